This is an optimization exercise on Yosys and OpenROAD, whose aim is small area, not a production implementation. Where RTL was checked, it was by simulation tests only, not by an equivalence proof against the original. Runs are listed by start time; runs that overlapped did not see each other's results, and the first one shown may already differ from the original design. Some runs may be left out. An edit can pass the tests and still lose a function that they never use. Function not checked in runs 1 to 9 and 21: the RTL went through the layout flow alone.

[flow/design.v]
`default_nettype none
package motor_pkg;
	typedef struct packed {
		logic a;
		logic b;
	} quad_t;
	typedef struct packed {
		logic [7:0]            rpm;   
		logic [1:0]            dir;   
		logic [17-1:0] kp;
		logic [17-1:0] ki;
		logic [17-1:0] kd;
	} ctrl_cmd_t;
	typedef struct packed {
		logic signed [16-1:0] setpoint;
		logic [17-1:0]         kp;
		logic [17-1:0]         ki;
		logic [17-1:0]         kd;
	} ctrl_set_t;
	typedef struct packed {
		logic [8-1:0] duty;
		logic                  fwd;
		logic                  rev;
	} drive_t;
endpackage
`default_nettype wire
`default_nettype none
`timescale 1ns/1ps
module quad_debounce
(
	input  wire             fpga_clk_50,
	input  wire             hps_fpga_reset_n,
	input  motor_pkg::quad_t enc,         
	output motor_pkg::quad_t enc_clean    
);
	localparam int DEB = 8;
	localparam int CW  = $clog2(DEB + 1);
	motor_pkg::quad_t           sync_1;            
	motor_pkg::quad_t           sync_2;
	motor_pkg::quad_t           sample_q;          
	logic [CW-1:0]   stable_cnt;        
	always_ff @(posedge fpga_clk_50 or negedge hps_fpga_reset_n)
	begin
		if (!hps_fpga_reset_n)
		begin
			sync_1     <= '0;
			sync_2     <= '0;
			sample_q   <= '0;
			stable_cnt <= '0;
			enc_clean  <= '0;
		end
		else
		begin
			sync_1   <= enc;
			sync_2   <= sync_1;
			sample_q <= sync_2;
			if (sync_2 != sample_q)
				stable_cnt <= '0;                   
			else if (stable_cnt != CW'(DEB))
				stable_cnt <= stable_cnt + 1'b1;    
			if (stable_cnt == CW'(DEB))
				enc_clean <= sample_q;              
		end
	end
endmodule
`default_nettype wire
`default_nettype none
`timescale 1ns/1ps
module quad_decoder
(
	input  wire                             fpga_clk_50,
	input  wire                             hps_fpga_reset_n,
	input  motor_pkg::quad_t                enc_clean,
	output logic signed [32-1:0]   count
);
	motor_pkg::quad_t      prev;        
	logic [3:0] step;        
	logic       inc, dec;
	assign step = {prev, enc_clean};
	always_comb
	begin
		inc = 1'b0;
		dec = 1'b0;
		case (step)
			4'b00_01, 4'b01_11, 4'b11_10, 4'b10_00:
				inc = 1'b1;
			4'b01_00, 4'b11_01, 4'b10_11, 4'b00_10:
				dec = 1'b1;
			default:
				;                    
		endcase
	end
	always_ff @(posedge fpga_clk_50 or negedge hps_fpga_reset_n)
	begin
		if (!hps_fpga_reset_n)
		begin
			prev  <= '0;
			count <= '0;
		end
		else
		begin
			prev <= enc_clean;
			if (inc)
				count <= count + 1'b1;
			else if (dec)
				count <= count - 1'b1;    
		end
	end
endmodule
`default_nettype wire
`default_nettype none
`timescale 1ns/1ps
module speed_meter
(
	input  wire                             fpga_clk_50,
	input  wire                             hps_fpga_reset_n,
	input  wire signed [32-1:0]    count,
	output logic signed [16-1:0]   speed,
	output logic                            sample_valid
);
	localparam int PERIOD = 4096;
	localparam int PW     = $clog2(PERIOD);
	logic [PW-1:0]                  tick;       
	logic                           strobe;
	logic signed [32-1:0]  snap;       
	logic signed [32-1:0]  delta;
	assign strobe = (tick == PW'(PERIOD - 1));
	assign delta  = count - snap;               
	always_ff @(posedge fpga_clk_50 or negedge hps_fpga_reset_n)
	begin
		if (!hps_fpga_reset_n)
		begin
			tick         <= '0;
			snap         <= '0;
			speed        <= '0;
			sample_valid <= 1'b0;
		end
		else
		begin
			sample_valid <= strobe;    
			if (strobe)
			begin
				tick  <= '0;
				snap  <= count;
				speed <= delta[16-1:0];
			end
			else
			begin
				tick <= tick + 1'b1;
			end
		end
	end
endmodule
`default_nettype wire
`default_nettype none
`timescale 1ns/1ps
module cmd_port
(
	input  wire                   fpga_clk_50,
	input  wire                   hps_fpga_reset_n,
	input  wire                   cmd_req,
	input  motor_pkg::ctrl_cmd_t  cmd,
	output logic                  cmd_ack,
	output motor_pkg::ctrl_set_t  set
);
	localparam logic [1:0] DIR_FWD = 2'b01;
	localparam logic [1:0] DIR_REV = 2'b11;
	logic                          req_s1, req_s2;    
	logic signed [16-1:0] rpm_ext;
	motor_pkg::ctrl_set_t                     set_n;
	assign rpm_ext = $signed({{(16 - $bits(cmd.rpm)){1'b0}}, cmd.rpm});
	always_comb
	begin
		set_n.kp = cmd.kp;
		set_n.ki = cmd.ki;
		set_n.kd = cmd.kd;
		case (cmd.dir)
			DIR_FWD: set_n.setpoint = rpm_ext;
			DIR_REV: set_n.setpoint = -rpm_ext;
			default: set_n.setpoint = '0;      
		endcase
	end
	always_ff @(posedge fpga_clk_50 or negedge hps_fpga_reset_n)
	begin
		if (!hps_fpga_reset_n)
		begin
			req_s1  <= 1'b0;
			req_s2  <= 1'b0;
			cmd_ack <= 1'b0;
			set     <= '0;
		end
		else
		begin
			req_s1  <= cmd_req;
			req_s2  <= req_s1;
			cmd_ack <= req_s2;
			if (req_s2 && !cmd_ack)
				set <= set_n;                  
		end
	end
endmodule
`default_nettype wire
`default_nettype none
`timescale 1ns/1ps
module pid_regulator
(
	input  wire                             fpga_clk_50,
	input  wire                             hps_fpga_reset_n,
	input  motor_pkg::ctrl_set_t            set,
	input  wire signed [16-1:0]    speed,
	input  wire                             sample_valid,
	output motor_pkg::drive_t               drive
);
	localparam int SW       = 16;
	localparam int ACC_W    = 17 + SW + 4;           
	localparam int LIM      = 4095;
	localparam int DUTY_MAX = (1 << 8) - 1;
	logic signed [SW-1:0]     integ;
	logic signed [SW-1:0]     err_q;
	logic signed [SW-1:0]     err_n;
	logic signed [SW:0]       integ_sum;
	logic signed [SW-1:0]     integ_n;
	logic signed [SW:0]       deriv_n;
	logic signed [ACC_W-1:0]  acc;
	logic signed [ACC_W-1:0]  u;
	logic [ACC_W-1:0]         u_mag;
	motor_pkg::drive_t                   drive_n;
	always_comb
	begin
		err_n     = $signed(set.setpoint) - speed;       
		integ_sum = integ + err_n;
		if (integ_sum > LIM)
			integ_n = SW'(LIM);
		else if (integ_sum < -LIM)
			integ_n = SW'(-LIM);       
		else
			integ_n = integ_sum[SW-1:0];
		deriv_n   = err_n - err_q;
		acc = $signed({1'b0, set.kp}) * err_n
			+ $signed({1'b0, set.ki}) * integ_n
			+ $signed({1'b0, set.kd}) * deriv_n;
		u   = acc >>> 8;
		u_mag = u[ACC_W-1] ? -u : u;
		if (u_mag > ACC_W'(DUTY_MAX))
			drive_n.duty = 8'(DUTY_MAX);         
		else
			drive_n.duty = u_mag[8-1:0];
		drive_n.fwd = !u[ACC_W-1] && (u != '0);
		drive_n.rev = u[ACC_W-1];
	end
	always_ff @(posedge fpga_clk_50 or negedge hps_fpga_reset_n)
	begin
		if (!hps_fpga_reset_n)
		begin
			integ <= '0;
			err_q <= '0;
			drive <= '0;
		end
		else if (sample_valid)
		begin
			integ <= integ_n;
			err_q <= err_n;
			drive <= drive_n;      
		end
	end
endmodule
`default_nettype wire
`default_nettype none
`timescale 1ns/1ps
module pwm_driver
(
	input  wire                fpga_clk_50,
	input  wire                hps_fpga_reset_n,
	input  motor_pkg::drive_t  drive,
	output logic               pwm
);
	logic [8-1:0] cnt;         
	logic [8-1:0] duty_q;      
	logic                  wrap;
	assign wrap = &cnt;                 
	always_ff @(posedge fpga_clk_50 or negedge hps_fpga_reset_n)
	begin
		if (!hps_fpga_reset_n)
		begin
			cnt    <= '0;
			duty_q <= '0;
			pwm    <= 1'b0;
		end
		else
		begin
			cnt <= cnt + 1'b1;
			if (wrap)
				duty_q <= drive.duty;    
			pwm <= (cnt < duty_q);       
		end
	end
endmodule
`default_nettype wire
`default_nettype none
`timescale 1ns/1ps
module motor_channel
(
	input  wire                             fpga_clk_50,
	input  wire                             hps_fpga_reset_n,
	input  wire [1:0]                       enc,       
	input  wire                             cmd_req,
	input  wire [60:0]                      cmd,       
	output logic                            cmd_ack,
	output logic signed [32-1:0]   count,
	output logic signed [16-1:0]   speed,
	output logic [8-1:0]           duty,
	output logic                            fwd,
	output logic                            rev,
	output logic                            pwm
);
	motor_pkg::quad_t      enc_in;
	motor_pkg::ctrl_cmd_t  cmd_in;
	motor_pkg::quad_t      enc_clean;
	logic       sample_valid;      
	motor_pkg::ctrl_set_t  set;
	motor_pkg::drive_t     drive;
	assign enc_in = enc;
	assign cmd_in = cmd;
	assign duty = drive.duty;
	assign fwd  = drive.fwd;
	assign rev  = drive.rev;
	quad_debounce u_quad_debounce (
		.fpga_clk_50 (fpga_clk_50), .hps_fpga_reset_n (hps_fpga_reset_n),
		.enc (enc_in), .enc_clean (enc_clean)
	);
	quad_decoder u_quad_decoder (
		.fpga_clk_50 (fpga_clk_50), .hps_fpga_reset_n (hps_fpga_reset_n),
		.enc_clean (enc_clean), .count (count)
	);
	speed_meter u_speed_meter (
		.fpga_clk_50 (fpga_clk_50), .hps_fpga_reset_n (hps_fpga_reset_n),
		.count (count), .speed (speed), .sample_valid (sample_valid)
	);
	cmd_port u_cmd_port (
		.fpga_clk_50 (fpga_clk_50), .hps_fpga_reset_n (hps_fpga_reset_n),
		.cmd_req (cmd_req), .cmd (cmd_in), .cmd_ack (cmd_ack), .set (set)
	);
	pid_regulator u_pid_regulator (
		.fpga_clk_50 (fpga_clk_50), .hps_fpga_reset_n (hps_fpga_reset_n),
		.set (set), .speed (speed), .sample_valid (sample_valid), .drive (drive)
	);
	pwm_driver u_pwm_driver (
		.fpga_clk_50 (fpga_clk_50), .hps_fpga_reset_n (hps_fpga_reset_n),
		.drive (drive), .pwm (pwm)
	);
endmodule
`default_nettype wire
[flow/run.sh]
#!/bin/bash
# synth_recipe.tcl (not shown) runs the flow's synth.tcl, then flattens the netlist and writes it again
# the make line also repeats each setting of config.mk as NAME=value (left out here)
make -C /OpenROAD-flow-scripts/flow DESIGN_CONFIG=/design/flow/config.mk WORK_HOME=/design/flow/orfs CLKGATE_MAP_FILE= SYNTH_SCRIPT=/design/flow/synth_recipe.tcl finish
[flow/config.mk]
export PLATFORM = sky130hd
export DESIGN_NAME = motor_channel
export DESIGN_NICKNAME = motor_channel
export VERILOG_FILES = /design/flow/design.v
export SDC_FILE = /design/flow/constraint.sdc
export NUM_CORES = 4
export LEC_CHECK = 0
export CAP_MARGIN = 20
export CORE_MARGIN = 2
export CORE_UTILIZATION = 40
export SLEW_MARGIN = 20
[flow/constraint.sdc]
create_clock -name core_clock -period 20.0 [get_ports {fpga_clk_50}]
set_input_delay 4.0000 -clock core_clock [delete_from_list [all_inputs] [get_ports {fpga_clk_50}]]
set_output_delay 4.0000 -clock core_clock [all_outputs]
set_load 0.01 [all_outputs]
==> flow_summary_export.csv, run 1 <==
group,metric,value,unit
cells_and_area,fillCellCount,10600,
cells_and_area,diodes,0,
critical_path,slowest_delay,660,ps
cts,insertion_delay,630,ps
logic_synthesis,synth_common_cells,"inv_1, nand2_1, fa_1",
critical_path,cp-end-kind,"flip-flop",
critical_path,path_max_fanout,20,
cells_and_area,area_delta_synth_final,9.34,%
cells_and_area,multi_input_area,34100,µm²
logic_synthesis,avgSynthCellArea,8.78,µm²
global_routing,grt_usage,20.6,%
critical_path,critical_path_required,20480,ps
drt,drt-wirelength-per-cell,17.5,µm
cts,cts_tree,"built",
worst_hold_path,hold_class,"flip-flop to flip-flop",
cells_and_area,layout.area.seq,5480,µm²
logic_synthesis,async_flop_share,100,%
drt,firstDrtPassIters,7,
timing,period_needed,18640,ps
logic_synthesis,synth_area_leaders,"fa_1, ha_1, dfrtp_1",
global_routing,grt-ovfl-total,0,
cells_and_area,drive_gt1_share,4.42,%
logic_synthesis,synth.most_common_cell,"inv_1",
status,status,"finished clean",
logic_synthesis,synth_edf_count,0,
placement,numPortBuffers,125,
critical_path,arrival,19120,ps
logic_synthesis,synth_largest_area_cell,"fa_1",
timing,max_freq,0.0536,GHz
global_routing,grt_pass1_wl,185000,µm
logic_synthesis,yosysTopAreaCellShare,32.5,%
timing,setup_violations,0,
cts,postCtsHoldBufs,0,
floorplan,core,109000,µm²
timing,slew_headroom,35.6,%
timing,slew_violations,0,
timing,min_period_over_period,93.2,%
logic_synthesis,synth_flop_cell,"dfrtp_1",
drt,antenna_left,0,
critical_path,crit_type,"flip-flop to flip-flop",
logic_synthesis,yosys_register_bits,219,
timing,rsz0062_at_grt,"no",
cts,clkTransAtPathRegs,60,ps
drt,first_iter_violations,1659,
critical_path,critPathMostFrequentCell,"fa_1",
drt,finalWirelength,113000,µm
logic_synthesis,synth_cell_type_count,94,
logic_synthesis,synth_fp_nets,6284,
floorplan,die-area,112000,µm²
logic_synthesis,syn_inst,4998,
drt,num_vias,33000,
placement,hpwl,92100,µm
cells_and_area,layout.nets,6335,
floorplan,die_x,335,µm
placement,gp_congestion,0.864,
drt,viasPerCell,5.09,
cts,cts_made_buffers,30,
job,maxCapViolCount,0,
global_routing,grt_max_degree,66,
timing,hold_violations,0,
timing,fin_skew,40.4,ps
floorplan,die_h,335,µm
global_routing,grt_pass1_vias,34100,
floorplan,rows,121,
timing,tightest_slew,966,ps
cts,cts.sinks,219,
cts,cts_buffer_depth,3,
critical_path,cp_slowest_cell,"o21ai_2",
drt,drc,0,
cts,cts-root-buf,"clkbuf_16",
timing,fin_tns_setup,0,ps
cts,cts_setup_buffers,0,
cts,htree_num_levels,1,
cts,cts-resized-gates,0,
logic_synthesis,yosysSeqAreaShare,12.5,%
critical_path,startpoint_type,"flip-flop",
logic_synthesis,yosysWarnings,6,
floorplan,num_io_pins,126,
floorplan,start_util,40.3,%
global_routing,antenna_found_initial,0,
logic_synthesis,syn_area,43900,µm²
[path summary, 6_finish.rpt]
kind                            cells after the start                    endpoint                       from  slack, ps
worst max-delay path                               65    u_pid_regulator.drive[6]         u_cmd_port.set[51]       1360
worst min-delay path                                0   u_quad_debounce.sync_2[0]  u_quad_debounce.sync_1[0]        350
worst max register to register                     65    u_pid_regulator.drive[6]         u_cmd_port.set[51]       1360
worst min register to register                      0   u_quad_debounce.sync_2[0]  u_quad_debounce.sync_1[0]        350
max in group asynchronous                           3  u_speed_meter.sample_valid           hps_fpga_reset_n      14740
min in group asynchronous                           1           u_cmd_port.req_s1           hps_fpga_reset_n       3280
[cell families after synthesis]
group	synth area share, %
xor gates and xnor gates	3.69
DFF	12.5
adders and majority gates	47.0
and+or+nand+nor	17.3
AOI/OAI and AO/OA	8.95
muxes	0.553
buffers and inverters	10.0
[sequential cells by signal, summed over array words and instances (netlist names)]
register / count
u_cmd_port.cmd_ack: 1
u_cmd_port.req_s1: 1
u_cmd_port.req_s2: 1
u_cmd_port.set: 66
u_pid_regulator.drive: 10
u_pid_regulator.err_q: 16
u_pid_regulator.integ: 16
u_pwm_driver.cnt: 8
u_pwm_driver.duty_q: 8
u_pwm_driver.pwm: 1
u_quad_debounce.enc_clean: 2
u_quad_debounce.sample_q: 2
u_quad_debounce.stable_cnt: 4
u_quad_debounce.sync_1: 2
u_quad_debounce.sync_2: 2
u_quad_decoder.count: 32
u_quad_decoder.prev: 2
u_speed_meter.sample_valid: 1
u_speed_meter.snap: 16
u_speed_meter.speed: 16
u_speed_meter.tick: 12
[placed cells by master, fill, tap and decap left out, drive strengths merged, types with 37 or more instances in the layout]
cell type      instances
or2                   41
xnor2                119
nor2                 154
inv                  988
nand2b                62
and2                 240
ha                   508
clkdlybuf4s50        124
dfrtp                219
clkbuf                37
a21o                  50
o21ai                176
nand2                771
nor3                  48
a21oi                166
nor2b                 88
buf                   72
nand3                 50
xor2                  66
fa                   712
[metal layers]
| layer | GRT usage, % | up-vias | part of all wire [%] |
|---|---|---|---|
| met5 | 0 | - | 0 |
| met4 | 5.97 | 0 | 3.2 |
| met3 | 1.72 | 143 | 3.7 |
| met2 | 36.4 | 623 | 50 |
| met1 | 26.7 | 16600 | 43 |
| li1 | - | 15700 | - |
[worst max-delay path: cells and delay by family (launching register included)]
kind            cells  cell delay [ps]
fa+ha+maj          18             8140
compound gates     23             5620
simple gates       12             2810
xor+xnor            3              860
buf+inv             9              720
flops               1              360
[final cells by class]
cell class                 instances  share of cell area [%]
multi-input combinational       3618                    71.1
sequential                       219                    11.4
inverter                         984                    7.70
timing repair buffer             196                    3.73
tap                             1414                    3.69
clock buffer                      37                    1.72
clock inverter                    19                   0.631
[through the flow]
| stage | area [µm²] | std cells | util, % | setup WS (ps) | hold slack [ps] |
|---|---|---|---|---|---|
| 4_1_cts | 48000 | 6487 | 44.1 | 1200 | 353 |
| 6_report | 48000 | 6487 | 44.1 | 1360 | 350 |
| 5_1_grt | 48000 | 6487 | 44.1 | 128 | 356 |
| 3_3_place_gp | 46800 | 6431 | 43.0 | 1130 | 334 |
| 2_1_floorplan | 43900 | 4998 | - | 2930 | 331 |
| 3_5_place_dp | 46800 | 6431 | 43.0 | 1270 | 339 |
Power of run 1 is not shown: default switching activity piles up to over one toggle a cycle in this logic, so the estimate is an artifact.
==> run 2, diff against run 1 <==
==> flow/design.v (replaced) <==
`default_nettype none
package motor_pkg;
	typedef struct packed {
		logic a;
		logic b;
	} quad_t;
	typedef struct packed {
		logic [7:0]            rpm;   
		logic [1:0]            dir;   
		logic [17-1:0] kp;
		logic [17-1:0] ki;
		logic [17-1:0] kd;
	} ctrl_cmd_t;
	typedef struct packed {
		logic signed [16-1:0] setpoint;
		logic [17-1:0]         kp;
		logic [17-1:0]         ki;
		logic [17-1:0]         kd;
	} ctrl_set_t;
	typedef struct packed {
		logic [8-1:0] duty;
		logic                  fwd;
		logic                  rev;
	} drive_t;
endpackage
`default_nettype wire
`default_nettype none
`timescale 1ns/1ps
module quad_debounce
(
	input  wire             fpga_clk_50,
	input  wire             hps_fpga_reset_n,
	input  motor_pkg::quad_t enc,         
	output motor_pkg::quad_t enc_clean    
);
	localparam int DEB = 8;
	localparam int CW  = $clog2(DEB + 1);
	motor_pkg::quad_t           sync_1;            
	motor_pkg::quad_t           sync_2;
	motor_pkg::quad_t           sample_q;          
	logic [CW-1:0]   stable_cnt;        
	always_ff @(posedge fpga_clk_50 or negedge hps_fpga_reset_n)
	begin
		if (!hps_fpga_reset_n)
		begin
			sync_1     <= '0;
			sync_2     <= '0;
			sample_q   <= '0;
			stable_cnt <= '0;
			enc_clean  <= '0;
		end
		else
		begin
			sync_1   <= enc;
			sync_2   <= sync_1;
			sample_q <= sync_2;
			if (sync_2 != sample_q)
				stable_cnt <= '0;                   
			else if (stable_cnt != CW'(DEB))
				stable_cnt <= stable_cnt + 1'b1;    
			if (stable_cnt == CW'(DEB))
				enc_clean <= sample_q;              
		end
	end
endmodule
`default_nettype wire
`default_nettype none
`timescale 1ns/1ps
module quad_decoder
(
	input  wire                             fpga_clk_50,
	input  wire                             hps_fpga_reset_n,
	input  motor_pkg::quad_t                enc_clean,
	output logic signed [32-1:0]   count,
	output logic                            inc,         
	output logic                            dec          
);
	motor_pkg::quad_t      prev;        
	logic [3:0] step;        
	assign step = {prev, enc_clean};
	always_comb
	begin
		inc = 1'b0;
		dec = 1'b0;
		case (step)
			4'b00_01, 4'b01_11, 4'b11_10, 4'b10_00:
				inc = 1'b1;
			4'b01_00, 4'b11_01, 4'b10_11, 4'b00_10:
				dec = 1'b1;
			default:
				;                    
		endcase
	end
	always_ff @(posedge fpga_clk_50 or negedge hps_fpga_reset_n)
	begin
		if (!hps_fpga_reset_n)
		begin
			prev  <= '0;
			count <= '0;
		end
		else
		begin
			prev <= enc_clean;
			if (inc)
				count <= count + 1'b1;
			else if (dec)
				count <= count - 1'b1;    
		end
	end
endmodule
`default_nettype wire
`default_nettype none
`timescale 1ns/1ps
module speed_meter
(
	input  wire                             fpga_clk_50,
	input  wire                             hps_fpga_reset_n,
	input  wire                             inc,
	input  wire                             dec,
	output logic [11:0]                     tick,       
	output logic signed [9:0]               speed,
	output logic                            armed       
);
	logic                  strobe;
	logic signed [9:0]     delta;      
	logic signed [9:0]     step;
	assign strobe = &tick;
	assign step   = inc ? 10'sd1 : (dec ? -10'sd1 : 10'sd0);
	always_ff @(posedge fpga_clk_50 or negedge hps_fpga_reset_n)
	begin
		if (!hps_fpga_reset_n)
		begin
			tick  <= '0;
			delta <= '0;
			speed <= '0;
			armed <= 1'b0;
		end
		else
		begin
			tick <= tick + 1'b1;
			if (strobe)
			begin
				delta <= step;
				speed <= delta;
				armed <= 1'b1;
			end
			else
				delta <= delta + step;
		end
	end
endmodule
`default_nettype wire
`default_nettype none
`timescale 1ns/1ps
module cmd_port
(
	input  wire                   fpga_clk_50,
	input  wire                   hps_fpga_reset_n,
	input  wire                   cmd_req,
	input  motor_pkg::ctrl_cmd_t  cmd,
	output logic                  cmd_ack,
	output logic [7:0]            sp_mag,      
	output logic                  sp_neg,      
	output logic [17-1:0] kp,
	output logic [17-1:0] ki,
	output logic [17-1:0] kd
);
	logic req_s1, req_s2;    
	always_ff @(posedge fpga_clk_50 or negedge hps_fpga_reset_n)
	begin
		if (!hps_fpga_reset_n)
		begin
			req_s1  <= 1'b0;
			req_s2  <= 1'b0;
			cmd_ack <= 1'b0;
			sp_mag  <= '0;
			sp_neg  <= 1'b0;
			kp      <= '0;
			ki      <= '0;
			kd      <= '0;
		end
		else
		begin
			req_s1  <= cmd_req;
			req_s2  <= req_s1;
			cmd_ack <= req_s2;
			if (req_s2 && !cmd_ack)
			begin
				sp_mag <= cmd.rpm & {8{cmd.dir[0]}};
				sp_neg <= cmd.dir[1];
				kp     <= cmd.kp;
				ki     <= cmd.ki;
				kd     <= cmd.kd;
			end
		end
	end
endmodule
`default_nettype wire
`default_nettype none
`timescale 1ns/1ps
module pid_regulator
(
	input  wire                             fpga_clk_50,
	input  wire                             hps_fpga_reset_n,
	input  wire [11:0]                      tick,
	input  wire                             armed,
	input  wire [7:0]                       sp_mag,
	input  wire                             sp_neg,
	input  wire [17-1:0]            kp,
	input  wire [17-1:0]            ki,
	input  wire [17-1:0]            kd,
	input  wire signed [9:0]                speed,
	output logic [8-1:0]           duty,
	output logic                            fwd,
	output logic                            rev
);
	localparam int RW = 15;
	localparam int NW = 53;        
	logic signed [12:0]   integ;
	logic signed [10:0]   err_q;
	logic signed [10:0]   err_n;
	logic signed [RW-1:0] R;
	logic [NW-1:0]        W;
	logic [1:0]           ph;      
	logic                 dly;     
	logic                 cy;      
	logic [6:0]  t;
	logic        act, t0, t1, t2, t3, t57, last;
	logic        g, s;
	logic [RW-1:0] a, b, sum;
	logic        cin;
	logic signed [12:0] integ_c;
	logic [RW-1:0] speed_x, integ_x, errq_x, errn_x;
	assign speed_x = {{(RW-10){speed[9]}}, speed};
	assign integ_x = {{(RW-13){integ[12]}}, integ};
	assign errq_x  = {{(RW-11){err_q[10]}}, err_q};
	assign errn_x  = {{(RW-11){err_n[10]}}, err_n};
	assign t    = tick[6:0];
	assign act  = armed && (tick[11:7] == 5'd0);
	assign t0   = act && (t == 7'd0);
	assign t1   = act && (t == 7'd1);
	assign t2   = act && (t == 7'd2);
	assign t3   = act && (t == 7'd3);
	assign t57  = act && (t == 7'd57);
	assign last = (t >= 7'd54);
	assign g = W[0] & ~last;
	assign s = g ^ dly ^ cy;
	always_comb
	begin
		a   = (t0 || t3) ? '0 : R;
		b   = '0;
		cin = 1'b0;
		if (t0)
		begin
			b   = {{(RW-8){1'b0}}, sp_mag} ^ {RW{sp_neg}};
			cin = sp_neg;
		end
		else if (t1)
		begin
			b   = ~speed_x;
			cin = 1'b1;
		end
		else if (t2)
			b = integ_x;
		else
		begin
			case (ph)
				2'd0:    b = g ? integ_x : '0;
				2'd1:
				begin
					b   = g ? ~errq_x : '0;
					cin = g;
				end
				default: b = s ? errn_x : '0;
			endcase
		end
		sum = a + b + {{(RW-1){1'b0}}, cin};
	end
	always_comb
	begin
		if ($signed(sum) > 4095)
			integ_c = 13'sd4095;
		else if ($signed(sum) < -4095)
			integ_c = -13'sd4095;
		else
			integ_c = sum[12:0];
	end
	logic [9:0]  ulo;
	logic        un, sat;
	logic [7:0]  mag;
	always_comb
	begin
		for (int j = 0; j < 10; j++)
			ulo[j] = W[1 + 3 * (j + 8)];
		un = R[RW-1];
		if (!un)
		begin
			sat = (|R) || (|ulo[9:8]);
			mag = ulo[7:0];
		end
		else
		begin
			sat = !((&R) && (&ulo[9:8])) || (ulo[7:0] == 8'd0);
			mag = ~ulo[7:0] + 8'd1;
		end
	end
	always_ff @(posedge fpga_clk_50)
	begin
		R   <= (ph == 2'd2) ? {sum[RW-1], sum[RW-1:1]} : sum;
		ph  <= (&tick || ph == 2'd2) ? 2'd0 : ph + 2'd1;
		dly <= g;
		cy  <= t0 ? 1'b0 : ((ph == 2'd2) ? ((g & dly) | (g & cy) | (dly & cy)) : cy);
		if (t1)
			err_n <= sum[10:0];
		if (t0)
		begin
			W[1:0] <= 2'b00;
			for (int j = 0; j < 17; j++)
			begin
				W[2 + 3 * j] <= ki[j];
				W[3 + 3 * j] <= kd[j];
				W[4 + 3 * j] <= kp[j];
			end
		end
		else
			W <= {sum[0], W[NW-1:1]};
	end
	always_ff @(posedge fpga_clk_50 or negedge hps_fpga_reset_n)
	begin
		if (!hps_fpga_reset_n)
		begin
			integ <= '0;
			err_q <= '0;
			duty  <= '0;
			fwd   <= 1'b0;
			rev   <= 1'b0;
		end
		else
		begin
			if (t2)
				integ <= integ_c;
			if (t57)
			begin
				err_q <= err_n;
				duty  <= sat ? 8'hff : mag;
				fwd   <= !un && ((|R) || (|ulo));
				rev   <= un;
			end
		end
	end
endmodule
`default_nettype wire
`default_nettype none
`timescale 1ns/1ps
module pwm_driver
(
	input  wire                fpga_clk_50,
	input  wire                hps_fpga_reset_n,
	input  wire [7:0]          cnt,
	input  wire [7:0]          duty,
	output logic               pwm
);
	logic [7:0] duty_q;      
	always_ff @(posedge fpga_clk_50 or negedge hps_fpga_reset_n)
	begin
		if (!hps_fpga_reset_n)
		begin
			duty_q <= '0;
			pwm    <= 1'b0;
		end
		else
		begin
			if (&cnt)
				duty_q <= duty;         
			pwm <= (cnt < duty_q);
		end
	end
endmodule
`default_nettype wire
`default_nettype none
`timescale 1ns/1ps
module motor_channel
(
	input  wire                             fpga_clk_50,
	input  wire                             hps_fpga_reset_n,
	input  wire [1:0]                       enc,       
	input  wire                             cmd_req,
	input  wire [60:0]                      cmd,       
	output logic                            cmd_ack,
	output logic signed [32-1:0]   count,
	output logic signed [16-1:0]   speed,
	output logic [8-1:0]           duty,
	output logic                            fwd,
	output logic                            rev,
	output logic                            pwm
);
	motor_pkg::quad_t      enc_in;
	motor_pkg::ctrl_cmd_t  cmd_in;
	motor_pkg::quad_t      enc_clean;
	logic                  inc, dec;
	logic [11:0]           tick;
	logic signed [9:0]     speed_s;
	logic                  armed;
	logic [7:0]            sp_mag;
	logic                  sp_neg;
	logic [17-1:0] kp, ki, kd;
	assign enc_in = enc;
	assign cmd_in = cmd;
	assign speed = {{(16-10){speed_s[9]}}, speed_s};
	quad_debounce u_quad_debounce (
		.fpga_clk_50 (fpga_clk_50), .hps_fpga_reset_n (hps_fpga_reset_n),
		.enc (enc_in), .enc_clean (enc_clean)
	);
	quad_decoder u_quad_decoder (
		.fpga_clk_50 (fpga_clk_50), .hps_fpga_reset_n (hps_fpga_reset_n),
		.enc_clean (enc_clean), .count (count), .inc (inc), .dec (dec)
	);
	speed_meter u_speed_meter (
		.fpga_clk_50 (fpga_clk_50), .hps_fpga_reset_n (hps_fpga_reset_n),
		.inc (inc), .dec (dec), .tick (tick), .speed (speed_s), .armed (armed)
	);
	cmd_port u_cmd_port (
		.fpga_clk_50 (fpga_clk_50), .hps_fpga_reset_n (hps_fpga_reset_n),
		.cmd_req (cmd_req), .cmd (cmd_in), .cmd_ack (cmd_ack),
		.sp_mag (sp_mag), .sp_neg (sp_neg), .kp (kp), .ki (ki), .kd (kd)
	);
	pid_regulator u_pid_regulator (
		.fpga_clk_50 (fpga_clk_50), .hps_fpga_reset_n (hps_fpga_reset_n),
		.tick (tick), .armed (armed), .sp_mag (sp_mag), .sp_neg (sp_neg),
		.kp (kp), .ki (ki), .kd (kd), .speed (speed_s),
		.duty (duty), .fwd (fwd), .rev (rev)
	);
	pwm_driver u_pwm_driver (
		.fpga_clk_50 (fpga_clk_50), .hps_fpga_reset_n (hps_fpga_reset_n),
		.cnt (tick[7:0]), .duty (duty), .pwm (pwm)
	);
endmodule
`default_nettype wire
==> flow_summary_export.csv, run 2 <==
group,metric,value,unit
floorplan,die_x,184,µm
cts,clkTransAtPathRegs,60,ps
logic_synthesis,synth_comb_area_leader,"simple AND/OR/NAND/NOR gates",
logic_synthesis,synth_common_cells,"nand2_1, dfrtp_1, a21oi_1",
cells_and_area,layout.nets,1658,
global_routing,grt_usage,18.1,%
critical_path,cp_slowest_cell,"fa_1",
worst_hold_path,min_path_cells,0,
logic_synthesis,synth_area_leaders,"dfrtp_1, nand2_1, dfxtp_1",
critical_path,cp-end-kind,"flip-flop",
drt,first_iter_violations,582,
logic_synthesis,synth_mux_area_share,2.20,%
timing,tightest_slew,935,ps
logic_synthesis,syn_area,13000,µm²
cts,cts.sinks,268,
cts,insertion_delay,550,ps
critical_path,critical_path_required,20430,ps
worst_hold_path,hold_class,"flip-flop to flip-flop",
critical_path,cp_cell_sequence,"inv_1, ha_1, o21ai_0, a21oi_1, nor2b_1, fa_1, and3_1, a22oi_1, o211ai_1, a31oi_1, fa_1, inv_1, fa_1, a21o_1, a211oi_2, a21oi_2, or4_1, or4_1, nor4_1, a31oi_1, a31o_2, a221o_2",
global_routing,grt_max_degree,66,
logic_synthesis,avgSynthCellArea,9.16,µm²
timing,period_needed,5960,ps
cells_and_area,final_cell_mix,"nand2_1, dfrtp_1, clkdlybuf4s50_1",
cts,cts-root-buf,"clkbuf_16",
cells_and_area,largest_reg_flops,53,
cells_and_area,final_cells,1944,
cts,cts_setup_buffers,0,
logic_synthesis,yosys.area_share.adder,7.43,%
placement,hpwl,21500,µm
floorplan,die-area,33900,µm²
floorplan,start_util,40.9,%
logic_synthesis,synth_largest_area_cell,"dfrtp_1",
drt,firstDrtPassIters,5,
floorplan,core,31700,µm²
logic_synthesis,synth_simple_gate_area_share,19.7,%
critical_path,path_max_fanout,12,
logic_synthesis,yosys_register_bits,268,
cells_and_area,drive_gt1_share,6.87,%
cells_and_area,regMostFlops,"u_pid_regulator.W",
placement,numPortBuffers,125,
cells_and_area,diodes,0,
timing,fin_ws,14040,ps
critical_path,startpoint_type,"flip-flop",
critical_path,crit_type,"flip-flop to flip-flop",
placement,pre_cts_ws,14050,ps
drt,finalWirelength,30400,µm
logic_synthesis,synth_fp_nets,1556,
cells_and_area,top_regs,"u_pid_regulator.W: 53 flops, u_quad_decoder.count: 32 flops",
cts,cts_made_buffers,30,
status,status,"finished clean",
critical_path,slowest_delay,470,ps
logic_synthesis,yosysWarnings,6,
drt,antenna_left,0,
job,maxCapViolCount,0,
critical_path,critPathMostFrequentCell,"fa_1",
floorplan,num_io_pins,126,
logic_synthesis,synth_edf_count,11,
timing,setup_violations,0,
cts,htree_num_levels,1,
placement,dp_cells,1887,
logic_synthesis,yosysTopAreaCellShare,35.7,%
logic_synthesis,synth.most_common_cell,"nand2_1",
global_routing,grt-ovfl-total,0,
timing,min_period_over_period,29.8,%
logic_synthesis,synth_compound_area_share,12.5,%
global_routing,grt_pass1_wl,49800,µm
timing,slew_headroom,37.7,%
timing,rsz0062_at_grt,"no",
timing,fin_tns_setup,0,ps
cts,postCtsHoldBufs,0,
floorplan,die_h,184,µm
logic_synthesis,yosysSeqAreaShare,49.4,%
placement,gp_congestion,0.892,
drt,drt-wirelength-per-cell,15.6,µm
floorplan,rows,65,
cts,cts_tree,"built",
global_routing,antenna_found_initial,0,
timing,slew_violations,0,
critical_path,arrival,6390,ps
drt,drc,0,
global_routing,grt_pass1_vias,9699,
logic_synthesis,synth_cell_type_count,69,
timing,hold_violations,0,
timing,fin_skew,12.4,ps
cells_and_area,area_delta_synth_final,19.9,%
cts,cts_buffer_depth,3,
cts,cts-resized-gates,0,
logic_synthesis,synth_flop_cell,"dfrtp_1",
drt,viasPerCell,5.05,
logic_synthesis,syn_inst,1416,
logic_synthesis,async_flop_share,69.0,%
drt,num_vias,9814,
logic_synthesis,synthXorXnorAreaFrac,5.53,%
timing,max_freq,0.168,GHz
critical_path,reg2reg_depth,22,
cells_and_area,final_common_cell,"nand2_1",
[run 2: worst paths after layout]
path	startpoint	to	slack, ps
setup / recovery	u_speed_meter.tick[0]	u_pid_regulator.integ[3]	14040
hold / removal	u_cmd_port.req_s1	u_cmd_port.req_s2	350
setup reg to reg	u_speed_meter.tick[0]	u_pid_regulator.integ[3]	14040
hold reg to reg	u_cmd_port.req_s1	u_cmd_port.req_s2	350
max in group asynchronous	hps_fpga_reset_n	u_cmd_port.kp[9]	15280
min in group asynchronous	hps_fpga_reset_n	u_speed_meter.speed[6]	3450
[run 2: critical path: cells and delay by family, from the launching register on]
kind	cells	cell delay, ps
AOI/OAI and AO/OA	11	2250
and+or+nand+nor	5	1630
adders and majority gates	4	1370
DFF	1	400
buffers and inverters	2	170
[run 2: cell families after synthesis]
| group | Yosys count |
|---|---|
| flops | 268 |
| buf+inv | 103 |
| simple gates | 610 |
| mux | 26 |
| fa+ha+maj | 74 |
| xor+xnor | 81 |
| compound gates | 254 |
[run 2: per-layer routing]
layer	vias up	share of wire [%]	routed length, µm	track usage [%]
met5	-	0	0	0
met4	0	1.5	470	4.03
met3	33	4.4	1340	2.56
met2	198	47	14200	30.1
met1	4611	47	14400	25.2
li1	4972	-	-	-
[run 2: stage by stage]
stage | cell area [µm²] | utilization, % | hold slack [ps]
after floorplan | 13000 | - | 331
after global placement | 14500 | 45.8 | 334
after detailed placement | 14500 | 45.8 | 336
after CTS | 15500 | 48.9 | 354
after global routing | 15500 | 49.0 | 375
final | 15500 | 49.0 | 351
[run 2: area by class of cell]
cell class              instances  area, µm²
clock buffers                  45        888
fillers                      3020      16200
multi-input cells            1045       6170
well taps                     402        503
flip-flops and latches        268       6400
inverters                      37        139
repair buffers                136       1360
clock inverters                11       83.8
Power of run 2 is not shown: the default activity estimate is doubtful for this run.
==> run 3, diff against run 2 <==
==> flow/flow/run.sh (new file) <==
#!/bin/bash
# standard layout, with the port buffers made of the smallest buffer cell
cp standard.sh standard_copy.txt
export BUFFER_PORTS_ARGS="-buffer_cell sky130_fd_sc_hd__buf_1"
bash standard.sh > standard.log 2>&1
==> flow/standard.sh (new file) <==
#!/bin/bash
# synth_recipe.tcl (not shown) runs the flow's synth.tcl, then flattens the netlist and writes it again
# the make line also repeats each setting of config.mk as NAME=value (left out here)
make -C /OpenROAD-flow-scripts/flow DESIGN_CONFIG=/design/flow/config.mk WORK_HOME=/design/flow/orfs CLKGATE_MAP_FILE= SYNTH_SCRIPT=/design/flow/synth_recipe.tcl "${@:-finish}"
--- a/flow/config.mk
+++ b/flow/config.mk
@@ -8,4 +8,5 @@
 export CAP_MARGIN = 20
 export CORE_MARGIN = 2
 export CORE_UTILIZATION = 40
+export CTS_BUF_LIST = sky130_fd_sc_hd__clkbuf_4
 export SLEW_MARGIN = 20
removed: flow/run.sh
==> flow_summary_export.csv, run 3 <==
group,metric,value,unit
global_routing,grt_pass1_vias,10000,
critical_path,critPathMostFrequentCell,"fa_1",
logic_synthesis,synth.most_common_cell,"nand2_1",
cts,cts_made_buffers,74,
logic_synthesis,synth_flop_cell,"dfrtp_1",
drt,num_vias,10200,
timing,fin_skew,83.6,ps
critical_path,r2r_slack,13960,ps
cells_and_area,layout.nets,1701,
drt,antenna_left,0,
critical_path,arrival,6600,ps
logic_synthesis,yosysWarnings,6,
logic_synthesis,avgSynthCellArea,9.16,µm²
global_routing,grt_usage,18.3,%
cells_and_area,drive_gt1_share,11.1,%
floorplan,rows,65,
timing,hold_violations,0,
placement,placed_area,13800,µm²
placement,hpwl,20900,µm
cells_and_area,design_area,14700,µm²
worst_hold_path,hold_class,"flip-flop to flip-flop",
drt,viasPerCell,5.03,
logic_synthesis,synth_simple_gate_area_share,19.7,%
critical_path,path_max_fanout,12,
status,status,"finished clean",
timing,period_needed,6040,ps
cells_and_area,area_delta_synth_final,13.6,%
timing,max_freq,0.166,GHz
logic_synthesis,syn_inst,1416,
floorplan,core,31700,µm²
cells_and_area,fillCellCount,3145,
logic_synthesis,synthXorXnorAreaFrac,5.53,%
timing,fin_tns_setup,0,ps
logic_synthesis,async_flop_share,69.0,%
timing,slew_headroom,31.9,%
cells_and_area,top_regs,"u_pid_regulator.W: 53 flops, u_quad_decoder.count: 32 flops",
timing,min_period_over_period,30.2,%
floorplan,die_x,184,µm
logic_synthesis,synth_edf_count,11,
drt,first_iter_violations,578,
critical_path,critical_path_required,20560,ps
cts,htree_num_levels,3,
logic_synthesis,yosysSeqAreaShare,49.4,%
global_routing,grt-ovfl-total,0,
logic_synthesis,yosys.area_share.adder,7.43,%
drt,drc,0,
timing,rsz0062_at_grt,"no",
logic_synthesis,yosys_register_bits,268,
logic_synthesis,synth_compound_area_share,12.5,%
cts,insertion_delay,700,ps
critical_path,slowest_delay,480,ps
logic_synthesis,synth_common_cells,"nand2_1, dfrtp_1, a21oi_1",
logic_synthesis,syn_area,13000,µm²
cts,cts.sinks,268,
logic_synthesis,synth_fp_nets,1556,
cells_and_area,final_cell_mix,"nand2_1, dfrtp_1, buf_1",
logic_synthesis,synth_mux_area_share,2.20,%
cells_and_area,final_common_cell,"nand2_1",
placement,dp_cells,1887,
drt,drt-wirelength-per-cell,15.1,µm
critical_path,crit_type,"flip-flop to flip-flop",
logic_synthesis,yosysTopAreaCellShare,35.7,%
cts,postCtsHoldBufs,0,
placement,numPortBuffers,125,
logic_synthesis,synth_cell_type_count,69,
cells_and_area,final_cells,2022,
drt,firstDrtPassIters,5,
drt,finalWirelength,30400,µm
global_routing,grt_max_degree,66,
global_routing,grt_pass1_wl,49900,µm
cells_and_area,regMostFlops,"u_pid_regulator.W",
global_routing,antenna_found_initial,1,
floorplan,die_h,184,µm
cts,clkTransAtPathRegs,70,ps
critical_path,cp-end-kind,"flip-flop",
floorplan,num_io_pins,126,
critical_path,startpoint_type,"flip-flop",
logic_synthesis,synth_largest_area_cell,"dfrtp_1",
timing,setup_violations,0,
cts,cts-resized-gates,0,
placement,gp_congestion,0.829,
cells_and_area,largest_reg_flops,53,
cts,cts-root-buf,"clkbuf_4",
cts,cts_setup_buffers,0,
logic_synthesis,synth_area_leaders,"dfrtp_1, nand2_1, dfxtp_1",
cts,cts_buffer_depth,3,
floorplan,start_util,40.9,%
job,maxCapViolCount,0,
cts,cts_tree,"built",
critical_path,cp_cell_sequence,"inv_1, ha_1, o21ai_0, a21oi_1, nor2b_1, fa_1, and3_1, a22oi_1, o211ai_1, a31oi_1, fa_1, inv_1, fa_1, a21o_1, a211oi_2, a21oi_2, or4_1, or4_1, nor4_1, a31oi_1, a31o_2, a221o_2",
timing,slew_violations,0,
logic_synthesis,synth_comb_area_leader,"simple AND/OR/NAND/NOR gates",
timing,tightest_slew,1020,ps
critical_path,cp_slowest_cell,"fa_1",
floorplan,die-area,33900,µm²
[run 3: final timing paths]
path,start,to,cells after the start
setup reg to reg,u_speed_meter.tick[0],u_pid_regulator.integ[2],22
min in group asynchronous,hps_fpga_reset_n,u_cmd_port.sp_mag[2],1
setup / recovery,u_speed_meter.tick[0],u_pid_regulator.integ[2],22
hold / removal,u_quad_debounce.sync_1[0],u_quad_debounce.sync_2[0],0
hold reg to reg,u_quad_debounce.sync_1[0],u_quad_debounce.sync_2[0],0
max in group asynchronous,hps_fpga_reset_n,u_cmd_port.ki[8],2
[run 3: cell type report]
type | instances | area, µm² | share of cell area [%]
Clock buffer | 117 | 878 | 5.96
Clock inverter | 17 | 88.8 | 0.603
Antenna cell | 1 | 2.50 | 0.0170
Multi-Input combinational cell | 1045 | 6170 | 41.9
Sequential cell | 268 | 6400 | 43.5
Inverter | 37 | 139 | 0.943
Timing Repair Buffer | 135 | 548 | 3.72
Tap cell | 402 | 503 | 3.41
[run 3: logic make-up (layout without fill, tap and decap cells)]
| group | count (synthesis) | count (layout) |
|---|---|---|
| other | 0 | 1 |
| and+or+nand+nor | 610 | 610 |
| DFF | 268 | 268 |
| xor gates and xnor gates | 81 | 81 |
| adders and majority gates | 74 | 74 |
| muxes | 26 | 26 |
| buffers and inverters | 103 | 306 |
| AOI/OAI and AO/OA | 254 | 254 |
[run 3: metal layers]
metal  global-route usage (%)  part of all wire (%)  wire, µm  vias up
met2                     29.3                    47     14200      209
met5                        0                     0         0        -
met3                     4.06                   4.8      1450       53
li1                         -                     -         -     5101
met1                     24.4                    47     14200     4806
met4                     6.59                   1.9       587        0
[run 3: worst max-delay path: cells and delay by family, from the launching register on]
| kind | cells | cell delay [ps] |
|---|---|---|
| compound gates | 11 | 2260 |
| fa+ha+maj | 4 | 1410 |
| buf+inv | 2 | 170 |
| flops | 1 | 410 |
| simple gates | 5 | 1660 |
[run 3: per-stage QoR]
step                utilization [%]  hold WS (ps)  worst slack [ps]
finish                         46.4           352             13960
global route                   46.4           371             13550
CTS                            46.4           357             13950
detailed placement             43.4           338             13990
global placement               43.4           335             14120
floorplan                         -           331             14540
Power of run 3 is not shown: the default activity estimate is doubtful for this run.
==> run 4, diff against run 3 <==
--- a/flow/design.v
+++ b/flow/design.v
@@ -77,7 +77,18 @@
 );
 	motor_pkg::quad_t      prev;        
 	logic [3:0] step;        
+	logic [32:0]   cy;       
+	logic [32-1:0] tgl;
 	assign step = {prev, enc_clean};
+	assign cy[0] = inc | dec;
+	genvar gi;
+	generate
+		for (gi = 0; gi < 32; gi++)
+		begin : g_chain
+			assign tgl[gi]    = cy[gi];
+			assign cy[gi + 1] = cy[gi] & (count[gi] ^ dec);
+		end
+	endgenerate
 	always_comb
 	begin
 		inc = 1'b0;
@@ -100,11 +111,8 @@
 		end
 		else
 		begin
-			prev <= enc_clean;
-			if (inc)
-				count <= count + 1'b1;
-			else if (dec)
-				count <= count - 1'b1;    
+			prev  <= enc_clean;
+			count <= count ^ tgl;     
 		end
 	end
 endmodule
@@ -123,9 +131,24 @@
 );
 	logic                  strobe;
 	logic signed [9:0]     delta;      
-	logic signed [9:0]     step;
+	logic [9:0]            dbase;      
+	logic [10:0]           dcy;
+	logic [11:0]           tcy;
 	assign strobe = &tick;
-	assign step   = inc ? 10'sd1 : (dec ? -10'sd1 : 10'sd0);
+	assign dbase  = strobe ? 10'd0 : delta;
+	assign dcy[0] = inc | dec;
+	assign tcy[0] = 1'b1;
+	genvar gi;
+	generate
+		for (gi = 0; gi < 10; gi++)
+		begin : g_dchain
+			assign dcy[gi + 1] = dcy[gi] & (dbase[gi] ^ dec);
+		end
+		for (gi = 0; gi < 11; gi++)
+		begin : g_tchain
+			assign tcy[gi + 1] = tcy[gi] & tick[gi];
+		end
+	endgenerate
 	always_ff @(posedge fpga_clk_50 or negedge hps_fpga_reset_n)
 	begin
 		if (!hps_fpga_reset_n)
@@ -137,15 +160,13 @@
 		end
 		else
 		begin
-			tick <= tick + 1'b1;
+			tick  <= tick ^ tcy;
+			delta <= dbase ^ dcy[9:0];
 			if (strobe)
 			begin
-				delta <= step;
 				speed <= delta;
 				armed <= 1'b1;
 			end
-			else
-				delta <= delta + step;
 		end
 	end
 endmodule
@@ -163,7 +184,8 @@
 	output logic                  sp_neg,      
 	output logic [17-1:0] kp,
 	output logic [17-1:0] ki,
-	output logic [17-1:0] kd
+	output logic [17-1:0] kd,
+	output logic                  gv           
 );
 	logic req_s1, req_s2;    
 	always_ff @(posedge fpga_clk_50 or negedge hps_fpga_reset_n)
@@ -175,9 +197,7 @@
 			cmd_ack <= 1'b0;
 			sp_mag  <= '0;
 			sp_neg  <= 1'b0;
-			kp      <= '0;
-			ki      <= '0;
-			kd      <= '0;
+			gv      <= 1'b0;
 		end
 		else
 		begin
@@ -188,12 +208,19 @@
 			begin
 				sp_mag <= cmd.rpm & {8{cmd.dir[0]}};
 				sp_neg <= cmd.dir[1];
-				kp     <= cmd.kp;
-				ki     <= cmd.ki;
-				kd     <= cmd.kd;
+				gv     <= 1'b1;
 			end
 		end
 	end
+	always_ff @(posedge fpga_clk_50)
+	begin
+		if (req_s2 && !cmd_ack)
+		begin
+			kp <= cmd.kp;
+			ki <= cmd.ki;
+			kd <= cmd.kd;
+		end
+	end
 endmodule
 `default_nettype wire
 `default_nettype none
@@ -209,6 +236,7 @@
 	input  wire [17-1:0]            kp,
 	input  wire [17-1:0]            ki,
 	input  wire [17-1:0]            kd,
+	input  wire                             gv,
 	input  wire signed [9:0]                speed,
 	output logic [8-1:0]           duty,
 	output logic                            fwd,
@@ -317,9 +345,9 @@
 			W[1:0] <= 2'b00;
 			for (int j = 0; j < 17; j++)
 			begin
-				W[2 + 3 * j] <= ki[j];
-				W[3 + 3 * j] <= kd[j];
-				W[4 + 3 * j] <= kp[j];
+				W[2 + 3 * j] <= ki[j] & gv;
+				W[3 + 3 * j] <= kd[j] & gv;
+				W[4 + 3 * j] <= kp[j] & gv;
 			end
 		end
 		else
@@ -404,6 +432,7 @@
 	logic [7:0]            sp_mag;
 	logic                  sp_neg;
 	logic [17-1:0] kp, ki, kd;
+	logic                  gv;
 	assign enc_in = enc;
 	assign cmd_in = cmd;
 	assign speed = {{(16-10){speed_s[9]}}, speed_s};
@@ -422,12 +451,12 @@
 	cmd_port u_cmd_port (
 		.fpga_clk_50 (fpga_clk_50), .hps_fpga_reset_n (hps_fpga_reset_n),
 		.cmd_req (cmd_req), .cmd (cmd_in), .cmd_ack (cmd_ack),
-		.sp_mag (sp_mag), .sp_neg (sp_neg), .kp (kp), .ki (ki), .kd (kd)
+		.sp_mag (sp_mag), .sp_neg (sp_neg), .kp (kp), .ki (ki), .kd (kd), .gv (gv)
 	);
 	pid_regulator u_pid_regulator (
 		.fpga_clk_50 (fpga_clk_50), .hps_fpga_reset_n (hps_fpga_reset_n),
 		.tick (tick), .armed (armed), .sp_mag (sp_mag), .sp_neg (sp_neg),
-		.kp (kp), .ki (ki), .kd (kd), .speed (speed_s),
+		.kp (kp), .ki (ki), .kd (kd), .gv (gv), .speed (speed_s),
 		.duty (duty), .fwd (fwd), .rev (rev)
 	);
 	pwm_driver u_pwm_driver (
--- a/flow/config.mk
+++ b/flow/config.mk
@@ -8,5 +8,7 @@
 export CAP_MARGIN = 20
 export CORE_MARGIN = 2
 export CORE_UTILIZATION = 40
-export CTS_BUF_LIST = sky130_fd_sc_hd__clkbuf_4
+export CTS_BUF_LIST = sky130_fd_sc_hd__clkbuf_8
+export CTS_CLUSTER_DIAMETER = 50
+export CTS_CLUSTER_SIZE = 12
 export SLEW_MARGIN = 20
==> flow_summary_export.csv, run 4 <==
group,metric,value,unit
logic_synthesis,avgSynthCellArea,10.3,µm²
drt,antenna_left,0,
global_routing,antenna_found_initial,0,
cells_and_area,area_delta_synth_final,12.2,%
logic_synthesis,yosysWarnings,6,
timing,slew_headroom,31.8,%
logic_synthesis,synth.most_common_cell,"nand2_1",
timing,hold_violations,0,
floorplan,die_h,178,µm
placement,gp_congestion,0.899,
cells_and_area,top_regs,"u_pid_regulator.W: 53 flops, u_quad_decoder.count: 32 flops",
global_routing,met2_usage,26.5,%
global_routing,grt-ovfl-total,0,
drt,drc,0,
drt,drt-wirelength-per-cell,15.5,µm
logic_synthesis,yosys_register_bits,269,
cts,cts.sinks,269,
cells_and_area,regMostFlops,"u_pid_regulator.W",
cells_and_area,diodes,0,
timing,fin_skew,31.7,ps
logic_synthesis,async_flop_share,50.2,%
timing,period_needed,6410,ps
critical_path,cp-end-kind,"flip-flop",
worst_hold_path,min_path_cells,0,
logic_synthesis,yosysSeqAreaShare,55.1,%
placement,dp_cells,1643,
global_routing,gr-usage-met3,3.82,%
cts,clkTransAtPathRegs,70,ps
logic_synthesis,synth_cell_type_count,71,
placement,hpwl,18500,µm
drt,viasPerCell,5.13,
critical_path,crit_start,"u_speed_meter.tick[0]",
logic_synthesis,synth_area_leaders,"dfrtp_1, edfxtp_1, dfxtp_1",
cts,htree_num_levels,2,
cells_and_area,final_cells,1703,
cts,cts_made_buffers,34,
status,status,"finished clean",
cts,postCtsHoldBufs,0,
floorplan,die_x,178,µm
cells_and_area,largest_reg_flops,53,
logic_synthesis,synth_common_cells,"nand2_1, dfrtp_1, dfxtp_1",
critical_path,arrival,6850,ps
logic_synthesis,syn_area,12100,µm²
critical_path,reg2reg_depth,24,
worst_hold_path,hold_class,"flip-flop to flip-flop",
floorplan,die-area,31700,µm²
cts,cts_tree,"built",
logic_synthesis,synth_fp_nets,1284,
global_routing,grt_max_degree,79,
critical_path,path_max_fanout,11,
global_routing,grt_usage,17.4,%
timing,slew_violations,0,
drt,num_vias,8734,
cts,cts-resized-gates,0,
critical_path,startpoint_type,"flip-flop",
placement,numPortBuffers,125,
cells_and_area,fillCellCount,2850,
job,maxCapViolCount,0,
floorplan,start_util,40.8,%
logic_synthesis,synth_largest_area_cell,"dfrtp_1",
cts,cts_buffer_depth,3,
cells_and_area,final_common_cell,"nand2_1",
floorplan,core,29700,µm²
drt,finalWirelength,26500,µm
critical_path,timing.rr.start,"u_speed_meter.tick[0]",
logic_synthesis,yosysTopAreaCellShare,27.9,%
cells_and_area,final_cell_mix,"nand2_1, dfrtp_1, buf_1",
worst_hold_path,worstHoldStart,"u_quad_debounce.sync_1[1]",
timing,fin_tns_setup,0,ps
cts,insertion_delay,530,ps
critical_path,critical_path_required,20450,ps
timing,setup_violations,0,
timing,min_period_over_period,32.0,%
logic_synthesis,syn_inst,1176,
timing,max_freq,0.156,GHz
timing,rsz0062_at_grt,"no",
cts,cts-root-buf,"clkbuf_8",
drt,first_iter_violations,619,
global_routing,met1_usage,24.4,%
drt,firstDrtPassIters,5,
global_routing,top_usage_layer,"met2",
floorplan,num_io_pins,126,
floorplan,rows,63,
timing,tightest_slew,1020,ps
cts,cts_setup_buffers,0,
cells_and_area,layout.nets,1398,
cells_and_area,drive_gt1_share,8.38,%
logic_synthesis,synth_edf_count,62,
critical_path,crit_type,"flip-flop to flip-flop",
global_routing,grt_pass1_wl,43900,µm
global_routing,grt_pass1_vias,8460,
logic_synthesis,synth_flop_cell,"dfrtp_1",
run 4: cell count changes in the layout (fill, tap and decap cells not counted), moves of 12 or more:
cell,previous run,this run
o21ai_1,2,14
clkbuf_4,118,0
clkbuf_8,0,37
ha_1,69,39
nand3_1,24,66
a21oi_1,74,58
nand2_1,432,205
o21ai_0,66,51
dfrtp_1,185,135
edfxtp_1,11,62
run 4: metrics by stage:
| stage | cell area [µm²] | hold WS [ps] | utilization, % | worst slack [ps] |
|---|---|---|---|---|
| 5_1_grt | 13600 | 340 | 45.8 | 13170 |
| 4_1_cts | 13600 | 345 | 45.7 | 13590 |
| 6_report | 13600 | 342 | 45.8 | 13590 |
| 3_3_place_gp | 12900 | 333 | 43.6 | 13800 |
| 3_5_place_dp | 12900 | 337 | 43.6 | 13690 |
| 2_1_floorplan | 12100 | 331 | - | 14640 |
run 4: kinds of logic (layout without fill, tap and decap cells):
group           count (synthesis)  after routing  synth area share [%]
compound gates                218            218                  11.8
xor+xnor                       79             79                  5.83
fa+ha+maj                      42             42                  4.52
buf+inv                        90            227                  3.09
flops                         269            269                  55.1
mux                            26             26                  2.35
simple gates                  452            452                  17.3
run 4: worst paths after layout:
path                                             endpoint  slack, ps
worst max register to register   u_pid_regulator.integ[0]      13590
worst min-delay path            u_quad_debounce.sync_2[1]        340
worst min register to register  u_quad_debounce.sync_2[1]        340
worst max-delay path             u_pid_regulator.integ[0]      13590
max in group asynchronous        u_pid_regulator.err_q[6]      15230
min in group asynchronous       u_quad_debounce.sync_2[1]       3500
run 4: layout make-up:
cell class	count	area, µm²	area share, %
Clock buffer	37	509	3.74
Clock inverter	22	129	0.947
Inverter	31	116	0.855
Multi-Input combinational cell	817	5110	37.5
Sequential cell	269	6680	49.1
Tap cell	390	488	3.59
Timing Repair Buffer	137	574	4.22
run 4: routing by layer:
| layer | vias to the layer above | part of all wire [%] | wire length [µm] |
|---|---|---|---|
| li1 | 4343 | - | - |
| met1 | 4110 | 47 | 12600 |
| met2 | 221 | 44 | 11600 |
| met3 | 60 | 5.9 | 1550 |
| met4 | 0 | 2.8 | 731 |
| met5 | - | 0 | 0 |
run 4: worst max-delay path, stage by stage, from the launching register on:
cell	delay, ps
dfrtp_1	390
inv_1	90
ha_1	200
or3_1	380
a21oi_1	370
fa_1	460
nor3b_1	150
buf_4	180
nand2_1	70
o21ai_0	100
a21oi_1	160
o21ba_2	170
nor2_1	90
a221oi_1	80
fa_1	490
fa_1	430
a211o_1	340
o21a_1	140
xnor2_1	240
inv_1	130
nor4_1	270
and4_1	250
a311oi_1	110
o21ai_1	750
o22a_1	260
Power of run 4 is not shown: the default activity estimate is doubtful for this run.
==> run 5, diff against run 4 <==
--- a/flow/config.mk
+++ b/flow/config.mk
@@ -8,7 +8,7 @@
 export CAP_MARGIN = 20
 export CORE_MARGIN = 2
 export CORE_UTILIZATION = 40
-export CTS_BUF_LIST = sky130_fd_sc_hd__clkbuf_8
-export CTS_CLUSTER_DIAMETER = 50
-export CTS_CLUSTER_SIZE = 12
+export CTS_BUF_LIST = sky130_fd_sc_hd__clkbuf_16
+export CTS_CLUSTER_DIAMETER = 60
+export CTS_CLUSTER_SIZE = 16
 export SLEW_MARGIN = 20
==> flow_summary_export.csv, run 5 <==
group,metric,value,unit
status,status,"finished clean",
timing,rsz0062_at_grt,"no",
critical_path,path_max_fanout,11,
floorplan,die_x,178,µm
logic_synthesis,yosysSeqAreaShare,55.1,%
cells_and_area,drive_gt1_share,8.51,%
placement,hpwl,18500,µm
logic_synthesis,synth_edf_count,62,
timing,max_freq,0.155,GHz
floorplan,die_h,178,µm
drt,viasPerCell,5.11,
logic_synthesis,async_flop_share,50.2,%
timing,fin_ws,13570,ps
critical_path,reg2reg_depth,24,
logic_synthesis,yosysWarnings,6,
cts,cts_made_buffers,27,
cells_and_area,final_common_cell,"nand2_1",
cells_and_area,design_area,13900,µm²
floorplan,die-area,31700,µm²
logic_synthesis,yosysTopAreaCellShare,27.9,%
timing,hold_violations,0,
cells_and_area,multi_input_area,5110,µm²
cts,clkTransAtPathRegs,70,ps
global_routing,grt_pass1_wl,43800,µm
critical_path,cp-endpoint,"u_pid_regulator.integ[0]",
critical_path,cp_cell_sequence,"inv_1, ha_1, or3_1, a21oi_1, fa_1, nor3b_1, buf_4, nand2_1, o21ai_0, a21oi_1, o21ba_2, nor2_1, a221oi_1, fa_1, fa_1, a211o_1, o21a_1, xnor2_1, inv_1, nor4_1, and4_1, a311oi_1, o21ai_1, o22a_1",
cells_and_area,largest_reg_flops,53,
cells_and_area,area_delta_synth_final,14.4,%
drt,num_vias,8664,
placement,gp_congestion,0.899,
critical_path,cp_slowest_cell,"o21ai_1",
logic_synthesis,syn_area,12100,µm²
global_routing,grt_usage,17.2,%
logic_synthesis,synth_flop_cell,"dfrtp_1",
cts,postCtsHoldBufs,0,
drt,finalWirelength,26300,µm
logic_synthesis,synth_area_leaders,"dfrtp_1, edfxtp_1, dfxtp_1",
critical_path,critPathMostFrequentCell,"fa_1",
cells_and_area,layout.nets,1391,
timing,fin_skew,13.9,ps
floorplan,num_io_pins,126,
logic_synthesis,synth_fp_nets,1284,
logic_synthesis,yosys_register_bits,269,
drt,firstDrtPassIters,6,
critical_path,crit_start,"u_speed_meter.tick[0]",
timing,slew_headroom,31.7,%
timing,min_period_over_period,32.2,%
critical_path,arrival,6910,ps
placement,numPortBuffers,125,
cells_and_area,final_cell_mix,"nand2_1, dfrtp_1, buf_1",
critical_path,slowest_delay,760,ps
cts,cts_buffer_depth,3,
timing,fin_tns_setup,0,ps
logic_synthesis,synth_common_cells,"nand2_1, dfrtp_1, dfxtp_1",
critical_path,startpoint_type,"flip-flop",
critical_path,timing.rr.start,"u_speed_meter.tick[0]",
cts,cts-root-buf,"clkbuf_16",
critical_path,cp-end-kind,"flip-flop",
cells_and_area,diodes,0,
job,maxCapViolCount,0,
placement,pre_cts_ws,13690,ps
worst_hold_path,hold_class,"flip-flop to flip-flop",
drt,first_iter_violations,669,
critical_path,critical_path_required,20480,ps
cts,insertion_delay,540,ps
floorplan,core,29700,µm²
timing,setup_violations,0,
global_routing,grt_pass1_vias,8431,
cells_and_area,layout.area.seq,6680,µm²
cts,cts_setup_buffers,0,
cells_and_area,top_regs,"u_pid_regulator.W: 53 flops, u_quad_decoder.count: 32 flops",
global_routing,grt_max_degree,79,
cells_and_area,fin_util,46.7,%
timing,slew_violations,0,
floorplan,rows,63,
logic_synthesis,synth_largest_area_cell,"dfrtp_1",
global_routing,antenna_found_initial,0,
cts,htree_num_levels,1,
cells_and_area,fillCellCount,2792,
logic_synthesis,syn_inst,1176,
drt,drt-wirelength-per-cell,15.5,µm
drt,drc,0,
drt,antenna_left,0,
cts,cts_tree,"built",
timing,period_needed,6430,ps
global_routing,grt-ovfl-total,0,
logic_synthesis,avgSynthCellArea,10.3,µm²
logic_synthesis,synth_cell_type_count,71,
cells_and_area,regMostFlops,"u_pid_regulator.W",
floorplan,start_util,40.8,%
critical_path,crit_type,"flip-flop to flip-flop",
critical_path,r2r_end,"u_pid_regulator.integ[0]",
logic_synthesis,synth.most_common_cell,"nand2_1",
cts,cts-resized-gates,0,
timing,tightest_slew,1020,ps
placement,placed_area,12900,µm²
critical_path,r2r_slack,13570,ps
cts,cts.sinks,269,
-- run 5: how the worst min path moves through the flow --
stage                                         start                         to  slack, ps  cells past startpoint
after floorplan                   u_cmd_port.req_s1          u_cmd_port.req_s2        330                      0
after global placement            u_cmd_port.req_s1          u_cmd_port.req_s2        330                      0
after detailed placement  u_quad_debounce.sync_1[0]  u_quad_debounce.sync_2[0]        340                      0
after CTS                 u_quad_debounce.sync_1[1]  u_quad_debounce.sync_2[1]        350                      0
after global routing      u_quad_debounce.sync_1[1]  u_quad_debounce.sync_2[1]        360                      0
final                     u_quad_debounce.sync_1[1]  u_quad_debounce.sync_2[1]        350                      0
-- run 5: metal layers --
metal	part of all wire [%]	vias up	global-route usage, %
li1	-	4329	-
met1	48	4068	24.3
met2	44	210	26.6
met3	5.6	57	3.47
met4	2.8	0	5.19
met5	0	-	0
-- run 5: cells by family after synthesis --
kind of cell	synth area share [%]
multiplexers	2.35
adder cells (fa/ha/maj)	4.52
AND/OR/NAND/NOR	17.3
flip-flops	55.1
XOR/XNOR	5.83
AO/OA/AOI/OAI	11.8
buffers and inverters	3.09
-- run 5: per-stage QoR --
step,hold slack [ps],std cells
2_1_floorplan,331,1176
3_3_place_gp,333,1643
3_5_place_dp,337,1643
4_1_cts,352,1693
5_1_grt,355,1694
6_report,348,1694
-- run 5: worst max-delay path, delay by kind of cell, from the launching register on --
kind	cells	cell delay, ps
AO/OA/AOI/OAI	10	2510
flip-flops	1	390
buffers and inverters	3	400
adder cells (fa/ha/maj)	4	1570
AND/OR/NAND/NOR	6	1230
XOR/XNOR	1	240
-- run 5: cell type report --
type,count,area share [%]
Multi-Input combinational cell,817,36.8
Sequential cell,269,48.2
Clock inverter,22,1.33
Timing Repair Buffer,137,4.23
Inverter,31,0.839
Clock buffer,28,5.05
Tap cell,390,3.52
Power of run 5 is not shown: the default activity estimate is doubtful for this run.
==> run 6, diff against run 5 <==
--- a/flow/config.mk
+++ b/flow/config.mk
@@ -9,6 +9,6 @@
 export CORE_MARGIN = 2
 export CORE_UTILIZATION = 40
 export CTS_BUF_LIST = sky130_fd_sc_hd__clkbuf_16
-export CTS_CLUSTER_DIAMETER = 60
-export CTS_CLUSTER_SIZE = 16
+export CTS_CLUSTER_DIAMETER = 80
+export CTS_CLUSTER_SIZE = 30
 export SLEW_MARGIN = 20
==> flow_summary_export.csv, run 6 <==
group,metric,value,unit
status,status,"finished clean",
critical_path,cp-end-kind,"flip-flop",
timing,max_freq,0.156,GHz
timing,setup_violations,0,
cells_and_area,final_cell_mix,"nand2_1, dfrtp_1, buf_1",
timing,tightest_slew,1020,ps
timing,slew_violations,0,
cts,postCtsHoldBufs,0,
floorplan,die-area,31700,µm²
cells_and_area,drive_gt1_share,6.81,%
global_routing,grt_usage,16.9,%
placement,hpwl,18500,µm
cts,cts_setup_buffers,0,
timing,min_period_over_period,32.0,%
critical_path,path_max_fanout,11,
global_routing,grt_pass1_vias,8239,
drt,finalWirelength,25900,µm
logic_synthesis,yosysTopAreaCellShare,27.9,%
cells_and_area,fin_util,45.2,%
worst_hold_path,hold_class,"flip-flop to flip-flop",
logic_synthesis,synth_largest_area_cell,"dfrtp_1",
cells_and_area,diodes,0,
timing,fin_tns_setup,0,ps
logic_synthesis,syn_area,12100,µm²
drt,first_iter_violations,663,
cts,cts-root-buf,"clkbuf_16",
placement,numPortBuffers,125,
critical_path,slowest_delay,760,ps
logic_synthesis,synth.most_common_cell,"nand2_1",
cts,cts-resized-gates,0,
floorplan,rows,63,
job,maxCapViolCount,0,
timing,rsz0062_at_grt,"no",
drt,num_vias,8607,
cells_and_area,regMostFlops,"u_pid_regulator.W",
floorplan,die_h,178,µm
logic_synthesis,synth_cell_type_count,71,
drt,drc,0,
cells_and_area,area_delta_synth_final,10.7,%
placement,gp_congestion,0.899,
logic_synthesis,syn_inst,1176,
critical_path,r2r_slack,13610,ps
drt,drt-wirelength-per-cell,15.5,µm
critical_path,reg2reg_depth,24,
timing,fin_skew,22.0,ps
drt,firstDrtPassIters,5,
floorplan,core,29700,µm²
worst_hold_path,worstHoldStart,"u_quad_debounce.sync_1[1]",
logic_synthesis,synth_fp_nets,1284,
cells_and_area,final_common_cell,"nand2_1",
global_routing,grt_pass1_wl,43100,µm
cells_and_area,largest_reg_flops,53,
floorplan,num_io_pins,126,
cts,cts.sinks,269,
global_routing,antenna_found_initial,0,
logic_synthesis,yosysSeqAreaShare,55.1,%
cts,clkTransAtPathRegs,100,ps
timing,period_needed,6390,ps
cells_and_area,layout.nets,1378,
critical_path,arrival,6830,ps
logic_synthesis,avgSynthCellArea,10.3,µm²
cts,htree_num_levels,1,
cells_and_area,top_regs,"u_pid_regulator.W: 53 flops, u_quad_decoder.count: 32 flops",
logic_synthesis,yosysWarnings,6,
global_routing,grt-ovfl-total,0,
critical_path,crit_type,"flip-flop to flip-flop",
logic_synthesis,yosys_register_bits,269,
cts,cts_buffer_depth,3,
critical_path,critPathMostFrequentCell,"fa_1",
worst_hold_path,min_to,"u_quad_debounce.sync_2[1]",
logic_synthesis,synth_common_cells,"nand2_1, dfrtp_1, dfxtp_1",
logic_synthesis,synth_area_leaders,"dfrtp_1, edfxtp_1, dfxtp_1",
cts,insertion_delay,490,ps
timing,hold_violations,0,
logic_synthesis,async_flop_share,50.2,%
critical_path,timing.rr.start,"u_speed_meter.tick[0]",
logic_synthesis,synth_edf_count,62,
floorplan,start_util,40.8,%
worst_hold_path,min_path_cells,0,
critical_path,crit_family,"compound AO/OA/AOI/OAI gates",
critical_path,critical_path_required,20440,ps
critical_path,r2r_end,"u_pid_regulator.integ[0]",
critical_path,startpoint_type,"flip-flop",
floorplan,die_x,178,µm
critical_path,crit_buf_inv,3,
global_routing,grt_max_degree,79,
timing,slew_headroom,32.1,%
cts,cts_tree,"built",
cts,cts_made_buffers,15,
critical_path,cp_slowest_cell,"o21ai_1",
drt,viasPerCell,5.16,
critical_path,cp_cell_sequence,"inv_1, ha_1, or3_1, a21oi_1, fa_1, nor3b_1, buf_4, nand2_1, o21ai_0, a21oi_1, o21ba_2, nor2_1, a221oi_1, fa_1, fa_1, a211o_1, o21a_1, xnor2_1, inv_1, nor4_1, and4_1, a311oi_1, o21ai_1, o22a_1",
logic_synthesis,synth_flop_cell,"dfrtp_1",
critical_path,crit_cells,24,
drt,antenna_left,0,
-- run 6: layer usage --
layer,vias to the layer above,wire length [µm],track usage (%)
li1,4279,-,-
met1,4052,12300,24.3
met2,227,11300,26.1
met3,49,1590,2.88
met4,0,745,4.88
met5,-,0,0
-- run 6: final cells by class --
| class | instances | area, µm² |
|---|---|---|
| Clock buffer | 15 | 375 |
| Fill cell | 2844 | 16300 |
| Multi-Input combinational cell | 817 | 5110 |
| Sequential cell | 269 | 6680 |
| Inverter | 31 | 116 |
| Tap cell | 390 | 488 |
| Clock inverter | 10 | 93.8 |
| Timing Repair Buffer | 136 | 559 |
-- run 6: stage by stage --
step | instances | area [µm²] | worst slack (ps) | hold slack (ps)
finish | 1668 | 13400 | 13610 | 355
global route | 1668 | 13400 | 13170 | 362
CTS | 1668 | 13400 | 13640 | 358
detailed placement | 1643 | 12900 | 13690 | 337
global placement | 1643 | 12900 | 13800 | 333
floorplan | 1176 | 12100 | 14640 | 331
-- run 6: logic make-up (layout without fill, tap and decap cells) --
| logic type | after synthesis | after routing | share of synthesized area, % |
|---|---|---|---|
| mux | 26 | 26 | 2.35 |
| flops | 269 | 269 | 55.1 |
| compound gates | 218 | 218 | 11.8 |
| fa+ha+maj | 42 | 42 | 4.52 |
| simple gates | 452 | 452 | 17.3 |
| buf+inv | 90 | 192 | 3.09 |
| xor+xnor | 79 | 79 | 5.83 |
-- run 6: worst max-delay path by stage --
stage | startpoint | endpoint | slack, ps
after floorplan | u_speed_meter.tick[0] | u_pid_regulator.integ[11] | 14640
after global placement | u_speed_meter.tick[0] | u_pid_regulator.integ[0] | 13800
after detailed placement | u_speed_meter.tick[0] | u_pid_regulator.integ[0] | 13690
after CTS | u_speed_meter.tick[0] | u_pid_regulator.integ[0] | 13640
after global routing | u_speed_meter.tick[2] | u_pid_regulator.integ[11] | 13170
final | u_speed_meter.tick[0] | u_pid_regulator.integ[0] | 13610
Power of run 6 is not shown: the default activity estimate is doubtful for this run.
==> run 7, diff against run 6 <==
--- a/flow/config.mk
+++ b/flow/config.mk
@@ -8,7 +8,7 @@
 export CAP_MARGIN = 20
 export CORE_MARGIN = 2
 export CORE_UTILIZATION = 40
-export CTS_BUF_LIST = sky130_fd_sc_hd__clkbuf_16
-export CTS_CLUSTER_DIAMETER = 80
-export CTS_CLUSTER_SIZE = 30
+export CTS_BUF_LIST = sky130_fd_sc_hd__clkbuf_8
+export CTS_CLUSTER_DIAMETER = 60
+export CTS_CLUSTER_SIZE = 20
 export SLEW_MARGIN = 20
==> flow_summary_export.csv, run 7 <==
group,metric,value,unit
global_routing,grt_pass1_vias,8381,
worst_hold_path,hold_class,"flip-flop to flip-flop",
cells_and_area,layout.nets,1390,
job,maxCapViolCount,0,
logic_synthesis,synth_area_leaders,"dfrtp_1, edfxtp_1, dfxtp_1",
placement,pre_cts_ws,13690,ps
logic_synthesis,synth_simple_gate_area_share,17.3,%
cells_and_area,regMostFlops,"u_pid_regulator.W",
floorplan,start_util,40.8,%
floorplan,rows,63,
logic_synthesis,synth_common_cells,"nand2_1, dfrtp_1, dfxtp_1",
logic_synthesis,yosys.area_share.adder,4.52,%
global_routing,antenna_found_initial,0,
cells_and_area,top_regs,"u_pid_regulator.W: 53 flops, u_quad_decoder.count: 32 flops",
logic_synthesis,synth.most_common_cell,"nand2_1",
logic_synthesis,synthXorXnorAreaFrac,5.83,%
critical_path,crit_type,"flip-flop to flip-flop",
logic_synthesis,synth_edf_count,62,
timing,slew_violations,0,
cells_and_area,final_cell_mix,"nand2_1, dfrtp_1, buf_1",
timing,slew_headroom,31.9,%
timing,rsz0062_at_grt,"no",
cts,cts_made_buffers,27,
critical_path,path_max_fanout,11,
drt,drt-wirelength-per-cell,15.6,µm
cts,cts-root-buf,"clkbuf_8",
cells_and_area,drive_gt1_share,8.75,%
floorplan,die_h,178,µm
placement,hpwl,18500,µm
critical_path,cp-end-kind,"flip-flop",
logic_synthesis,syn_inst,1176,
logic_synthesis,synth_flop_cell,"dfrtp_1",
cts,cts.sinks,269,
timing,max_freq,0.156,GHz
cells_and_area,fillCellCount,2826,
floorplan,core,29700,µm²
timing,period_needed,6420,ps
global_routing,grt_max_degree,79,
logic_synthesis,yosys_register_bits,269,
drt,num_vias,8708,
logic_synthesis,yosysWarnings,6,
drt,firstDrtPassIters,5,
critical_path,critical_path_required,20520,ps
logic_synthesis,synth_fp_nets,1284,
cts,postCtsHoldBufs,0,
logic_synthesis,yosysTopAreaCellShare,27.9,%
global_routing,grt_pass1_wl,43800,µm
logic_synthesis,synth_compound_area_share,11.8,%
placement,numPortBuffers,125,
critical_path,arrival,6940,ps
global_routing,grt_usage,17.1,%
cells_and_area,diodes,0,
logic_synthesis,synth_largest_area_cell,"dfrtp_1",
timing,fin_skew,31.5,ps
drt,antenna_left,0,
logic_synthesis,synth_mux_area_share,2.35,%
cts,cts_buffer_depth,3,
drt,drc,0,
cts,cts_tree,"built",
timing,setup_violations,0,
logic_synthesis,async_flop_share,50.2,%
cells_and_area,largest_reg_flops,53,
floorplan,num_io_pins,126,
drt,finalWirelength,26400,µm
drt,first_iter_violations,660,
cells_and_area,area_delta_synth_final,11.9,%
timing,fin_tns_setup,0,ps
cts,cts-resized-gates,0,
timing,hold_violations,0,
floorplan,die_x,178,µm
status,status,"finished clean",
placement,gp_congestion,0.899,
cells_and_area,fin_util,45.7,%
logic_synthesis,avgSynthCellArea,10.3,µm²
logic_synthesis,yosysSeqAreaShare,55.1,%
drt,viasPerCell,5.14,
cts,clkTransAtPathRegs,110,ps
cts,insertion_delay,590,ps
critical_path,startpoint_type,"flip-flop",
cells_and_area,final_common_cell,"nand2_1",
floorplan,die-area,31700,µm²
logic_synthesis,syn_area,12100,µm²
timing,min_period_over_period,32.1,%
logic_synthesis,synth_comb_area_leader,"simple AND/OR/NAND/NOR gates",
cts,htree_num_levels,1,
cts,cts_setup_buffers,0,
timing,tightest_slew,1020,ps
global_routing,grt-ovfl-total,0,
timing,fin_ws,13580,ps
logic_synthesis,synth_cell_type_count,71,
run 7: cell type report:
class / count / area (µm²) / area share, %
clock buffers: 27 / 372 / 2.74
flip-flops and latches: 269 / 6680 / 49.2
well taps: 390 / 488 / 3.60
multi-input cells: 817 / 5110 / 37.7
inverters: 31 / 116 / 0.858
clock inverters: 23 / 243 / 1.79
repair buffers: 136 / 559 / 4.12
run 7: critical path, stage by stage, from the launching register on:
cell	delay [ps]
dfrtp_1	410
inv_1	90
ha_1	200
or3_1	380
a21oi_1	370
fa_1	460
nor3b_1	150
buf_4	180
nand2_1	70
o21ai_0	100
a21oi_1	150
o21ba_2	170
nor2_1	80
a221oi_1	80
fa_1	490
fa_1	430
a211o_1	350
o21a_1	140
xnor2_1	240
inv_1	130
nor4_1	280
and4_1	260
a311oi_1	120
o21ai_1	770
o22a_1	260
run 7: worst paths after layout:
path	to	slack, ps	startpoint	depth (start not counted)
worst max register to register	u_pid_regulator.integ[0]	13580	u_speed_meter.tick[0]	24
min in group asynchronous	u_cmd_port.req_s1	3430	hps_fpga_reset_n	1
worst min-delay path	u_quad_debounce.sync_2[0]	360	u_quad_debounce.sync_1[0]	0
max in group asynchronous	u_pid_regulator.integ[6]	15310	hps_fpga_reset_n	2
worst min register to register	u_quad_debounce.sync_2[0]	360	u_quad_debounce.sync_1[0]	0
worst max-delay path	u_pid_regulator.integ[0]	13580	u_speed_meter.tick[0]	24
run 7: kinds of logic (layout without fill, tap and decap cells):
| kind of cell | count (synthesis) | after routing |
|---|---|---|
| AOI/OAI and AO/OA | 218 | 218 |
| xor gates and xnor gates | 79 | 79 |
| adders and majority gates | 42 | 42 |
| buffers and inverters | 90 | 217 |
| DFF | 269 | 269 |
| muxes | 26 | 26 |
| and+or+nand+nor | 452 | 452 |
run 7: stage by stage:
stage               hold WS, ps  cells  cell area, µm²
floorplan                   331   1176           12100
global placement            333   1643           12900
detailed placement          337   1643           12900
CTS                         360   1693           13600
global route                364   1693           13600
finish                      358   1693           13600
run 7: metal layers:
layer / GRT usage, % / wire length [µm] / vias to the layer above
li1: - / - / 4322
met1: 24.4 / 12700 / 4129
met2: 26.7 / 11700 / 211
met3: 3.35 / 1420 / 46
met4: 4.64 / 650 / 0
met5: 0 / 0 / -
Power of run 7 is not shown: the default activity estimate is doubtful for this run.
==> run 8, diff against run 7 <==
--- a/flow/config.mk
+++ b/flow/config.mk
@@ -8,7 +8,7 @@
 export CAP_MARGIN = 20
 export CORE_MARGIN = 2
 export CORE_UTILIZATION = 40
-export CTS_BUF_LIST = sky130_fd_sc_hd__clkbuf_8
-export CTS_CLUSTER_DIAMETER = 60
-export CTS_CLUSTER_SIZE = 20
+export CTS_BUF_LIST = sky130_fd_sc_hd__clkbuf_4 sky130_fd_sc_hd__clkbuf_8
+export CTS_CLUSTER_DIAMETER = 50
+export CTS_CLUSTER_SIZE = 16
 export SLEW_MARGIN = 20
==> flow_summary_export.csv, run 8 <==
group,metric,value,unit
status,status,"finished clean",
floorplan,die-area,31700,µm²
timing,fin_tns_setup,0,ps
worst_hold_path,worstHoldStart,"u_quad_debounce.sync_1[0]",
cells_and_area,drive_gt1_share,9.01,%
critical_path,crit_start,"u_speed_meter.tick[0]",
drt,firstDrtPassIters,4,
placement,hpwl,18500,µm
cts,insertion_delay,580,ps
logic_synthesis,yosys_register_bits,269,
global_routing,antenna_found_initial,0,
logic_synthesis,synth_area_leaders,"dfrtp_1, edfxtp_1, dfxtp_1",
cts,clkTransAtPathRegs,90,ps
cells_and_area,regMostFlops,"u_pid_regulator.W",
drt,finalWirelength,26400,µm
critical_path,critPathMostFrequentCell,"fa_1",
global_routing,grt-ovfl-total,0,
drt,drt-wirelength-per-cell,15.5,µm
timing,slew_violations,0,
cts,cts-resized-gates,0,
drt,antenna_left,0,
critical_path,cp_slowest_cell,"o21ai_1",
cells_and_area,fillCellCount,2831,
placement,gp_congestion,0.899,
cts,postCtsHoldBufs,0,
critical_path,startpoint_type,"flip-flop",
logic_synthesis,synth_largest_area_cell,"dfrtp_1",
critical_path,cp-end-kind,"flip-flop",
critical_path,critical_path_required,20510,ps
cts,cts_tree,"built",
cts,cts-root-buf,"clkbuf_8",
cells_and_area,largest_reg_flops,53,
timing,hold_violations,0,
critical_path,path_max_fanout,11,
cts,cts_made_buffers,30,
floorplan,start_util,40.8,%
global_routing,grt_pass1_vias,8417,
cells_and_area,diodes,0,
logic_synthesis,synth.most_common_cell,"nand2_1",
critical_path,timing.rr.start,"u_speed_meter.tick[0]",
logic_synthesis,yosysSeqAreaShare,55.1,%
cells_and_area,area_delta_synth_final,12.2,%
logic_synthesis,syn_area,12100,µm²
logic_synthesis,synth_cell_type_count,71,
floorplan,core,29700,µm²
cells_and_area,final_cell_mix,"nand2_1, dfrtp_1, buf_1",
global_routing,grt_pass1_wl,43700,µm
floorplan,rows,63,
timing,max_freq,0.156,GHz
critical_path,arrival,6900,ps
critical_path,crit_family,"compound AO/OA/AOI/OAI gates",
critical_path,crit_type,"flip-flop to flip-flop",
logic_synthesis,syn_inst,1176,
timing,rsz0062_at_grt,"no",
logic_synthesis,synth_flop_cell,"dfrtp_1",
job,maxCapViolCount,0,
cts,cts_setup_buffers,0,
worst_hold_path,hold_class,"flip-flop to flip-flop",
cts,cts_buffer_depth,3,
logic_synthesis,yosysWarnings,6,
cells_and_area,final_common_cell,"nand2_1",
cts,htree_num_levels,1,
logic_synthesis,synth_edf_count,62,
timing,period_needed,6400,ps
critical_path,crit_buf_inv,3,
floorplan,die_h,178,µm
critical_path,slowest_delay,760,ps
timing,setup_violations,0,
logic_synthesis,yosysTopAreaCellShare,27.9,%
timing,fin_skew,22.7,ps
floorplan,die_x,178,µm
critical_path,cp_cell_sequence,"inv_1, ha_1, or3_1, a21oi_1, fa_1, nor3b_1, buf_4, nand2_1, o21ai_0, a21oi_1, o21ba_2, nor2_1, a221oi_1, fa_1, fa_1, a211o_1, o21a_1, xnor2_1, inv_1, nor4_1, and4_1, a311oi_1, o21ai_1, o22a_1",
placement,numPortBuffers,125,
floorplan,num_io_pins,126,
logic_synthesis,synth_fp_nets,1284,
global_routing,grt_usage,17.1,%
timing,slew_headroom,32.2,%
drt,num_vias,8709,
cells_and_area,top_regs,"u_pid_regulator.W: 53 flops, u_quad_decoder.count: 32 flops",
cells_and_area,layout.nets,1393,
timing,min_period_over_period,32.0,%
timing,tightest_slew,1010,ps
logic_synthesis,avgSynthCellArea,10.3,µm²
drt,first_iter_violations,610,
drt,viasPerCell,5.13,
cts,cts.sinks,269,
drt,drc,0,
logic_synthesis,async_flop_share,50.2,%
logic_synthesis,synth_common_cells,"nand2_1, dfrtp_1, dfxtp_1",
global_routing,grt_max_degree,79,
-- run 8: cell counts after synthesis --
Identical to the previous run, type by type.
-- run 8: final cells by class --
type	count	area (µm²)	area share, %
clock buffer	42	528	3.88
clock inverter	14	125	0.920
inverter	31	116	0.855
multi-input combinational	817	5110	37.5
sequential	269	6680	49.1
tap	390	488	3.59
timing repair buffer	136	559	4.11
-- run 8: cell families after synthesis --
| logic type | synth area share [%] |
|---|---|
| AND/OR/NAND/NOR | 17.3 |
| flip-flops | 55.1 |
| AO/OA/AOI/OAI | 11.8 |
| buffers and inverters | 3.09 |
| XOR/XNOR | 5.83 |
| adder cells (fa/ha/maj) | 4.52 |
| multiplexers | 2.35 |
-- run 8: layer usage --
layer / global-route usage (%) / wire length (µm)
met5: 0 / 0
met4: 5.12 / 784
met3: 3.43 / 1610
met2: 26.3 / 11500
met1: 24.4 / 12500
-- run 8: worst paths after layout --
path / end / slack [ps] / depth (start not counted)
min reg2reg: u_quad_debounce.sync_2[0] / 330 / 0
min in group asynchronous: u_cmd_port.req_s1 / 3440 / 1
max: u_pid_regulator.integ[0] / 13600 / 24
max in group asynchronous: u_pid_regulator.err_q[5] / 15300 / 2
max reg2reg: u_pid_regulator.integ[0] / 13600 / 24
min: u_quad_debounce.sync_2[0] / 330 / 0
-- run 8: through the flow --
step | cells | utilization [%] | setup slack [ps] | area (µm²) | hold WS, ps
after detailed placement | 1643 | 43.6 | 13690 | 12900 | 337
final | 1699 | 45.8 | 13600 | 13600 | 334
after CTS | 1699 | 45.8 | 13590 | 13600 | 338
after floorplan | 1176 | - | 14640 | 12100 | 331
after global placement | 1643 | 43.6 | 13800 | 12900 | 333
after global routing | 1699 | 45.8 | 13160 | 13600 | 325
Power of run 8 is not shown: the default activity estimate is doubtful for this run.
==> run 9, diff against run 8 <==
--- a/flow/design.v
+++ b/flow/design.v
@@ -78,15 +78,15 @@
 	motor_pkg::quad_t      prev;        
 	logic [3:0] step;        
 	logic [32:0]   cy;       
-	logic [32-1:0] tgl;
+	logic [32-1:0] nxt;
 	assign step = {prev, enc_clean};
-	assign cy[0] = inc | dec;
+	assign cy[0] = inc;
 	genvar gi;
 	generate
 		for (gi = 0; gi < 32; gi++)
 		begin : g_chain
-			assign tgl[gi]    = cy[gi];
-			assign cy[gi + 1] = cy[gi] & (count[gi] ^ dec);
+			assign nxt[gi]    = count[gi] ^ dec ^ cy[gi];
+			assign cy[gi + 1] = (count[gi] & dec) | (count[gi] & cy[gi]) | (dec & cy[gi]);
 		end
 	endgenerate
 	always_comb
@@ -112,7 +112,7 @@
 		else
 		begin
 			prev  <= enc_clean;
-			count <= count ^ tgl;     
+			count <= nxt;             
 		end
 	end
 endmodule
@@ -133,20 +133,24 @@
 	logic signed [9:0]     delta;      
 	logic [9:0]            dbase;      
 	logic [10:0]           dcy;
-	logic [11:0]           tcy;
+	logic [9:0]            dnxt;
+	logic [12:0]           tcy;
+	logic [11:0]           tnxt;
 	assign strobe = &tick;
 	assign dbase  = strobe ? 10'd0 : delta;
-	assign dcy[0] = inc | dec;
+	assign dcy[0] = inc;
 	assign tcy[0] = 1'b1;
 	genvar gi;
 	generate
 		for (gi = 0; gi < 10; gi++)
 		begin : g_dchain
-			assign dcy[gi + 1] = dcy[gi] & (dbase[gi] ^ dec);
+			assign dnxt[gi]    = dbase[gi] ^ dec ^ dcy[gi];
+			assign dcy[gi + 1] = (dbase[gi] & dec) | (dbase[gi] & dcy[gi]) | (dec & dcy[gi]);
 		end
-		for (gi = 0; gi < 11; gi++)
+		for (gi = 0; gi < 12; gi++)
 		begin : g_tchain
-			assign tcy[gi + 1] = tcy[gi] & tick[gi];
+			assign tnxt[gi]    = tick[gi] ^ tcy[gi];
+			assign tcy[gi + 1] = tick[gi] & tcy[gi];
 		end
 	endgenerate
 	always_ff @(posedge fpga_clk_50 or negedge hps_fpga_reset_n)
@@ -160,8 +164,8 @@
 		end
 		else
 		begin
-			tick  <= tick ^ tcy;
-			delta <= dbase ^ dcy[9:0];
+			tick  <= tnxt;
+			delta <= dnxt;
 			if (strobe)
 			begin
 				speed <= delta;
@@ -247,97 +251,89 @@
 	logic signed [12:0]   integ;
 	logic signed [10:0]   err_q;
 	logic signed [10:0]   err_n;
-	logic signed [RW-1:0] R;
+	logic [RW-1:0]        R;
 	logic [NW-1:0]        W;
 	logic [1:0]           ph;      
 	logic                 dly;     
 	logic                 cy;      
 	logic [6:0]  t;
-	logic        act, t0, t1, t2, t3, t57, last;
+	logic        act, t0, t1, t2, t3, t57, su, last;
+	logic        ph0, ph1, ph2;
 	logic        g, s;
+	logic        sel_sp, sel_ns, sel_i, sel_neq, sel_e, sh, hold;
 	logic [RW-1:0] a, b, sum;
+	logic [RW:0]   rc;
 	logic        cin;
-	logic signed [12:0] integ_c;
-	logic [RW-1:0] speed_x, integ_x, errq_x, errn_x;
-	assign speed_x = {{(RW-10){speed[9]}}, speed};
-	assign integ_x = {{(RW-13){integ[12]}}, integ};
-	assign errq_x  = {{(RW-11){err_q[10]}}, err_q};
-	assign errn_x  = {{(RW-11){err_n[10]}}, err_n};
+	logic [RW-1:0] sp_x, speed_x, integ_x, errq_x, errn_x;
 	assign t    = tick[6:0];
 	assign act  = armed && (tick[11:7] == 5'd0);
-	assign t0   = act && (t == 7'd0);
-	assign t1   = act && (t == 7'd1);
-	assign t2   = act && (t == 7'd2);
-	assign t3   = act && (t == 7'd3);
+	assign su   = (t[6:2] == 5'd0) && (t[1:0] != 2'd3);     
+	assign t0   = (t == 7'd0);
+	assign t1   = (t == 7'd1);
+	assign t2   = (t == 7'd2);
+	assign t3   = (t == 7'd3);
 	assign t57  = act && (t == 7'd57);
 	assign last = (t >= 7'd54);
+	assign ph0  = (ph == 2'd0);
+	assign ph1  = (ph == 2'd1);
+	assign ph2  = (ph == 2'd2);
 	assign g = W[0] & ~last;
 	assign s = g ^ dly ^ cy;
+	assign sp_x    = {{(RW-8){sp_neg}}, sp_mag ^ {8{sp_neg}}};
+	assign speed_x = {{(RW-10){speed[9]}}, speed};
+	assign integ_x = {{(RW-13){integ[12]}}, integ};
+	assign errq_x  = {{(RW-11){err_q[10]}}, err_q};
+	assign errn_x  = {{(RW-11){err_n[10]}}, err_n};
+	assign sh   = ph0 && !t0 && !t3;
+	assign hold = !ph0;
+	assign sel_sp  = t0 && gv;
+	assign sel_ns  = t1;
+	assign sel_i   = t2 || (!su && ph0 && g);
+	assign sel_neq = !su && ph1 && g;
+	assign sel_e   = !su && ph2 && s;
+	assign cin     = (sel_sp && sp_neg) || sel_ns || sel_neq;
 	always_comb
 	begin
-		a   = (t0 || t3) ? '0 : R;
-		b   = '0;
-		cin = 1'b0;
-		if (t0)
-		begin
-			b   = {{(RW-8){1'b0}}, sp_mag} ^ {RW{sp_neg}};
-			cin = sp_neg;
-		end
-		else if (t1)
-		begin
-			b   = ~speed_x;
-			cin = 1'b1;
-		end
-		else if (t2)
-			b = integ_x;
-		else
+		for (int i = 0; i < RW; i++)
 		begin
-			case (ph)
-				2'd0:    b = g ? integ_x : '0;
-				2'd1:
-				begin
-					b   = g ? ~errq_x : '0;
-					cin = g;
-				end
-				default: b = s ? errn_x : '0;
-			endcase
+			a[i] = (hold && R[i]) || (sh && R[(i < RW - 1) ? i + 1 : i]);
+			b[i] = (sel_sp && sp_x[i]) || (sel_ns && !speed_x[i]) || (sel_i && integ_x[i])
+				|| (sel_neq && !errq_x[i]) || (sel_e && errn_x[i]);
 		end
-		sum = a + b + {{(RW-1){1'b0}}, cin};
 	end
-	always_comb
-	begin
-		if ($signed(sum) > 4095)
-			integ_c = 13'sd4095;
-		else if ($signed(sum) < -4095)
-			integ_c = -13'sd4095;
-		else
-			integ_c = sum[12:0];
-	end
-	logic [9:0]  ulo;
+	assign rc[0] = cin;
+	genvar gi;
+	generate
+		for (gi = 0; gi < RW; gi++)
+		begin : g_add
+			assign sum[gi]    = a[gi] ^ b[gi] ^ rc[gi];
+			assign rc[gi + 1] = (a[gi] & b[gi]) | (a[gi] & rc[gi]) | (b[gi] & rc[gi]);
+		end
+	endgenerate
+	logic               ovf;
+	logic signed [12:0] integ_c;
+	assign ovf     = sum[14] ? (!sum[12] || (sum[11:0] == 12'd0)) : sum[12];
+	assign integ_c = {sum[14], ovf ? {11{!sum[14]}} : sum[11:1], ovf || sum[0]};
+	logic [8:0]  ulo;
 	logic        un, sat;
 	logic [7:0]  mag;
 	always_comb
 	begin
-		for (int j = 0; j < 10; j++)
-			ulo[j] = W[1 + 3 * (j + 8)];
+		for (int j = 0; j < 9; j++)
+			ulo[j] = W[2 + 3 * (j + 8)];
 		un = R[RW-1];
 		if (!un)
-		begin
-			sat = (|R) || (|ulo[9:8]);
-			mag = ulo[7:0];
-		end
+			sat = (|R) || ulo[8];
 		else
-		begin
-			sat = !((&R) && (&ulo[9:8])) || (ulo[7:0] == 8'd0);
-			mag = ~ulo[7:0] + 8'd1;
-		end
+			sat = !((&R) && ulo[8]) || (ulo[7:0] == 8'd0);
+		mag = (ulo[7:0] ^ {8{un}}) + {7'd0, un};
 	end
 	always_ff @(posedge fpga_clk_50)
 	begin
-		R   <= (ph == 2'd2) ? {sum[RW-1], sum[RW-1:1]} : sum;
-		ph  <= (&tick || ph == 2'd2) ? 2'd0 : ph + 2'd1;
+		R   <= sum;
+		ph  <= (&tick || ph2) ? 2'd0 : ph + 2'd1;
 		dly <= g;
-		cy  <= t0 ? 1'b0 : ((ph == 2'd2) ? ((g & dly) | (g & cy) | (dly & cy)) : cy);
+		cy  <= ph2 ? ((g & dly) | (g & cy) | (dly & cy)) : cy;
 		if (t1)
 			err_n <= sum[10:0];
 		if (t0)
@@ -351,7 +347,7 @@
 			end
 		end
 		else
-			W <= {sum[0], W[NW-1:1]};
+			W <= {R[0], W[NW-1:1]};
 	end
 	always_ff @(posedge fpga_clk_50 or negedge hps_fpga_reset_n)
 	begin
@@ -365,12 +361,12 @@
 		end
 		else
 		begin
-			if (t2)
+			if (act && t2)
 				integ <= integ_c;
 			if (t57)
 			begin
 				err_q <= err_n;
-				duty  <= sat ? 8'hff : mag;
+				duty  <= mag | {8{sat}};
 				fwd   <= !un && ((|R) || (|ulo));
 				rev   <= un;
 			end
--- a/flow/config.mk
+++ b/flow/config.mk
@@ -8,7 +8,7 @@
 export CAP_MARGIN = 20
 export CORE_MARGIN = 2
 export CORE_UTILIZATION = 40
-export CTS_BUF_LIST = sky130_fd_sc_hd__clkbuf_4 sky130_fd_sc_hd__clkbuf_8
-export CTS_CLUSTER_DIAMETER = 50
-export CTS_CLUSTER_SIZE = 16
+export CTS_BUF_LIST = sky130_fd_sc_hd__clkbuf_16
+export CTS_CLUSTER_DIAMETER = 80
+export CTS_CLUSTER_SIZE = 30
 export SLEW_MARGIN = 20
==> flow_summary_export.csv, run 9 <==
group,metric,value,unit
status,status,"finished clean",
critical_path,r2r_slack,6500,ps
critical_path,critical_path_required,20370,ps
cells_and_area,design_area,12700,µm²
timing,hold_violations,0,
critical_path,critPathMostFrequentCell,"fa_1",
critical_path,reg2reg_depth,35,
placement,dp_cells,1431,
timing,tightest_slew,936,ps
floorplan,core,27900,µm²
placement,gp_congestion,0.757,
cells_and_area,area_delta_synth_final,11.4,%
critical_path,cp_slowest_cell,"fa_1",
global_routing,antenna_found_initial,0,
floorplan,die-area,29800,µm²
logic_synthesis,yosysTopAreaCellShare,29.7,%
logic_synthesis,synth_edf_count,63,
cells_and_area,final_cell_mix,"nand2_1, dfrtp_1, buf_1",
critical_path,arrival,13870,ps
logic_synthesis,yosys_register_bits,269,
timing,slew_headroom,37.6,%
timing,period_needed,13500,ps
logic_synthesis,syn_area,11400,µm²
cts,cts_tree,"built",
cts,clkTransAtPathRegs,90,ps
cells_and_area,drive_gt1_share,7.41,%
global_routing,grt_pass1_vias,6910,
global_routing,grt-ovfl-total,0,
worst_hold_path,worstHoldStart,"u_quad_debounce.sync_1[0]",
critical_path,cp-end-kind,"flip-flop",
global_routing,grt_pass1_wl,36900,µm
logic_synthesis,synth_fp_nets,1115,
drt,drc,0,
cells_and_area,diodes,0,
cts,cts_buffer_depth,3,
cts,postCtsHoldBufs,0,
timing,fin_tns_setup,0,ps
timing,max_freq,0.0741,GHz
cts,cts-resized-gates,0,
floorplan,die_h,173,µm
drt,num_vias,6990,
global_routing,grt_max_degree,105,
drt,finalWirelength,21900,µm
cells_and_area,final_common_cell,"nand2_1",
critical_path,crit_type,"flip-flop to flip-flop",
logic_synthesis,synth.most_common_cell,"nand2_1",
critical_path,path_max_fanout,41,
logic_synthesis,synth_flop_cell,"dfrtp_1",
logic_synthesis,async_flop_share,50.2,%
cts,insertion_delay,520,ps
job,maxCapViolCount,0,
floorplan,num_io_pins,126,
floorplan,rows,61,
drt,antenna_left,0,
logic_synthesis,synth_cell_type_count,55,
logic_synthesis,synth_common_cells,"nand2_1, dfrtp_1, o21ai_0",
cts,cts-root-buf,"clkbuf_16",
cts,htree_num_levels,1,
cts,cts_setup_buffers,0,
logic_synthesis,syn_inst,967,
floorplan,start_util,40.8,%
logic_synthesis,synth_largest_area_cell,"dfrtp_1",
placement,hpwl,15000,µm
timing,fin_ws,6500,ps
drt,drt-wirelength-per-cell,15.0,µm
timing,rsz0062_at_grt,"no",
drt,firstDrtPassIters,5,
logic_synthesis,yosysSeqAreaShare,58.8,%
drt,viasPerCell,4.80,
worst_hold_path,hold_class,"flip-flop to flip-flop",
cts,cts.sinks,269,
critical_path,slowest_delay,540,ps
global_routing,grt_usage,14.9,%
placement,pre_cts_ws,6530,ps
timing,slew_violations,0,
cells_and_area,regMostFlops,"u_pid_regulator.W",
worst_hold_path,min_path_cells,0,
timing,setup_violations,0,
timing,min_period_over_period,67.5,%
cells_and_area,final_cells,1457,
logic_synthesis,synth_area_leaders,"dfrtp_1, edfxtp_1, dfxtp_1",
critical_path,r2r_end,"u_quad_decoder.count[31]",
cells_and_area,layout.nets,1218,
critical_path,cp-endpoint,"u_quad_decoder.count[31]",
logic_synthesis,avgSynthCellArea,11.8,µm²
drt,first_iter_violations,398,
timing,fin_skew,30.1,ps
cells_and_area,top_regs,"u_pid_regulator.W: 53 flops, u_quad_decoder.count: 32 flops",
placement,numPortBuffers,125,
cells_and_area,largest_reg_flops,53,
critical_path,timing.rr.start,"u_quad_debounce.enc_clean[1]",
critical_path,crit_start,"u_quad_debounce.enc_clean[1]",
floorplan,die_x,173,µm
critical_path,startpoint_type,"flip-flop",
logic_synthesis,yosysWarnings,6,
placement,placed_area,12200,µm²
cts,cts_made_buffers,15,
run 9: cell types whose count changed in the layout (fill, tap and decap cells not counted), sizes merged, moves of 18 or more:
cell and change:
clkbuf -26, xnor2 -27, fa +52, o21ai +48, a21oi -30, xor2 -21, nand3 -62, nor2 -36
inv +18
run 9: per-stage QoR:
stage / utilization (%) / hold WS (ps)
final: 45.4 / 353
after global routing: 45.4 / 363
after global placement: 43.6 / 336
after floorplan: - / 331
after CTS: 45.4 / 358
after detailed placement: 43.6 / 337
run 9: layer usage:
layer | track usage, % | wire (µm) | up-vias
li1 | - | - | 3448
met1 | 21.6 | 10100 | 3384
met2 | 23.9 | 10400 | 139
met3 | 2.35 | 1050 | 19
met4 | 3.14 | 282 | 0
met5 | 0 | 0 | -
run 9: how the worst min path moves through the flow:
stage / to
detailed placement: u_quad_debounce.sync_2[1]
CTS: u_quad_debounce.sync_2[1]
global placement: u_quad_debounce.sync_2[0]
global route: u_quad_debounce.sync_2[1]
floorplan: u_cmd_port.req_s2
finish: u_quad_debounce.sync_2[0]
run 9: cell type report:
cell class | count | area (µm²)
clock buffer | 15 | 375
clock inverter | 11 | 121
fill | 2691 | 15200
inverter | 43 | 163
multi-input combinational | 609 | 4340
sequential | 269 | 6690
tap | 378 | 473
timing repair buffer | 132 | 526
run 9: cells by family (layout without fill, tap and decap cells):
kind of cell | count (synthesis) | count (layout) | share of synthesized area [%]
buffers and inverters | 89 | 201 | 3.30
DFF | 269 | 269 | 58.8
muxes | 15 | 15 | 1.48
xor gates and xnor gates | 30 | 30 | 2.31
AOI/OAI and AO/OA | 171 | 171 | 9.37
and+or+nand+nor | 311 | 311 | 12.1
adders and majority gates | 82 | 82 | 12.6
run 9: critical path, delay by kind of cell (launching register included):
kind                       cells  cell delay, ps
and+or+nand+nor                1              60
adders and majority gates     30           11940
DFF                            1             410
buffers and inverters          1             370
xor gates and xnor gates       3             570
Power of run 9 is not shown: the default activity estimate is doubtful for this run.
==> run 10, diff against run 9 <==
--- a/flow/design.v
+++ b/flow/design.v
@@ -199,8 +199,6 @@
 			req_s1  <= 1'b0;
 			req_s2  <= 1'b0;
 			cmd_ack <= 1'b0;
-			sp_mag  <= '0;
-			sp_neg  <= 1'b0;
 			gv      <= 1'b0;
 		end
 		else
@@ -209,17 +207,15 @@
 			req_s2  <= req_s1;
 			cmd_ack <= req_s2;
 			if (req_s2 && !cmd_ack)
-			begin
-				sp_mag <= cmd.rpm & {8{cmd.dir[0]}};
-				sp_neg <= cmd.dir[1];
-				gv     <= 1'b1;
-			end
+				gv <= 1'b1;
 		end
 	end
 	always_ff @(posedge fpga_clk_50)
 	begin
 		if (req_s2 && !cmd_ack)
 		begin
+			sp_mag <= cmd.rpm & {8{cmd.dir[0]}};
+			sp_neg <= cmd.dir[1];
 			kp <= cmd.kp;
 			ki <= cmd.ki;
 			kd <= cmd.kd;
@@ -382,22 +378,21 @@
 	input  wire                hps_fpga_reset_n,
 	input  wire [7:0]          cnt,
 	input  wire [7:0]          duty,
+	input  wire                armed,       
 	output logic               pwm
 );
 	logic [7:0] duty_q;      
 	always_ff @(posedge fpga_clk_50 or negedge hps_fpga_reset_n)
 	begin
 		if (!hps_fpga_reset_n)
-		begin
-			duty_q <= '0;
-			pwm    <= 1'b0;
-		end
+			pwm <= 1'b0;
 		else
-		begin
-			if (&cnt)
-				duty_q <= duty;         
-			pwm <= (cnt < duty_q);
-		end
+			pwm <= armed && (cnt < duty_q);
+	end
+	always_ff @(posedge fpga_clk_50)
+	begin
+		if (&cnt)
+			duty_q <= duty;         
 	end
 endmodule
 `default_nettype wire
@@ -457,7 +452,7 @@
 	);
 	pwm_driver u_pwm_driver (
 		.fpga_clk_50 (fpga_clk_50), .hps_fpga_reset_n (hps_fpga_reset_n),
-		.cnt (tick[7:0]), .duty (duty), .pwm (pwm)
+		.cnt (tick[7:0]), .duty (duty), .armed (armed), .pwm (pwm)
 	);
 endmodule
 `default_nettype wire
==> flow_summary_export.csv, run 10 <==
group,metric,value,unit
floorplan,rows,61,
logic_synthesis,synth_edf_count,80,
drt,drt-wirelength-per-cell,14.0,µm
drt,num_vias,6584,
cts,postCtsHoldBufs,0,
drt,viasPerCell,4.70,
global_routing,antenna_found_initial,0,
floorplan,start_util,40.4,%
global_routing,gr-usage-met3,2.38,%
timing,min_period_over_period,69.0,%
timing,rsz0062_at_grt,"no",
timing,slew_headroom,36.4,%
cts,cts.sinks,269,
logic_synthesis,yosys_register_bits,269,
cts,cts_tree,"built",
global_routing,grt-ovfl-total,0,
cts,insertion_delay,500,ps
placement,hpwl,13600,µm
drt,finalWirelength,19600,µm
timing,fin_skew,31.2,ps
logic_synthesis,avgSynthCellArea,12.3,µm²
critical_path,critical_path_required,20360,ps
placement,pre_cts_ws,6130,ps
cells_and_area,final_cells,1402,
cells_and_area,top_regs,"u_pid_regulator.W: 53 flops, u_quad_decoder.count: 32 flops",
cts,cts_setup_buffers,0,
global_routing,met1_usage,19.9,%
drt,drc,0,
placement,gp_congestion,0.806,
drt,firstDrtPassIters,5,
cells_and_area,final_cell_mix,"nand2_1, buf_1, dfrtp_1",
placement,numPortBuffers,125,
cells_and_area,diodes,0,
cts,cts-resized-gates,0,
critical_path,critPathMostFrequentCell,"fa_1",
cells_and_area,area_delta_synth_final,12.0,%
cells_and_area,final_common_cell,"nand2_1",
logic_synthesis,yosysTopAreaCellShare,26.4,%
logic_synthesis,synth_largest_area_cell,"dfrtp_1",
floorplan,die_x,171,µm
cells_and_area,largest_reg_flops,53,
critical_path,cp-end-kind,"flip-flop",
cells_and_area,layout.nets,1164,
drt,first_iter_violations,417,
logic_synthesis,yosysSeqAreaShare,60.6,%
critical_path,crit_type,"flip-flop to flip-flop",
cells_and_area,drive_gt1_share,5.57,%
drt,antenna_left,0,
timing,tightest_slew,953,ps
logic_synthesis,synth_cell_type_count,57,
logic_synthesis,syn_area,11200,µm²
logic_synthesis,syn_inst,910,
critical_path,path_max_fanout,42,
timing,fin_tns_setup,0,ps
cts,cts-root-buf,"clkbuf_16",
global_routing,met2_usage,22.3,%
logic_synthesis,synth_fp_nets,1058,
timing,max_freq,0.0724,GHz
logic_synthesis,async_flop_share,43.9,%
timing,setup_violations,0,
critical_path,slowest_delay,520,ps
logic_synthesis,synth_area_leaders,"dfrtp_1, edfxtp_1, dfxtp_1",
global_routing,grt_pass1_vias,6484,
floorplan,die-area,29300,µm²
timing,slew_violations,0,
placement,dp_cells,1377,
floorplan,die_h,171,µm
worst_hold_path,hold_class,"flip-flop to flip-flop",
critical_path,arrival,14170,ps
cts,htree_num_levels,1,
logic_synthesis,synth.most_common_cell,"nand2_1",
global_routing,grt_max_degree,105,
critical_path,cp_slowest_cell,"fa_1",
cts,clkTransAtPathRegs,110,ps
floorplan,num_io_pins,126,
floorplan,core,27600,µm²
timing,period_needed,13810,ps
job,maxCapViolCount,0,
logic_synthesis,synth_common_cells,"nand2_1, dfrtp_1, edfxtp_1",
cts,cts_made_buffers,15,
cells_and_area,fillCellCount,2595,
timing,hold_violations,0,
logic_synthesis,yosysWarnings,6,
global_routing,grt_pass1_wl,33100,µm
logic_synthesis,synth_flop_cell,"dfrtp_1",
timing,fin_ws,6190,ps
global_routing,grt_usage,14.0,%
cts,cts_buffer_depth,3,
critical_path,r2r_slack,6190,ps
status,status,"finished clean",
cells_and_area,regMostFlops,"u_pid_regulator.W",
critical_path,startpoint_type,"flip-flop",
global_routing,top_usage_layer,"met2",
==> run 10: cell types whose count changed in the layout (fill, tap and decap cells not counted), sizes merged, moves of 8 or more <==
cell    delta
edfxtp    +17
a22o      +12
inv       -11
nand2     -26
o21ai     -41
o211ai     +9
a221oi     -8
mux2      -10
dfrtp     -17
==> run 10: metal layers <==
layer  share of wire (%)  up-vias  routed length, µm
li1                    -     3290                  -
met1                  48     3144               9380
met2                  46      130               9000
met3                 4.7       20                923
met4                 1.7        0                341
met5                   0        -                  0
==> run 10: cell type report <==
class	instances	area [µm²]	area share, %
Clock inverter	9	109	0.870
Inverter	34	128	1.02
Multi-Input combinational cell	564	4100	32.8
Tap cell	378	473	3.78
Sequential cell	269	6780	54.2
Timing Repair Buffer	132	526	4.20
Clock buffer	16	400	3.20
==> run 10: per-stage QoR <==
stage / cell area (µm²) / util, % / hold WS, ps
after floorplan: 11200 / - / 331
after global placement: 12000 / 43.5 / 334
after CTS: 12500 / 45.3 / 352
after detailed placement: 12000 / 43.5 / 337
after global routing: 12500 / 45.3 / 370
final: 12500 / 45.3 / 349
==> run 10: kinds of logic after synthesis <==
logic type	synth area share, %
AO/OA/AOI/OAI	8.82
multiplexers	0.705
adder cells (fa/ha/maj)	12.9
XOR/XNOR	2.49
AND/OR/NAND/NOR	11.6
buffers and inverters	2.88
flip-flops	60.6
==> run 10: final timing paths <==
path / cells after the start / startpoint / to
min in group asynchronous: 1 / hps_fpga_reset_n / u_pid_regulator.integ[4]
setup reg to reg: 36 / u_quad_debounce.enc_clean[0] / u_quad_decoder.count[31]
setup / recovery: 36 / u_quad_debounce.enc_clean[0] / u_quad_decoder.count[31]
max in group asynchronous: 2 / hps_fpga_reset_n / u_quad_debounce.sample_q[0]
hold / removal: 0 / u_cmd_port.req_s1 / u_cmd_port.req_s2
hold reg to reg: 0 / u_cmd_port.req_s1 / u_cmd_port.req_s2
==> run 10: worst max-delay path: cells and delay by family, from the launching register on <==
kind	cells	cell delay, ps
buf+inv	1	370
fa+ha+maj	31	12290
xor+xnor	3	540
flops	1	410
simple gates	1	60
Power of run 10 is not shown: the default activity estimate is doubtful for this run.
==> run 11, diff against run 10 <==
==> flow/flow/run.sh (replaced) <==
#!/bin/bash
# standard layout, with the port buffers made of the smallest buffer cell
export BUFFER_PORTS_ARGS="-buffer_cell sky130_fd_sc_hd__buf_1"

bash standard.sh > standard.log 2>&1
--- a/flow/config.mk
+++ b/flow/config.mk
@@ -5,10 +5,10 @@
 export SDC_FILE = /design/flow/constraint.sdc
 export NUM_CORES = 4
 export LEC_CHECK = 0
-export CAP_MARGIN = 20
+export CAP_MARGIN = 0
 export CORE_MARGIN = 2
 export CORE_UTILIZATION = 40
 export CTS_BUF_LIST = sky130_fd_sc_hd__clkbuf_16
 export CTS_CLUSTER_DIAMETER = 80
 export CTS_CLUSTER_SIZE = 30
-export SLEW_MARGIN = 20
+export SLEW_MARGIN = 0
==> flow_summary_export.csv, run 11 <==
group,metric,value,unit
worst_hold_path,hold_class,"flip-flop to flip-flop",
drt,first_iter_violations,417,
logic_synthesis,synth_edf_count,80,
cells_and_area,drive_gt1_share,5.57,%
logic_synthesis,yosysTopAreaCellShare,26.4,%
timing,hold_violations,0,
floorplan,start_util,40.4,%
logic_synthesis,yosys_register_bits,269,
critical_path,path_max_fanout,42,
logic_synthesis,synth_comb_area_leader,"adder cells",
global_routing,grt_pass1_vias,6484,
job,maxCapViolCount,0,
cells_and_area,largest_reg_flops,53,
logic_synthesis,synth_flop_cell,"dfrtp_1",
drt,viasPerCell,4.70,
cts,clkTransAtPathRegs,110,ps
cts,cts-resized-gates,0,
cells_and_area,diodes,0,
logic_synthesis,synth_compound_area_share,8.82,%
critical_path,critical_path_required,20360,ps
cts,postCtsHoldBufs,0,
cells_and_area,fillCellCount,2595,
cts,cts-root-buf,"clkbuf_16",
global_routing,grt-ovfl-total,0,
timing,slew_headroom,36.4,%
logic_synthesis,synthXorXnorAreaFrac,2.49,%
critical_path,timing.rr.start,"u_quad_debounce.enc_clean[0]",
timing,setup_violations,0,
timing,slew_violations,0,
worst_hold_path,min_to,"u_cmd_port.req_s2",
critical_path,cp-end-kind,"flip-flop",
critical_path,critPathMostFrequentCell,"fa_1",
cts,cts_buffer_depth,3,
cells_and_area,top_regs,"u_pid_regulator.W: 53 flops, u_quad_decoder.count: 32 flops",
logic_synthesis,syn_inst,910,
timing,max_freq,0.0724,GHz
cells_and_area,regMostFlops,"u_pid_regulator.W",
cells_and_area,final_common_cell,"nand2_1",
timing,min_period_over_period,69.0,%
worst_hold_path,min_path_cells,0,
placement,hpwl,13600,µm
floorplan,core,27600,µm²
logic_synthesis,synth_largest_area_cell,"dfrtp_1",
critical_path,slowest_delay,520,ps
cells_and_area,area_delta_synth_final,12.0,%
placement,numPortBuffers,125,
floorplan,rows,61,
timing,fin_tns_setup,0,ps
global_routing,antenna_found_initial,0,
placement,gp_congestion,0.806,
logic_synthesis,synth_area_leaders,"dfrtp_1, edfxtp_1, dfxtp_1",
critical_path,r2r_end,"u_quad_decoder.count[31]",
cts,cts_setup_buffers,0,
cells_and_area,layout.nets,1164,
global_routing,grt_usage,14.0,%
floorplan,die_h,171,µm
floorplan,die_x,171,µm
floorplan,num_io_pins,126,
critical_path,arrival,14170,ps
logic_synthesis,async_flop_share,43.9,%
cts,cts.sinks,269,
logic_synthesis,synth_fp_nets,1058,
drt,drt-wirelength-per-cell,14.0,µm
global_routing,grt_pass1_wl,33100,µm
timing,period_needed,13810,ps
logic_synthesis,yosys.area_share.adder,12.9,%
cts,insertion_delay,500,ps
cts,cts_tree,"built",
timing,rsz0062_at_grt,"no",
logic_synthesis,syn_area,11200,µm²
critical_path,cp_slowest_cell,"fa_1",
logic_synthesis,avgSynthCellArea,12.3,µm²
timing,tightest_slew,953,ps
critical_path,startpoint_type,"flip-flop",
cts,htree_num_levels,1,
critical_path,crit_type,"flip-flop to flip-flop",
logic_synthesis,synth_cell_type_count,57,
drt,num_vias,6584,
critical_path,r2r_slack,6190,ps
critical_path,reg2reg_depth,36,
cts,cts_made_buffers,15,
logic_synthesis,yosysWarnings,6,
drt,drc,0,
worst_hold_path,worstHoldStart,"u_cmd_port.req_s1",
cells_and_area,final_cell_mix,"nand2_1, buf_1, dfrtp_1",
drt,firstDrtPassIters,5,
logic_synthesis,yosysSeqAreaShare,60.6,%
floorplan,die-area,29300,µm²
drt,finalWirelength,19600,µm
drt,antenna_left,0,
logic_synthesis,synth.most_common_cell,"nand2_1",
global_routing,grt_max_degree,105,
logic_synthesis,synth_simple_gate_area_share,11.6,%
timing,fin_skew,31.2,ps
logic_synthesis,synth_mux_area_share,0.705,%
status,status,"finished clean",
logic_synthesis,synth_common_cells,"nand2_1, dfrtp_1, edfxtp_1",
==> run 11: cell counts in the layout (fill, tap and decap cells not counted) <==
No cell type changed its count.
==> run 11: kinds of logic (layout without fill, tap and decap cells) <==
group           after synthesis  count (layout)
mux                           6               6
compound gates              153             153
xor+xnor                     30              30
fa+ha+maj                    82              82
flops                       269             269
simple gates                293             293
buf+inv                      77             191
==> run 11: per-stage QoR <==
stage | cells | hold WS (ps) | util (%) | area, µm² | setup slack (ps)
3_3_place_gp | 1377 | 334 | 43.5 | 12000 | 6410
3_5_place_dp | 1377 | 337 | 43.5 | 12000 | 6130
6_report | 1402 | 349 | 45.3 | 12500 | 6190
4_1_cts | 1402 | 352 | 45.3 | 12500 | 6100
2_1_floorplan | 910 | 331 | - | 11200 | 5740
5_1_grt | 1402 | 370 | 45.3 | 12500 | 5690
==> run 11: how the worst max path moves through the flow <==
stage	to	cells past startpoint	slack, ps	from
final	u_quad_decoder.count[31]	36	6190	u_quad_debounce.enc_clean[0]
after global routing	u_quad_decoder.count[31]	36	5690	u_quad_debounce.enc_clean[1]
after CTS	u_quad_decoder.count[31]	36	6100	u_quad_debounce.enc_clean[0]
after detailed placement	u_quad_decoder.count[31]	36	6130	u_quad_debounce.enc_clean[0]
after global placement	u_quad_decoder.count[31]	36	6410	u_quad_debounce.enc_clean[0]
after floorplan	u_quad_decoder.count[31]	35	5740	u_quad_debounce.enc_clean[1]
==> run 11: critical path: cells and delay by family, from the launching register on <==
kind	cells	cell delay [ps]
XOR/XNOR	3	540
adder cells (fa/ha/maj)	31	12290
AND/OR/NAND/NOR	1	60
buffers and inverters	1	370
flip-flops	1	410
==> run 11: final cells by class <==
cell class	instances	area, µm²	area share [%]
multi-input cells	564	4100	32.8
well taps	378	473	3.78
clock inverters	9	109	0.870
inverters	34	128	1.02
repair buffers	132	526	4.20
clock buffers	16	400	3.20
flip-flops and latches	269	6780	54.2
==> run 11: layer usage <==
metal | global-route usage, % | wire [µm] | up-vias
met5 | 0 | 0 | -
met4 | 3.43 | 341 | 0
met3 | 2.38 | 923 | 20
met2 | 22.3 | 9000 | 130
met1 | 19.9 | 9380 | 3144
li1 | - | - | 3290
Power of run 11 is not shown: the default activity estimate is doubtful for this run.
==> run 12, diff against run 11 <==
==> flow/flow/run.sh (replaced) <==
#!/bin/bash
# standard layout, with the port buffers made of the smallest buffer cell
export BUFFER_PORTS_ARGS="-buffer_cell sky130_fd_sc_hd__buf_1"
export CTS_ARGS="-sink_clustering_enable -repair_clock_nets -buf_list sky130_fd_sc_hd__clkbuf_16 -sink_clustering_size 30 -sink_clustering_max_diameter 80 -dont_use_dummy_load"
bash standard.sh > standard.log 2>&1
--- a/flow/config.mk
+++ b/flow/config.mk
@@ -5,10 +5,10 @@
 export SDC_FILE = /design/flow/constraint.sdc
 export NUM_CORES = 4
 export LEC_CHECK = 0
-export CAP_MARGIN = 0
+export CAP_MARGIN = 20
 export CORE_MARGIN = 2
 export CORE_UTILIZATION = 40
 export CTS_BUF_LIST = sky130_fd_sc_hd__clkbuf_16
 export CTS_CLUSTER_DIAMETER = 80
 export CTS_CLUSTER_SIZE = 30
-export SLEW_MARGIN = 0
+export SLEW_MARGIN = 20
==> flow_summary_export.csv, run 12 <==
group,metric,value,unit
status,status,"finished clean",
cts,cts-root-buf,"clkbuf_16",
drt,antenna_left,0,
floorplan,start_util,40.4,%
timing,fin_ws,6200,ps
timing,setup_violations,0,
logic_synthesis,synthXorXnorAreaFrac,2.49,%
timing,fin_tns_setup,0,ps
critical_path,arrival,14150,ps
critical_path,r2r_slack,6200,ps
timing,period_needed,13800,ps
floorplan,die_h,171,µm
placement,pre_cts_ws,6130,ps
logic_synthesis,synth_cell_type_count,57,
cts,cts.sinks,269,
logic_synthesis,yosys.area_share.adder,12.9,%
cells_and_area,diodes,0,
logic_synthesis,syn_area,11200,µm²
global_routing,antenna_found_initial,0,
global_routing,grt_pass1_wl,33000,µm
cts,clkTransAtPathRegs,90,ps
cells_and_area,top_regs,"u_pid_regulator.W: 53 flops, u_quad_decoder.count: 32 flops",
logic_synthesis,synth_simple_gate_area_share,11.6,%
floorplan,rows,61,
placement,numPortBuffers,125,
floorplan,die_x,171,µm
timing,max_freq,0.0724,GHz
timing,hold_violations,0,
critical_path,r2r_end,"u_quad_decoder.count[31]",
placement,gp_congestion,0.806,
timing,rsz0062_at_grt,"no",
cts,cts_made_buffers,15,
logic_synthesis,async_flop_share,43.9,%
critical_path,critical_path_required,20340,ps
drt,viasPerCell,4.71,
critical_path,critPathMostFrequentCell,"fa_1",
cts,cts-resized-gates,0,
logic_synthesis,yosysTopAreaCellShare,26.4,%
critical_path,cp_slowest_cell,"fa_1",
logic_synthesis,yosysWarnings,6,
timing,slew_headroom,36.7,%
cts,cts_buffer_depth,3,
cts,htree_num_levels,1,
critical_path,cp-end-kind,"flip-flop",
logic_synthesis,synth_common_cells,"nand2_1, dfrtp_1, edfxtp_1",
logic_synthesis,synth_area_leaders,"dfrtp_1, edfxtp_1, dfxtp_1",
cts,cts_setup_buffers,0,
critical_path,timing.rr.start,"u_quad_debounce.enc_clean[0]",
logic_synthesis,avgSynthCellArea,12.3,µm²
cells_and_area,layout.nets,1164,
global_routing,grt_max_degree,105,
critical_path,slowest_delay,520,ps
critical_path,path_max_fanout,42,
floorplan,die-area,29300,µm²
critical_path,crit_type,"flip-flop to flip-flop",
cts,postCtsHoldBufs,0,
logic_synthesis,synth.most_common_cell,"nand2_1",
job,maxCapViolCount,0,
timing,fin_skew,74.1,ps
cells_and_area,largest_reg_flops,53,
floorplan,core,27600,µm²
drt,first_iter_violations,386,
placement,hpwl,13600,µm
logic_synthesis,yosys_register_bits,269,
logic_synthesis,synth_comb_area_leader,"adder cells",
logic_synthesis,synth_edf_count,80,
critical_path,cp-endpoint,"u_quad_decoder.count[31]",
logic_synthesis,syn_inst,910,
worst_hold_path,worstHoldStart,"u_cmd_port.req_s1",
logic_synthesis,synth_largest_area_cell,"dfrtp_1",
cts,insertion_delay,510,ps
cells_and_area,area_delta_synth_final,10.8,%
drt,drc,0,
logic_synthesis,synth_mux_area_share,0.705,%
drt,finalWirelength,19600,µm
cells_and_area,final_cell_mix,"nand2_1, buf_1, dfrtp_1",
logic_synthesis,yosysSeqAreaShare,60.6,%
cts,cts_tree,"built",
drt,firstDrtPassIters,6,
global_routing,grt_usage,13.9,%
floorplan,num_io_pins,126,
cells_and_area,regMostFlops,"u_pid_regulator.W",
timing,tightest_slew,950,ps
timing,slew_violations,0,
cells_and_area,final_common_cell,"nand2_1",
critical_path,crit_start,"u_quad_debounce.enc_clean[0]",
cells_and_area,fin_util,44.8,%
worst_hold_path,hold_class,"flip-flop to flip-flop",
logic_synthesis,synth_compound_area_share,8.82,%
timing,min_period_over_period,69.0,%
logic_synthesis,synth_flop_cell,"dfrtp_1",
global_routing,grt-ovfl-total,0,
cells_and_area,drive_gt1_share,4.83,%
critical_path,reg2reg_depth,36,
logic_synthesis,synth_fp_nets,1058,
drt,drt-wirelength-per-cell,14.1,µm
global_routing,grt_pass1_vias,6476,
critical_path,startpoint_type,"flip-flop",
drt,num_vias,6560,
## run 12: critical path, delay by kind of cell (launching register included)
kind	cells	cell delay [ps]
simple gates	1	60
buf+inv	1	370
fa+ha+maj	31	12290
flops	1	410
xor+xnor	3	550
## run 12: routing by layer
metal  track usage (%)  vias to the layer above  wire [µm]
li1                  -                     3274          -
met1              19.8                     3131       9310
met2              22.3                      131       8950
met3              2.48                       24       1000
met4              3.39                        0        335
met5                 0                        -          0
## run 12: worst min path at each step
stage	cells past startpoint	slack, ps	end
floorplan	0	330	u_cmd_port.req_s2
global placement	0	330	u_cmd_port.req_s2
detailed placement	0	340	u_cmd_port.req_s2
CTS	0	340	u_cmd_port.req_s2
global route	0	350	u_cmd_port.req_s2
finish	0	340	u_cmd_port.req_s2
## run 12: layout make-up
class / instances / area (µm²)
fillers: 2602 / 15200
inverters: 34 / 128
well taps: 378 / 473
multi-input cells: 564 / 4100
flip-flops and latches: 269 / 6780
clock buffers: 15 / 375
repair buffers: 132 / 526
## run 12: cell families (layout without fill, tap and decap cells)
family,Yosys count,count (layout)
fa+ha+maj,82,82
mux,6,6
simple gates,293,293
flops,269,269
xor+xnor,30,30
buf+inv,77,181
compound gates,153,153
## run 12: per-stage QoR
stage	cells	area, µm²	hold WS, ps
final	1392	12400	341
after global routing	1392	12400	350
after CTS	1392	12400	343
after detailed placement	1377	12000	337
after global placement	1377	12000	334
after floorplan	910	11200	331
Power of run 12 is not shown: the default activity estimate is doubtful for this run.
==> run 13, diff against run 12 <==
==> flow/flow/run.sh (replaced) <==
#!/bin/bash
# standard layout, with the port buffers made of the smallest buffer cell
export BUFFER_PORTS_ARGS="-buffer_cell sky130_fd_sc_hd__buf_1"
export CTS_ARGS="-sink_clustering_enable -repair_clock_nets -buf_list sky130_fd_sc_hd__clkbuf_8 -sink_clustering_size 20 -sink_clustering_max_diameter 60 -dont_use_dummy_load"
bash standard.sh > standard.log 2>&1
==> flow_summary_export.csv, run 13 <==
group,metric,value,unit
cells_and_area,fillCellCount,2622,
cells_and_area,regMostFlops,"u_pid_regulator.W",
cts,cts-resized-gates,0,
worst_hold_path,hold_class,"flip-flop to flip-flop",
cells_and_area,drive_gt1_share,5.67,%
critical_path,critical_path_required,20410,ps
cells_and_area,final_cell_mix,"nand2_1, buf_1, dfrtp_1",
drt,drt-wirelength-per-cell,14.1,µm
logic_synthesis,async_flop_share,43.9,%
timing,hold_violations,0,
critical_path,arrival,14180,ps
cts,postCtsHoldBufs,0,
cts,cts_made_buffers,24,
cts,insertion_delay,560,ps
global_routing,grt_usage,14.0,%
timing,holdWs,343,ps
timing,slew_violations,0,
cells_and_area,multi_input_area,4100,µm²
placement,numPortBuffers,125,
drt,first_iter_violations,437,
logic_synthesis,synth_cell_type_count,57,
floorplan,die_h,171,µm
logic_synthesis,synth_area_leaders,"dfrtp_1, edfxtp_1, dfxtp_1",
global_routing,grt_pass1_vias,6529,
drt,finalWirelength,19800,µm
cts,cts_setup_buffers,0,
critical_path,crit_type,"flip-flop to flip-flop",
logic_synthesis,yosysWarnings,6,
timing,rsz0062_at_grt,"no",
cells_and_area,layout.nets,1173,
cells_and_area,layout.area.seq,6780,µm²
logic_synthesis,yosysTopAreaCellShare,26.4,%
floorplan,die-area,29300,µm²
critical_path,cp-end-kind,"flip-flop",
global_routing,grt-ovfl-total,0,
drt,num_vias,6612,
global_routing,grt_pass1_wl,33200,µm
cells_and_area,diodes,0,
cts,cts.sinks,269,
timing,period_needed,13770,ps
drt,drc,0,
critical_path,critPathMostFrequentCell,"fa_1",
cts,htree_num_levels,1,
logic_synthesis,synth.most_common_cell,"nand2_1",
logic_synthesis,yosysSeqAreaShare,60.6,%
timing,tightest_slew,944,ps
cts,cts_tree,"built",
logic_synthesis,avgSynthCellArea,12.3,µm²
logic_synthesis,syn_area,11200,µm²
drt,viasPerCell,4.72,
timing,min_period_over_period,68.8,%
cells_and_area,area_delta_synth_final,10.4,%
cells_and_area,largest_reg_flops,53,
logic_synthesis,synth_flop_cell,"dfrtp_1",
timing,fin_tns_setup,0,ps
floorplan,core,27600,µm²
critical_path,cp_slowest_cell,"fa_1",
logic_synthesis,syn_inst,910,
floorplan,die_x,171,µm
critical_path,startpoint_type,"flip-flop",
placement,gp_congestion,0.806,
global_routing,grt_max_degree,105,
placement,hpwl,13600,µm
timing,fin_skew,69.3,ps
logic_synthesis,synth_largest_area_cell,"dfrtp_1",
logic_synthesis,yosys_register_bits,269,
timing,setup_violations,0,
critical_path,slowest_delay,520,ps
cts,clkTransAtPathRegs,110,ps
cells_and_area,fin_util,44.7,%
job,maxCapViolCount,0,
drt,antenna_left,0,
cells_and_area,top_regs,"u_pid_regulator.W: 53 flops, u_quad_decoder.count: 32 flops",
global_routing,antenna_found_initial,0,
floorplan,num_io_pins,126,
timing,slew_headroom,37.1,%
floorplan,rows,61,
critical_path,path_max_fanout,42,
cells_and_area,final_common_cell,"nand2_1",
floorplan,start_util,40.4,%
status,status,"finished clean",
timing,max_freq,0.0726,GHz
cts,cts_buffer_depth,3,
drt,firstDrtPassIters,5,
logic_synthesis,synth_edf_count,80,
logic_synthesis,synth_common_cells,"nand2_1, dfrtp_1, edfxtp_1",
cts,cts-root-buf,"clkbuf_8",
logic_synthesis,synth_fp_nets,1058,
==> run 13: layout make-up <==
class	count	area share (%)
inverter	34	1.03
tap	378	3.83
timing repair buffer	132	4.26
clock buffer	24	2.68
sequential	269	54.9
multi-input combinational	564	33.3
==> run 13: critical path: cells and delay by family (launching register included) <==
| family | cells | cell delay (ps) |
|---|---|---|
| buffers and inverters | 1 | 370 |
| XOR/XNOR | 3 | 550 |
| AND/OR/NAND/NOR | 1 | 60 |
| adder cells (fa/ha/maj) | 31 | 12290 |
| flip-flops | 1 | 400 |
==> run 13: cell families after synthesis <==
| group | synth area share (%) |
|---|---|
| AO/OA/AOI/OAI | 8.82 |
| adder cells (fa/ha/maj) | 12.9 |
| multiplexers | 0.705 |
| flip-flops | 60.6 |
| XOR/XNOR | 2.49 |
| buffers and inverters | 2.88 |
| AND/OR/NAND/NOR | 11.6 |
==> run 13: worst paths after layout <==
kind,to,slack [ps],depth (start not counted),from
min reg2reg,u_cmd_port.req_s2,340,0,u_cmd_port.req_s1
max,u_quad_decoder.count[31],6230,36,u_quad_debounce.enc_clean[0]
min,u_cmd_port.req_s2,340,0,u_cmd_port.req_s1
min in group asynchronous,u_pid_regulator.err_q[4],3540,1,hps_fpga_reset_n
max reg2reg,u_quad_decoder.count[31],6230,36,u_quad_debounce.enc_clean[0]
max in group asynchronous,u_quad_debounce.sync_1[1],15090,2,hps_fpga_reset_n
==> run 13: layer usage <==
metal	GRT usage, %	vias to the layer above	part of all wire [%]
met4	3.80	0	2.5
li1	-	3290	-
met2	22.4	141	46
met5	0	-	0
met3	2.34	28	4.7
met1	19.9	3153	47
==> run 13: stage by stage <==
step                worst slack, ps  instance area [µm²]  std cells
global placement               6410                12000       1377
detailed placement             6130                12000       1377
floorplan                      5740                11200        910
finish                         6230                12300       1401
global route                   5740                12300       1401
CTS                            6150                12300       1401
Power of run 13 is not shown: the default activity estimate is doubtful for this run.
==> run 14, diff against run 13 <==
==> flow/flow/run.sh (replaced) <==
#!/bin/bash
# standard layout, with the port buffers made of the smallest buffer cell
export BUFFER_PORTS_ARGS="-buffer_cell sky130_fd_sc_hd__buf_1"
export CTS_ARGS="-sink_clustering_enable -repair_clock_nets -buf_list {sky130_fd_sc_hd__clkbuf_4 sky130_fd_sc_hd__clkbuf_8 sky130_fd_sc_hd__clkbuf_16} -sink_clustering_size 30 -sink_clustering_max_diameter 80 -dont_use_dummy_load"
bash standard.sh > standard.log 2>&1
==> flow_summary_export.csv, run 14 <==
group,metric,value,unit
timing,rsz0062_at_grt,"no",
cells_and_area,diodes,0,
drt,antenna_left,0,
timing,max_freq,0.0724,GHz
logic_synthesis,yosys_register_bits,269,
drt,drt-wirelength-per-cell,14.1,µm
timing,slew_violations,0,
critical_path,crit_type,"flip-flop to flip-flop",
logic_synthesis,yosysSeqAreaShare,60.6,%
cells_and_area,final_cell_mix,"nand2_1, buf_1, dfrtp_1",
critical_path,path_max_fanout,42,
job,maxCapViolCount,0,
timing,setup_violations,0,
cts,cts_made_buffers,15,
floorplan,rows,61,
drt,firstDrtPassIters,6,
global_routing,grt_max_degree,105,
timing,min_period_over_period,69.0,%
logic_synthesis,async_flop_share,43.9,%
logic_synthesis,syn_inst,910,
cts,cts-resized-gates,0,
cts,htree_num_levels,1,
logic_synthesis,synth_largest_area_cell,"dfrtp_1",
worst_hold_path,min_path_cells,0,
global_routing,grt_usage,13.9,%
cells_and_area,regMostFlops,"u_pid_regulator.W",
cells_and_area,final_common_cell,"nand2_1",
logic_synthesis,synth_cell_type_count,57,
timing,fin_skew,74.1,ps
placement,hpwl,13600,µm
critical_path,startpoint_type,"flip-flop",
floorplan,core,27600,µm²
cts,cts_buffer_depth,3,
cts,cts-root-buf,"clkbuf_16",
logic_synthesis,synth_flop_cell,"dfrtp_1",
cts,cts_setup_buffers,0,
global_routing,grt_pass1_wl,33000,µm
critical_path,cp-end-kind,"flip-flop",
cells_and_area,drive_gt1_share,4.83,%
logic_synthesis,synth_edf_count,80,
critical_path,crit_buf_inv,1,
logic_synthesis,synth_common_cells,"nand2_1, dfrtp_1, edfxtp_1",
critical_path,critPathMostFrequentCell,"fa_1",
timing,slew_headroom,36.7,%
logic_synthesis,synth.most_common_cell,"nand2_1",
drt,viasPerCell,4.71,
timing,fin_tns_setup,0,ps
critical_path,critical_path_required,20340,ps
cells_and_area,area_delta_synth_final,10.8,%
critical_path,slowest_delay,520,ps
worst_hold_path,hold_class,"flip-flop to flip-flop",
logic_synthesis,synth_area_leaders,"dfrtp_1, edfxtp_1, dfxtp_1",
critical_path,reg2reg_depth,36,
cts,postCtsHoldBufs,0,
logic_synthesis,syn_area,11200,µm²
placement,numPortBuffers,125,
timing,tightest_slew,950,ps
cts,cts_tree,"built",
timing,hold_violations,0,
critical_path,crit_family,"adder cells",
critical_path,arrival,14150,ps
floorplan,num_io_pins,126,
placement,gp_congestion,0.806,
drt,drc,0,
cts,cts.sinks,269,
cells_and_area,layout.nets,1164,
timing,period_needed,13800,ps
logic_synthesis,synth_fp_nets,1058,
drt,first_iter_violations,386,
logic_synthesis,yosysTopAreaCellShare,26.4,%
floorplan,die-area,29300,µm²
logic_synthesis,yosysWarnings,6,
global_routing,grt-ovfl-total,0,
logic_synthesis,avgSynthCellArea,12.3,µm²
critical_path,cp_slowest_cell,"fa_1",
critical_path,crit_cells,36,
cells_and_area,top_regs,"u_pid_regulator.W: 53 flops, u_quad_decoder.count: 32 flops",
drt,finalWirelength,19600,µm
cts,clkTransAtPathRegs,90,ps
cells_and_area,largest_reg_flops,53,
cts,insertion_delay,510,ps
global_routing,grt_pass1_vias,6476,
drt,num_vias,6560,
global_routing,antenna_found_initial,0,
floorplan,start_util,40.4,%
floorplan,die_h,171,µm
floorplan,die_x,171,µm
status,status,"finished clean",
run 14: cell types whose count changed in the layout (fill, tap and decap cells not counted), sizes merged:
cell    before  now
clkbuf      25   16
run 14: area by class of cell:
class	instances	area, µm²
clock buffer	15	375
fill	2602	15200
inverter	34	128
multi-input combinational	564	4100
sequential	269	6780
tap	378	473
timing repair buffer	132	526
run 14: path summary, 6_finish.rpt:
kind	start	end	slack (ps)
setup / recovery	u_quad_debounce.enc_clean[0]	u_quad_decoder.count[31]	6200
setup reg to reg	u_quad_debounce.enc_clean[0]	u_quad_decoder.count[31]	6200
max in group asynchronous	hps_fpga_reset_n	u_quad_debounce.sample_q[0]	15080
hold / removal	u_cmd_port.req_s1	u_cmd_port.req_s2	340
min in group asynchronous	hps_fpga_reset_n	u_pid_regulator.integ[4]	3570
hold reg to reg	u_cmd_port.req_s1	u_cmd_port.req_s2	340
run 14: worst reg2reg max path: cells and delay by family, from the launching register on:
family	cells	cell delay, ps
buffers and inverters	1	370
DFF	1	410
adders and majority gates	31	12310
xor gates and xnor gates	3	550
and+or+nand+nor	1	60
run 14: logic make-up after synthesis:
kind of cell	synth area share, %
flip-flops	60.6
XOR/XNOR	2.49
AND/OR/NAND/NOR	11.6
buffers and inverters	2.88
multiplexers	0.705
adder cells (fa/ha/maj)	12.9
AO/OA/AOI/OAI	8.82
run 14: metrics by stage:
stage	cells	setup slack, ps	area (µm²)	util (%)	hold slack (ps)
6_report	1392	6200	12400	44.8	341
5_1_grt	1392	5690	12400	44.8	350
2_1_floorplan	910	5740	11200	-	331
3_5_place_dp	1377	6130	12000	43.5	337
4_1_cts	1392	6110	12400	44.8	343
3_3_place_gp	1377	6410	12000	43.5	334
run 14: routing by layer:
layer	wire length, µm	track usage, %
met4	335	3.39
met2	8950	22.3
met5	0	0
met1	9310	19.8
met3	1000	2.48
Power of run 14 is not shown: the default activity estimate is doubtful for this run.
==> run 15, diff against run 14 <==
==> flow/flow/run.sh (replaced) <==
#!/bin/bash
# standard layout, with the port buffers made of the smallest buffer cell
export BUFFER_PORTS_ARGS="-buffer_cell sky130_fd_sc_hd__buf_1"
export CTS_ARGS="-sink_clustering_enable -repair_clock_nets -dont_use_dummy_load -buf_list sky130_fd_sc_hd__clkbuf_4 -sink_clustering_buffer sky130_fd_sc_hd__clkbuf_16 -sink_clustering_size 30 -sink_clustering_max_diameter 80"
bash standard.sh > standard.log 2>&1
==> flow_summary_export.csv, run 15 <==
group,metric,value,unit
timing,max_freq,0.0725,GHz
critical_path,crit_type,"flip-flop to flip-flop",
timing,hold_violations,0,
drt,drc,0,
logic_synthesis,yosysWarnings,6,
cells_and_area,layout.nets,1164,
timing,rsz0062_at_grt,"no",
placement,numPortBuffers,125,
timing,fin_tns_setup,0,ps
logic_synthesis,yosysSeqAreaShare,60.6,%
cells_and_area,top_regs,"u_pid_regulator.W: 53 flops, u_quad_decoder.count: 32 flops",
drt,viasPerCell,4.73,
logic_synthesis,synth_largest_area_cell,"dfrtp_1",
drt,first_iter_violations,391,
cts,insertion_delay,670,ps
cts,cts-resized-gates,0,
cells_and_area,area_delta_synth_final,10.4,%
critical_path,critPathMostFrequentCell,"fa_1",
timing,period_needed,13800,ps
floorplan,core,27600,µm²
critical_path,crit_family,"adder cells",
logic_synthesis,yosys_register_bits,269,
cells_and_area,drive_gt1_share,4.83,%
global_routing,grt_usage,13.9,%
cells_and_area,largest_reg_flops,53,
logic_synthesis,synth_cell_type_count,57,
timing,slew_headroom,35.4,%
critical_path,slowest_delay,520,ps
logic_synthesis,syn_area,11200,µm²
global_routing,antenna_found_initial,1,
cts,htree_num_levels,1,
cells_and_area,regMostFlops,"u_pid_regulator.W",
timing,min_period_over_period,69.0,%
cts,cts_setup_buffers,0,
drt,firstDrtPassIters,4,
placement,gp_congestion,0.806,
timing,tightest_slew,969,ps
global_routing,grt_pass1_wl,32900,µm
floorplan,die_x,171,µm
drt,antenna_left,0,
critical_path,crit_buf_inv,1,
global_routing,grt_pass1_vias,6492,
floorplan,num_io_pins,126,
cts,cts_tree,"built",
cts,postCtsHoldBufs,0,
logic_synthesis,synth.most_common_cell,"nand2_1",
critical_path,path_max_fanout,42,
critical_path,critical_path_required,20520,ps
cts,cts_made_buffers,15,
timing,setup_violations,0,
logic_synthesis,avgSynthCellArea,12.3,µm²
logic_synthesis,async_flop_share,43.9,%
logic_synthesis,synth_common_cells,"nand2_1, dfrtp_1, edfxtp_1",
floorplan,die_h,171,µm
logic_synthesis,synth_edf_count,80,
floorplan,die-area,29300,µm²
cts,cts_buffer_depth,3,
cts,cts-root-buf,"clkbuf_4",
critical_path,arrival,14320,ps
cts,cts.sinks,269,
drt,finalWirelength,19600,µm
floorplan,rows,61,
global_routing,grt-ovfl-total,0,
cts,clkTransAtPathRegs,90,ps
cells_and_area,final_common_cell,"nand2_1",
status,status,"finished clean",
floorplan,start_util,40.4,%
critical_path,startpoint_type,"flip-flop",
job,maxCapViolCount,0,
logic_synthesis,synth_flop_cell,"dfrtp_1",
placement,hpwl,13600,µm
timing,slew_violations,0,
drt,num_vias,6585,
logic_synthesis,synth_fp_nets,1058,
critical_path,cp_slowest_cell,"fa_1",
timing,fin_skew,68.5,ps
cells_and_area,final_cell_mix,"nand2_1, buf_1, dfrtp_1",
logic_synthesis,yosysTopAreaCellShare,26.4,%
logic_synthesis,synth_area_leaders,"dfrtp_1, edfxtp_1, dfxtp_1",
worst_hold_path,hold_class,"flip-flop to flip-flop",
logic_synthesis,syn_inst,910,
drt,drt-wirelength-per-cell,14.0,µm
global_routing,grt_max_degree,105,
critical_path,r2r_slack,6200,ps
critical_path,cp-end-kind,"flip-flop",
[run 15: worst paths after layout]
| check | start | end | cells after the start |
|---|---|---|---|
| setup / recovery | u_quad_debounce.enc_clean[0] | u_quad_decoder.count[31] | 36 |
| hold / removal | u_cmd_port.req_s1 | u_cmd_port.req_s2 | 0 |
| setup reg to reg | u_quad_debounce.enc_clean[0] | u_quad_decoder.count[31] | 36 |
| hold reg to reg | u_cmd_port.req_s1 | u_cmd_port.req_s2 | 0 |
| max in group asynchronous | hps_fpga_reset_n | u_quad_debounce.sample_q[0] | 2 |
| min in group asynchronous | hps_fpga_reset_n | u_pid_regulator.integ[4] | 1 |
[run 15: metrics by stage]
step | setup slack [ps] | hold slack (ps) | instances | util (%) | area [µm²]
CTS | 6110 | 345 | 1392 | 44.6 | 12300
finish | 6200 | 342 | 1393 | 44.6 | 12300
detailed placement | 6130 | 337 | 1377 | 43.5 | 12000
floorplan | 5740 | 331 | 910 | - | 11200
global route | 5690 | 351 | 1393 | 44.6 | 12300
global placement | 6410 | 334 | 1377 | 43.5 | 12000
[run 15: cell type report]
| cell class | count | area [µm²] |
|---|---|---|
| sequential | 269 | 6780 |
| inverter | 34 | 128 |
| clock buffer | 15 | 323 |
| antenna | 1 | 2.50 |
| timing repair buffer | 132 | 526 |
| tap | 378 | 473 |
| fill | 2610 | 15300 |
| multi-input combinational | 564 | 4100 |
[run 15: routing by layer]
| metal | global-route usage [%] | routed length, µm | part of all wire [%] |
|---|---|---|---|
| met4 | 3.39 | 355 | 1.8 |
| met3 | 2.22 | 882 | 4.5 |
| met5 | 0 | 0 | 0 |
| met1 | 19.8 | 9400 | 48 |
| met2 | 22.3 | 8930 | 46 |
[run 15: cells by family after synthesis]
logic type | share of synthesized area, %
AOI/OAI and AO/OA | 8.82
xor gates and xnor gates | 2.49
adders and majority gates | 12.9
buffers and inverters | 2.88
DFF | 60.6
muxes | 0.705
and+or+nand+nor | 11.6
Power of run 15 is not shown: the default activity estimate is doubtful for this run.
==> run 16, diff against run 15 <==
==> flow/flow/run.sh (replaced) <==
#!/bin/bash
# standard layout, with the port buffers made of the smallest buffer cell
export BUFFER_PORTS_ARGS="-buffer_cell sky130_fd_sc_hd__buf_1"
export CTS_ARGS="-sink_clustering_enable -repair_clock_nets -dont_use_dummy_load -buf_list sky130_fd_sc_hd__clkbuf_4 -sink_clustering_buffer sky130_fd_sc_hd__clkbuf_16 -sink_clustering_size 35 -sink_clustering_max_diameter 90"
bash standard.sh > standard.log 2>&1
==> flow_summary_export.csv, run 16 <==
group,metric,value,unit
logic_synthesis,syn_area,11200,µm²
logic_synthesis,yosysWarnings,6,
logic_synthesis,avgSynthCellArea,12.3,µm²
logic_synthesis,async_flop_share,43.9,%
critical_path,cp_slowest_cell,"fa_1",
drt,finalWirelength,19600,µm
logic_synthesis,synth_cell_type_count,57,
global_routing,grt_pass1_vias,6490,
floorplan,rows,61,
timing,max_freq,0.0726,GHz
cts,cts.sinks,269,
critical_path,crit_type,"flip-flop to flip-flop",
cells_and_area,area_delta_synth_final,10.2,%
critical_path,arrival,14300,ps
timing,tightest_slew,980,ps
global_routing,grt-ovfl-total,0,
timing,fin_tns_setup,0,ps
critical_path,startpoint_type,"flip-flop",
cts,insertion_delay,680,ps
placement,hpwl,13600,µm
critical_path,reg2reg_depth,36,
logic_synthesis,synth_common_cells,"nand2_1, dfrtp_1, edfxtp_1",
critical_path,r2r_slack,6220,ps
placement,numPortBuffers,125,
drt,viasPerCell,4.72,
critical_path,slowest_delay,520,ps
critical_path,r2r_end,"u_quad_decoder.count[31]",
timing,slew_headroom,34.7,%
global_routing,grt_max_degree,105,
cells_and_area,top_regs,"u_pid_regulator.W: 53 flops, u_quad_decoder.count: 32 flops",
floorplan,die-area,29300,µm²
timing,slew_violations,0,
logic_synthesis,synth_flop_cell,"dfrtp_1",
logic_synthesis,synth_fp_nets,1058,
logic_synthesis,yosysSeqAreaShare,60.6,%
cells_and_area,final_cell_mix,"nand2_1, buf_1, dfrtp_1",
cells_and_area,final_common_cell,"nand2_1",
cts,cts_setup_buffers,0,
placement,gp_congestion,0.806,
cts,postCtsHoldBufs,0,
cells_and_area,fillCellCount,2618,
cells_and_area,layout.nets,1163,
floorplan,die_x,171,µm
timing,rsz0062_at_grt,"no",
cts,cts_buffer_depth,3,
drt,drt-wirelength-per-cell,14.1,µm
drt,firstDrtPassIters,5,
global_routing,grt_pass1_wl,32900,µm
logic_synthesis,synth_area_leaders,"dfrtp_1, edfxtp_1, dfxtp_1",
critical_path,critPathMostFrequentCell,"fa_1",
floorplan,die_h,171,µm
timing,hold_violations,0,
cts,cts_made_buffers,14,
timing,min_period_over_period,68.9,%
cts,htree_num_levels,1,
job,maxCapViolCount,0,
critical_path,crit_start,"u_quad_debounce.enc_clean[0]",
status,status,"finished clean",
cells_and_area,largest_reg_flops,53,
floorplan,start_util,40.4,%
worst_hold_path,min_to,"u_cmd_port.req_s2",
logic_synthesis,syn_inst,910,
drt,antenna_left,0,
critical_path,crit_buf_inv,1,
critical_path,critical_path_required,20530,ps
floorplan,num_io_pins,126,
critical_path,timing.rr.start,"u_quad_debounce.enc_clean[0]",
drt,drc,0,
cells_and_area,drive_gt1_share,4.74,%
critical_path,cp-end-kind,"flip-flop",
worst_hold_path,min_path_cells,0,
logic_synthesis,yosys_register_bits,269,
timing,setup_violations,0,
drt,first_iter_violations,410,
timing,fin_skew,91.4,ps
cts,cts-resized-gates,0,
cts,clkTransAtPathRegs,120,ps
critical_path,crit_family,"adder cells",
cts,cts-root-buf,"clkbuf_4",
global_routing,antenna_found_initial,1,
cts,cts_tree,"built",
logic_synthesis,synth_largest_area_cell,"dfrtp_1",
logic_synthesis,synth_edf_count,80,
logic_synthesis,yosysTopAreaCellShare,26.4,%
critical_path,path_max_fanout,42,
logic_synthesis,synth.most_common_cell,"nand2_1",
global_routing,grt_usage,13.9,%
cells_and_area,regMostFlops,"u_pid_regulator.W",
timing,period_needed,13780,ps
worst_hold_path,hold_class,"flip-flop to flip-flop",
worst_hold_path,worstHoldStart,"u_cmd_port.req_s1",
floorplan,core,27600,µm²
drt,num_vias,6577,
==> run 16: routing by layer <==
layer,vias up,track usage [%],routed length (µm)
li1,3275,-,-
met1,3142,19.7,9310
met2,133,22.3,8950
met3,27,2.13,954
met4,0,3.54,363
met5,-,0,0
==> run 16: cell families after synthesis <==
group / Yosys count / share of synthesized area [%]
xor gates and xnor gates: 30 / 2.49
and+or+nand+nor: 293 / 11.6
DFF: 269 / 60.6
muxes: 6 / 0.705
buffers and inverters: 77 / 2.88
adders and majority gates: 82 / 12.9
AOI/OAI and AO/OA: 153 / 8.82
==> run 16: worst max path at each step <==
stage,to,slack (ps),cells past startpoint
CTS,u_quad_decoder.count[31],6150,36
finish,u_quad_decoder.count[31],6220,36
global placement,u_quad_decoder.count[31],6410,36
floorplan,u_quad_decoder.count[31],5740,35
global route,u_quad_decoder.count[31],5730,36
detailed placement,u_quad_decoder.count[31],6130,36
==> run 16: worst register-to-register path, delay by kind of cell, from the launching register on <==
family / cells / cell delay, ps
DFF: 1 / 410
adders and majority gates: 31 / 12310
xor gates and xnor gates: 3 / 540
and+or+nand+nor: 1 / 60
buffers and inverters: 1 / 370
==> run 16: stage by stage <==
| step | util, % | cells | worst slack [ps] | hold slack [ps] | cell area, µm² |
|---|---|---|---|---|---|
| 6_report | 44.6 | 1393 | 6220 | 344 | 12300 |
| 4_1_cts | 44.5 | 1391 | 6150 | 347 | 12300 |
| 3_3_place_gp | 43.5 | 1377 | 6410 | 334 | 12000 |
| 3_5_place_dp | 43.5 | 1377 | 6130 | 337 | 12000 |
| 2_1_floorplan | - | 910 | 5740 | 331 | 11200 |
| 5_1_grt | 44.6 | 1393 | 5730 | 364 | 12300 |
==> run 16: cell type report <==
cell class / count / area, µm² / share of cell area, %
diodes: 2 / 5.00 / 0.0407
clock buffers: 14 / 298 / 2.42
repair buffers: 132 / 526 / 4.27
inverters: 34 / 128 / 1.04
multi-input cells: 564 / 4100 / 33.3
well taps: 378 / 473 / 3.84
flip-flops and latches: 269 / 6780 / 55.1
Power of run 16 is not shown: the default activity estimate is doubtful for this run.
==> run 17, diff against run 16 <==
==> flow/flow/run.sh (replaced) <==
#!/bin/bash
# standard layout, with the port buffers made of the smallest buffer cell
export BUFFER_PORTS_ARGS="-buffer_cell sky130_fd_sc_hd__buf_1"
export CTS_ARGS="-sink_clustering_enable -repair_clock_nets -dont_use_dummy_load -buf_list sky130_fd_sc_hd__clkbuf_4 -sink_clustering_buffer sky130_fd_sc_hd__clkbuf_16 -sink_clustering_size 34 -sink_clustering_max_diameter 70"
bash standard.sh > standard.log 2>&1
==> flow_summary_export.csv, run 17 <==
group,metric,value,unit
global_routing,antenna_found_initial,1,
cts,cts-root-buf,"clkbuf_4",
drt,firstDrtPassIters,4,
floorplan,num_io_pins,126,
timing,hold_violations,0,
timing,fin_ws,6170,ps
cells_and_area,regMostFlops,"u_pid_regulator.W",
cts,cts_buffer_depth,3,
timing,max_freq,0.0723,GHz
logic_synthesis,synth_largest_area_cell,"dfrtp_1",
logic_synthesis,synth_cell_type_count,57,
logic_synthesis,synth_compound_area_share,8.82,%
floorplan,die_x,171,µm
cells_and_area,largest_reg_flops,53,
cells_and_area,final_cell_mix,"nand2_1, buf_1, dfrtp_1",
critical_path,critical_path_required,20550,ps
logic_synthesis,yosysTopAreaCellShare,26.4,%
timing,tightest_slew,943,ps
timing,slew_headroom,37.1,%
logic_synthesis,synth_area_leaders,"dfrtp_1, edfxtp_1, dfxtp_1",
cts,cts.sinks,269,
timing,rsz0062_at_grt,"no",
cts,postCtsHoldBufs,0,
placement,pre_cts_ws,6130,ps
cts,clkTransAtPathRegs,90,ps
placement,gp_congestion,0.806,
logic_synthesis,async_flop_share,43.9,%
timing,setup_violations,0,
timing,fin_tns_setup,0,ps
placement,hpwl,13600,µm
logic_synthesis,synth_mux_area_share,0.705,%
logic_synthesis,synth_simple_gate_area_share,11.6,%
cells_and_area,drive_gt1_share,5.11,%
logic_synthesis,synthXorXnorAreaFrac,2.49,%
cells_and_area,layout.nets,1167,
cts,cts_made_buffers,18,
cts,cts_setup_buffers,0,
critical_path,critPathMostFrequentCell,"fa_1",
cells_and_area,fillCellCount,2608,
logic_synthesis,avgSynthCellArea,12.3,µm²
global_routing,grt_max_degree,105,
drt,viasPerCell,4.71,
logic_synthesis,synth_flop_cell,"dfrtp_1",
critical_path,slowest_delay,520,ps
logic_synthesis,yosys_register_bits,269,
global_routing,grt_pass1_vias,6488,
drt,drc,0,
cts,insertion_delay,740,ps
floorplan,die_h,171,µm
drt,drt-wirelength-per-cell,14.1,µm
global_routing,grt_pass1_wl,33200,µm
status,status,"finished clean",
cts,cts-resized-gates,0,
drt,num_vias,6581,
cts,htree_num_levels,1,
drt,first_iter_violations,373,
logic_synthesis,synth_fp_nets,1058,
drt,finalWirelength,19700,µm
timing,fin_skew,72.7,ps
global_routing,grt_usage,14.0,%
critical_path,arrival,14370,ps
logic_synthesis,synth_comb_area_leader,"adder cells",
cells_and_area,final_common_cell,"nand2_1",
logic_synthesis,synth.most_common_cell,"nand2_1",
critical_path,startpoint_type,"flip-flop",
cells_and_area,top_regs,"u_pid_regulator.W: 53 flops, u_quad_decoder.count: 32 flops",
timing,period_needed,13830,ps
floorplan,start_util,40.4,%
worst_hold_path,hold_class,"flip-flop to flip-flop",
cells_and_area,area_delta_synth_final,11.0,%
floorplan,core,27600,µm²
floorplan,rows,61,
global_routing,grt-ovfl-total,0,
critical_path,path_max_fanout,42,
cts,cts_tree,"built",
logic_synthesis,syn_inst,910,
floorplan,die-area,29300,µm²
job,maxCapViolCount,0,
logic_synthesis,yosysSeqAreaShare,60.6,%
critical_path,cp_slowest_cell,"fa_1",
timing,slew_violations,0,
timing,min_period_over_period,69.1,%
logic_synthesis,synth_edf_count,80,
logic_synthesis,yosysWarnings,6,
logic_synthesis,syn_area,11200,µm²
critical_path,crit_type,"flip-flop to flip-flop",
critical_path,cp-end-kind,"flip-flop",
placement,numPortBuffers,125,
logic_synthesis,yosys.area_share.adder,12.9,%
logic_synthesis,synth_common_cells,"nand2_1, dfrtp_1, edfxtp_1",
drt,antenna_left,0,
-- run 17: cell families after synthesis --
family,Yosys count
buf+inv,77
xor+xnor,30
simple gates,293
fa+ha+maj,82
mux,6
compound gates,153
flops,269
-- run 17: worst max-delay path: cells and delay by family (launching register included) --
family / cells / cell delay, ps
buffers and inverters: 1 / 370
and+or+nand+nor: 1 / 60
adders and majority gates: 31 / 12300
DFF: 1 / 410
xor gates and xnor gates: 3 / 550
-- run 17: worst paths after layout --
| kind | end | from | slack, ps | cells after the start |
|---|---|---|---|---|
| min in group asynchronous | u_pid_regulator.integ[4] | hps_fpga_reset_n | 3360 | 1 |
| max in group asynchronous | u_quad_debounce.sync_1[1] | hps_fpga_reset_n | 15280 | 2 |
| worst min-delay path | u_cmd_port.req_s2 | u_cmd_port.req_s1 | 350 | 0 |
| worst max register to register | u_quad_decoder.count[31] | u_quad_debounce.enc_clean[0] | 6170 | 36 |
| worst min register to register | u_cmd_port.req_s2 | u_cmd_port.req_s1 | 350 | 0 |
| worst max-delay path | u_quad_decoder.count[31] | u_quad_debounce.enc_clean[0] | 6170 | 36 |
-- run 17: layer usage --
layer  global-route usage, %  part of all wire [%]  vias up
met3                    2.08                   4.5       31
met2                    22.3                    45      137
met4                    4.05                   2.6        0
li1                        -                     -     3281
met5                       0                     0        -
met1                    20.0                    47     3132
-- run 17: layout make-up --
| class | count | area, µm² | share of cell area [%] |
|---|---|---|---|
| sequential | 269 | 6780 | 54.6 |
| tap | 378 | 473 | 3.81 |
| inverter | 34 | 128 | 1.03 |
| antenna | 1 | 2.50 | 0.0202 |
| timing repair buffer | 132 | 526 | 4.24 |
| multi-input combinational | 564 | 4100 | 33.1 |
| clock buffer | 18 | 398 | 3.21 |
-- run 17: stage by stage --
stage                     area, µm²  utilization, %  hold WS (ps)  std cells
after global routing          12400            44.9           364       1396
after CTS                     12400            44.9           351       1395
after global placement        12000            43.5           334       1377
after floorplan               11200               -           331        910
final                         12400            44.9           348       1396
after detailed placement      12000            43.5           337       1377
Power of run 17 is not shown: the default activity estimate is doubtful for this run.
==> run 18, diff against run 17 <==
==> flow/flow/run.sh (replaced) <==
#!/bin/bash
# standard layout, with the port buffers made of the smallest buffer cell
export BUFFER_PORTS_ARGS="-buffer_cell sky130_fd_sc_hd__buf_1"
export CTS_ARGS="-sink_clustering_enable -repair_clock_nets -dont_use_dummy_load -buf_list sky130_fd_sc_hd__clkbuf_4 -sink_clustering_buffer sky130_fd_sc_hd__clkbuf_8 -sink_clustering_size 20 -sink_clustering_max_diameter 60"
bash standard.sh > standard.log 2>&1
==> flow_summary_export.csv, run 18 <==
group,metric,value,unit
timing,slew_violations,0,
global_routing,grt_max_degree,105,
logic_synthesis,yosysSeqAreaShare,60.6,%
cts,insertion_delay,700,ps
cts,cts-root-buf,"clkbuf_4",
cts,cts_setup_buffers,0,
drt,drt-met1-wl,9470,µm
timing,max_freq,0.0726,GHz
cts,clkTransAtPathRegs,110,ps
job,maxCapViolCount,0,
floorplan,die-area,29300,µm²
drt,wl_met2,8930,µm
drt,drc,0,
critical_path,critical_path_required,20550,ps
drt,firstDrtPassIters,8,
timing,rsz0062_at_grt,"no",
status,status,"finished clean",
logic_synthesis,synth_area_leaders,"dfrtp_1, edfxtp_1, dfxtp_1",
logic_synthesis,synth.most_common_cell,"nand2_1",
critical_path,reg2reg_depth,36,
drt,first_iter_violations,399,
cells_and_area,regMostFlops,"u_pid_regulator.W",
critical_path,arrival,14320,ps
logic_synthesis,synth_cell_type_count,57,
critical_path,path_max_fanout,42,
critical_path,cp-endpoint,"u_quad_decoder.count[31]",
critical_path,r2r_end,"u_quad_decoder.count[31]",
timing,period_needed,13770,ps
floorplan,die_h,171,µm
drt,drt-wirelength-per-cell,14.1,µm
critical_path,cp_slowest_cell,"fa_1",
cts,cts.sinks,269,
global_routing,antenna_found_initial,1,
timing,hold_violations,0,
drt,antenna_left,0,
floorplan,die_x,171,µm
placement,hpwl,13600,µm
timing,min_period_over_period,68.9,%
global_routing,grt-ovfl-total,0,
cts,cts_made_buffers,24,
drt,finalWirelength,19800,µm
logic_synthesis,async_flop_share,43.9,%
drt,num_vias,6615,
floorplan,num_io_pins,126,
logic_synthesis,syn_inst,910,
cells_and_area,drive_gt1_share,5.67,%
global_routing,grt_usage,14.0,%
logic_synthesis,avgSynthCellArea,12.3,µm²
critical_path,crit_start,"u_quad_debounce.enc_clean[0]",
worst_hold_path,min_path_cells,0,
logic_synthesis,yosysWarnings,6,
cts,cts_buffer_depth,3,
worst_hold_path,hold_class,"flip-flop to flip-flop",
cells_and_area,area_delta_synth_final,10.3,%
critical_path,slowest_delay,520,ps
floorplan,core,27600,µm²
timing,fin_tns_setup,0,ps
timing,tightest_slew,960,ps
logic_synthesis,yosysTopAreaCellShare,26.4,%
cts,cts-resized-gates,0,
logic_synthesis,yosys_register_bits,269,
cells_and_area,layout.nets,1173,
logic_synthesis,synth_largest_area_cell,"dfrtp_1",
cells_and_area,largest_reg_flops,53,
drt,wl_met3,795,µm
cells_and_area,final_cell_mix,"nand2_1, buf_1, dfrtp_1",
timing,fin_skew,78.9,ps
critical_path,crit_type,"flip-flop to flip-flop",
cts,postCtsHoldBufs,0,
placement,numPortBuffers,125,
cts,htree_num_levels,1,
cts,cts_tree,"built",
floorplan,rows,61,
logic_synthesis,synth_flop_cell,"dfrtp_1",
logic_synthesis,synth_fp_nets,1058,
cells_and_area,final_common_cell,"nand2_1",
cells_and_area,top_regs,"u_pid_regulator.W: 53 flops, u_quad_decoder.count: 32 flops",
logic_synthesis,synth_common_cells,"nand2_1, dfrtp_1, edfxtp_1",
placement,gp_congestion,0.806,
global_routing,grt_pass1_wl,33200,µm
critical_path,critPathMostFrequentCell,"fa_1",
global_routing,grt_pass1_vias,6542,
drt,viasPerCell,4.72,
critical_path,r2r_slack,6230,ps
critical_path,startpoint_type,"flip-flop",
logic_synthesis,synth_edf_count,80,
timing,setup_violations,0,
timing,slew_headroom,36.0,%
critical_path,timing.rr.start,"u_quad_debounce.enc_clean[0]",
logic_synthesis,syn_area,11200,µm²
critical_path,cp-end-kind,"flip-flop",
drt,highest_layer,"met4",
floorplan,start_util,40.4,%
cells_and_area,fin_util,44.6,%
==> run 18: cell counts after synthesis <==
Identical to the previous run, type by type.
==> run 18: how the worst min path moves through the flow <==
stage                                          from                   endpoint  slack (ps)
final                             u_cmd_port.req_s1          u_cmd_port.req_s2         340
after CTS                         u_cmd_port.req_s1          u_cmd_port.req_s2         350
after global routing      u_quad_debounce.sync_1[0]  u_quad_debounce.sync_2[0]         360
after floorplan                   u_cmd_port.req_s1          u_cmd_port.req_s2         330
after global placement            u_cmd_port.req_s1          u_cmd_port.req_s2         330
after detailed placement          u_cmd_port.req_s1          u_cmd_port.req_s2         340
==> run 18: kinds of logic after synthesis <==
logic type / after synthesis / synth area share [%]
simple gates: 293 / 11.6
flops: 269 / 60.6
compound gates: 153 / 8.82
fa+ha+maj: 82 / 12.9
buf+inv: 77 / 2.88
xor+xnor: 30 / 2.49
mux: 6 / 0.705
==> run 18: critical path, delay by kind of cell, from the launching register on <==
| kind | cells | cell delay, ps |
|---|---|---|
| buffers and inverters | 1 | 370 |
| XOR/XNOR | 3 | 550 |
| flip-flops | 1 | 400 |
| AND/OR/NAND/NOR | 1 | 60 |
| adder cells (fa/ha/maj) | 31 | 12290 |
==> run 18: area by class of cell <==
cell class | count | area, µm²
fill | 2627 | 15300
sequential | 269 | 6780
multi-input combinational | 564 | 4100
timing repair buffer | 132 | 526
tap | 378 | 473
clock buffer | 24 | 312
inverter | 34 | 128
antenna | 1 | 2.50
==> run 18: metrics by stage <==
step / hold WS [ps] / setup slack (ps) / cells / cell area, µm²
after floorplan: 331 / 5740 / 910 / 11200
after global placement: 334 / 6410 / 1377 / 12000
after detailed placement: 337 / 6130 / 1377 / 12000
after CTS: 347 / 6150 / 1401 / 12300
after global routing: 361 / 5740 / 1402 / 12300
final: 344 / 6230 / 1402 / 12300
==> run 18: layer usage <==
| metal | track usage [%] | vias up |
|---|---|---|
| li1 | - | 3289 |
| met1 | 19.9 | 3149 |
| met2 | 22.4 | 141 |
| met3 | 2.13 | 36 |
| met4 | 4.13 | 0 |
| met5 | 0 | - |
Power of run 18 is not shown: the default activity estimate is doubtful for this run.
==> run 19, diff against run 18 <==
==> flow/flow/run.sh (replaced) <==
#!/bin/bash
# standard layout, with the port buffers made of the smallest buffer cell
export BUFFER_PORTS_ARGS="-buffer_cell sky130_fd_sc_hd__buf_1"
export CTS_ARGS="-sink_clustering_enable -repair_clock_nets -dont_use_dummy_load -buf_list sky130_fd_sc_hd__clkbuf_4 -sink_clustering_buffer sky130_fd_sc_hd__clkbuf_8 -sink_clustering_size 18 -sink_clustering_max_diameter 55"
bash standard.sh > standard.log 2>&1
==> flow_summary_export.csv, run 19 <==
group,metric,value,unit
status,status,"finished clean",
critical_path,crit_buf_inv,1,
logic_synthesis,avgSynthCellArea,12.3,µm²
cells_and_area,final_cell_mix,"nand2_1, buf_1, dfrtp_1",
worst_hold_path,worstHoldStart,"u_cmd_port.req_s1",
logic_synthesis,synth_largest_area_cell,"dfrtp_1",
critical_path,r2r_end,"u_quad_decoder.count[31]",
timing,fin_tns_setup,0,ps
drt,drc,0,
global_routing,grt_max_degree,105,
timing,fin_skew,46.2,ps
cts,cts_tree,"built",
timing,hold_violations,0,
timing,rsz0062_at_grt,"no",
logic_synthesis,synth_fp_nets,1058,
cells_and_area,drive_gt1_share,5.85,%
worst_hold_path,hold_class,"flip-flop to flip-flop",
critical_path,startpoint_type,"flip-flop",
critical_path,timing.rr.start,"u_quad_debounce.enc_clean[0]",
logic_synthesis,synth_edf_count,80,
cts,cts_setup_buffers,0,
timing,slew_violations,0,
timing,min_period_over_period,69.0,%
critical_path,cp-end-kind,"flip-flop",
cells_and_area,top_regs,"u_pid_regulator.W: 53 flops, u_quad_decoder.count: 32 flops",
placement,hpwl,13600,µm
cts,insertion_delay,700,ps
cells_and_area,layout.nets,1175,
drt,drt-wirelength-per-cell,14.0,µm
drt,viasPerCell,4.72,
floorplan,start_util,40.4,%
cts,htree_num_levels,1,
drt,first_iter_violations,372,
cts,cts_made_buffers,26,
drt,firstDrtPassIters,7,
critical_path,crit_type,"flip-flop to flip-flop",
global_routing,grt_usage,14.0,%
cells_and_area,regMostFlops,"u_pid_regulator.W",
cts,postCtsHoldBufs,0,
logic_synthesis,syn_inst,910,
logic_synthesis,yosysSeqAreaShare,60.6,%
cts,cts.sinks,269,
critical_path,cp_slowest_cell,"fa_1",
logic_synthesis,synth_area_leaders,"dfrtp_1, edfxtp_1, dfxtp_1",
cts,cts_buffer_depth,3,
placement,numPortBuffers,125,
global_routing,antenna_found_initial,1,
drt,antenna_left,0,
logic_synthesis,yosys_register_bits,269,
cts,cts-root-buf,"clkbuf_4",
logic_synthesis,yosysWarnings,6,
logic_synthesis,yosysTopAreaCellShare,26.4,%
worst_hold_path,min_path_cells,0,
logic_synthesis,syn_area,11200,µm²
critical_path,r2r_slack,6200,ps
floorplan,die_h,171,µm
critical_path,reg2reg_depth,36,
cts,cts-resized-gates,0,
critical_path,slowest_delay,520,ps
logic_synthesis,synth_common_cells,"nand2_1, dfrtp_1, edfxtp_1",
global_routing,grt_pass1_vias,6578,
logic_synthesis,synth_cell_type_count,57,
timing,period_needed,13800,ps
cells_and_area,final_common_cell,"nand2_1",
critical_path,path_max_fanout,42,
placement,gp_congestion,0.806,
floorplan,rows,61,
floorplan,die_x,171,µm
global_routing,grt-ovfl-total,0,
critical_path,critPathMostFrequentCell,"fa_1",
floorplan,die-area,29300,µm²
cells_and_area,largest_reg_flops,53,
drt,num_vias,6631,
critical_path,critical_path_required,20560,ps
logic_synthesis,synth_flop_cell,"dfrtp_1",
logic_synthesis,synth.most_common_cell,"nand2_1",
timing,tightest_slew,974,ps
floorplan,num_io_pins,126,
timing,slew_headroom,35.1,%
timing,max_freq,0.0724,GHz
drt,finalWirelength,19700,µm
global_routing,grt_pass1_wl,33100,µm
job,maxCapViolCount,0,
floorplan,core,27600,µm²
cells_and_area,area_delta_synth_final,10.5,%
logic_synthesis,async_flop_share,43.9,%
critical_path,arrival,14360,ps
timing,setup_violations,0,
worst_hold_path,min_to,"u_cmd_port.req_s2",
cts,clkTransAtPathRegs,110,ps
critical_path,crit_family,"adder cells",
-- run 19: cell counts after synthesis --
No cell type changed its count.
-- run 19: layer usage --
| metal | part of all wire [%] | global-route usage, % |
|---|---|---|
| met5 | 0 | 0 |
| met4 | 2.4 | 4.24 |
| met3 | 4.4 | 2.24 |
| met2 | 46 | 22.3 |
| met1 | 48 | 19.7 |
-- run 19: kinds of logic after synthesis --
kind of cell / after synthesis / share of synthesized area (%)
AOI/OAI and AO/OA: 153 / 8.82
xor gates and xnor gates: 30 / 2.49
adders and majority gates: 82 / 12.9
buffers and inverters: 77 / 2.88
DFF: 269 / 60.6
muxes: 6 / 0.705
and+or+nand+nor: 293 / 11.6
-- run 19: worst reg2reg max path: cells and delay by family (launching register included) --
family	cells	cell delay (ps)
flops	1	410
fa+ha+maj	31	12300
buf+inv	1	370
simple gates	1	60
xor+xnor	3	550
-- run 19: stage by stage --
step | instance area (µm²) | hold slack, ps | std cells | util (%) | setup WS [ps]
5_1_grt | 12300 | 365 | 1404 | 44.7 | 5700
3_3_place_gp | 12000 | 334 | 1377 | 43.5 | 6410
6_report | 12300 | 344 | 1404 | 44.7 | 6200
2_1_floorplan | 11200 | 331 | 910 | - | 5740
3_5_place_dp | 12000 | 337 | 1377 | 43.5 | 6130
4_1_cts | 12300 | 348 | 1403 | 44.7 | 6110
-- run 19: area by class of cell --
type	count	area, µm²
flip-flops and latches	269	6780
well taps	378	473
repair buffers	132	526
clock buffers	26	339
multi-input cells	564	4100
diodes	1	2.50
fillers	2613	15300
inverters	34	128
-- run 19: how the worst max path moves through the flow --
stage | start | end | depth (start not counted)
after floorplan | u_quad_debounce.enc_clean[1] | u_quad_decoder.count[31] | 35
after global placement | u_quad_debounce.enc_clean[0] | u_quad_decoder.count[31] | 36
after detailed placement | u_quad_debounce.enc_clean[0] | u_quad_decoder.count[31] | 36
after CTS | u_quad_debounce.enc_clean[0] | u_quad_decoder.count[31] | 36
after global routing | u_quad_debounce.enc_clean[1] | u_quad_decoder.count[31] | 36
final | u_quad_debounce.enc_clean[0] | u_quad_decoder.count[31] | 36
Power of run 19 is not shown: the default activity estimate is doubtful for this run.
==> run 20, diff against run 19 <==
--- a/flow/design.v
+++ b/flow/design.v
@@ -274,6 +274,19 @@
 	assign ph1  = (ph == 2'd1);
 	assign ph2  = (ph == 2'd2);
 	assign g = W[0] & ~last;
+	logic          ld;
+	logic [NW-1:0] wpat;
+	assign ld = t0 && gv;
+	always_comb
+	begin
+		wpat[1:0] = 2'b00;
+		for (int j = 0; j < 17; j++)
+		begin
+			wpat[2 + 3 * j] = ki[j];
+			wpat[3 + 3 * j] = kd[j];
+			wpat[4 + 3 * j] = kp[j];
+		end
+	end
 	assign s = g ^ dly ^ cy;
 	assign sp_x    = {{(RW-8){sp_neg}}, sp_mag ^ {8{sp_neg}}};
 	assign speed_x = {{(RW-10){speed[9]}}, speed};
@@ -332,18 +345,9 @@
 		cy  <= ph2 ? ((g & dly) | (g & cy) | (dly & cy)) : cy;
 		if (t1)
 			err_n <= sum[10:0];
-		if (t0)
-		begin
-			W[1:0] <= 2'b00;
-			for (int j = 0; j < 17; j++)
-			begin
-				W[2 + 3 * j] <= ki[j] & gv;
-				W[3 + 3 * j] <= kd[j] & gv;
-				W[4 + 3 * j] <= kp[j] & gv;
-			end
-		end
-		else
-			W <= {R[0], W[NW-1:1]};
+		for (int i = 0; i < NW; i++)
+			W[i] <= ((i < NW - 1) ? W[(i < NW - 1) ? i + 1 : i] : (R[0] && (tick[11:6] == 6'd0) && !t0))
+				|| (ld && wpat[i]);
 	end
 	always_ff @(posedge fpga_clk_50 or negedge hps_fpga_reset_n)
 	begin
==> flow/flow/run.sh (replaced) <==
#!/bin/bash
# standard layout, with the port buffers made of the smallest buffer cell
export BUFFER_PORTS_ARGS="-buffer_cell sky130_fd_sc_hd__buf_1"
export CTS_ARGS="-sink_clustering_enable -repair_clock_nets -dont_use_dummy_load -buf_list sky130_fd_sc_hd__clkbuf_4 -sink_clustering_buffer sky130_fd_sc_hd__clkbuf_16 -sink_clustering_size 30 -sink_clustering_max_diameter 80"
bash standard.sh > standard.log 2>&1
==> flow_summary_export.csv, run 20 <==
group,metric,value,unit
status,status,"finished clean",
global_routing,grt_max_degree,69,
cells_and_area,final_cell_mix,"buf_1, dfrtp_1, edfxtp_1",
logic_synthesis,syn_area,10900,µm²
logic_synthesis,syn_inst,782,
cts,cts_setup_buffers,0,
critical_path,critPathMostFrequentCell,"fa_1",
logic_synthesis,synth_area_leaders,"dfrtp_1, edfxtp_1, dfxtp_1",
cts,postCtsHoldBufs,0,
floorplan,die_h,169,µm
cts,cts_made_buffers,14,
floorplan,core,26900,µm²
timing,setup_violations,0,
logic_synthesis,synth_edf_count,80,
critical_path,startpoint_type,"flip-flop",
drt,wl_met3,1010,µm
timing,holdWs,336,ps
cts,insertion_delay,680,ps
timing,slew_headroom,38.8,%
drt,highest_layer,"met4",
timing,tightest_slew,918,ps
drt,wl_met2,9740,µm
global_routing,grt_pass1_wl,33700,µm
global_routing,grt-ovfl-total,0,
critical_path,cp_slowest_cell,"fa_1",
timing,min_period_over_period,67.6,%
timing,slew_violations,0,
cells_and_area,largest_reg_flops,53,
critical_path,cp-end-kind,"flip-flop",
logic_synthesis,synth_largest_area_cell,"dfrtp_1",
floorplan,num_io_pins,126,
cells_and_area,regMostFlops,"u_pid_regulator.W",
cells_and_area,layout.area.seq,6780,µm²
logic_synthesis,avgSynthCellArea,13.9,µm²
logic_synthesis,yosys_register_bits,269,
cells_and_area,final_common_cell,"buf_1",
global_routing,grt_pass1_vias,6199,
logic_synthesis,async_flop_share,43.9,%
critical_path,arrival,14010,ps
logic_synthesis,synth_cell_type_count,59,
cells_and_area,area_delta_synth_final,10.4,%
cts,cts_buffer_depth,3,
drt,finalWirelength,20600,µm
logic_synthesis,yosysWarnings,6,
cells_and_area,drive_gt1_share,6.36,%
timing,period_needed,13510,ps
cts,htree_num_levels,1,
critical_path,critical_path_required,20500,ps
logic_synthesis,synth_fp_nets,930,
cells_and_area,multi_input_area,3890,µm²
cts,cts-root-buf,"clkbuf_4",
critical_path,crit_type,"flip-flop to flip-flop",
cts,cts.sinks,269,
job,maxCapViolCount,0,
cells_and_area,fillCellCount,2482,
floorplan,start_util,40.6,%
drt,drc,0,
placement,numPortBuffers,125,
cells_and_area,fin_util,44.8,%
cts,cts_tree,"built",
timing,hold_violations,0,
timing,fin_tns_setup,0,ps
logic_synthesis,synth_flop_cell,"dfrtp_1",
worst_hold_path,hold_class,"flip-flop to flip-flop",
timing,max_freq,0.0740,GHz
floorplan,rows,60,
global_routing,antenna_found_initial,1,
placement,gp_congestion,0.782,
logic_synthesis,yosysSeqAreaShare,62.1,%
logic_synthesis,yosysTopAreaCellShare,27.1,%
cells_and_area,top_regs,"u_pid_regulator.W: 53 flops, u_quad_decoder.count: 32 flops",
critical_path,path_max_fanout,41,
floorplan,die-area,28600,µm²
cells_and_area,layout.nets,1046,
global_routing,grt_usage,14.8,%
floorplan,die_x,169,µm
timing,rsz0062_at_grt,"no",
drt,first_iter_violations,327,
drt,num_vias,6136,
cts,cts-resized-gates,0,
drt,viasPerCell,4.96,
drt,drt-met1-wl,9590,µm
drt,antenna_left,0,
drt,firstDrtPassIters,4,
placement,hpwl,14200,µm
logic_synthesis,synth_common_cells,"dfrtp_1, edfxtp_1, dfxtp_1",
cts,clkTransAtPathRegs,100,ps
logic_synthesis,synth.most_common_cell,"dfrtp_1",
critical_path,slowest_delay,540,ps
drt,drt-wirelength-per-cell,16.7,µm
timing,fin_skew,78.2,ps
run 20: cell type report:
class	instances	share of cell area (%)
well taps	341	3.54
repair buffers	133	4.43
clock buffers	14	2.47
flip-flops and latches	269	56.3
inverters	29	0.904
diodes	1	0.0208
multi-input cells	451	32.3
run 20: kinds of logic (layout without fill, tap and decap cells):
logic type                 count (synthesis)  count (layout)  share of synthesized area [%]
DFF                                      269             269                           62.1
and+or+nand+nor                          190             190                           8.66
AOI/OAI and AO/OA                        134             134                           9.53
adders and majority gates                 82              82                           13.2
buffers and inverters                     62             176                           2.44
xor gates and xnor gates                  31              31                           2.56
muxes                                     14              14                           1.49
other                                      0               1                              0
run 20: worst paths after layout:
check	start	end	slack [ps]	depth (start not counted)
max	u_quad_debounce.enc_clean[0]	u_quad_decoder.count[31]	6490	35
min	u_pid_regulator.W[1]	u_pid_regulator.W[0]	340	0
max reg2reg	u_quad_debounce.enc_clean[0]	u_quad_decoder.count[31]	6490	35
min reg2reg	u_pid_regulator.W[1]	u_pid_regulator.W[0]	340	0
max in group asynchronous	hps_fpga_reset_n	u_pid_regulator.err_q[7]	15170	2
min in group asynchronous	hps_fpga_reset_n	u_quad_debounce.sync_1[1]	3410	1
run 20: per-layer routing:
metal	GRT usage (%)	up-vias
met5	0	-
met3	2.43	19
met2	23.3	113
met4	3.46	0
li1	-	2940
met1	21.8	3064
run 20: worst max-delay path: cells and delay by family, from the launching register on:
kind	cells	cell delay (ps)
simple gates	1	70
xor+xnor	3	540
flops	1	410
buf+inv	1	380
fa+ha+maj	30	11940
run 20: stage by stage:
stage | cells | area, µm² | setup WS (ps)
2_1_floorplan | 782 | 10900 | 5740
6_report | 1238 | 12000 | 6490
3_3_place_gp | 1223 | 11700 | 6700
5_1_grt | 1238 | 12000 | 5950
3_5_place_dp | 1223 | 11700 | 6480
4_1_cts | 1237 | 12000 | 6390
Power of run 20 is not shown: the default activity estimate is doubtful for this run.
==> run 21, diff against run 20 <==
--- a/flow/design.v
+++ b/flow/design.v
@@ -184,8 +184,8 @@
 	input  wire                   cmd_req,
 	input  motor_pkg::ctrl_cmd_t  cmd,
 	output logic                  cmd_ack,
-	output logic [7:0]            sp_mag,      
-	output logic                  sp_neg,      
+	output logic [7:0]            sp_rpm,      
+	output logic [1:0]            sp_dir,      
 	output logic [17-1:0] kp,
 	output logic [17-1:0] ki,
 	output logic [17-1:0] kd,
@@ -214,8 +214,8 @@
 	begin
 		if (req_s2 && !cmd_ack)
 		begin
-			sp_mag <= cmd.rpm & {8{cmd.dir[0]}};
-			sp_neg <= cmd.dir[1];
+			sp_rpm <= cmd.rpm;
+			sp_dir <= cmd.dir;
 			kp <= cmd.kp;
 			ki <= cmd.ki;
 			kd <= cmd.kd;
@@ -231,8 +231,8 @@
 	input  wire                             hps_fpga_reset_n,
 	input  wire [11:0]                      tick,
 	input  wire                             armed,
-	input  wire [7:0]                       sp_mag,
-	input  wire                             sp_neg,
+	input  wire [7:0]                       sp_rpm,
+	input  wire [1:0]                       sp_dir,
 	input  wire [17-1:0]            kp,
 	input  wire [17-1:0]            ki,
 	input  wire [17-1:0]            kd,
@@ -288,25 +288,25 @@
 		end
 	end
 	assign s = g ^ dly ^ cy;
-	assign sp_x    = {{(RW-8){sp_neg}}, sp_mag ^ {8{sp_neg}}};
+	assign sp_x    = {{(RW-8){sp_dir[1]}}, sp_rpm ^ {8{sp_dir[1]}}};
 	assign speed_x = {{(RW-10){speed[9]}}, speed};
 	assign integ_x = {{(RW-13){integ[12]}}, integ};
 	assign errq_x  = {{(RW-11){err_q[10]}}, err_q};
 	assign errn_x  = {{(RW-11){err_n[10]}}, err_n};
 	assign sh   = ph0 && !t0 && !t3;
 	assign hold = !ph0;
-	assign sel_sp  = t0 && gv;
+	assign sel_sp  = t0 && gv && sp_dir[0];
 	assign sel_ns  = t1;
 	assign sel_i   = t2 || (!su && ph0 && g);
 	assign sel_neq = !su && ph1 && g;
 	assign sel_e   = !su && ph2 && s;
-	assign cin     = (sel_sp && sp_neg) || sel_ns || sel_neq;
+	assign cin     = (sel_sp && sp_dir[1]) || sel_ns || sel_neq;
 	always_comb
 	begin
 		for (int i = 0; i < RW; i++)
 		begin
-			a[i] = (hold && R[i]) || (sh && R[(i < RW - 1) ? i + 1 : i]);
-			b[i] = (sel_sp && sp_x[i]) || (sel_ns && !speed_x[i]) || (sel_i && integ_x[i])
+			a[i] = (hold && R[i]) || (sh && R[(i < RW - 1) ? i + 1 : i]) || (sel_sp && sp_x[i]);
+			b[i] = (sel_ns && !speed_x[i]) || (sel_i && integ_x[i])
 				|| (sel_neq && !errq_x[i]) || (sel_e && errn_x[i]);
 		end
 	end
@@ -424,8 +424,8 @@
 	logic [11:0]           tick;
 	logic signed [9:0]     speed_s;
 	logic                  armed;
-	logic [7:0]            sp_mag;
-	logic                  sp_neg;
+	logic [7:0]            sp_rpm;
+	logic [1:0]            sp_dir;
 	logic [17-1:0] kp, ki, kd;
 	logic                  gv;
 	assign enc_in = enc;
@@ -446,11 +446,11 @@
 	cmd_port u_cmd_port (
 		.fpga_clk_50 (fpga_clk_50), .hps_fpga_reset_n (hps_fpga_reset_n),
 		.cmd_req (cmd_req), .cmd (cmd_in), .cmd_ack (cmd_ack),
-		.sp_mag (sp_mag), .sp_neg (sp_neg), .kp (kp), .ki (ki), .kd (kd), .gv (gv)
+		.sp_rpm (sp_rpm), .sp_dir (sp_dir), .kp (kp), .ki (ki), .kd (kd), .gv (gv)
 	);
 	pid_regulator u_pid_regulator (
 		.fpga_clk_50 (fpga_clk_50), .hps_fpga_reset_n (hps_fpga_reset_n),
-		.tick (tick), .armed (armed), .sp_mag (sp_mag), .sp_neg (sp_neg),
+		.tick (tick), .armed (armed), .sp_rpm (sp_rpm), .sp_dir (sp_dir),
 		.kp (kp), .ki (ki), .kd (kd), .gv (gv), .speed (speed_s),
 		.duty (duty), .fwd (fwd), .rev (rev)
 	);
==> flow_summary_export.csv, run 21 <==
group,metric,value,unit
cts,insertion_delay,650,ps
logic_synthesis,async_flop_share,43.7,%
global_routing,grt_max_degree,65,
drt,finalWirelength,19800,µm
worst_hold_path,min_path_cells,0,
timing,period_needed,13800,ps
drt,num_vias,6008,
floorplan,core,26900,µm²
critical_path,crit_type,"flip-flop to flip-flop",
timing,holdWs,336,ps
drt,drt-wirelength-per-cell,16.1,µm
timing,max_freq,0.0725,GHz
cells_and_area,largest_reg_flops,53,
logic_synthesis,synth_edf_count,81,
logic_synthesis,avgSynthCellArea,14.1,µm²
worst_hold_path,hold_class,"flip-flop to flip-flop",
logic_synthesis,syn_area,10900,µm²
drt,firstDrtPassIters,4,
critical_path,arrival,14250,ps
floorplan,num_io_pins,126,
critical_path,r2r_end,"u_quad_decoder.count[31]",
critical_path,crit_buf_inv,1,
floorplan,die_x,169,µm
critical_path,reg2reg_depth,36,
critical_path,startpoint_type,"flip-flop",
timing,fin_ws,6200,ps
global_routing,gr-usage-met3,2.01,%
logic_synthesis,synth_cell_type_count,56,
global_routing,grt_usage,14.3,%
logic_synthesis,synth_area_leaders,"dfrtp_1, edfxtp_1, dfxtp_1",
cts,cts_buffer_depth,3,
timing,rsz0062_at_grt,"no",
timing,hold_violations,0,
placement,pre_cts_ws,6160,ps
floorplan,die_h,169,µm
cts,clkTransAtPathRegs,100,ps
timing,fin_tns_setup,0,ps
critical_path,critPathMostFrequentCell,"fa_1",
critical_path,cp_slowest_cell,"fa_1",
logic_synthesis,synth_flop_cell,"dfrtp_1",
global_routing,met1_usage,21.3,%
logic_synthesis,synth_common_cells,"dfrtp_1, edfxtp_1, dfxtp_1",
timing,min_period_over_period,69.0,%
cells_and_area,final_common_cell,"buf_1",
drt,antenna_left,0,
critical_path,cp-end-kind,"flip-flop",
global_routing,met2_usage,22.3,%
drt,first_iter_violations,346,
floorplan,start_util,40.6,%
critical_path,critical_path_required,20450,ps
logic_synthesis,yosysWarnings,6,
logic_synthesis,synth_fp_nets,920,
placement,dp_cells,1214,
critical_path,crit_start,"u_quad_debounce.enc_clean[1]",
cts,cts.sinks,270,
cts,cts_setup_buffers,0,
floorplan,rows,60,
logic_synthesis,yosysSeqAreaShare,62.4,%
global_routing,top_usage_layer,"met2",
logic_synthesis,syn_inst,772,
worst_hold_path,worstHoldStart,"u_pid_regulator.W[1]",
floorplan,die-area,28600,µm²
cts,htree_num_levels,1,
cells_and_area,layout.nets,1038,
critical_path,slowest_delay,520,ps
cells_and_area,drive_gt1_share,8.00,%
cells_and_area,regMostFlops,"u_pid_regulator.W",
critical_path,timing.rr.start,"u_quad_debounce.enc_clean[1]",
status,status,"finished clean",
timing,slew_violations,0,
drt,drc,0,
job,maxCapViolCount,0,
drt,viasPerCell,4.88,
global_routing,grt_pass1_vias,6252,
global_routing,grt-ovfl-total,0,
logic_synthesis,synth.most_common_cell,"dfrtp_1",
cells_and_area,area_delta_synth_final,10.7,%
cts,postCtsHoldBufs,0,
cts,cts-resized-gates,0,
cts,cts-root-buf,"clkbuf_4",
cells_and_area,final_cells,1230,
global_routing,antenna_found_initial,1,
placement,hpwl,13900,µm
logic_synthesis,synth_largest_area_cell,"dfrtp_1",
timing,slew_headroom,44.2,%
cells_and_area,top_regs,"u_pid_regulator.W: 53 flops, u_quad_decoder.count: 32 flops",
worst_hold_path,min_to,"u_pid_regulator.W[0]",
logic_synthesis,yosysTopAreaCellShare,27.1,%
cells_and_area,fillCellCount,2458,
cts,cts_tree,"built",
placement,numPortBuffers,125,
critical_path,path_max_fanout,42,
logic_synthesis,yosys_register_bits,270,
placement,gp_congestion,0.795,
timing,setup_violations,0,
critical_path,crit_family,"adder cells",
critical_path,r2r_slack,6200,ps
global_routing,grt_pass1_wl,32900,µm
timing,fin_skew,46.0,ps
cts,cts_made_buffers,15,
timing,tightest_slew,836,ps
cells_and_area,final_cell_mix,"buf_1, dfrtp_1, edfxtp_1",
[run 21: cell count changes after synthesis, sizes merged, moves of 8 or more]
cell,change
nand2b,-8
nand2,-23
mux2,+15
and3,+8
a22o,-21
o21ai,+12
inv,+10
a221oi,+8
and2,-8
[run 21: logic make-up after synthesis]
kind of cell / after synthesis / share of synthesized area (%)
simple gates: 157 / 7.36
mux: 28 / 2.88
flops: 270 / 62.4
fa+ha+maj: 82 / 13.2
compound gates: 134 / 8.86
xor+xnor: 30 / 2.55
buf+inv: 71 / 2.74
[run 21: worst max path at each step]
stage,to,slack [ps],depth (start not counted)
finish,u_quad_decoder.count[31],6200,36
global route,u_quad_decoder.count[31],5690,36
CTS,u_quad_decoder.count[31],6110,36
detailed placement,u_quad_decoder.count[31],6160,36
global placement,u_quad_decoder.count[31],6430,36
floorplan,u_quad_decoder.count[31],5740,35
[run 21: cell type report]
type	instances	area (µm²)	area share [%]
antenna	1	2.50	0.0207
clock buffer	15	323	2.68
inverter	38	143	1.18
multi-input combinational	431	3820	31.7
sequential	270	6810	56.4
tap	341	427	3.54
timing repair buffer	134	541	4.48
[run 21: metal layers]
metal / wire (µm) / share of wire (%)
met1: 9670 / 49
met2: 8920 / 45
met3: 915 / 4.6
met4: 255 / 1.3
met5: 0 / 0
[run 21: stage by stage]
step           utilization (%)  cell area [µm²]
5_1_grt                   44.9            12100
2_1_floorplan                -            10900
3_3_place_gp              43.7            11700
6_report                  44.9            12100
3_5_place_dp              43.7            11700
4_1_cts                   44.9            12100
Power of run 21 is not shown: the default activity estimate is doubtful for this run.
==> run 22, diff against run 21 <==
==> flow/design.v: back to that of run 20 <==
--- a/flow/config.mk
+++ b/flow/config.mk
@@ -7,8 +7,6 @@
 export LEC_CHECK = 0
 export CAP_MARGIN = 20
 export CORE_MARGIN = 2
-export CORE_UTILIZATION = 40
-export CTS_BUF_LIST = sky130_fd_sc_hd__clkbuf_16
-export CTS_CLUSTER_DIAMETER = 80
-export CTS_CLUSTER_SIZE = 30
+export CORE_UTILIZATION = 65
+export PLACE_DENSITY = 0.8
 export SLEW_MARGIN = 20
==> flow_summary_export.csv, run 22 <==
group,metric,value,unit
status,status,"finished clean",
cells_and_area,largest_reg_flops,53,
cts,cts-root-buf,"clkbuf_4",
cells_and_area,fillCellCount,1101,
floorplan,core,16500,µm²
critical_path,r2r_slack,6090,ps
global_routing,grt-ovfl-total,0,
global_routing,grt_pass1_vias,6810,
cts,clkTransAtPathRegs,100,ps
cts,cts_tree,"built",
timing,slew_violations,0,
cts,cts_buffer_depth,3,
cts,cts_setup_buffers,0,
logic_synthesis,yosysSeqAreaShare,62.1,%
logic_synthesis,syn_inst,782,
timing,rsz0062_at_grt,"no",
critical_path,cp-end-kind,"flip-flop",
cts,cts_made_buffers,13,
floorplan,die_h,134,µm
critical_path,arrival,14370,ps
logic_synthesis,synth_edf_count,80,
timing,min_period_over_period,69.5,%
logic_synthesis,synth.most_common_cell,"dfrtp_1",
placement,numPortBuffers,125,
drt,finalWirelength,20400,µm
drt,drt-wirelength-per-cell,18.3,µm
logic_synthesis,synth_fp_nets,930,
cells_and_area,area_delta_synth_final,8.68,%
timing,period_needed,13910,ps
global_routing,grt_max_degree,89,
logic_synthesis,yosysTopAreaCellShare,27.1,%
cells_and_area,diodes,0,
global_routing,antenna_found_initial,0,
logic_synthesis,yosysWarnings,6,
cells_and_area,final_common_cell,"buf_1",
worst_hold_path,hold_class,"flip-flop to flip-flop",
cells_and_area,final_cell_mix,"buf_1, dfrtp_1, edfxtp_1",
cts,postCtsHoldBufs,0,
critical_path,critPathMostFrequentCell,"fa_1",
logic_synthesis,synth_cell_type_count,59,
critical_path,cp_slowest_cell,"fa_1",
drt,antenna_left,0,
cells_and_area,layout.nets,1044,
critical_path,critical_path_required,20460,ps
critical_path,crit_type,"flip-flop to flip-flop",
timing,tightest_slew,821,ps
job,maxCapViolCount,0,
drt,firstDrtPassIters,5,
logic_synthesis,syn_area,10900,µm²
timing,setup_violations,0,
cells_and_area,regMostFlops,"u_pid_regulator.W",
logic_synthesis,avgSynthCellArea,13.9,µm²
cts,htree_num_levels,1,
drt,num_vias,6421,
critical_path,path_max_fanout,42,
floorplan,rows,47,
timing,max_freq,0.0719,GHz
timing,fin_tns_setup,0,ps
logic_synthesis,synth_flop_cell,"dfrtp_1",
drt,first_iter_violations,438,
critical_path,startpoint_type,"flip-flop",
logic_synthesis,synth_common_cells,"dfrtp_1, edfxtp_1, dfxtp_1",
logic_synthesis,synth_largest_area_cell,"dfrtp_1",
drt,drc,0,
cts,cts-resized-gates,0,
cells_and_area,drive_gt1_share,6.15,%
floorplan,start_util,66.2,%
global_routing,grt_pass1_wl,34400,µm
timing,hold_violations,0,
floorplan,die-area,17800,µm²
floorplan,num_io_pins,126,
timing,fin_skew,69.3,ps
cells_and_area,top_regs,"u_pid_regulator.W: 53 flops, u_quad_decoder.count: 32 flops",
drt,viasPerCell,5.76,
logic_synthesis,async_flop_share,43.9,%
global_routing,grt_usage,24.3,%
placement,gp_congestion,0.877,
logic_synthesis,synth_area_leaders,"dfrtp_1, edfxtp_1, dfxtp_1",
cts,insertion_delay,630,ps
timing,slew_headroom,45.2,%
floorplan,die_x,134,µm
critical_path,slowest_delay,510,ps
logic_synthesis,yosys_register_bits,269,
cts,cts.sinks,269,
placement,hpwl,14800,µm
[run 22: worst paths after layout]
| kind | startpoint | end | cells past startpoint |
|---|---|---|---|
| max in group asynchronous | hps_fpga_reset_n | u_speed_meter.delta[5] | 2 |
| min reg2reg | u_pid_regulator.W[1] | u_pid_regulator.W[0] | 0 |
| min | u_pid_regulator.W[1] | u_pid_regulator.W[0] | 0 |
| min in group asynchronous | hps_fpga_reset_n | u_pid_regulator.err_q[1] | 1 |
| max reg2reg | u_quad_debounce.enc_clean[1] | u_quad_decoder.count[31] | 36 |
| max | u_quad_debounce.enc_clean[1] | u_quad_decoder.count[31] | 36 |
[run 22: cell type report]
class,instances,area (µm²),area share (%)
tap,220,275,2.32
inverter,29,109,0.918
multi-input combinational,451,3890,32.8
sequential,269,6780,57.2
timing repair buffer,132,529,4.46
clock buffer,13,273,2.30
[run 22: critical path: cells and delay by family (launching register included)]
| kind | cells | cell delay [ps] |
|---|---|---|
| adders and majority gates | 31 | 12400 |
| xor gates and xnor gates | 3 | 580 |
| DFF | 1 | 420 |
| buffers and inverters | 1 | 370 |
| and+or+nand+nor | 1 | 40 |
[run 22: cell families after synthesis]
kind of cell / count (synthesis) / share of synthesized area, %
adders and majority gates: 82 / 13.2
buffers and inverters: 62 / 2.44
AOI/OAI and AO/OA: 134 / 9.53
xor gates and xnor gates: 31 / 2.56
and+or+nand+nor: 190 / 8.66
DFF: 269 / 62.1
muxes: 14 / 1.49
[run 22: through the flow]
stage | utilization [%] | cells | setup slack, ps | hold slack [ps] | instance area (µm²)
floorplan | - | 782 | 5740 | 310 | 10900
global placement | 70.3 | 1101 | 6550 | 324 | 11600
detailed placement | 70.3 | 1101 | 5980 | 335 | 11600
CTS | 72.0 | 1114 | 6020 | 357 | 11900
global route | 72.0 | 1114 | 5510 | 358 | 11900
finish | 72.0 | 1114 | 6090 | 351 | 11900
[run 22: per-layer routing]
| metal | GRT usage [%] | vias up | part of all wire [%] |
|---|---|---|---|
| li1 | - | 2918 | - |
| met1 | 34.2 | 3279 | 42 |
| met2 | 41.4 | 194 | 52 |
| met3 | 3.23 | 30 | 4.9 |
| met4 | 5.14 | 0 | 1.8 |
| met5 | 0 | - | 0 |
Power of run 22 is not shown: the default activity estimate is doubtful for this run.
==> run 23, diff against run 22 <==
==> flow/flow/run.sh (replaced) <==
#!/bin/bash
# standard layout, with the port buffers made of the smallest buffer cell
export BUFFER_PORTS_ARGS="-buffer_cell sky130_fd_sc_hd__buf_1"
export CTS_ARGS="-sink_clustering_enable -repair_clock_nets -dont_use_dummy_load -buf_list sky130_fd_sc_hd__clkbuf_4 -sink_clustering_buffer sky130_fd_sc_hd__clkbuf_16 -sink_clustering_size 35 -sink_clustering_max_diameter 70"
bash standard.sh > standard.log 2>&1
==> flow_summary_export.csv, run 23 <==
group,metric,value,unit
critical_path,reg2reg_depth,36,
logic_synthesis,synth_fp_nets,930,
cells_and_area,layout.area.seq,6780,µm²
timing,slew_violations,0,
cells_and_area,area_delta_synth_final,8.94,%
logic_synthesis,yosysWarnings,6,
cts,cts-resized-gates,0,
critical_path,crit_family,"adder cells",
logic_synthesis,synth.most_common_cell,"dfrtp_1",
cells_and_area,drive_gt1_share,6.26,%
placement,numPortBuffers,125,
floorplan,die_h,134,µm
cells_and_area,regMostFlops,"u_pid_regulator.W",
cells_and_area,design_area,11900,µm²
cells_and_area,final_cell_mix,"buf_1, dfrtp_1, edfxtp_1",
cts,cts-root-buf,"clkbuf_4",
cells_and_area,layout.nets,1045,
status,status,"finished clean",
critical_path,critical_path_required,20460,ps
cts,cts_made_buffers,14,
drt,drc,0,
timing,setup_violations,0,
cts,htree_num_levels,1,
logic_synthesis,synth_largest_area_cell,"dfrtp_1",
timing,max_freq,0.0715,GHz
placement,placed_area,11600,µm²
drt,finalWirelength,20600,µm
global_routing,grt_usage,24.3,%
global_routing,met1_usage,34.6,%
critical_path,slowest_delay,510,ps
drt,num_vias,6397,
cts,cts.sinks,269,
global_routing,met2_usage,41.5,%
cells_and_area,multi_input_area,3890,µm²
global_routing,grt_max_degree,89,
cts,insertion_delay,650,ps
cts,cts_buffer_depth,3,
drt,viasPerCell,5.73,
global_routing,antenna_found_initial,1,
critical_path,path_max_fanout,42,
floorplan,die-area,17800,µm²
placement,gp_congestion,0.877,
timing,rsz0062_at_grt,"no",
floorplan,start_util,66.2,%
cells_and_area,final_cells,1116,
logic_synthesis,synth_area_leaders,"dfrtp_1, edfxtp_1, dfxtp_1",
logic_synthesis,yosys_register_bits,269,
placement,dp_cells,1101,
critical_path,arrival,14430,ps
timing,slew_headroom,45.5,%
floorplan,num_io_pins,126,
critical_path,critPathMostFrequentCell,"fa_1",
job,maxCapViolCount,0,
global_routing,gr-usage-met3,2.63,%
critical_path,cp_slowest_cell,"fa_1",
global_routing,grt_pass1_vias,6841,
drt,antenna_left,0,
logic_synthesis,async_flop_share,43.9,%
cells_and_area,largest_reg_flops,53,
drt,firstDrtPassIters,5,
logic_synthesis,synth_common_cells,"dfrtp_1, edfxtp_1, dfxtp_1",
worst_hold_path,hold_class,"flip-flop to flip-flop",
floorplan,die_x,134,µm
logic_synthesis,syn_area,10900,µm²
cts,cts_tree,"built",
timing,hold_violations,0,
placement,hpwl,14800,µm
timing,period_needed,13980,ps
cts,clkTransAtPathRegs,120,ps
timing,tightest_slew,816,ps
logic_synthesis,synth_edf_count,80,
worst_hold_path,min_path_cells,0,
logic_synthesis,yosysSeqAreaShare,62.1,%
logic_synthesis,avgSynthCellArea,13.9,µm²
global_routing,grt_pass1_wl,34500,µm
cells_and_area,top_regs,"u_pid_regulator.W: 53 flops, u_quad_decoder.count: 32 flops",
timing,fin_tns_setup,0,ps
cts,cts_setup_buffers,0,
logic_synthesis,synth_cell_type_count,59,
global_routing,grt-ovfl-total,0,
critical_path,crit_type,"flip-flop to flip-flop",
critical_path,startpoint_type,"flip-flop",
critical_path,cp-end-kind,"flip-flop",
critical_path,crit_buf_inv,1,
drt,first_iter_violations,513,
floorplan,core,16500,µm²
global_routing,top_usage_layer,"met2",
timing,fin_skew,61.4,ps
drt,drt-wirelength-per-cell,18.4,µm
critical_path,crit_cells,36,
cells_and_area,fillCellCount,1105,
cts,postCtsHoldBufs,0,
logic_synthesis,synth_flop_cell,"dfrtp_1",
logic_synthesis,yosysTopAreaCellShare,27.1,%
floorplan,rows,47,
cells_and_area,final_common_cell,"buf_1",
timing,min_period_over_period,69.9,%
logic_synthesis,syn_inst,782,
[run 23: metrics by stage]
| stage | utilization, % | setup slack (ps) | hold slack, ps |
|---|---|---|---|
| after floorplan | - | 5740 | 310 |
| after global placement | 70.3 | 6550 | 324 |
| after detailed placement | 70.3 | 5980 | 335 |
| after CTS | 72.1 | 5950 | 311 |
| after global routing | 72.2 | 5430 | 313 |
| final | 72.2 | 6020 | 305 |
[run 23: worst paths after layout]
path / from / endpoint / slack [ps]
setup / recovery: u_quad_debounce.enc_clean[1] / u_quad_decoder.count[31] / 6020
setup reg to reg: u_quad_debounce.enc_clean[1] / u_quad_decoder.count[31] / 6020
hold reg to reg: u_quad_debounce.sync_1[0] / u_quad_debounce.sync_2[0] / 310
max in group asynchronous: hps_fpga_reset_n / u_quad_debounce.sync_1[1] / 15530
hold / removal: u_quad_debounce.sync_1[0] / u_quad_debounce.sync_2[0] / 310
min in group asynchronous: hps_fpga_reset_n / u_quad_decoder.count[2] / 3330
[run 23: routing by layer]
metal | wire length, µm | up-vias
met5 | 0 | -
met3 | 963 | 25
met2 | 10600 | 181
li1 | - | 2923
met1 | 8670 | 3268
met4 | 310 | 0
[run 23: logic make-up (layout without fill, tap and decap cells)]
kind of cell / after synthesis / count (layout) / synth area share, %
AO/OA/AOI/OAI: 134 / 134 / 9.53
XOR/XNOR: 31 / 31 / 2.56
adder cells (fa/ha/maj): 82 / 82 / 13.2
buffers and inverters: 62 / 175 / 2.44
flip-flops: 269 / 269 / 62.1
multiplexers: 14 / 14 / 1.49
other: 0 / 1 / 0
AND/OR/NAND/NOR: 190 / 190 / 8.66
[run 23: area by class of cell]
cell class                      count  area share [%]
Timing Repair Buffer              132            4.45
Tap cell                          220            2.32
Inverter                           29           0.916
Antenna cell                        1          0.0211
Clock buffer                       14            2.51
Sequential cell                   269            57.0
Multi-Input combinational cell    451            32.8
Power of run 23 is not shown: the default activity estimate is doubtful for this run.
==> run 24, diff against run 23 <==
==> flow/flow/run.sh (replaced) <==
#!/bin/bash
# standard layout, with the port buffers made of the smallest buffer cell
export BUFFER_PORTS_ARGS="-buffer_cell sky130_fd_sc_hd__buf_1"
export CTS_ARGS="-sink_clustering_enable -repair_clock_nets -dont_use_dummy_load -buf_list sky130_fd_sc_hd__clkbuf_4 -sink_clustering_buffer sky130_fd_sc_hd__clkbuf_16 -sink_clustering_size 34 -sink_clustering_max_diameter 70"
bash standard.sh > standard.log 2>&1
--- a/flow/config.mk
+++ b/flow/config.mk
@@ -7,6 +7,6 @@
 export LEC_CHECK = 0
 export CAP_MARGIN = 20
 export CORE_MARGIN = 2
-export CORE_UTILIZATION = 65
-export PLACE_DENSITY = 0.8
+export CORE_UTILIZATION = 75
+export PLACE_DENSITY = 0.85
 export SLEW_MARGIN = 20
==> flow_summary_export.csv, run 24 <==
group,metric,value,unit
logic_synthesis,avgSynthCellArea,13.9,µm²
drt,finalWirelength,21300,µm
cells_and_area,area_delta_synth_final,8.17,%
placement,hpwl,14800,µm
timing,max_freq,0.0716,GHz
floorplan,die_x,125,µm
drt,firstDrtPassIters,5,
floorplan,num_io_pins,126,
cts,cts-root-buf,"clkbuf_4",
critical_path,cp-end-kind,"flip-flop",
floorplan,die_h,125,µm
placement,gp_congestion,0.902,
placement,numPortBuffers,125,
cells_and_area,diodes,0,
timing,hold_violations,0,
timing,setup_violations,0,
drt,drt-wirelength-per-cell,19.8,µm
logic_synthesis,synth_edf_count,80,
timing,slew_violations,0,
cts,cts_tree,"built",
timing,tightest_slew,950,ps
logic_synthesis,synth_flop_cell,"dfrtp_1",
cts,cts_setup_buffers,0,
floorplan,rows,44,
logic_synthesis,synth.most_common_cell,"dfrtp_1",
cts,insertion_delay,640,ps
cts,clkTransAtPathRegs,110,ps
timing,min_period_over_period,69.8,%
worst_hold_path,hold_class,"flip-flop to flip-flop",
critical_path,startpoint_type,"flip-flop",
logic_synthesis,synth_fp_nets,930,
drt,first_iter_violations,550,
logic_synthesis,yosysWarnings,6,
status,status,"finished clean",
cells_and_area,fin_util,82.1,%
floorplan,core,14400,µm²
cts,postCtsHoldBufs,0,
cells_and_area,final_common_cell,"buf_1",
critical_path,reg2reg_depth,36,
logic_synthesis,yosysSeqAreaShare,62.1,%
logic_synthesis,synth_common_cells,"dfrtp_1, edfxtp_1, dfxtp_1",
logic_synthesis,async_flop_share,43.9,%
cells_and_area,top_regs,"u_pid_regulator.W: 53 flops, u_quad_decoder.count: 32 flops",
logic_synthesis,yosys_register_bits,269,
critical_path,cp_slowest_cell,"fa_1",
cells_and_area,largest_reg_flops,53,
logic_synthesis,synth_area_leaders,"dfrtp_1, edfxtp_1, dfxtp_1",
drt,antenna_left,0,
logic_synthesis,synth_largest_area_cell,"dfrtp_1",
global_routing,grt_usage,29.0,%
logic_synthesis,synth_cell_type_count,59,
logic_synthesis,yosysTopAreaCellShare,27.1,%
drt,num_vias,6516,
timing,fin_tns_setup,0,ps
global_routing,grt-ovfl-total,0,
critical_path,arrival,14450,ps
floorplan,die-area,15500,µm²
global_routing,antenna_found_initial,0,
cts,cts_made_buffers,13,
timing,period_needed,13960,ps
cells_and_area,regMostFlops,"u_pid_regulator.W",
cts,cts-resized-gates,0,
drt,drc,0,
logic_synthesis,syn_area,10900,µm²
global_routing,grt_max_degree,71,
critical_path,path_max_fanout,42,
critical_path,crit_type,"flip-flop to flip-flop",
job,maxCapViolCount,0,
drt,viasPerCell,6.05,
cells_and_area,final_cell_mix,"buf_1, dfrtp_1, edfxtp_1",
timing,fin_skew,55.6,ps
cells_and_area,drive_gt1_share,6.05,%
logic_synthesis,syn_inst,782,
cts,htree_num_levels,1,
cells_and_area,fillCellCount,795,
worst_hold_path,min_path_cells,0,
timing,rsz0062_at_grt,"no",
timing,slew_headroom,36.5,%
cts,cts.sinks,269,
critical_path,critPathMostFrequentCell,"fa_1",
cells_and_area,layout.nets,1043,
global_routing,grt_pass1_wl,35500,µm
floorplan,start_util,75.9,%
critical_path,critical_path_required,20490,ps
global_routing,grt_pass1_vias,6927,
cells_and_area,multi_input_area,3890,µm²
critical_path,slowest_delay,530,ps
cells_and_area,layout.area.seq,6780,µm²
cts,cts_buffer_depth,3,
==> run 24: cell type report <==
type / instances / area share [%]
multi-input cells: 451 / 33.0
repair buffers: 131 / 4.39
clock buffers: 13 / 2.31
well taps: 184 / 1.95
flip-flops and latches: 269 / 57.4
inverters: 29 / 0.923
==> run 24: worst paths after layout <==
| path | slack, ps | from | to |
|---|---|---|---|
| min in group asynchronous | 3420 | hps_fpga_reset_n | u_speed_meter.delta[9] |
| min reg2reg | 340 | u_pid_regulator.W[1] | u_pid_regulator.W[0] |
| max in group asynchronous | 15260 | hps_fpga_reset_n | u_pid_regulator.err_q[6] |
| max | 6040 | u_quad_debounce.enc_clean[0] | u_quad_decoder.count[31] |
| min | 340 | u_pid_regulator.W[1] | u_pid_regulator.W[0] |
| max reg2reg | 6040 | u_quad_debounce.enc_clean[0] | u_quad_decoder.count[31] |
==> run 24: cell families after synthesis <==
group	share of synthesized area, %
adder cells (fa/ha/maj)	13.2
buffers and inverters	2.44
AND/OR/NAND/NOR	8.66
XOR/XNOR	2.56
AO/OA/AOI/OAI	9.53
multiplexers	1.49
flip-flops	62.1
==> run 24: routing by layer <==
metal | vias to the layer above | global-route usage (%) | routed length, µm
met4 | 0 | 7.87 | 473
met1 | 3252 | 40.4 | 8670
met3 | 51 | 4.08 | 1350
met5 | - | 0 | 0
met2 | 286 | 49.1 | 10800
li1 | 2927 | - | -
==> run 24: through the flow <==
step	std cells	setup slack [ps]	hold WS [ps]	cell area [µm²]
2_1_floorplan	782	5740	310	10900
4_1_cts	1077	5930	339	11800
6_report	1077	6040	340	11800
3_3_place_gp	1064	6530	317	11500
5_1_grt	1077	5490	352	11800
3_5_place_dp	1064	5920	312	11500
==> run 24: worst max-delay path, delay by kind of cell, from the launching register on <==
family	cells	cell delay, ps
xor+xnor	3	550
fa+ha+maj	31	12410
buf+inv	1	370
flops	1	410
simple gates	1	60
Power of run 24 is not shown: the default activity estimate is doubtful for this run.
==> run 25, diff against run 24 <==
--- a/flow/design.v
+++ b/flow/design.v
@@ -273,7 +273,15 @@
 	assign ph0  = (ph == 2'd0);
 	assign ph1  = (ph == 2'd1);
 	assign ph2  = (ph == 2'd2);
-	assign g = W[0] & ~last;
+	logic [NW-1:0] wv, wnx;
+	assign wv = W ^ {(NW/2){2'b10}};
+	assign g = wv[0] & ~last;
+	always_comb
+	begin
+		for (int i = 0; i < NW; i++)
+			wnx[i] = (((i < NW - 1) ? wv[(i < NW - 1) ? i + 1 : i] : (R[0] && (tick[11:6] == 6'd0) && !t0))
+				|| (ld && wpat[i])) ^ (i % 2 == 1);
+	end
 	logic          ld;
 	logic [NW-1:0] wpat;
 	assign ld = t0 && gv;
@@ -329,7 +337,7 @@
 	always_comb
 	begin
 		for (int j = 0; j < 9; j++)
-			ulo[j] = W[2 + 3 * (j + 8)];
+			ulo[j] = wv[2 + 3 * (j + 8)];
 		un = R[RW-1];
 		if (!un)
 			sat = (|R) || ulo[8];
@@ -346,8 +354,7 @@
 		if (t1)
 			err_n <= sum[10:0];
 		for (int i = 0; i < NW; i++)
-			W[i] <= ((i < NW - 1) ? W[(i < NW - 1) ? i + 1 : i] : (R[0] && (tick[11:6] == 6'd0) && !t0))
-				|| (ld && wpat[i]);
+			W[i] <= wnx[i];
 	end
 	always_ff @(posedge fpga_clk_50 or negedge hps_fpga_reset_n)
 	begin
==> flow/flow/run.sh (replaced) <==
#!/bin/bash
# standard layout, with the port buffers made of the smallest buffer cell
export BUFFER_PORTS_ARGS="-buffer_cell sky130_fd_sc_hd__buf_1"
export CTS_ARGS="-sink_clustering_enable -repair_clock_nets -dont_use_dummy_load -buf_list sky130_fd_sc_hd__clkbuf_4 -sink_clustering_buffer sky130_fd_sc_hd__clkbuf_16 -sink_clustering_size 30 -sink_clustering_max_diameter 80"
bash standard.sh > standard.log 2>&1
--- a/flow/config.mk
+++ b/flow/config.mk
@@ -7,6 +7,8 @@
 export LEC_CHECK = 0
 export CAP_MARGIN = 20
 export CORE_MARGIN = 2
-export CORE_UTILIZATION = 75
-export PLACE_DENSITY = 0.85
+export CORE_UTILIZATION = 40
+export CTS_BUF_LIST = sky130_fd_sc_hd__clkbuf_16
+export CTS_CLUSTER_DIAMETER = 80
+export CTS_CLUSTER_SIZE = 30
 export SLEW_MARGIN = 20
==> flow_summary_export.csv, run 25 <==
group,metric,value,unit
cts,cts-root-buf,"clkbuf_4",
cells_and_area,final_cells,1258,
logic_synthesis,yosysWarnings,6,
timing,setup_violations,0,
floorplan,rows,60,
cts,cts-resized-gates,0,
timing,max_freq,0.0746,GHz
logic_synthesis,synth_common_cells,"dfrtp_1, nand2_1, edfxtp_1",
floorplan,die_h,169,µm
global_routing,antenna_found_initial,1,
cells_and_area,layout.nets,1066,
logic_synthesis,synth.most_common_cell,"dfrtp_1",
drt,finalWirelength,19900,µm
cts,clkTransAtPathRegs,90,ps
global_routing,grt_usage,14.3,%
cts,insertion_delay,700,ps
cts,cts_buffer_depth,3,
global_routing,grt_pass1_vias,6130,
critical_path,reg2reg_depth,35,
critical_path,timing.rr.start,"u_quad_debounce.enc_clean[1]",
timing,tightest_slew,877,ps
drt,first_iter_violations,363,
critical_path,crit_start,"u_quad_debounce.enc_clean[1]",
cells_and_area,final_common_cell,"buf_1",
drt,drc,0,
logic_synthesis,syn_inst,799,
floorplan,die-area,28400,µm²
logic_synthesis,avgSynthCellArea,13.6,µm²
timing,period_needed,13410,ps
cells_and_area,final_cell_mix,"buf_1, dfrtp_1, nand2_1",
worst_hold_path,min_path_cells,0,
cts,htree_num_levels,1,
global_routing,grt_pass1_wl,32500,µm
critical_path,slowest_delay,510,ps
logic_synthesis,syn_area,10800,µm²
timing,min_period_over_period,67.1,%
job,maxCapViolCount,0,
drt,viasPerCell,4.89,
cts,cts_tree,"built",
critical_path,cp_slowest_cell,"fa_1",
cells_and_area,top_regs,"u_pid_regulator.W: 53 flops, u_quad_decoder.count: 32 flops",
timing,slew_headroom,41.6,%
floorplan,num_io_pins,126,
placement,hpwl,13700,µm
cts,cts_made_buffers,15,
cts,cts.sinks,269,
timing,rsz0062_at_grt,"no",
timing,fin_skew,74.7,ps
floorplan,core,26800,µm²
cells_and_area,area_delta_synth_final,10.8,%
drt,firstDrtPassIters,4,
critical_path,arrival,13950,ps
cells_and_area,drive_gt1_share,6.33,%
logic_synthesis,synth_flop_cell,"dfrtp_1",
critical_path,startpoint_type,"flip-flop",
worst_hold_path,hold_class,"flip-flop to flip-flop",
logic_synthesis,synth_area_leaders,"dfrtp_1, edfxtp_1, dfxtp_1",
timing,holdWs,349,ps
critical_path,crit_type,"flip-flop to flip-flop",
floorplan,die_x,169,µm
timing,fin_tns_setup,0,ps
placement,dp_cells,1242,
logic_synthesis,yosysSeqAreaShare,62.6,%
worst_hold_path,worstHoldStart,"u_quad_debounce.sync_1[0]",
timing,slew_violations,0,
floorplan,start_util,40.4,%
critical_path,cp-end-kind,"flip-flop",
critical_path,path_max_fanout,41,
placement,gp_congestion,0.780,
placement,numPortBuffers,125,
status,status,"finished clean",
drt,num_vias,6155,
critical_path,critPathMostFrequentCell,"fa_1",
logic_synthesis,synth_cell_type_count,59,
cells_and_area,largest_reg_flops,53,
cells_and_area,regMostFlops,"u_pid_regulator.W",
cts,cts_setup_buffers,0,
logic_synthesis,synth_edf_count,80,
drt,antenna_left,0,
global_routing,grt_max_degree,68,
logic_synthesis,yosys_register_bits,269,
cts,postCtsHoldBufs,0,
logic_synthesis,async_flop_share,43.9,%
global_routing,grt-ovfl-total,0,
logic_synthesis,synth_fp_nets,947,
logic_synthesis,yosysTopAreaCellShare,27.3,%
drt,drt-wirelength-per-cell,15.8,µm
timing,hold_violations,0,
critical_path,critical_path_required,20540,ps
logic_synthesis,synth_largest_area_cell,"dfrtp_1",
## run 25: changes by cell type in the layout (fill, tap and decap cells not counted), sizes merged, moves of 4 or more
cell	before	now
a21oi	22	44
nand2	68	109
buf	130	134
nor2	38	31
nor2b	12	17
a21o	54	6
## run 25: path summary, 6_finish.rpt
path | to | slack, ps
setup / recovery | u_quad_decoder.count[31] | 6590
hold / removal | u_quad_debounce.sync_2[0] | 350
setup reg to reg | u_quad_decoder.count[31] | 6590
hold reg to reg | u_quad_debounce.sync_2[0] | 350
max in group asynchronous | u_speed_meter.tick[10] | 15200
min in group asynchronous | u_quad_decoder.count[25] | 3380
## run 25: kinds of logic (layout without fill, tap and decap cells)
| logic type | after synthesis | in the layout | share of synthesized area [%] |
|---|---|---|---|
| other cells | 0 | 1 | 0 |
| simple gates | 227 | 227 | 10.0 |
| compound gates | 112 | 112 | 7.55 |
| flops | 269 | 269 | 62.6 |
| xor+xnor | 31 | 31 | 2.58 |
| fa+ha+maj | 82 | 82 | 13.3 |
| mux | 15 | 15 | 1.54 |
| buf+inv | 63 | 180 | 2.47 |
## run 25: critical path, delay by kind of cell, from the launching register on
family        cells  cell delay (ps)
flops             1              410
simple gates      1               60
xor+xnor          3              580
buf+inv           1              370
fa+ha+maj        30            11870
## run 25: cell type report
cell class | count | area [µm²]
diodes | 1 | 2.50
clock buffers | 15 | 323
fillers | 2432 | 14800
inverters | 30 | 113
multi-input cells | 467 | 3810
flip-flops and latches | 269 | 6780
well taps | 341 | 427
repair buffers | 135 | 548
## run 25: metrics by stage
step           worst slack (ps)  area (µm²)  utilization [%]
6_report                   6590       12000             44.8
5_1_grt                    5990       12000             44.8
4_1_cts                    6530       12000             44.8
3_5_place_dp               6560       11700             43.6
3_3_place_gp               6720       11700             43.6
2_1_floorplan              5740       10800                -
## run 25: metal layers
metal | track usage, % | routed length (µm) | up-vias
met5 | 0 | 0 | -
met4 | 3.26 | 359 | 0
met3 | 2.17 | 744 | 30
met2 | 23.1 | 9280 | 117
met1 | 20.6 | 9480 | 3040
li1 | - | - | 2968
Power of run 25 is not shown: the default activity estimate is doubtful for this run.
==> run 26, diff against run 25 <==
--- a/flow/design.v
+++ b/flow/design.v
@@ -184,8 +184,8 @@
 	input  wire                   cmd_req,
 	input  motor_pkg::ctrl_cmd_t  cmd,
 	output logic                  cmd_ack,
-	output logic [7:0]            sp_mag,      
-	output logic                  sp_neg,      
+	output logic [7:0]            sp_rpm,      
+	output logic [1:0]            sp_dir,      
 	output logic [17-1:0] kp,
 	output logic [17-1:0] ki,
 	output logic [17-1:0] kd,
@@ -214,8 +214,8 @@
 	begin
 		if (req_s2 && !cmd_ack)
 		begin
-			sp_mag <= cmd.rpm & {8{cmd.dir[0]}};
-			sp_neg <= cmd.dir[1];
+			sp_rpm <= cmd.rpm;
+			sp_dir <= cmd.dir;
 			kp <= cmd.kp;
 			ki <= cmd.ki;
 			kd <= cmd.kd;
@@ -231,8 +231,8 @@
 	input  wire                             hps_fpga_reset_n,
 	input  wire [11:0]                      tick,
 	input  wire                             armed,
-	input  wire [7:0]                       sp_mag,
-	input  wire                             sp_neg,
+	input  wire [7:0]                       sp_rpm,
+	input  wire [1:0]                       sp_dir,
 	input  wire [17-1:0]            kp,
 	input  wire [17-1:0]            ki,
 	input  wire [17-1:0]            kd,
@@ -250,12 +250,12 @@
 	logic [RW-1:0]        R;
 	logic [NW-1:0]        W;
 	logic [1:0]           ph;      
-	logic                 dly;     
 	logic                 cy;      
+	logic                 stepped;  
 	logic [6:0]  t;
 	logic        act, t0, t1, t2, t3, t57, su, last;
 	logic        ph0, ph1, ph2;
-	logic        g, s;
+	logic        g, g1, s;
 	logic        sel_sp, sel_ns, sel_i, sel_neq, sel_e, sh, hold;
 	logic [RW-1:0] a, b, sum;
 	logic [RW:0]   rc;
@@ -275,7 +275,8 @@
 	assign ph2  = (ph == 2'd2);
 	logic [NW-1:0] wv, wnx;
 	assign wv = W ^ {(NW/2){2'b10}};
-	assign g = wv[0] & ~last;
+	assign g  = wv[0] & ~last;
+	assign g1 = wv[1] & ~last;
 	always_comb
 	begin
 		for (int i = 0; i < NW; i++)
@@ -291,30 +292,30 @@
 		for (int j = 0; j < 17; j++)
 		begin
 			wpat[2 + 3 * j] = ki[j];
-			wpat[3 + 3 * j] = kd[j];
-			wpat[4 + 3 * j] = kp[j];
+			wpat[3 + 3 * j] = kp[j];
+			wpat[4 + 3 * j] = kd[j];
 		end
 	end
-	assign s = g ^ dly ^ cy;
-	assign sp_x    = {{(RW-8){sp_neg}}, sp_mag ^ {8{sp_neg}}};
+	assign s  = g ^ g1 ^ cy;        
+	assign sp_x    = {{(RW-8){sp_dir[1]}}, sp_rpm ^ {8{sp_dir[1]}}};
 	assign speed_x = {{(RW-10){speed[9]}}, speed};
 	assign integ_x = {{(RW-13){integ[12]}}, integ};
 	assign errq_x  = {{(RW-11){err_q[10]}}, err_q};
 	assign errn_x  = {{(RW-11){err_n[10]}}, err_n};
 	assign sh   = ph0 && !t0 && !t3;
 	assign hold = !ph0;
-	assign sel_sp  = t0 && gv;
+	assign sel_sp  = t0 && gv && sp_dir[0];
 	assign sel_ns  = t1;
-	assign sel_i   = t2 || (!su && ph0 && g);
-	assign sel_neq = !su && ph1 && g;
-	assign sel_e   = !su && ph2 && s;
-	assign cin     = (sel_sp && sp_neg) || sel_ns || sel_neq;
+	assign sel_i   = (t2 && stepped) || (!su && ph0 && g);
+	assign sel_e   = !su && ph1 && s;
+	assign sel_neq = !su && ph2 && g && stepped;
+	assign cin     = (sel_sp && sp_dir[1]) || sel_ns || sel_neq;
 	always_comb
 	begin
 		for (int i = 0; i < RW; i++)
 		begin
-			a[i] = (hold && R[i]) || (sh && R[(i < RW - 1) ? i + 1 : i]);
-			b[i] = (sel_sp && sp_x[i]) || (sel_ns && !speed_x[i]) || (sel_i && integ_x[i])
+			a[i] = (hold && R[i]) || (sh && R[(i < RW - 1) ? i + 1 : i]) || (sel_sp && sp_x[i]);
+			b[i] = (sel_ns && !speed_x[i]) || (sel_i && integ_x[i])
 				|| (sel_neq && !errq_x[i]) || (sel_e && errn_x[i]);
 		end
 	end
@@ -349,30 +350,33 @@
 	begin
 		R   <= sum;
 		ph  <= (&tick || ph2) ? 2'd0 : ph + 2'd1;
-		dly <= g;
-		cy  <= ph2 ? ((g & dly) | (g & cy) | (dly & cy)) : cy;
+		cy  <= ph1 ? ((g & g1) | (g & cy) | (g1 & cy)) : cy;
 		if (t1)
 			err_n <= sum[10:0];
 		for (int i = 0; i < NW; i++)
 			W[i] <= wnx[i];
 	end
+	always_ff @(posedge fpga_clk_50)
+	begin
+		if (act && t2)
+			integ <= integ_c;
+		if (t57)
+			err_q <= err_n;
+	end
 	always_ff @(posedge fpga_clk_50 or negedge hps_fpga_reset_n)
 	begin
 		if (!hps_fpga_reset_n)
 		begin
-			integ <= '0;
-			err_q <= '0;
-			duty  <= '0;
-			fwd   <= 1'b0;
-			rev   <= 1'b0;
+			stepped <= 1'b0;
+			duty    <= '0;
+			fwd     <= 1'b0;
+			rev     <= 1'b0;
 		end
 		else
 		begin
-			if (act && t2)
-				integ <= integ_c;
 			if (t57)
 			begin
-				err_q <= err_n;
+				stepped <= 1'b1;
 				duty  <= mag | {8{sat}};
 				fwd   <= !un && ((|R) || (|ulo));
 				rev   <= un;
@@ -431,8 +435,8 @@
 	logic [11:0]           tick;
 	logic signed [9:0]     speed_s;
 	logic                  armed;
-	logic [7:0]            sp_mag;
-	logic                  sp_neg;
+	logic [7:0]            sp_rpm;
+	logic [1:0]            sp_dir;
 	logic [17-1:0] kp, ki, kd;
 	logic                  gv;
 	assign enc_in = enc;
@@ -453,11 +457,11 @@
 	cmd_port u_cmd_port (
 		.fpga_clk_50 (fpga_clk_50), .hps_fpga_reset_n (hps_fpga_reset_n),
 		.cmd_req (cmd_req), .cmd (cmd_in), .cmd_ack (cmd_ack),
-		.sp_mag (sp_mag), .sp_neg (sp_neg), .kp (kp), .ki (ki), .kd (kd), .gv (gv)
+		.sp_rpm (sp_rpm), .sp_dir (sp_dir), .kp (kp), .ki (ki), .kd (kd), .gv (gv)
 	);
 	pid_regulator u_pid_regulator (
 		.fpga_clk_50 (fpga_clk_50), .hps_fpga_reset_n (hps_fpga_reset_n),
-		.tick (tick), .armed (armed), .sp_mag (sp_mag), .sp_neg (sp_neg),
+		.tick (tick), .armed (armed), .sp_rpm (sp_rpm), .sp_dir (sp_dir),
 		.kp (kp), .ki (ki), .kd (kd), .gv (gv), .speed (speed_s),
 		.duty (duty), .fwd (fwd), .rev (rev)
 	);
==> flow_summary_export.csv, run 26 <==
group,metric,value,unit
status,status,"finished clean",
timing,period_needed,13370,ps
cts,cts_buffer_depth,3,
drt,viasPerCell,4.92,
global_routing,grt_max_degree,65,
cells_and_area,largest_reg_flops,53,
cells_and_area,layout.nets,1030,
timing,fin_tns_setup,0,ps
critical_path,startpoint_type,"flip-flop",
drt,firstDrtPassIters,4,
cts,cts-resized-gates,0,
drt,drc,0,
logic_synthesis,synth.most_common_cell,"edfxtp_1",
cells_and_area,final_common_cell,"buf_1",
timing,fin_skew,84.7,ps
cells_and_area,top_regs,"u_pid_regulator.W: 53 flops, u_quad_decoder.count: 32 flops",
logic_synthesis,synth_largest_area_cell,"edfxtp_1",
cells_and_area,regMostFlops,"u_pid_regulator.W",
cts,insertion_delay,690,ps
drt,finalWirelength,18800,µm
global_routing,antenna_found_initial,1,
timing,min_period_over_period,66.9,%
logic_synthesis,yosysWarnings,6,
cts,postCtsHoldBufs,0,
logic_synthesis,synth_fp_nets,909,
cts,cts-root-buf,"clkbuf_4",
floorplan,num_io_pins,126,
cts,cts_made_buffers,14,
cells_and_area,final_cell_mix,"buf_1, edfxtp_1, dfrtp_1",
timing,slew_headroom,38.6,%
critical_path,crit_type,"flip-flop to flip-flop",
floorplan,start_util,41.0,%
logic_synthesis,yosysSeqAreaShare,64.5,%
cells_and_area,fillCellCount,2351,
job,maxCapViolCount,0,
critical_path,path_max_fanout,41,
timing,rsz0062_at_grt,"no",
logic_synthesis,synth_cell_type_count,56,
placement,numPortBuffers,125,
drt,num_vias,5987,
placement,hpwl,13500,µm
logic_synthesis,yosys_register_bits,270,
critical_path,slowest_delay,510,ps
logic_synthesis,synth_flop_cell,"edfxtp_1",
timing,max_freq,0.0748,GHz
critical_path,arrival,13910,ps
drt,first_iter_violations,334,
critical_path,critPathMostFrequentCell,"fa_1",
floorplan,die_h,168,µm
logic_synthesis,avgSynthCellArea,14.1,µm²
timing,setup_violations,0,
timing,slew_violations,0,
worst_hold_path,hold_class,"flip-flop to flip-flop",
global_routing,grt_pass1_vias,6177,
logic_synthesis,syn_inst,761,
cts,clkTransAtPathRegs,110,ps
logic_synthesis,syn_area,10700,µm²
logic_synthesis,yosysTopAreaCellShare,29.4,%
cts,cts_tree,"built",
cells_and_area,area_delta_synth_final,10.8,%
critical_path,cp_slowest_cell,"fa_1",
floorplan,die_x,168,µm
floorplan,core,26200,µm²
global_routing,grt_usage,13.7,%
cells_and_area,drive_gt1_share,5.80,%
timing,tightest_slew,915,ps
placement,gp_congestion,0.797,
critical_path,critical_path_required,20530,ps
global_routing,grt_pass1_wl,31200,µm
cts,cts.sinks,270,
global_routing,grt-ovfl-total,0,
cts,htree_num_levels,1,
floorplan,die-area,28200,µm²
critical_path,cp-end-kind,"flip-flop",
timing,hold_violations,0,
logic_synthesis,synth_edf_count,105,
logic_synthesis,synth_common_cells,"edfxtp_1, dfrtp_1, nand2_1",
logic_synthesis,synth_area_leaders,"edfxtp_1, dfrtp_1, dfxtp_1",
drt,antenna_left,0,
logic_synthesis,async_flop_share,35.2,%
drt,drt-wirelength-per-cell,15.5,µm
cts,cts_setup_buffers,0,
floorplan,rows,59,
==> run 26: cell types whose count changed after synthesis, moves of 14 or more <==
cell	before	now
nand2_1	109	77
edfxtp_1	80	105
dfrtp_1	118	95
a22o_1	22	0
o21a_1	0	14
==> run 26: layout make-up <==
cell class	instances	area, µm²	area share, %
Sequential cell	270	6930	58.3
Multi-Input combinational cell	426	3570	30.0
Tap cell	335	419	3.52
Clock buffer	14	298	2.50
Inverter	36	135	1.14
Antenna cell	1	2.50	0.0210
Timing Repair Buffer	134	541	4.54
==> run 26: worst paths after layout <==
kind | start | end | slack, ps | depth (start not counted)
worst min register to register | u_pid_regulator.W[43] | u_pid_regulator.W[42] | 310 | 1
worst min-delay path | u_pid_regulator.W[43] | u_pid_regulator.W[42] | 310 | 1
max in group asynchronous | hps_fpga_reset_n | u_speed_meter.speed[4] | 15540 | 2
worst max-delay path | u_quad_debounce.enc_clean[1] | u_quad_decoder.count[31] | 6630 | 35
worst max register to register | u_quad_debounce.enc_clean[1] | u_quad_decoder.count[31] | 6630 | 35
min in group asynchronous | hps_fpga_reset_n | u_speed_meter.tick[0] | 3270 | 1
==> run 26: logic make-up after synthesis <==
family / count (synthesis) / share of synthesized area [%]
AOI/OAI and AO/OA: 117 / 7.21
muxes: 16 / 1.65
xor gates and xnor gates: 28 / 2.28
DFF: 270 / 64.5
buffers and inverters: 65 / 2.55
adders and majority gates: 82 / 13.4
and+or+nand+nor: 183 / 8.36
==> run 26: critical path, delay by kind of cell, from the launching register on <==
family | cells | cell delay (ps)
xor gates and xnor gates | 3 | 570
buffers and inverters | 1 | 370
and+or+nand+nor | 1 | 60
DFF | 1 | 420
adders and majority gates | 30 | 11810
==> run 26: routing by layer <==
layer	GRT usage, %	vias up	wire length (µm)
li1	-	2874	-
met1	18.2	2965	8280
met2	23.1	121	9090
met3	2.89	27	1050
met4	3.55	0	378
met5	0	-	0
==> run 26: per-stage QoR <==
| step | worst slack [ps] | std cells | cell area (µm²) | hold WS, ps | util, % |
|---|---|---|---|---|---|
| 2_1_floorplan | 5740 | 761 | 10700 | 331 | - |
| 3_3_place_gp | 6800 | 1201 | 11600 | 332 | 44.2 |
| 3_5_place_dp | 6420 | 1201 | 11600 | 336 | 44.2 |
| 4_1_cts | 6480 | 1215 | 11900 | 324 | 45.4 |
| 5_1_grt | 6070 | 1216 | 11900 | 330 | 45.4 |
| 6_report | 6630 | 1216 | 11900 | 310 | 45.4 |
Power of run 26 is not shown: the default activity estimate is doubtful for this run.
==> run 27, diff against run 26 <==
--- a/flow/config.mk
+++ b/flow/config.mk
@@ -7,8 +7,6 @@
 export LEC_CHECK = 0
 export CAP_MARGIN = 20
 export CORE_MARGIN = 2
-export CORE_UTILIZATION = 40
-export CTS_BUF_LIST = sky130_fd_sc_hd__clkbuf_16
-export CTS_CLUSTER_DIAMETER = 80
-export CTS_CLUSTER_SIZE = 30
+export CORE_UTILIZATION = 65
+export PLACE_DENSITY = 0.8
 export SLEW_MARGIN = 20
==> flow_summary_export.csv, run 27 <==
group,metric,value,unit
timing,min_period_over_period,68.5,%
critical_path,path_max_fanout,41,
critical_path,crit_buf_inv,1,
drt,antenna_left,0,
timing,slew_violations,0,
logic_synthesis,synth_edf_count,105,
logic_synthesis,yosysSeqAreaShare,64.5,%
drt,first_iter_violations,414,
cts,postCtsHoldBufs,0,
placement,gp_congestion,0.884,
timing,fin_tns_setup,0,ps
logic_synthesis,synth_cell_type_count,56,
cts,cts_tree,"built",
global_routing,grt_pass1_wl,32200,µm
logic_synthesis,synth.most_common_cell,"edfxtp_1",
global_routing,grt-ovfl-total,0,
logic_synthesis,synth_largest_area_cell,"edfxtp_1",
logic_synthesis,avgSynthCellArea,14.1,µm²
timing,fin_ws,6310,ps
job,maxCapViolCount,0,
cells_and_area,area_delta_synth_final,9.04,%
drt,drc,0,
global_routing,antenna_found_initial,0,
timing,max_freq,0.0730,GHz
global_routing,gr-usage-met3,3.72,%
cells_and_area,regMostFlops,"u_pid_regulator.W",
floorplan,start_util,67.1,%
timing,period_needed,13690,ps
logic_synthesis,synth_fp_nets,909,
critical_path,startpoint_type,"flip-flop",
logic_synthesis,syn_area,10700,µm²
logic_synthesis,yosys_register_bits,270,
drt,num_vias,6213,
floorplan,core,16000,µm²
logic_synthesis,async_flop_share,35.2,%
cells_and_area,top_regs,"u_pid_regulator.W: 53 flops, u_quad_decoder.count: 32 flops",
timing,rsz0062_at_grt,"no",
cts,cts_made_buffers,13,
critical_path,cp_slowest_cell,"fa_1",
logic_synthesis,yosysTopAreaCellShare,29.4,%
cells_and_area,fillCellCount,1065,
timing,hold_violations,0,
cts,cts.sinks,270,
floorplan,rows,46,
cts,cts-root-buf,"clkbuf_4",
timing,setup_violations,0,
cts,cts-resized-gates,0,
cells_and_area,final_cell_mix,"buf_1, edfxtp_1, dfrtp_1",
drt,firstDrtPassIters,5,
logic_synthesis,synth_area_leaders,"edfxtp_1, dfrtp_1, dfxtp_1",
floorplan,num_io_pins,126,
cts,cts_buffer_depth,3,
global_routing,grt_pass1_vias,6452,
cts,cts_setup_buffers,0,
critical_path,critical_path_required,20460,ps
logic_synthesis,synth_common_cells,"edfxtp_1, dfrtp_1, nand2_1",
drt,viasPerCell,5.68,
drt,drt-wirelength-per-cell,17.7,µm
floorplan,die-area,17600,µm²
logic_synthesis,synth_flop_cell,"edfxtp_1",
logic_synthesis,yosysWarnings,6,
worst_hold_path,hold_class,"flip-flop to flip-flop",
timing,tightest_slew,853,ps
placement,placed_area,11400,µm²
status,status,"finished clean",
cells_and_area,layout.nets,1028,
cts,clkTransAtPathRegs,110,ps
cells_and_area,fin_util,73.2,%
critical_path,arrival,14150,ps
critical_path,cp-end-kind,"flip-flop",
critical_path,crit_family,"adder cells",
floorplan,die_x,133,µm
cells_and_area,design_area,11700,µm²
timing,slew_headroom,43.1,%
floorplan,die_h,133,µm
placement,numPortBuffers,125,
cells_and_area,final_common_cell,"buf_1",
placement,pre_cts_ws,6310,ps
cells_and_area,diodes,0,
critical_path,slowest_delay,530,ps
logic_synthesis,syn_inst,761,
drt,finalWirelength,19300,µm
global_routing,top_usage_layer,"met2",
timing,fin_skew,39.7,ps
global_routing,grt_usage,22.8,%
cells_and_area,largest_reg_flops,53,
global_routing,grt_max_degree,70,
critical_path,critPathMostFrequentCell,"fa_1",
cts,insertion_delay,640,ps
critical_path,crit_type,"flip-flop to flip-flop",
cells_and_area,drive_gt1_share,5.58,%
cts,htree_num_levels,1,
placement,hpwl,13800,µm
global_routing,met1_usage,30.7,%
global_routing,met2_usage,39.6,%
## run 27: logic make-up after synthesis
logic type | count (synthesis) | share of synthesized area [%]
and+or+nand+nor | 183 | 8.36
adders and majority gates | 82 | 13.4
xor gates and xnor gates | 28 | 2.28
AOI/OAI and AO/OA | 117 | 7.21
DFF | 270 | 64.5
muxes | 16 | 1.65
buffers and inverters | 65 | 2.55
## run 27: worst paths after layout
path	endpoint	slack, ps	cells past startpoint	startpoint
setup / recovery	u_quad_decoder.count[31]	6310	35	u_quad_debounce.enc_clean[1]
hold / removal	u_quad_debounce.sync_2[1]	350	0	u_quad_debounce.sync_1[1]
setup reg to reg	u_quad_decoder.count[31]	6310	35	u_quad_debounce.enc_clean[1]
hold reg to reg	u_quad_debounce.sync_2[1]	350	0	u_quad_debounce.sync_1[1]
max in group asynchronous	u_quad_debounce.sample_q[1]	15510	2	hps_fpga_reset_n
min in group asynchronous	u_speed_meter.delta[9]	3290	1	hps_fpga_reset_n
## run 27: final cells by class
class                           instances  area [µm²]  share of cell area, %
Sequential cell                       270        6930                   59.2
Tap cell                              216         270                   2.31
Timing Repair Buffer                  133         533                   4.55
Clock buffer                           13         273                   2.33
Multi-Input combinational cell        426        3570                   30.5
Inverter                               36         135                   1.15
## run 27: per-layer routing
layer  routed length, µm  part of all wire (%)  vias up
met5                   0                     0        -
met4                 309                   1.6        0
met3                1090                   5.6       32
met2                9860                    51      186
met1                8080                    42     3118
li1                    -                     -     2877
## run 27: metrics by stage
stage / cells / hold WS [ps]
floorplan: 761 / 331
global placement: 1081 / 334
detailed placement: 1081 / 336
CTS: 1094 / 358
global route: 1094 / 370
finish: 1094 / 354
## run 27: worst register-to-register path: cells and delay by family (launching register included)
family | cells | cell delay (ps)
buffers and inverters | 1 | 380
and+or+nand+nor | 1 | 60
adders and majority gates | 30 | 12080
DFF | 1 | 420
xor gates and xnor gates | 3 | 580
Power of run 27 is not shown: the default activity estimate is doubtful for this run.
==> run 28, diff against run 27 <==
--- a/flow/config.mk
+++ b/flow/config.mk
@@ -7,6 +7,6 @@
 export LEC_CHECK = 0
 export CAP_MARGIN = 20
 export CORE_MARGIN = 2
-export CORE_UTILIZATION = 65
-export PLACE_DENSITY = 0.8
+export CORE_UTILIZATION = 55
+export PLACE_DENSITY = 0.7
 export SLEW_MARGIN = 20
==> flow_summary_export.csv, run 28 <==
group,metric,value,unit
cells_and_area,final_cells,1145,
logic_synthesis,synth_fp_nets,909,
floorplan,die-area,20700,µm²
logic_synthesis,async_flop_share,35.2,%
worst_hold_path,hold_class,"flip-flop to flip-flop",
global_routing,grt_pass1_wl,30000,µm
cts,cts.sinks,270,
critical_path,slowest_delay,510,ps
floorplan,core,19300,µm²
global_routing,grt_usage,18.3,%
global_routing,grt_pass1_vias,5898,
logic_synthesis,avgSynthCellArea,14.1,µm²
drt,drc,0,
floorplan,die_x,144,µm
cells_and_area,area_delta_synth_final,9.87,%
cts,cts-resized-gates,0,
drt,drt-wirelength-per-cell,15.6,µm
job,maxCapViolCount,0,
cts,cts-root-buf,"clkbuf_4",
critical_path,arrival,14080,ps
cts,cts_made_buffers,14,
logic_synthesis,yosys_register_bits,270,
cells_and_area,fillCellCount,1538,
timing,slew_violations,0,
cts,cts_setup_buffers,0,
cts,clkTransAtPathRegs,100,ps
logic_synthesis,syn_inst,761,
placement,hpwl,12900,µm
cells_and_area,drive_gt1_share,5.69,%
timing,hold_violations,0,
critical_path,cp-end-kind,"flip-flop",
global_routing,grt_max_degree,67,
status,status,"finished clean",
critical_path,startpoint_type,"flip-flop",
floorplan,rows,51,
timing,slew_headroom,44.9,%
critical_path,critPathMostFrequentCell,"fa_1",
placement,numPortBuffers,125,
drt,num_vias,5959,
drt,viasPerCell,5.20,
placement,dp_cells,1130,
logic_synthesis,synth_cell_type_count,56,
cts,postCtsHoldBufs,0,
logic_synthesis,syn_area,10700,µm²
timing,tightest_slew,826,ps
critical_path,path_max_fanout,41,
placement,gp_congestion,0.827,
logic_synthesis,synth_flop_cell,"edfxtp_1",
cts,cts_buffer_depth,3,
timing,min_period_over_period,67.9,%
drt,finalWirelength,17800,µm
logic_synthesis,synth_common_cells,"edfxtp_1, dfrtp_1, nand2_1",
drt,first_iter_violations,345,
logic_synthesis,synth_edf_count,105,
drt,firstDrtPassIters,5,
timing,fin_tns_setup,0,ps
critical_path,critical_path_required,20500,ps
cells_and_area,final_common_cell,"buf_1",
logic_synthesis,synth_largest_area_cell,"edfxtp_1",
cells_and_area,largest_reg_flops,53,
logic_synthesis,synth.most_common_cell,"edfxtp_1",
timing,max_freq,0.0736,GHz
global_routing,antenna_found_initial,1,
logic_synthesis,yosysWarnings,6,
floorplan,num_io_pins,126,
cts,cts_tree,"built",
global_routing,grt-ovfl-total,0,
floorplan,die_h,144,µm
cells_and_area,fin_util,61.0,%
cells_and_area,final_cell_mix,"buf_1, edfxtp_1, dfrtp_1",
floorplan,start_util,55.5,%
critical_path,crit_type,"flip-flop to flip-flop",
logic_synthesis,yosysSeqAreaShare,64.5,%
logic_synthesis,synth_area_leaders,"edfxtp_1, dfrtp_1, dfxtp_1",
timing,period_needed,13590,ps
timing,setup_violations,0,
drt,antenna_left,0,
timing,rsz0062_at_grt,"no",
critical_path,cp_slowest_cell,"fa_1",
cts,insertion_delay,650,ps
timing,fin_skew,35.1,ps
logic_synthesis,yosysTopAreaCellShare,29.4,%
cells_and_area,top_regs,"u_pid_regulator.W: 53 flops, u_quad_decoder.count: 32 flops",
cells_and_area,regMostFlops,"u_pid_regulator.W",
cts,htree_num_levels,1,
timing,holdWs,340,ps
cells_and_area,layout.nets,1029,
==> run 28: cell counts after synthesis <==
No cell type changed its count.
==> run 28: final timing paths <==
check,slack (ps),end,cells after the start,from
setup / recovery,6410,u_quad_decoder.count[31],35,u_quad_debounce.enc_clean[1]
setup reg to reg,6410,u_quad_decoder.count[31],35,u_quad_debounce.enc_clean[1]
hold / removal,340,u_pid_regulator.W[2],1,u_pid_regulator.W[3]
max in group asynchronous,15510,u_speed_meter.tick[0],2,hps_fpga_reset_n
min in group asynchronous,3300,u_quad_decoder.count[25],1,hps_fpga_reset_n
hold reg to reg,340,u_pid_regulator.W[2],1,u_pid_regulator.W[3]
==> run 28: final cells by class <==
class | count | area, µm² | area share (%)
Antenna cell | 1 | 2.50 | 0.0212
Clock buffer | 14 | 298 | 2.52
Inverter | 36 | 135 | 1.15
Multi-Input combinational cell | 426 | 3570 | 30.2
Sequential cell | 270 | 6930 | 58.7
Tap cell | 265 | 332 | 2.81
Timing Repair Buffer | 133 | 533 | 4.52
==> run 28: cells by family (layout without fill, tap and decap cells) <==
family	Yosys count	count (layout)	share of synthesized area, %
xor gates and xnor gates	28	28	2.28
muxes	16	16	1.65
and+or+nand+nor	183	183	8.36
buffers and inverters	65	183	2.55
adders and majority gates	82	82	13.4
DFF	270	270	64.5
other	0	1	0
AOI/OAI and AO/OA	117	117	7.21
==> run 28: metrics by stage <==
step | instance area (µm²) | setup WS (ps)
2_1_floorplan | 10700 | 5740
3_3_place_gp | 11500 | 6740
3_5_place_dp | 11500 | 6410
4_1_cts | 11800 | 6350
5_1_grt | 11800 | 5900
6_report | 11800 | 6410
==> run 28: critical path, delay by kind of cell, from the launching register on <==
kind	cells	cell delay, ps
DFF	1	410
adders and majority gates	30	11990
and+or+nand+nor	1	60
xor gates and xnor gates	3	580
buffers and inverters	1	380
==> run 28: per-layer routing <==
metal  share of wire, %  vias to the layer above  wire length (µm)  global-route usage [%]
li1                   -                     2870                 -                       -
met1                 45                     2938              7940                    26.0
met2                 49                      131              8660                    30.0
met3                5.1                       20               903                    3.47
met4                1.8                        0               326                    3.77
met5                  0                        -                 0                       0
Power of run 28 is not shown: the default activity estimate is doubtful for this run.
==> run 29, diff against run 28 <==
--- a/flow/design.v
+++ b/flow/design.v
@@ -280,9 +280,11 @@
 	always_comb
 	begin
 		for (int i = 0; i < NW; i++)
-			wnx[i] = (((i < NW - 1) ? wv[(i < NW - 1) ? i + 1 : i] : (R[0] && (tick[11:6] == 6'd0) && !t0))
+			wnx[i] = (((i < NW - 1) ? wv[(i < NW - 1) ? i + 1 : i] : tin)
 				|| (ld && wpat[i])) ^ (i % 2 == 1);
 	end
+	logic tin, seen;
+	assign tin = (tick[11:6] == 6'd0) && !t0 && (ph1 ? (wv[NW-1] ^ seen) : R[0]);
 	logic          ld;
 	logic [NW-1:0] wpat;
 	assign ld = t0 && gv;
@@ -344,13 +346,15 @@
 			sat = (|R) || ulo[8];
 		else
 			sat = !((&R) && ulo[8]) || (ulo[7:0] == 8'd0);
-		mag = (ulo[7:0] ^ {8{un}}) + {7'd0, un};
+		for (int j = 0; j < 8; j++)
+			mag[j] = un ? wv[3 + 3 * (j + 8)] : ulo[j];
 	end
 	always_ff @(posedge fpga_clk_50)
 	begin
 		R   <= sum;
 		ph  <= (&tick || ph2) ? 2'd0 : ph + 2'd1;
 		cy  <= ph1 ? ((g & g1) | (g & cy) | (g1 & cy)) : cy;
+		seen <= (t < 7'd31) ? 1'b0 : (seen | (ph1 && wv[NW-1]));
 		if (t1)
 			err_n <= sum[10:0];
 		for (int i = 0; i < NW; i++)
--- a/flow/config.mk
+++ b/flow/config.mk
@@ -7,6 +7,6 @@
 export LEC_CHECK = 0
 export CAP_MARGIN = 20
 export CORE_MARGIN = 2
-export CORE_UTILIZATION = 55
-export PLACE_DENSITY = 0.7
+export CORE_UTILIZATION = 65
+export PLACE_DENSITY = 0.8
 export SLEW_MARGIN = 20
==> flow_summary_export.csv, run 29 <==
group,metric,value,unit
status,status,"finished clean",
placement,numPortBuffers,125,
timing,hold_violations,0,
logic_synthesis,synth_cell_type_count,55,
cells_and_area,multi_input_area,3540,µm²
cts,clkTransAtPathRegs,110,ps
drt,drc,0,
logic_synthesis,avgSynthCellArea,14.1,µm²
cells_and_area,final_common_cell,"buf_1",
worst_hold_path,hold_class,"flip-flop to flip-flop",
global_routing,grt_pass1_vias,6330,
floorplan,core,16000,µm²
timing,setup_violations,0,
cts,postCtsHoldBufs,0,
critical_path,path_max_fanout,41,
cts,cts-root-buf,"clkbuf_4",
cts,cts_buffer_depth,3,
floorplan,die_x,132,µm
logic_synthesis,yosys_register_bits,271,
cts,cts_tree,"built",
cells_and_area,area_delta_synth_final,9.01,%
logic_synthesis,synth_fp_nets,905,
cts,cts.sinks,271,
logic_synthesis,syn_area,10700,µm²
drt,antenna_left,0,
floorplan,rows,46,
global_routing,antenna_found_initial,0,
critical_path,cp-end-kind,"flip-flop",
critical_path,timing.rr.start,"u_quad_debounce.enc_clean[0]",
cts,cts-resized-gates,0,
timing,period_needed,13520,ps
timing,rsz0062_at_grt,"no",
floorplan,start_util,66.9,%
timing,slew_headroom,27.1,%
logic_synthesis,syn_inst,759,
global_routing,grt_pass1_wl,32500,µm
timing,min_period_over_period,67.6,%
drt,viasPerCell,5.65,
drt,first_iter_violations,388,
critical_path,cp_slowest_cell,"fa_1",
floorplan,die_h,132,µm
critical_path,arrival,14000,ps
cts,cts_setup_buffers,0,
logic_synthesis,synth_common_cells,"edfxtp_1, dfrtp_1, nand2_1",
cells_and_area,top_regs,"u_pid_regulator.W: 53 flops, u_quad_decoder.count: 32 flops",
cells_and_area,regMostFlops,"u_pid_regulator.W",
cts,cts_made_buffers,13,
global_routing,top_usage_layer,"met2",
timing,slew_violations,0,
timing,fin_tns_setup,0,ps
critical_path,startpoint_type,"flip-flop",
placement,gp_congestion,0.867,
logic_synthesis,async_flop_share,35.1,%
critical_path,slowest_delay,510,ps
drt,drt-wirelength-per-cell,17.7,µm
global_routing,grt-ovfl-total,0,
critical_path,crit_start,"u_quad_debounce.enc_clean[0]",
placement,hpwl,13900,µm
global_routing,met1_usage,33.2,%
cells_and_area,largest_reg_flops,53,
timing,fin_skew,39.0,ps
cells_and_area,layout.area.seq,6950,µm²
cells_and_area,layout.nets,1021,
logic_synthesis,synth_edf_count,105,
cts,htree_num_levels,1,
logic_synthesis,synth_largest_area_cell,"edfxtp_1",
critical_path,critical_path_required,20470,ps
logic_synthesis,synth.most_common_cell,"edfxtp_1",
logic_synthesis,yosysWarnings,6,
drt,num_vias,6154,
cells_and_area,final_cell_mix,"buf_1, edfxtp_1, dfrtp_1",
drt,firstDrtPassIters,5,
floorplan,die-area,17500,µm²
cells_and_area,diodes,0,
global_routing,grt_max_degree,96,
timing,tightest_slew,1090,ps
cts,insertion_delay,640,ps
job,maxCapViolCount,0,
global_routing,grt_usage,23.2,%
global_routing,met2_usage,39.4,%
logic_synthesis,synth_area_leaders,"edfxtp_1, dfrtp_1, dfxtp_1",
worst_hold_path,worstHoldStart,"u_cmd_port.req_s1",
logic_synthesis,yosysTopAreaCellShare,29.5,%
cells_and_area,fillCellCount,1047,
drt,finalWirelength,19300,µm
critical_path,critPathMostFrequentCell,"fa_1",
logic_synthesis,yosysSeqAreaShare,65.0,%
floorplan,num_io_pins,126,
timing,max_freq,0.0739,GHz
logic_synthesis,synth_flop_cell,"edfxtp_1",
global_routing,gr-usage-met3,3.08,%
cells_and_area,drive_gt1_share,5.96,%
critical_path,crit_type,"flip-flop to flip-flop",
-- run 29: cell types whose count changed in the layout (fill, tap and decap cells not counted), moves of 4 or more --
| cell | change |
|---|---|
| a21oi_1 | +4 |
| and3_1 | -7 |
| inv_1 | -7 |
| nand2_1 | +4 |
| nand3_1 | -4 |
| nor2_1 | +8 |
| nor4_1 | +7 |
| o21a_1 | -14 |
| o21ai_0 | +9 |
| o22ai_1 | +6 |
| xor2_1 | -11 |
-- run 29: worst max-delay path: cells and delay by family (launching register included) --
family,cells,cell delay [ps]
buffers and inverters,1,380
adders and majority gates,30,11930
DFF,1,410
xor gates and xnor gates,3,550
and+or+nand+nor,1,80
-- run 29: stage by stage --
step	setup WS, ps	area [µm²]	utilization, %	instances	hold WS, ps
final	6480	11700	72.9	1089	353
after global routing	5850	11700	72.9	1089	369
after CTS	6400	11700	72.9	1089	350
after detailed placement	6480	11400	71.2	1076	337
after global placement	6870	11400	71.1	1076	336
after floorplan	5740	10700	-	759	331
-- run 29: final timing paths --
kind	to	slack [ps]	depth (start not counted)
setup / recovery	u_quad_decoder.count[31]	6480	35
hold / removal	u_cmd_port.req_s2	350	0
setup reg to reg	u_quad_decoder.count[31]	6480	35
hold reg to reg	u_cmd_port.req_s2	350	0
max in group asynchronous	u_speed_meter.speed[1]	15880	2
min in group asynchronous	u_quad_decoder.count[14]	3550	2
-- run 29: final cells by class --
class / count / share of cell area (%)
Sequential cell: 271 / 59.6
Multi-Input combinational cell: 429 / 30.4
Timing Repair Buffer: 131 / 4.47
Clock buffer: 13 / 2.34
Tap cell: 216 / 2.32
Inverter: 29 / 0.933
-- run 29: cells by family (layout without fill, tap and decap cells) --
logic type / Yosys count / after routing / synth area share [%]
compound gates: 118 / 118 / 7.21
mux: 17 / 17 / 1.77
xor+xnor: 21 / 21 / 1.72
flops: 271 / 271 / 65.0
simple gates: 193 / 193 / 8.79
fa+ha+maj: 80 / 80 / 13.2
buf+inv: 59 / 173 / 2.34
-- run 29: layer usage --
metal,up-vias,share of wire (%),wire [µm]
met3,19,5.0,975
met5,-,0,0
met2,190,51,9770
met4,0,1.2,224
met1,3061,43,8360
li1,2884,-,-
Power of run 29 is not shown: the default activity estimate is doubtful for this run.
==> run 30, diff against run 29 <==
==> flow/flow/run.sh (replaced) <==
#!/bin/bash
# standard layout, with the port buffers made of the smallest buffer cell
export BUFFER_PORTS_ARGS="-buffer_cell sky130_fd_sc_hd__buf_1"
export CTS_ARGS="-sink_clustering_enable -repair_clock_nets -dont_use_dummy_load -buf_list sky130_fd_sc_hd__clkbuf_4 -sink_clustering_buffer sky130_fd_sc_hd__clkbuf_8 -sink_clustering_size 20 -sink_clustering_max_diameter 45"
bash standard.sh > standard.log 2>&1
==> flow_summary_export.csv, run 30 <==
group,metric,value,unit
cts,clkTransAtPathRegs,90,ps
job,maxCapViolCount,0,
logic_synthesis,syn_inst,759,
cts,postCtsHoldBufs,0,
cts,htree_num_levels,1,
floorplan,die_h,132,µm
critical_path,startpoint_type,"flip-flop",
global_routing,grt_pass1_vias,6441,
cells_and_area,final_cell_mix,"buf_1, edfxtp_1, dfrtp_1",
status,status,"finished clean",
global_routing,grt_pass1_wl,32500,µm
cts,insertion_delay,710,ps
placement,numPortBuffers,125,
cts,cts_setup_buffers,0,
floorplan,die-area,17500,µm²
placement,hpwl,13900,µm
logic_synthesis,synth_area_leaders,"edfxtp_1, dfrtp_1, dfxtp_1",
cells_and_area,fin_util,73.3,%
cells_and_area,drive_gt1_share,7.34,%
logic_synthesis,synth_cell_type_count,55,
global_routing,grt-ovfl-total,0,
placement,pre_cts_ws,6480,ps
worst_hold_path,worstHoldStart,"u_cmd_port.req_s1",
drt,viasPerCell,5.65,
cts,cts_made_buffers,26,
cts,cts_buffer_depth,3,
timing,fin_ws,6530,ps
timing,fin_skew,72.1,ps
cts,cts_tree,"built",
cells_and_area,top_regs,"u_pid_regulator.W: 53 flops, u_quad_decoder.count: 32 flops",
drt,drt-wirelength-per-cell,17.5,µm
cts,cts-root-buf,"clkbuf_4",
logic_synthesis,yosysWarnings,6,
cells_and_area,diodes,0,
critical_path,path_max_fanout,41,
drt,drc,0,
cells_and_area,fillCellCount,1058,
critical_path,slowest_delay,510,ps
drt,antenna_left,0,
floorplan,core,16000,µm²
logic_synthesis,synth_flop_cell,"edfxtp_1",
global_routing,grt_usage,23.2,%
logic_synthesis,synth_common_cells,"edfxtp_1, dfrtp_1, nand2_1",
global_routing,grt_max_degree,96,
timing,slew_violations,0,
floorplan,rows,46,
cts,cts.sinks,271,
global_routing,antenna_found_initial,0,
logic_synthesis,yosysSeqAreaShare,65.0,%
timing,period_needed,13470,ps
drt,firstDrtPassIters,5,
logic_synthesis,async_flop_share,35.1,%
timing,setup_violations,0,
drt,finalWirelength,19300,µm
critical_path,crit_type,"flip-flop to flip-flop",
timing,slew_headroom,28.9,%
logic_synthesis,avgSynthCellArea,14.1,µm²
cts,cts-resized-gates,0,
floorplan,num_io_pins,126,
critical_path,arrival,14010,ps
logic_synthesis,yosys_register_bits,271,
critical_path,timing.rr.start,"u_quad_debounce.enc_clean[0]",
cells_and_area,regMostFlops,"u_pid_regulator.W",
critical_path,critPathMostFrequentCell,"fa_1",
logic_synthesis,syn_area,10700,µm²
critical_path,cp-end-kind,"flip-flop",
logic_synthesis,synth_largest_area_cell,"edfxtp_1",
cells_and_area,largest_reg_flops,53,
timing,tightest_slew,1070,ps
timing,max_freq,0.0742,GHz
floorplan,start_util,66.9,%
cells_and_area,final_common_cell,"buf_1",
critical_path,crit_start,"u_quad_debounce.enc_clean[0]",
timing,hold_violations,0,
timing,min_period_over_period,67.3,%
critical_path,cp_slowest_cell,"fa_1",
floorplan,die_x,132,µm
logic_synthesis,yosysTopAreaCellShare,29.5,%
worst_hold_path,hold_class,"flip-flop to flip-flop",
placement,gp_congestion,0.867,
logic_synthesis,synth_edf_count,105,
logic_synthesis,synth.most_common_cell,"edfxtp_1",
drt,num_vias,6226,
timing,rsz0062_at_grt,"no",
drt,first_iter_violations,371,
logic_synthesis,synth_fp_nets,905,
cells_and_area,area_delta_synth_final,9.63,%
timing,fin_tns_setup,0,ps
critical_path,critical_path_required,20540,ps
cells_and_area,layout.nets,1034,
## run 30: cell counts after synthesis
Identical to the previous run, type by type.
## run 30: final cells by class
class | count | area, µm² | share of cell area [%]
multi-input combinational | 429 | 3540 | 30.2
sequential | 271 | 6950 | 59.3
tap | 216 | 270 | 2.30
clock buffer | 26 | 339 | 2.89
inverter | 29 | 109 | 0.928
timing repair buffer | 131 | 522 | 4.45
## run 30: worst paths after layout
| check | endpoint | slack, ps | cells past startpoint |
|---|---|---|---|
| worst min register to register | u_cmd_port.req_s2 | 350 | 0 |
| worst min-delay path | u_cmd_port.req_s2 | 350 | 0 |
| worst max-delay path | u_quad_decoder.count[31] | 6530 | 35 |
| max in group asynchronous | u_quad_debounce.enc_clean[1] | 15910 | 2 |
| min in group asynchronous | u_pid_regulator.duty[6] | 3520 | 2 |
| worst max register to register | u_quad_decoder.count[31] | 6530 | 35 |
## run 30: worst max-delay path: cells and delay by family, from the launching register on
| family | cells | cell delay (ps) |
|---|---|---|
| adders and majority gates | 30 | 11910 |
| xor gates and xnor gates | 3 | 550 |
| DFF | 1 | 410 |
| buffers and inverters | 1 | 380 |
| and+or+nand+nor | 1 | 80 |
## run 30: metrics by stage
step                cells  hold WS (ps)  area [µm²]
floorplan             759           331       10700
global route         1102           363       11700
global placement     1076           336       11400
CTS                  1102           353       11700
finish               1102           350       11700
detailed placement   1076           337       11400
## run 30: logic make-up after synthesis
logic type	synth area share (%)
adder cells (fa/ha/maj)	13.2
AO/OA/AOI/OAI	7.21
AND/OR/NAND/NOR	8.79
flip-flops	65.0
XOR/XNOR	1.72
multiplexers	1.77
buffers and inverters	2.34
## run 30: metal layers
metal | part of all wire (%) | up-vias | global-route usage, %
li1 | - | 2906 | -
met1 | 43 | 3087 | 32.6
met2 | 50 | 197 | 38.9
met3 | 4.9 | 36 | 3.58
met4 | 2.1 | 0 | 5.62
met5 | 0 | - | 0
Power of run 30 is not shown: the default activity estimate is doubtful for this run.
==> run 31, diff against run 30 <==
==> flow/flow/run.sh (replaced) <==
#!/bin/bash
# standard layout, with the port buffers made of the smallest buffer cell
export BUFFER_PORTS_ARGS="-buffer_cell sky130_fd_sc_hd__buf_1"
export CTS_ARGS="-sink_clustering_enable -repair_clock_nets -dont_use_dummy_load -buf_list sky130_fd_sc_hd__clkbuf_4 -sink_clustering_buffer sky130_fd_sc_hd__clkbuf_16 -sink_clustering_size 36 -sink_clustering_max_diameter 60"
bash standard.sh > standard.log 2>&1
==> flow_summary_export.csv, run 31 <==
group,metric,value,unit
logic_synthesis,synth_edf_count,105,
critical_path,critical_path_required,20460,ps
critical_path,cp_slowest_cell,"fa_1",
drt,drt-wirelength-per-cell,18.1,µm
logic_synthesis,synth_area_leaders,"edfxtp_1, dfrtp_1, dfxtp_1",
logic_synthesis,syn_area,10700,µm²
cts,clkTransAtPathRegs,120,ps
logic_synthesis,syn_inst,759,
timing,max_freq,0.0733,GHz
drt,drc,0,
job,maxCapViolCount,0,
cells_and_area,multi_input_area,3540,µm²
timing,slew_violations,0,
logic_synthesis,async_flop_share,35.1,%
logic_synthesis,avgSynthCellArea,14.1,µm²
cells_and_area,area_delta_synth_final,9.27,%
global_routing,grt_pass1_vias,6464,
timing,rsz0062_at_grt,"no",
timing,period_needed,13640,ps
cts,postCtsHoldBufs,0,
logic_synthesis,synth.most_common_cell,"edfxtp_1",
floorplan,die-area,17500,µm²
logic_synthesis,yosysTopAreaCellShare,29.5,%
status,status,"finished clean",
timing,fin_skew,67.2,ps
cells_and_area,regMostFlops,"u_pid_regulator.W",
cells_and_area,top_regs,"u_pid_regulator.W: 53 flops, u_quad_decoder.count: 32 flops",
worst_hold_path,hold_class,"flip-flop to flip-flop",
cells_and_area,final_cell_mix,"buf_1, edfxtp_1, dfrtp_1",
global_routing,antenna_found_initial,1,
drt,antenna_left,0,
cts,cts_setup_buffers,0,
logic_synthesis,synth_fp_nets,905,
cts,insertion_delay,660,ps
cells_and_area,final_common_cell,"buf_1",
critical_path,critPathMostFrequentCell,"fa_1",
placement,numPortBuffers,125,
placement,gp_congestion,0.867,
floorplan,die_h,132,µm
timing,hold_violations,0,
global_routing,grt_max_degree,96,
floorplan,num_io_pins,126,
drt,finalWirelength,19700,µm
timing,tightest_slew,1040,ps
cells_and_area,layout.area.seq,6950,µm²
placement,hpwl,13900,µm
logic_synthesis,yosys_register_bits,271,
floorplan,die_x,132,µm
timing,fin_tns_setup,0,ps
cells_and_area,drive_gt1_share,6.06,%
critical_path,slowest_delay,510,ps
drt,drt-met1-wl,8380,µm
logic_synthesis,synth_largest_area_cell,"edfxtp_1",
cts,cts-resized-gates,0,
critical_path,path_max_fanout,41,
critical_path,cp-end-kind,"flip-flop",
drt,viasPerCell,5.71,
floorplan,core,16000,µm²
drt,wl_met3,1060,µm
cts,cts_buffer_depth,3,
floorplan,start_util,66.9,%
critical_path,arrival,14100,ps
cells_and_area,fillCellCount,1050,
global_routing,grt-ovfl-total,0,
drt,wl_met2,9870,µm
cts,htree_num_levels,1,
logic_synthesis,synth_common_cells,"edfxtp_1, dfrtp_1, nand2_1",
timing,slew_headroom,30.7,%
cts,cts_tree,"built",
critical_path,crit_type,"flip-flop to flip-flop",
cts,cts_made_buffers,14,
logic_synthesis,synth_flop_cell,"edfxtp_1",
timing,min_period_over_period,68.2,%
global_routing,grt_usage,23.7,%
critical_path,r2r_slack,6360,ps
cts,cts.sinks,271,
logic_synthesis,synth_cell_type_count,55,
cells_and_area,layout.nets,1022,
logic_synthesis,yosysSeqAreaShare,65.0,%
drt,firstDrtPassIters,5,
logic_synthesis,yosysWarnings,6,
critical_path,startpoint_type,"flip-flop",
drt,first_iter_violations,384,
drt,highest_layer,"met4",
cts,cts-root-buf,"clkbuf_4",
global_routing,grt_pass1_wl,33100,µm
drt,num_vias,6232,
timing,setup_violations,0,
floorplan,rows,46,
cells_and_area,largest_reg_flops,53,
[run 31: changes by cell type in the layout (fill, tap and decap cells not counted)]
cell,before,now
clkbuf_8,23,0
clkbuf_16,0,11
diode_2,0,1
[run 31: worst paths after layout]
path	depth (start not counted)	endpoint	startpoint
worst max-delay path	35	u_quad_decoder.count[31]	u_quad_debounce.enc_clean[1]
worst min-delay path	1	u_pid_regulator.W[30]	u_pid_regulator.W[31]
worst max register to register	35	u_quad_decoder.count[31]	u_quad_debounce.enc_clean[1]
worst min register to register	1	u_pid_regulator.W[30]	u_pid_regulator.W[31]
max in group asynchronous	2	u_pid_regulator.duty[5]	hps_fpga_reset_n
min in group asynchronous	2	u_quad_debounce.enc_clean[1]	hps_fpga_reset_n
[run 31: logic make-up after synthesis]
family | synth area share (%)
compound gates | 7.21
buf+inv | 2.34
flops | 65.0
mux | 1.77
fa+ha+maj | 13.2
simple gates | 8.79
xor+xnor | 1.72
[run 31: worst max-delay path, delay by kind of cell (launching register included)]
| family | cells | cell delay, ps |
|---|---|---|
| flip-flops | 1 | 430 |
| buffers and inverters | 1 | 380 |
| XOR/XNOR | 3 | 600 |
| AND/OR/NAND/NOR | 1 | 60 |
| adder cells (fa/ha/maj) | 30 | 11960 |
[run 31: layout make-up]
class,count,share of cell area [%]
inverter,29,0.931
sequential,271,59.4
clock buffer,14,2.55
tap,216,2.31
timing repair buffer,131,4.46
multi-input combinational,429,30.3
antenna,1,0.0214
[run 31: routing by layer]
metal / track usage (%) / vias up
met5: 0 / -
met4: 5.44 / 0
met3: 3.50 / 32
met2: 39.7 / 232
met1: 33.6 / 3089
li1: - / 2879
[run 31: through the flow]
stage          utilization (%)  worst slack, ps  instances  cell area (µm²)  hold WS (ps)
5_1_grt                   73.1             5800       1091            11700           368
3_3_place_gp              71.1             6870       1076            11400           336
6_report                  73.1             6360       1091            11700           347
4_1_cts                   73.0             6290       1090            11700           352
3_5_place_dp              71.2             6480       1076            11400           337
2_1_floorplan                -             5740        759            10700           331
Power of run 31 is not shown: the default activity estimate is doubtful for this run.

[port drivers added, routing unchanged]
How much do the figures lean on ideal ports? The routed layouts below were timed once more, with nothing changed but the port constraints. Step 1, drivers: a clkbuf_16 drives fpga_clk_50 and a buf_2 each remaining input, both assumed. Step 2 moves the port delays by t, midway between the first and last clock arrival at a register: inputs arrive t later, outputs are due t later. That takes back most of the time a late clock gives input paths. Slacks: no drivers / after step 1 / after step 2; pairs: no drivers / after step 1.
run | shift t [ns] | setup slack, ns | slew at the worst register clock pin (ns) | worst data-port slew with drivers (ns)
run 1 | 0.678 | 1.357 / 1.357 / 1.357 | 0.07 / 0.07 | 0.05
run 2 | 0.591 | 14.040 / 14.040 / 14.040 | 0.06 / 0.06 | 0.04
run 3 | 0.705 | 13.964 / 13.964 / 13.964 | 0.08 / 0.08 | 0.04
run 4 | 0.561 | 13.593 / 13.593 / 13.593 | 0.08 / 0.08 | 0.05
run 5 | 0.585 | 13.567 / 13.567 / 13.567 | 0.07 / 0.07 | 0.06
run 6 | 0.534 | 13.608 / 13.608 / 13.608 | 0.11 / 0.11 | 0.05
run 7 | 0.618 | 13.575 / 13.575 / 13.575 | 0.11 / 0.11 | 0.06
run 8 | 0.613 | 13.603 / 13.603 / 13.603 | 0.10 / 0.10 | 0.06
run 9 | 0.551 | 6.500 / 6.500 / 6.500 | 0.11 / 0.11 | 0.03
run 10 | 0.532 | 6.191 / 6.191 / 6.191 | 0.11 / 0.11 | 0.03
run 11 | 0.532 | 6.191 / 6.191 / 6.191 | 0.11 / 0.11 | 0.03
run 12 | 0.519 | 6.197 / 6.197 / 6.197 | 0.11 / 0.11 | 0.03
run 13 | 0.569 | 6.233 / 6.233 / 6.233 | 0.11 / 0.11 | 0.03
run 14 | 0.519 | 6.197 / 6.197 / 6.197 | 0.11 / 0.11 | 0.03
run 15 | 0.679 | 6.200 / 6.200 / 6.200 | 0.11 / 0.11 | 0.03
run 16 | 0.677 | 6.223 / 6.223 / 6.223 | 0.12 / 0.12 | 0.03
run 17 | 0.744 | 6.172 / 6.172 / 6.172 | 0.11 / 0.11 | 0.03
run 18 | 0.709 | 6.228 / 6.228 / 6.228 | 0.12 / 0.12 | 0.03
run 19 | 0.720 | 6.197 / 6.197 / 6.197 | 0.11 / 0.11 | 0.03
run 20 | 0.681 | 6.489 / 6.489 / 6.489 | 0.11 / 0.11 | 0.05
run 21 | 0.669 | 6.200 / 6.200 / 6.200 | 0.11 / 0.11 | 0.05
run 22 | 0.632 | 6.093 / 6.093 / 6.093 | 0.11 / 0.11 | 0.04
run 23 | 0.660 | 6.022 / 6.022 / 6.022 | 0.12 / 0.12 | 0.04
run 24 | 0.645 | 6.039 / 6.039 / 6.039 | 0.12 / 0.12 | 0.05
run 25 | 0.699 | 6.588 / 6.588 / 6.588 | 0.11 / 0.11 | 0.05
run 26 | 0.688 | 6.629 / 6.629 / 6.629 | 0.11 / 0.11 | 0.07
run 27 | 0.656 | 6.307 / 6.307 / 6.307 | 0.11 / 0.11 | 0.05
run 28 | 0.670 | 6.415 / 6.415 / 6.415 | 0.11 / 0.11 | 0.04
run 29 | 0.652 | 6.475 / 6.475 / 6.475 | 0.11 / 0.11 | 0.04
run 30 | 0.710 | 6.531 / 6.531 / 6.531 | 0.10 / 0.10 | 0.03
run 31 | 0.668 | 6.357 / 6.357 / 6.357 | 0.12 / 0.12 | 0.04
After both steps setup and hold are still met in every run listed.
